This design comes from an exercise in tuning for small area, a short achievable clock period and few clock cycles on the open sky130 flow, not from production work.
RTL that was checked went through simulation tests only; none was proved equivalent to the original.
Runs are listed by start time; runs that overlapped did not see each other's results, and the first one shown may already differ from the original design.
Some runs may be left out. An edit can pass the tests and still lose a function that they never use.
No functional check of the RTL was part of run 2.
Power figures rest on the tool's default switching activity, not on a simulated workload.

==> design/flow/config.mk <==
export PLATFORM = sky130hd
export DESIGN_NAME = mips_multiciclo
export DESIGN_NICKNAME = mips_multiciclo
export VERILOG_FILES = /design/flow/design.v
export SDC_FILE = /design/flow/constraint.sdc
export NUM_CORES = 4
export LEC_CHECK = 0
export CAP_MARGIN = 20
export CORE_MARGIN = 2
export CORE_UTILIZATION = 40
export SLEW_MARGIN = 20
==> design/flow/constraint.sdc <==
create_clock -name core_clock -period 10.0 [get_ports {clk}]
set_input_delay 2.0000 -clock core_clock [delete_from_list [all_inputs] [get_ports {clk}]]
set_output_delay 2.0000 -clock core_clock [all_outputs]
set_load 0.01 [all_outputs]
==> design/flow/design.v <==
`default_nettype none
package mips_mc_pkg;
    localparam int c_NUM_REGS = 32;
    localparam logic [5:0] OP_RTYPE = 6'h00;
    localparam logic [5:0] OP_J     = 6'h02;
    localparam logic [5:0] OP_JAL   = 6'h03;
    localparam logic [5:0] OP_BEQ   = 6'h04;
    localparam logic [5:0] OP_BNE   = 6'h05;
    localparam logic [5:0] OP_ADDI  = 6'h08;
    localparam logic [5:0] OP_SLTI  = 6'h0A;
    localparam logic [5:0] OP_ANDI  = 6'h0C;
    localparam logic [5:0] OP_ORI   = 6'h0D;
    localparam logic [5:0] OP_LUI   = 6'h0F;
    localparam logic [5:0] OP_LW    = 6'h23;
    localparam logic [5:0] OP_SW    = 6'h2B;
    localparam logic [5:0] FN_SLL = 6'h00;
    localparam logic [5:0] FN_SRL = 6'h02;
    localparam logic [5:0] FN_JR  = 6'h08;
    localparam logic [5:0] FN_ADD = 6'h20;
    localparam logic [5:0] FN_SUB = 6'h22;
    localparam logic [5:0] FN_AND = 6'h24;
    localparam logic [5:0] FN_OR  = 6'h25;
    localparam logic [5:0] FN_NOR = 6'h27;
    localparam logic [5:0] FN_SLT = 6'h2A;
    localparam logic [2:0] ST_FETCH  = 3'd0;
    localparam logic [2:0] ST_DECODE = 3'd1;
    localparam logic [2:0] ST_EXEC   = 3'd2;
    localparam logic [2:0] ST_MEM    = 3'd3;
    localparam logic [2:0] ST_WB     = 3'd4;
    localparam logic [2:0] ST_HALT   = 3'd5;
    typedef enum logic [3:0] {
        ALU_ADD, ALU_SUB, ALU_AND, ALU_OR, ALU_NOR,
        ALU_SLT, ALU_SLL, ALU_SRL, ALU_LUI
    } alu_op_t;
endpackage
`default_nettype wire
`default_nettype none
module mips_mc_regfile #(
    parameter int NUM_REGS = mips_mc_pkg::c_NUM_REGS
) (
    input  logic        clk,
    input  logic        reset,
    input  logic [4:0]  i_raddr_a,
    input  logic [4:0]  i_raddr_b,
    output logic [31:0] o_rdata_a,
    output logic [31:0] o_rdata_b,
    input  logic        i_we,
    input  logic [4:0]  i_waddr,
    input  logic [31:0] i_wdata
);
    logic [31:0] r_regs [NUM_REGS];
    always_ff @(posedge clk) begin
        if (reset) begin
            for (int i = 0; i < NUM_REGS; i++) begin
                r_regs[i] <= '0;
            end
        end else if (i_we && (i_waddr != 5'd0)) begin
            r_regs[i_waddr] <= i_wdata;
        end
    end
    assign o_rdata_a = (i_raddr_a == 5'd0) ? 32'd0 : r_regs[i_raddr_a];
    assign o_rdata_b = (i_raddr_b == 5'd0) ? 32'd0 : r_regs[i_raddr_b];
endmodule
`default_nettype wire
`default_nettype none
import mips_mc_pkg::*;
module mips_multiciclo #(
    parameter logic [31:0] RESET_PC   = 32'h0000_0000,
    parameter int          MEM_ADDR_W = 32,
    parameter int          NUM_REGS   = mips_mc_pkg::c_NUM_REGS
) (
    input  logic                  clk,
    input  logic                  reset,
    output logic                  mem_req,
    output logic                  mem_we,
    output logic [MEM_ADDR_W-1:0] mem_addr,
    output logic [31:0]           mem_wdata,
    input  logic [31:0]           mem_rdata,
    input  logic                  mem_ready,
    output logic [31:0]           pc_out,
    output logic [31:0]           instr_out,
    output logic                  instr_done,
    output logic                  halted
);
    logic [2:0]  r_state, w_next;
    logic [31:0] r_pc, r_ir, r_mdr, r_a, r_b, r_aluout;
    logic [31:0] w_alu_a, w_alu_b, w_alu_y, w_addr32, w_rf_a, w_rf_b, w_rf_wdata;
    logic [4:0]  w_rf_waddr;
    logic        w_rf_we;
    mips_mc_pkg::alu_op_t w_alu_op;
    logic [5:0]  w_op, w_funct;
    logic [4:0]  w_rs, w_rt, w_rd, w_shamt;
    logic [31:0] w_sext, w_zext;
    logic        w_is_ralu, w_is_jr, w_is_ialu, w_is_mem, w_is_jump, w_taken;
    assign w_op     = r_ir[31:26];
    assign w_rs     = r_ir[25:21];
    assign w_rt     = r_ir[20:16];
    assign w_rd     = r_ir[15:11];
    assign w_shamt  = r_ir[10:6];
    assign w_funct  = r_ir[5:0];
    assign w_sext   = {{16{r_ir[15]}}, r_ir[15:0]};
    assign w_zext   = {16'h0000, r_ir[15:0]};
    assign w_is_ralu = (w_op == OP_RTYPE) && ((w_funct == FN_ADD) || (w_funct == FN_SUB) ||
                                               (w_funct == FN_AND) || (w_funct == FN_OR)  ||
                                               (w_funct == FN_NOR) || (w_funct == FN_SLT) ||
                                               (w_funct == FN_SLL) || (w_funct == FN_SRL));
    assign w_is_jr   = (w_op == OP_RTYPE) && (w_funct == FN_JR);
    assign w_is_ialu = (w_op == OP_ADDI) || (w_op == OP_SLTI) || (w_op == OP_ANDI) ||
                       (w_op == OP_ORI) || (w_op == OP_LUI);
    assign w_is_mem  = (w_op == OP_LW) || (w_op == OP_SW);
    assign w_is_jump = (w_op == OP_J) || (w_op == OP_JAL);
    assign w_taken   = ((w_op == OP_BEQ) && (r_a == r_b)) || ((w_op == OP_BNE) && (r_a != r_b));
    mips_mc_regfile #(.NUM_REGS(NUM_REGS)) u_regfile (
        .clk       (clk),
        .reset     (reset),
        .i_raddr_a (w_rs),
        .i_raddr_b (w_rt),
        .o_rdata_a (w_rf_a),
        .o_rdata_b (w_rf_b),
        .i_we      (w_rf_we),
        .i_waddr   (w_rf_waddr),
        .i_wdata   (w_rf_wdata)
    );
    always_comb begin
        w_alu_a  = r_pc;
        w_alu_b  = 32'd4;
        w_alu_op = ALU_ADD;
        case (r_state)
            ST_DECODE: w_alu_b = {w_sext[29:0], 2'b00};
            ST_EXEC: begin
                w_alu_a = r_a;
                w_alu_b = w_sext;
                if (w_is_ralu) begin
                    w_alu_b = r_b;
                    case (w_funct)
                        FN_SUB:  w_alu_op = ALU_SUB;
                        FN_AND:  w_alu_op = ALU_AND;
                        FN_OR:   w_alu_op = ALU_OR;
                        FN_NOR:  w_alu_op = ALU_NOR;
                        FN_SLT:  w_alu_op = ALU_SLT;
                        FN_SLL:  w_alu_op = ALU_SLL;
                        FN_SRL:  w_alu_op = ALU_SRL;
                        default: w_alu_op = ALU_ADD;
                    endcase
                end else begin
                    case (w_op)
                        OP_SLTI: w_alu_op = ALU_SLT;
                        OP_ANDI: begin w_alu_b = w_zext; w_alu_op = ALU_AND; end
                        OP_ORI:  begin w_alu_b = w_zext; w_alu_op = ALU_OR;  end
                        OP_LUI:  begin w_alu_b = w_zext; w_alu_op = ALU_LUI; end
                        default: w_alu_op = ALU_ADD;
                    endcase
                end
            end
            default: ;
        endcase
    end
    always_comb begin
        case (w_alu_op)
            ALU_SUB: w_alu_y = w_alu_a - w_alu_b;
            ALU_AND: w_alu_y = w_alu_a & w_alu_b;
            ALU_OR:  w_alu_y = w_alu_a | w_alu_b;
            ALU_NOR: w_alu_y = ~(w_alu_a | w_alu_b);
            ALU_SLT: w_alu_y = {31'd0, $signed(w_alu_a) < $signed(w_alu_b)};
            ALU_SLL: w_alu_y = w_alu_b << w_shamt;
            ALU_SRL: w_alu_y = w_alu_b >> w_shamt;
            ALU_LUI: w_alu_y = {w_alu_b[15:0], 16'h0000};
            default: w_alu_y = w_alu_a + w_alu_b;
        endcase
    end
    always_ff @(posedge clk) begin
        if (reset) begin
            r_state <= ST_FETCH;
        end else begin
            r_state <= w_next;
        end
    end
    always_comb begin
        w_next = r_state;
        case (r_state)
            ST_FETCH:  if (mem_ready) w_next = ST_DECODE;
            ST_DECODE: w_next = (w_is_ralu || w_is_jr || w_is_ialu || w_is_mem || w_is_jump ||
                                 (w_op == OP_BEQ) || (w_op == OP_BNE)) ? ST_EXEC : ST_HALT;
            ST_EXEC:   w_next = (w_is_ralu || w_is_ialu) ? ST_WB :
                                w_is_mem ? ST_MEM : ST_FETCH;
            ST_MEM:    if (mem_ready) w_next = (w_op == OP_LW) ? ST_WB : ST_FETCH;
            ST_WB:     w_next = ST_FETCH;
            ST_HALT:   w_next = ST_HALT;
            default:   w_next = ST_FETCH;
        endcase
    end
    always_comb begin
        mem_req    = 1'b0;
        mem_we     = 1'b0;
        w_addr32   = r_pc;
        instr_done = 1'b0;
        case (r_state)
            ST_FETCH: mem_req = !reset;
            ST_MEM: begin
                mem_req    = !reset;
                mem_we     = !reset && (w_op == OP_SW);
                w_addr32   = r_aluout;
                instr_done = !reset && (w_next == ST_FETCH);
            end
            ST_EXEC, ST_WB: instr_done = !reset && (w_next == ST_FETCH);
            default: ;
        endcase
    end
    always_comb begin
        w_rf_we    = 1'b0;
        w_rf_waddr = w_is_ralu ? w_rd : w_rt;
        w_rf_wdata = (w_op == OP_LW) ? r_mdr : r_aluout;
        if (r_state == ST_WB) begin
            w_rf_we = 1'b1;
        end else if ((r_state == ST_EXEC) && (w_op == OP_JAL)) begin
            w_rf_we    = 1'b1;
            w_rf_waddr = 5'd31;
            w_rf_wdata = r_pc;
        end
    end
    always_ff @(posedge clk) begin
        if (reset) begin
            r_pc     <= RESET_PC;
            r_ir     <= '0;
            r_mdr    <= '0;
            r_a      <= '0;
            r_b      <= '0;
            r_aluout <= '0;
        end else begin
            case (r_state)
                ST_FETCH: if (mem_ready) begin
                    r_ir <= mem_rdata;
                    r_pc <= w_alu_y;
                end
                ST_DECODE: begin
                    r_a      <= w_rf_a;
                    r_b      <= w_rf_b;
                    r_aluout <= w_alu_y;
                end
                ST_EXEC: begin
                    if (w_is_ralu || w_is_ialu || w_is_mem) r_aluout <= w_alu_y;
                    else if (w_taken)   r_pc <= r_aluout;
                    else if (w_is_jump) r_pc <= {r_pc[31:28], r_ir[25:0], 2'b00};
                    else if (w_is_jr)   r_pc <= r_a;
                end
                ST_MEM: if (mem_ready && (w_op == OP_LW)) r_mdr <= mem_rdata;
                default: ;
            endcase
        end
    end
    assign mem_addr  = w_addr32[MEM_ADDR_W-1:0];
    assign mem_wdata = r_b;
    assign pc_out    = r_pc;
    assign instr_out = r_ir;
    assign halted    = (r_state == ST_HALT);
endmodule
`default_nettype wire
==> design/flow/run.sh <==
#!/bin/bash
# synth_recipe.tcl (not shown) runs the flow's synth.tcl, then flattens the netlist and writes it again
# the make line also repeats each setting of config.mk as NAME=value (left out here)
make -C /OpenROAD-flow-scripts/flow DESIGN_CONFIG=/design/flow/config.mk WORK_HOME=/design/flow/orfs CLKGATE_MAP_FILE= SYNTH_SCRIPT=/design/flow/synth_recipe.tcl finish
==> run_summary.xml, run 1 <==
<?xml version="1.0" encoding="UTF-8"?>
<metrics>
  <group name="die">
    <metric name="fp.coreArea" unit="mm²">0.178</metric>
    <metric name="die_width" unit="µm">427</metric>
    <metric name="design.die.area" unit="mm²">0.183</metric>
    <metric name="io_pins" unit="">167</metric>
    <metric name="initial_utilization" unit="">0.402</metric>
    <metric name="die_height" unit="µm">427</metric>
    <metric name="std_cell_rows" unit="">155</metric>
  </group>
  <group name="clock_tree">
    <metric name="post_cts_buffers" unit="">0</metric>
    <metric name="clkSinkCount" unit="">1229</metric>
    <metric name="cts_tree" unit="">built</metric>
    <metric name="post_cts_resize_count" unit="">0</metric>
    <metric name="cts_hold_repair.buffers" unit="">0</metric>
    <metric name="tritoncts.num_buffers" unit="">139</metric>
    <metric name="clk_root_buffer_cell" unit="">sky130_fd_sc_hd__clkbuf_16</metric>
    <metric name="clk_pin_slew_worst_paths" unit="ps">60</metric>
    <metric name="h-tree-depth" unit="">4</metric>
    <metric name="ctsLongestPathBuffers" unit="">3</metric>
    <metric name="worstSkewPairLatency" unit="ps">790</metric>
  </group>
  <group name="setup_path">
    <metric name="timing.critical_path.from_type" unit="">flip-flop</metric>
    <metric name="critPathLaunch" unit="">r_ir[27]</metric>
    <metric name="worstSetupEndpointType" unit="">output port</metric>
    <metric name="worstPathRequired" unit="ps">8000</metric>
    <metric name="worst-endpoint-arrival" unit="ps">4500</metric>
    <metric name="rr_endpoint" unit="">u_regfile.r_regs[2][22]</metric>
    <metric name="reg2reg_setup_slack" unit="ps">3590</metric>
    <metric name="class_of_the_most_critical_setup_path" unit="">reg2out</metric>
    <metric name="crit_path_max_fanout" unit="">34</metric>
    <metric name="r2r.worst_path.cells" unit="">10</metric>
    <metric name="r2r_start" unit="">r_state[2]</metric>
    <metric name="timing_endpoint_of_the_critical_path" unit="">instr_done</metric>
  </group>
  <group name="global_routing">
    <metric name="first_pass_grt_wire_length" unit="mm">402</metric>
    <metric name="first_global_vias" unit="">53200</metric>
    <metric name="gr-total-overflow" unit="">0</metric>
    <metric name="global_router_s_overall_resource_usage" unit="">0.310</metric>
    <metric name="grt_max_degree" unit="">97</metric>
    <metric name="antenna_violations_before_repair" unit="">11</metric>
  </group>
  <group name="route">
    <metric name="wl_per_cell" unit="µm">33.7</metric>
    <metric name="drc" unit="">0</metric>
    <metric name="route.detailed.vias_per_inst" unit="">6.48</metric>
    <metric name="route.antenna.remaining_nets" unit="">0</metric>
    <metric name="route.vias.total" unit="">55200</metric>
    <metric name="routed_wirelength" unit="mm">287</metric>
    <metric name="drtPass1Iterations" unit="">6</metric>
    <metric name="drtIter0Drc" unit="">7938</metric>
  </group>
  <group name="power">
    <metric name="power.static_leakage" unit="nW">26.4</metric>
    <metric name="vdd_drop_max" unit="V">0.000155</metric>
    <metric name="power_per_cell_area" unit="mW/mm²">198</metric>
  </group>
  <group name="placement">
    <metric name="placement.io_buffers" unit="">166</metric>
    <metric name="post-dp-hpwl" unit="mm">197</metric>
    <metric name="place.gp.congestion" unit="">1.03</metric>
    <metric name="placed_cell_count" unit="">8253</metric>
    <metric name="placed_area" unit="mm²">0.0758</metric>
  </group>
  <group name="logic_synthesis">
    <metric name="postSynth.asyncResetShare" unit="">0</metric>
    <metric name="ys.flop_type" unit="">sky130_fd_sc_hd__edfxtp_1</metric>
    <metric name="ys_seq_elements" unit="">1229</metric>
    <metric name="post_synth.cell_area_avg" unit="µm²">11.6</metric>
    <metric name="synth.yosys.seq_area_share" unit="">0.486</metric>
    <metric name="yosysUniqueCellTypes" unit="">112</metric>
    <metric name="synthesis.instances" unit="">6159</metric>
    <metric name="yosys_warnings" unit="">2</metric>
    <metric name="netlist_area" unit="mm²">0.0717</metric>
    <metric name="synth_enable_flop_cells" unit="">1024</metric>
  </group>
  <group name="status">
    <metric name="status" unit="">finished clean</metric>
  </group>
  <group name="finish">
    <metric name="design_area_final" unit="mm²">0.0803</metric>
    <metric name="fin_nets" unit="">6172</metric>
    <metric name="stdcell_count" unit="">8511</metric>
    <metric name="layout.core_utilization" unit="">0.451</metric>
    <metric name="post_route_cells_drive_above_1_share" unit="">0.202</metric>
    <metric name="flow.area_growth_from_synthesis" unit="%">12.0</metric>
  </group>
  <group name="sta">
    <metric name="max_transition_margin" unit="">0.214</metric>
    <metric name="finalCriticalPeriod" unit="ps">6500</metric>
    <metric name="transition_time_of_the_tightest_slew_check_pin" unit="ps">1170</metric>
    <metric name="period_share" unit="">0.650</metric>
    <metric name="endpoints_failing_hold" unit="">0</metric>
    <metric name="timing_max_transition_violations_final" unit="">0</metric>
    <metric name="fmax" unit="MHz">154</metric>
    <metric name="setup_tns" unit="ps">0</metric>
    <metric name="timing.final.setup_violations" unit="">0</metric>
    <metric name="clock_skew" unit="ps">30.6</metric>
    <metric name="rsz0062_at_grt" unit="">false</metric>
  </group>
  <group name="job">
    <metric name="max_cap_violations" unit="">0</metric>
  </group>
  <group name="worst_hold_path">
    <metric name="hold_path_class" unit="">reg2reg</metric>
  </group>
</metrics>
per-stage QoR:
step / worst slack (ps) / hold slack [ps] / total power (W)
after CTS: 3470 / 456 / 0.0158
after detailed placement: 3750 / 448 / 0.0106
after floorplan: 5130 / 436 / 0.00877
final: 3500 / 457 / 0.0159
after global routing: 3300 / 471 / 0.0163
after global placement: 3750 / 442 / 0.0106
per-layer routing:
layer,GRT usage,up-vias,share of wire
li1,-,22800,-
met1,0.394,28200,0.37
met2,0.493,3435,0.47
met3,0.0609,719,0.097
met4,0.182,8,0.068
met5,0,-,0.00019
state kept, by name, indices dropped and copies added, names as in the netlist, named ones only:
name,cells
r_a,32
r_aluout,32
r_b,32
r_ir,32
r_mdr,32
r_pc,32
r_state,3
u_regfile.r_regs,1024
where the power goes:
part | total [W] | switching [W] | internal [W]
sequential | 0.00624 | 0.000452 | 0.00579
clock | 0.00521 | 0.00221 | 0.00301
combinational | 0.00442 | 0.00281 | 0.00161
total | 0.0159 | 0.00547 | 0.0104
cell usage after synthesis (all sizes together) (13+ instances only):
library cell,number,area share
o211ai,38,0.0040
and3,20,0.0017
nand2,570,0.030
o21a,13,0.0014
nand2b,16,0.0014
a31oi,25,0.0022
a21o,22,0.0023
xnor2,34,0.0042
a2111oi,14,0.0021
nor2b,20,0.0017
a22oi,16,0.0017
mux2i,161,0.022
clkbuf,489,0.026
a21oi,336,0.024
dfxtp,205,0.057
a311oi,15,0.0018
nor3,77,0.0055
o22ai,15,0.0014
mux4,666,0.21
edfxtp,1024,0.43
nor2,1355,0.072
nor4,23,0.0023
or3,25,0.0022
buf,116,0.0070
xor2,36,0.0044
o31ai,19,0.0020
a221oi,23,0.0029
o21ai,220,0.015
o2111ai,14,0.0017
a211oi,45,0.0050
and2,16,0.0014
mux2,44,0.0069
nand4,32,0.0029
nand3,62,0.0045
inv,104,0.0054
ha,96,0.017
placed cells by master, fill, tap and decap left out, types with 15 or more instances in the layout:
| master | Yosys | final |
|---|---|---|
| sky130_fd_sc_hd__mux2_2 | 44 | 44 |
| sky130_fd_sc_hd__clkinv_1 | 2 | 24 |
| sky130_fd_sc_hd__clkinv_2 | 0 | 19 |
| sky130_fd_sc_hd__clkbuf_16 | 0 | 143 |
| sky130_fd_sc_hd__mux4_2 | 666 | 666 |
| sky130_fd_sc_hd__a31oi_1 | 25 | 25 |
| sky130_fd_sc_hd__and2_1 | 15 | 15 |
| sky130_fd_sc_hd__or3_1 | 25 | 25 |
| sky130_fd_sc_hd__nand2_1 | 567 | 504 |
| sky130_fd_sc_hd__o211ai_1 | 37 | 37 |
| sky130_fd_sc_hd__inv_1 | 95 | 94 |
| sky130_fd_sc_hd__nor2_1 | 1349 | 1345 |
| sky130_fd_sc_hd__a21oi_1 | 335 | 333 |
| sky130_fd_sc_hd__nor3_1 | 75 | 72 |
| sky130_fd_sc_hd__nand2_2 | 3 | 62 |
| sky130_fd_sc_hd__conb_1 | 1 | 32 |
| sky130_fd_sc_hd__mux2i_1 | 161 | 161 |
| sky130_fd_sc_hd__a211oi_1 | 42 | 42 |
| sky130_fd_sc_hd__clkbuf_1 | 488 | 36 |
| sky130_fd_sc_hd__a221oi_1 | 22 | 22 |
| sky130_fd_sc_hd__nor2b_1 | 20 | 20 |
| sky130_fd_sc_hd__nor4_1 | 21 | 20 |
| sky130_fd_sc_hd__ha_1 | 96 | 96 |
| sky130_fd_sc_hd__buf_4 | 3 | 143 |
| sky130_fd_sc_hd__nand3_1 | 60 | 58 |
| sky130_fd_sc_hd__nand4_1 | 31 | 31 |
| sky130_fd_sc_hd__o21ai_2 | 0 | 31 |
| sky130_fd_sc_hd__o31ai_1 | 19 | 19 |
| sky130_fd_sc_hd__nand2b_1 | 16 | 16 |
| sky130_fd_sc_hd__xnor2_1 | 34 | 34 |
| sky130_fd_sc_hd__a21o_1 | 22 | 22 |
| sky130_fd_sc_hd__xor2_1 | 36 | 36 |
| sky130_fd_sc_hd__a311oi_1 | 15 | 15 |
| sky130_fd_sc_hd__clkdlybuf4s50_1 | 0 | 165 |
| sky130_fd_sc_hd__and3_1 | 20 | 20 |
| sky130_fd_sc_hd__a22oi_1 | 16 | 16 |
| sky130_fd_sc_hd__o21ai_0 | 207 | 174 |
| sky130_fd_sc_hd__dfxtp_1 | 205 | 191 |
| sky130_fd_sc_hd__edfxtp_1 | 1024 | 1024 |
final cells by class:
cell class / count / area, µm²
inverters: 106 / 398
repair buffers: 313 / 2820
flip-flops and latches: 1229 / 34900
multi-input cells: 4250 / 34700
diodes: 4 / 10.0
clock buffers: 186 / 3810
well taps: 2355 / 2950
fillers: 16100 / 97900
clock inverters: 68 / 747
how the worst min path moves through the flow:
stage                      to  slack, ps  cells past startpoint       from
detailed placement  r_mdr[14]        450                      2  r_mdr[14]
finish              r_mdr[14]        460                      2  r_mdr[14]
floorplan            r_mdr[0]        440                      2   r_mdr[0]
CTS                 r_mdr[14]        460                      2  r_mdr[14]
global route         r_mdr[8]        470                      2   r_mdr[8]
global placement     r_mdr[9]        440                      2   r_mdr[9]
cell families after synthesis:
| family | after synthesis | synth area share |
|---|---|---|
| AOI/OAI and AO/OA | 922 | 0.0813 |
| adders and majority gates | 98 | 0.0173 |
| buffers and inverters | 711 | 0.0382 |
| other | 1 | 0.0000523 |
| muxes | 871 | 0.239 |
| xor gates and xnor gates | 70 | 0.00855 |
| and+or+nand+nor | 2257 | 0.130 |
| DFF | 1229 | 0.486 |
worst max-delay path: stages (launching register included):
cell and delay [ps]:
sky130_fd_sc_hd__dfxtp_1 540, sky130_fd_sc_hd__nor2b_1 260, sky130_fd_sc_hd__nand4b_1 320, sky130_fd_sc_hd__nor2_4 170, sky130_fd_sc_hd__buf_4 560, sky130_fd_sc_hd__and4_2 990
sky130_fd_sc_hd__a21oi_1 150, sky130_fd_sc_hd__nand2_1 130, sky130_fd_sc_hd__a211oi_1 70, sky130_fd_sc_hd__clkdlybuf4s50_1 520
Testbench counts, summed over its fixed seeds: cycles 108,460.
==> run 2: changes to the inputs <==
==> design/flow/design.v (replaced) <==
`default_nettype none
package mips_mc_pkg;
    localparam int c_NUM_REGS = 32;
    localparam logic [5:0] OP_RTYPE = 6'h00;
    localparam logic [5:0] OP_J     = 6'h02;
    localparam logic [5:0] OP_JAL   = 6'h03;
    localparam logic [5:0] OP_BEQ   = 6'h04;
    localparam logic [5:0] OP_BNE   = 6'h05;
    localparam logic [5:0] OP_ADDI  = 6'h08;
    localparam logic [5:0] OP_SLTI  = 6'h0A;
    localparam logic [5:0] OP_ANDI  = 6'h0C;
    localparam logic [5:0] OP_ORI   = 6'h0D;
    localparam logic [5:0] OP_LUI   = 6'h0F;
    localparam logic [5:0] OP_LW    = 6'h23;
    localparam logic [5:0] OP_SW    = 6'h2B;
    localparam logic [5:0] FN_SLL = 6'h00;
    localparam logic [5:0] FN_SRL = 6'h02;
    localparam logic [5:0] FN_JR  = 6'h08;
    localparam logic [5:0] FN_ADD = 6'h20;
    localparam logic [5:0] FN_SUB = 6'h22;
    localparam logic [5:0] FN_AND = 6'h24;
    localparam logic [5:0] FN_OR  = 6'h25;
    localparam logic [5:0] FN_NOR = 6'h27;
    localparam logic [5:0] FN_SLT = 6'h2A;
endpackage
`default_nettype wire
`default_nettype none
module mips_mc_regfile #(
    parameter int NUM_REGS = mips_mc_pkg::c_NUM_REGS
) (
    input  logic        clk,
    input  logic        reset,
    input  logic [4:0]  i_raddr_a,
    input  logic [4:0]  i_raddr_b,
    output logic [31:0] o_rdata_a,
    output logic [31:0] o_rdata_b,
    input  logic        i_we,
    input  logic [4:0]  i_waddr,
    input  logic [31:0] i_wdata
);
    logic [31:0]         r_regs [NUM_REGS];
    logic [NUM_REGS-1:0] r_valid;
    logic [NUM_REGS-1:0] w_sel_a, w_sel_b;
    assign r_regs[0] = '0;
    always_ff @(posedge clk) begin
        if (reset) begin
            r_valid <= '0;
        end else if (i_we && (i_waddr != 5'd0)) begin
            r_valid[i_waddr] <= 1'b1;
        end
    end
    for (genvar i = 1; i < NUM_REGS; i++) begin : g_reg
        always_ff @(posedge clk) begin
            if (i_we && (i_waddr == i)) r_regs[i] <= i_wdata;
        end
    end
    always_comb begin
        o_rdata_a = '0;
        o_rdata_b = '0;
        for (int i = 1; i < NUM_REGS; i++) begin
            w_sel_a[i] = (i_raddr_a == i) && r_valid[i];
            w_sel_b[i] = (i_raddr_b == i) && r_valid[i];
            o_rdata_a  = o_rdata_a | ({32{w_sel_a[i]}} & r_regs[i]);
            o_rdata_b  = o_rdata_b | ({32{w_sel_b[i]}} & r_regs[i]);
        end
        w_sel_a[0] = 1'b0;
        w_sel_b[0] = 1'b0;
    end
endmodule
`default_nettype wire
`default_nettype none
import mips_mc_pkg::*;
module mips_multiciclo #(
    parameter logic [31:0] RESET_PC   = 32'h0000_0000,
    parameter int          MEM_ADDR_W = 32,
    parameter int          NUM_REGS   = mips_mc_pkg::c_NUM_REGS
) (
    input  logic                  clk,
    input  logic                  reset,
    output logic                  mem_req,
    output logic                  mem_we,
    output logic [MEM_ADDR_W-1:0] mem_addr,
    output logic [31:0]           mem_wdata,
    input  logic [31:0]           mem_rdata,
    input  logic                  mem_ready,
    output logic [31:0]           pc_out,
    output logic [31:0]           instr_out,
    output logic                  instr_done,
    output logic                  halted
);
    logic        r_v;                     
    logic        r_mph;                   
    logic        r_mlw;                   
    logic        r_halt;
    logic        r_wdone;
    logic [31:0] r_maddr;                 
    logic [31:0] r_ir, r_pc4, r_a, r_b;   
    logic [31:0] r_op2;                   
    logic [31:0] r_sdr;                   
    logic [4:0]  r_ldst;                  
    logic [31:0] r_wir, r_wpc;            
    logic        d_beq, d_bne, d_pt, d_j, d_jr, d_lw, d_sw, d_wr, d_ill, d_sub;
    logic        d_sel_sum, d_sel_slt, d_sel_and, d_sel_or, d_sel_nor, d_sel_sll, d_sel_srl;
    logic        d_sel_lui, d_sel_link;
    logic [4:0]  d_dst;
    logic [5:0]  f_op, f_funct;
    logic [4:0]  f_rs, f_rt, f_rd, f_dst;
    logic        f_rtype, f_is_ralu, f_is_jr, f_is_ialu, f_is_lw, f_is_sw, f_is_beq, f_is_bne;
    logic        f_is_j, f_is_jal, f_legal, f_wr;
    assign f_op    = mem_rdata[31:26];
    assign f_rs    = mem_rdata[25:21];
    assign f_rt    = mem_rdata[20:16];
    assign f_rd    = mem_rdata[15:11];
    assign f_funct = mem_rdata[5:0];
    assign f_rtype   = (f_op == OP_RTYPE);
    assign f_is_ralu = f_rtype && ((f_funct == FN_ADD) || (f_funct == FN_SUB) ||
                                   (f_funct == FN_AND) || (f_funct == FN_OR)  ||
                                   (f_funct == FN_NOR) || (f_funct == FN_SLT) ||
                                   (f_funct == FN_SLL) || (f_funct == FN_SRL));
    assign f_is_jr   = f_rtype && (f_funct == FN_JR);
    assign f_is_ialu = (f_op == OP_ADDI) || (f_op == OP_SLTI) || (f_op == OP_ANDI) ||
                       (f_op == OP_ORI) || (f_op == OP_LUI);
    assign f_is_lw   = (f_op == OP_LW);
    assign f_is_sw   = (f_op == OP_SW);
    assign f_is_beq  = (f_op == OP_BEQ);
    assign f_is_bne  = (f_op == OP_BNE);
    assign f_is_j    = (f_op == OP_J);
    assign f_is_jal  = (f_op == OP_JAL);
    assign f_legal   = f_is_ralu || f_is_jr || f_is_ialu || f_is_lw || f_is_sw ||
                       f_is_beq || f_is_bne || f_is_j || f_is_jal;
    assign f_dst     = f_is_ralu ? f_rd : (f_is_jal ? 5'd31 : f_rt);
    assign f_wr      = (f_is_ralu || f_is_ialu || f_is_jal) && (f_dst != 5'd0);
    logic [31:0] w_sum, w_res;
    logic [32:0] w_sum_c;
    logic        w_lt;
    assign w_sum_c = {r_a, 1'b1} + {r_op2 ^ {32{d_sub}}, d_sub};
    assign w_sum   = w_sum_c[32:1];
    assign w_lt    = (r_a[31] ^ r_op2[31]) ? r_a[31] : w_sum[31];
    assign w_res = ({32{d_sel_sum}}  & w_sum) |
                   ({32{d_sel_slt}}  & {31'd0, w_lt}) |
                   ({32{d_sel_and}}  & (r_a & r_op2)) |
                   ({32{d_sel_or}}   & (r_a | r_op2)) |
                   ({32{d_sel_nor}}  & ~(r_a | r_op2)) |
                   ({32{d_sel_sll}}  & (r_b << r_ir[10:6])) |
                   ({32{d_sel_srl}}  & (r_b >> r_ir[10:6])) |
                   ({32{d_sel_lui}}  & {r_ir[15:0], 16'h0000}) |
                   ({32{d_sel_link}} & r_pc4);
    logic        w_ex, w_fire, w_mdone, w_commit, w_halt, w_eq, w_taken, w_mispred;
    logic        w_fwd_a, w_fwd_b;
    logic [31:0] w_redir, w_resume;
    logic [31:2] w_bt;
    assign w_ex      = r_v && !r_mph;
    assign w_fire    = !r_mph && !r_halt && mem_ready;
    assign w_mdone   = r_mph && mem_ready;
    assign w_commit  = w_fire && w_ex && !d_ill;
    assign w_halt    = w_fire && w_ex && d_ill;
    assign w_eq      = (r_a == r_b);
    assign w_taken   = (d_beq && w_eq) || (d_bne && !w_eq);
    assign w_mispred = w_ex && (d_beq || d_bne) && (w_taken != d_pt);
    assign w_bt      = r_pc4[31:2] + {{14{r_ir[15]}}, r_ir[15:0]};
    assign w_redir   = w_taken ? {w_bt, r_pc4[1:0]} : r_pc4;
    assign mem_req   = !r_halt;
    assign mem_we    = r_mph && !r_mlw;
    assign mem_addr  = r_maddr[MEM_ADDR_W-1:0];
    assign mem_wdata = r_sdr;
    logic [31:0] w_rf_a, w_rf_b, w_rf_wdata, w_a_next, w_b_next;
    logic [4:0]  w_rf_waddr;
    logic        w_rf_we;
    assign w_rf_we    = (w_ex && d_wr) || (r_mph && r_mlw);
    assign w_rf_waddr = r_mph ? r_ldst : d_dst;
    assign w_rf_wdata = r_mph ? mem_rdata : w_res;
    mips_mc_regfile #(.NUM_REGS(NUM_REGS)) u_regfile (
        .clk       (clk),
        .reset     (reset),
        .i_raddr_a (f_rs),
        .i_raddr_b (f_rt),
        .o_rdata_a (w_rf_a),
        .o_rdata_b (w_rf_b),
        .i_we      (w_rf_we),
        .i_waddr   (w_rf_waddr),
        .i_wdata   (w_rf_wdata)
    );
    assign w_fwd_a  = w_ex && d_wr && (d_dst == f_rs);
    assign w_fwd_b  = w_ex && d_wr && (d_dst == f_rt);
    assign w_a_next = w_fwd_a ? w_res : w_rf_a;
    assign w_b_next = w_fwd_b ? w_res : w_rf_b;
    logic [31:0] w_op2_next;
    assign w_op2_next = f_rtype ? w_b_next :
                        ((f_op == OP_ANDI) || (f_op == OP_ORI)) ? {16'h0000, mem_rdata[15:0]} :
                        {{16{mem_rdata[15]}}, mem_rdata[15:0]};
    logic [31:0] w_fa4, w_nfa;
    logic [30:0] w_bt_c;
    logic        f_pt;
    assign w_fa4  = r_maddr + 32'd4;
    assign w_bt_c = {r_maddr[31:2], 1'b1} + {{14{mem_rdata[15]}}, mem_rdata[15:0], 1'b1};
    assign f_pt   = (f_is_beq || f_is_bne) && mem_rdata[15];
    always_comb begin
        if (f_is_j || f_is_jal) w_nfa = {w_fa4[31:28], mem_rdata[25:0], 2'b00};
        else if (f_is_jr)       w_nfa = w_a_next;
        else if (f_pt)          w_nfa = {w_bt_c[30:1], r_maddr[1:0]};
        else                    w_nfa = w_fa4;
    end
    always_comb begin
        if (d_j)       w_resume = {r_pc4[31:28], r_ir[25:0], 2'b00};
        else if (d_jr) w_resume = (r_mlw && (r_ldst != 5'd0) && (r_ldst == r_ir[25:21])) ? mem_rdata : r_a;
        else if (d_pt) w_resume = {w_bt, r_pc4[1:0]};
        else           w_resume = r_pc4;
    end
    always_ff @(posedge clk) begin
        if (reset) begin
            r_v     <= 1'b0;
            r_mph   <= 1'b0;
            r_halt  <= 1'b0;
            r_wdone <= 1'b0;
            r_maddr <= RESET_PC;
        end else begin
            r_wdone <= (w_commit && !d_sw) || (w_mdone && !r_mlw);
            if (w_halt) r_halt <= 1'b1;
            if (w_fire) begin
                r_v <= !w_mispred;
                if (w_mispred) begin
                    r_maddr <= w_redir;
                end else if (w_ex && (d_lw || d_sw)) begin
                    r_mph   <= 1'b1;
                    r_maddr <= w_sum;
                end else begin
                    r_maddr <= w_nfa;
                end
            end
            if (w_mdone) begin
                r_mph <= 1'b0;
                r_maddr <= w_resume;
            end
        end
    end
    always_ff @(posedge clk) begin
        if (w_fire) begin
            r_ir       <= mem_rdata;
            r_pc4      <= w_fa4;
            r_a        <= w_a_next;
            r_b        <= w_b_next;
            r_op2      <= w_op2_next;
            d_beq      <= f_is_beq;
            d_bne      <= f_is_bne;
            d_pt       <= f_pt;
            d_j        <= f_is_j || f_is_jal;
            d_jr       <= f_is_jr;
            d_lw       <= f_is_lw;
            d_sw       <= f_is_sw;
            d_wr       <= f_wr;
            d_dst      <= f_dst;
            d_ill      <= !f_legal;
            d_sub      <= f_rtype ? f_funct[1] : (f_op == OP_SLTI);
            d_sel_sum  <= (f_rtype && ((f_funct == FN_ADD) || (f_funct == FN_SUB))) || (f_op == OP_ADDI);
            d_sel_slt  <= (f_rtype && (f_funct == FN_SLT)) || (f_op == OP_SLTI);
            d_sel_and  <= (f_rtype && (f_funct == FN_AND)) || (f_op == OP_ANDI);
            d_sel_or   <= (f_rtype && (f_funct == FN_OR))  || (f_op == OP_ORI);
            d_sel_nor  <= f_rtype && (f_funct == FN_NOR);
            d_sel_sll  <= f_rtype && (f_funct == FN_SLL);
            d_sel_srl  <= f_rtype && (f_funct == FN_SRL);
            d_sel_lui  <= (f_op == OP_LUI);
            d_sel_link <= f_is_jal;
        end else if (w_mdone && r_mlw) begin
            if ((r_ldst != 5'd0) && (r_ldst == r_ir[25:21])) r_a <= mem_rdata;
            if ((r_ldst != 5'd0) && (r_ldst == r_ir[20:16])) r_b <= mem_rdata;
            if ((r_ldst != 5'd0) && (r_ldst == r_ir[20:16]) && (r_ir[31:26] == OP_RTYPE))
                r_op2 <= mem_rdata;
        end
        if (w_commit && (d_lw || d_sw)) begin
            r_mlw  <= d_lw;
            r_sdr  <= r_b;
            r_ldst <= r_ir[20:16];
        end
        if (w_commit || w_halt) begin
            r_wir <= r_ir;
            r_wpc <= r_pc4;
        end
    end
    assign instr_done = r_wdone;
    assign pc_out     = r_wpc;
    assign instr_out  = r_wir;
    assign halted     = r_halt;
endmodule
`default_nettype wire
==> design/flow/flow/run.sh (new file) <==
#!/bin/bash
# Standard layout, with the port buffers made of buf_4 cells instead of the
# delay-cell buffers buffer_ports picks by default.
export BUFFER_PORTS_ARGS="-buffer_cell sky130_fd_sc_hd__buf_4"
cp standard.sh standard_copy.txt
bash standard.sh > standard.log 2>&1
==> design/flow/standard.sh (new file) <==
#!/bin/bash
# synth_recipe.tcl (not shown) runs the flow's synth.tcl, then flattens the netlist and writes it again
# the make line also repeats each setting of config.mk as NAME=value (left out here)
make -C /OpenROAD-flow-scripts/flow DESIGN_CONFIG=/design/flow/config.mk WORK_HOME=/design/flow/orfs CLKGATE_MAP_FILE= SYNTH_SCRIPT=/design/flow/synth_recipe.tcl "${@:-finish}"
--- a/design/flow/config.mk
+++ b/design/flow/config.mk
@@ -8,4 +8,5 @@
 export CAP_MARGIN = 20
 export CORE_MARGIN = 2
 export CORE_UTILIZATION = 40
+export SETUP_SLACK_MARGIN = 5
 export SLEW_MARGIN = 20
removed: design/flow/run.sh
==> run 2 against run 1 <==
  * Via count is 11% higher
  * Clock-buffer cell count fell by 9
  * Highest routed layer unchanged
  * Maximum frequency grew 27%
  * Final area fell by 3.3%
  * Final cell count is 5.1% lower
  * Critical endpoint is now r_maddr[29]
  * Setup slack improved by 1400 ps
  * Clock skew grew 33 ps
  * Still clean on timing, DRC and antenna
  * Die area down 4.2%
  * Global-route usage is 7.2 points higher
  * Sequential share of layout area is 7.7 points higher
  * Clock power rose by 6.5%
==> run_summary.xml, run 2 <==
<?xml version="1.0" encoding="UTF-8"?>
<metrics>
  <group name="setup_path">
    <metric name="crit_cells" unit="">12</metric>
    <metric name="r2r.worst_path.cells" unit="">11</metric>
    <metric name="worstSetupEndpointType" unit="">flip-flop</metric>
    <metric name="class_of_the_most_critical_setup_path" unit="">in2reg</metric>
    <metric name="worstPathCellList" unit="">buf_4, nor2_1, and3_2, buf_4, a22o_1, a221oi_1, nand4_1, o21ai_0, a21oi_1, nand2_1, a2111o_1, a31oi_1</metric>
    <metric name="worst-endpoint-arrival" unit="ps">5830</metric>
    <metric name="timing.critical_path.from_type" unit="">input pin</metric>
    <metric name="critPathLaunch" unit="">mem_rdata[21]</metric>
    <metric name="critical-path-max-stage-delay" unit="ps">940</metric>
    <metric name="critPathMostFrequentCell" unit="">sky130_fd_sc_hd__buf_4</metric>
    <metric name="reg2reg_setup_slack" unit="ps">5040</metric>
    <metric name="timing_endpoint_of_the_critical_path" unit="">r_maddr[29]</metric>
    <metric name="cp.buffers_inverters" unit="">2</metric>
    <metric name="r2r_start" unit="">d_sub</metric>
    <metric name="crit_path_max_fanout" unit="">18</metric>
    <metric name="critical-path-slowest-cell" unit="">sky130_fd_sc_hd__and3_2</metric>
    <metric name="rr_endpoint" unit="">u_regfile.r_regs[5][20]</metric>
    <metric name="worstPathRequired" unit="ps">10720</metric>
    <metric name="cpLargestDelayFamily" unit="">simple AND/OR/NAND/NOR gates</metric>
  </group>
  <group name="status">
    <metric name="status" unit="">finished clean</metric>
  </group>
  <group name="sta">
    <metric name="period_share" unit="">0.511</metric>
    <metric name="transition_time_of_the_tightest_slew_check_pin" unit="ps">1320</metric>
    <metric name="timing.final.setup_violations" unit="">0</metric>
    <metric name="rsz0062_at_grt" unit="">false</metric>
    <metric name="endpoints_failing_hold" unit="">0</metric>
    <metric name="finalCriticalPeriod" unit="ps">5110</metric>
    <metric name="timing_max_transition_violations_final" unit="">0</metric>
    <metric name="setup_tns" unit="ps">0</metric>
    <metric name="whs" unit="ps">444</metric>
    <metric name="max_transition_margin" unit="">0.108</metric>
    <metric name="clock_skew" unit="ps">63.4</metric>
    <metric name="fmax" unit="MHz">196</metric>
  </group>
  <group name="die">
    <metric name="design.die.area" unit="mm²">0.175</metric>
    <metric name="initial_utilization" unit="">0.401</metric>
    <metric name="io_pins" unit="">167</metric>
    <metric name="die_height" unit="µm">418</metric>
    <metric name="die_width" unit="µm">418</metric>
    <metric name="std_cell_rows" unit="">152</metric>
    <metric name="fp.coreArea" unit="mm²">0.171</metric>
  </group>
  <group name="clock_tree">
    <metric name="h-tree-depth" unit="">4</metric>
    <metric name="post_cts_buffers" unit="">0</metric>
    <metric name="clk_pin_slew_worst_paths" unit="ps">70</metric>
    <metric name="cts_tree" unit="">built</metric>
    <metric name="cts_hold_repair.buffers" unit="">0</metric>
    <metric name="ctsLongestPathBuffers" unit="">3</metric>
    <metric name="clkSinkCount" unit="">1345</metric>
    <metric name="worstSkewPairLatency" unit="ps">850</metric>
    <metric name="clk_root_buffer_cell" unit="">sky130_fd_sc_hd__clkbuf_16</metric>
    <metric name="tritoncts.num_buffers" unit="">146</metric>
  </group>
  <group name="logic_synthesis">
    <metric name="netlist.top_cell.by_area" unit="">sky130_fd_sc_hd__edfxtp_1</metric>
    <metric name="post_synth.cell_area_avg" unit="µm²">12.1</metric>
    <metric name="postSynth.asyncResetShare" unit="">0</metric>
    <metric name="ys.flop_type" unit="">sky130_fd_sc_hd__edfxtp_1</metric>
    <metric name="synth_top_area_frac" unit="">0.559</metric>
    <metric name="synthesis.instances" unit="">5660</metric>
    <metric name="synth.yosys.seq_area_share" unit="">0.578</metric>
    <metric name="synth.top_cells.by_area" unit="">sky130_fd_sc_hd__edfxtp_1 56%, sky130_fd_sc_hd__a22oi_1 6.8%, sky130_fd_sc_hd__a221oi_1 2.3%</metric>
    <metric name="yosys-top-cells-count" unit="">1278 x sky130_fd_sc_hd__edfxtp_1, 625 x sky130_fd_sc_hd__a22oi_1, 329 x sky130_fd_sc_hd__nor2_1</metric>
    <metric name="synth_enable_flop_cells" unit="">1278</metric>
    <metric name="yosys.cell_count.top_type" unit="">sky130_fd_sc_hd__edfxtp_1</metric>
    <metric name="ys_seq_elements" unit="">1345</metric>
    <metric name="netlist_area" unit="mm²">0.0687</metric>
    <metric name="yosys_warnings" unit="">3</metric>
    <metric name="yosysUniqueCellTypes" unit="">101</metric>
  </group>
  <group name="placement">
    <metric name="placement.io_buffers" unit="">166</metric>
    <metric name="post-dp-hpwl" unit="mm">216</metric>
    <metric name="place.gp.congestion" unit="">1.07</metric>
  </group>
  <group name="power">
    <metric name="switching_share" unit="">0.292</metric>
    <metric name="vdd_drop_max" unit="V">0.000196</metric>
    <metric name="cell_internal_pwr" unit="W">0.0104</metric>
    <metric name="power_per_cell_area" unit="mW/mm²">189</metric>
    <metric name="power.static_leakage" unit="nW">26.2</metric>
    <metric name="power.share.clock" unit="">0.379</metric>
    <metric name="power.sequential.fraction" unit="">0.465</metric>
    <metric name="design_power_total" unit="W">0.0147</metric>
    <metric name="combPwrFrac" unit="">0.156</metric>
    <metric name="switchingPower" unit="W">0.00427</metric>
  </group>
  <group name="route">
    <metric name="drtIter0Drc" unit="">14000</metric>
    <metric name="route.vias.total" unit="">61300</metric>
    <metric name="route.antenna.remaining_nets" unit="">0</metric>
    <metric name="wl_per_cell" unit="µm">42.8</metric>
    <metric name="drtPass1Iterations" unit="">14</metric>
    <metric name="routed_wirelength" unit="mm">346</metric>
    <metric name="drc" unit="">0</metric>
    <metric name="route.detailed.vias_per_inst" unit="">7.60</metric>
  </group>
  <group name="finish">
    <metric name="fill_cells" unit="">15300</metric>
    <metric name="final_cell_mix" unit="">1278 x sky130_fd_sc_hd__edfxtp_1, 623 x sky130_fd_sc_hd__a22oi_1, 352 x sky130_fd_sc_hd__buf_4</metric>
    <metric name="combined_area_of_the_multi_input_logic_cells" unit="mm²">0.0273</metric>
    <metric name="layout.area.seq" unit="mm²">0.0397</metric>
    <metric name="flow.area_growth_from_synthesis" unit="%">13.1</metric>
    <metric name="most_frequent_standard_cell_in_the_layout_excluding_fill_and_tap_cells" unit="">sky130_fd_sc_hd__edfxtp_1</metric>
    <metric name="post_route_cells_drive_above_1_share" unit="">0.149</metric>
    <metric name="largest_register_ff_count" unit="">992</metric>
    <metric name="largest_register_by_flop_count" unit="">u_regfile.r_regs</metric>
    <metric name="fin_nets" unit="">5849</metric>
  </group>
  <group name="worst_hold_path">
    <metric name="hold_path_class" unit="">reg2reg</metric>
  </group>
  <group name="global_routing">
    <metric name="antenna_violations_before_repair" unit="">12</metric>
    <metric name="first_global_vias" unit="">56200</metric>
    <metric name="gr-total-overflow" unit="">0</metric>
    <metric name="grt_max_degree" unit="">102</metric>
    <metric name="global_router_s_overall_resource_usage" unit="">0.382</metric>
    <metric name="first_pass_grt_wire_length" unit="mm">464</metric>
  </group>
  <group name="job">
    <metric name="max_cap_violations" unit="">0</metric>
  </group>
</metrics>
## run 2: metrics by stage
step                setup WS [ps]  cells   util  cell area [µm²]
floorplan                    5090   5660      -            68700
global placement             4260   7799  0.425            72700
detailed placement           4260   7799  0.425            72700
CTS                          5040   8068  0.453            77600
global route                 5020   8068  0.454            77700
finish                       4890   8074  0.454            77700
## run 2: kinds of logic after synthesis
family	synth area share
mux	0.0436
compound gates	0.208
simple gates	0.0965
fa+ha+maj	0.0184
flops	0.578
xor+xnor	0.0239
buf+inv	0.0308
## run 2: how the worst min path moves through the flow
stage	endpoint	slack, ps	startpoint	cells after the start
after floorplan	r_wir[30]	420	r_ir[30]	0
after global placement	r_wir[31]	430	r_ir[31]	0
after detailed placement	r_wir[29]	430	r_ir[29]	0
after CTS	r_wir[29]	440	r_ir[29]	0
after global routing	r_wir[29]	450	r_ir[29]	0
final	r_wir[29]	440	r_ir[29]	0
## run 2: timing repair
item / CTS / global route
endpoints found under the setup margin: 313 / 194
pin swaps: 0 / 1
gates resized for setup: 11 / 16
## run 2: cell type report
cell class	count	share of cell area
Antenna cell	6	0.000193
Clock buffer	177	0.0499
Clock inverter	92	0.0129
Inverter	65	0.00322
Multi-Input combinational cell	3799	0.352
Sequential cell	1345	0.511
Tap cell	2233	0.0360
Timing Repair Buffer	357	0.0347
## run 2: power groups by stage
stage                     Sequential, W  Combinational, W  Clock (W)
after floorplan                 0.00680           0.00132          0
after global placement          0.00692           0.00216          0
after detailed placement        0.00692           0.00217          0
after CTS                       0.00680           0.00218    0.00557
after global routing            0.00681           0.00238    0.00578
final                           0.00682           0.00229    0.00555
## run 2: metal layers
metal	GRT usage	share of wire	routed length, µm
met1	0.462	0.34	116000
met2	0.555	0.41	143000
met3	0.147	0.15	52700
met4	0.275	0.097	33500
met5	0.00361	0.00052	181
==> run 3: changes to the inputs <==
--- a/design/flow/design.v
+++ b/design/flow/design.v
@@ -136,15 +136,24 @@
     assign w_sum_c = {r_a, 1'b1} + {r_op2 ^ {32{d_sub}}, d_sub};
     assign w_sum   = w_sum_c[32:1];
     assign w_lt    = (r_a[31] ^ r_op2[31]) ? r_a[31] : w_sum[31];
-    assign w_res = ({32{d_sel_sum}}  & w_sum) |
-                   ({32{d_sel_slt}}  & {31'd0, w_lt}) |
-                   ({32{d_sel_and}}  & (r_a & r_op2)) |
-                   ({32{d_sel_or}}   & (r_a | r_op2)) |
-                   ({32{d_sel_nor}}  & ~(r_a | r_op2)) |
-                   ({32{d_sel_sll}}  & (r_b << r_ir[10:6])) |
-                   ({32{d_sel_srl}}  & (r_b >> r_ir[10:6])) |
-                   ({32{d_sel_lui}}  & {r_ir[15:0], 16'h0000}) |
-                   ({32{d_sel_link}} & r_pc4);
+    logic [31:0] w_shin, w_shl, w_shr;
+    always_comb begin
+        for (int i = 0; i < 32; i++) w_shin[i] = d_sel_srl ? r_b[31-i] : r_b[i];
+        w_shl = w_shin << r_ir[10:6];
+        for (int i = 0; i < 32; i++) w_shr[i] = w_shl[31-i];
+    end
+    logic        w_nm;
+    assign w_nm  = !r_mph;
+    assign w_res = ({32{d_sel_sum  && w_nm}} & w_sum) |
+                   ({32{d_sel_slt  && w_nm}} & {31'd0, w_lt}) |
+                   ({32{d_sel_and  && w_nm}} & (r_a & r_op2)) |
+                   ({32{d_sel_or   && w_nm}} & (r_a | r_op2)) |
+                   ({32{d_sel_nor  && w_nm}} & ~(r_a | r_op2)) |
+                   ({32{d_sel_sll  && w_nm}} & w_shl) |
+                   ({32{d_sel_srl  && w_nm}} & w_shr) |
+                   ({32{d_sel_lui  && w_nm}} & {r_ir[15:0], 16'h0000}) |
+                   ({32{d_sel_link && w_nm}} & r_pc4) |
+                   ({32{r_mph}}              & mem_rdata);
     logic        w_ex, w_fire, w_mdone, w_commit, w_halt, w_eq, w_taken, w_mispred;
     logic        w_fwd_a, w_fwd_b;
     logic [31:0] w_redir, w_resume;
@@ -156,9 +165,9 @@
     assign w_halt    = w_fire && w_ex && d_ill;
     assign w_eq      = (r_a == r_b);
     assign w_taken   = (d_beq && w_eq) || (d_bne && !w_eq);
-    assign w_mispred = w_ex && (d_beq || d_bne) && (w_taken != d_pt);
+    assign w_mispred = w_ex && (((d_beq || d_bne) && (w_taken != d_pt)) || d_jr);
     assign w_bt      = r_pc4[31:2] + {{14{r_ir[15]}}, r_ir[15:0]};
-    assign w_redir   = w_taken ? {w_bt, r_pc4[1:0]} : r_pc4;
+    assign w_redir   = d_jr ? r_a : w_taken ? {w_bt, r_pc4[1:0]} : r_pc4;
     assign mem_req   = !r_halt;
     assign mem_we    = r_mph && !r_mlw;
     assign mem_addr  = r_maddr[MEM_ADDR_W-1:0];
@@ -168,7 +177,7 @@
     logic        w_rf_we;
     assign w_rf_we    = (w_ex && d_wr) || (r_mph && r_mlw);
     assign w_rf_waddr = r_mph ? r_ldst : d_dst;
-    assign w_rf_wdata = r_mph ? mem_rdata : w_res;
+    assign w_rf_wdata = w_res;
     mips_mc_regfile #(.NUM_REGS(NUM_REGS)) u_regfile (
         .clk       (clk),
         .reset     (reset),
@@ -196,13 +205,11 @@
     assign f_pt   = (f_is_beq || f_is_bne) && mem_rdata[15];
     always_comb begin
         if (f_is_j || f_is_jal) w_nfa = {w_fa4[31:28], mem_rdata[25:0], 2'b00};
-        else if (f_is_jr)       w_nfa = w_a_next;
         else if (f_pt)          w_nfa = {w_bt_c[30:1], r_maddr[1:0]};
         else                    w_nfa = w_fa4;
     end
     always_comb begin
         if (d_j)       w_resume = {r_pc4[31:28], r_ir[25:0], 2'b00};
-        else if (d_jr) w_resume = (r_mlw && (r_ldst != 5'd0) && (r_ldst == r_ir[25:21])) ? mem_rdata : r_a;
         else if (d_pt) w_resume = {w_bt, r_pc4[1:0]};
         else           w_resume = r_pc4;
     end
==> design/flow/flow/run.sh (replaced) <==
#!/bin/bash
set -o pipefail
export BUFFER_PORTS_ARGS="-buffer_cell sky130_fd_sc_hd__buf_4"
bash standard.sh SETUP_SLACK_MARGIN=6 finish > standard.log 2>&1
--- a/design/flow/config.mk
+++ b/design/flow/config.mk
@@ -7,6 +7,5 @@
 export LEC_CHECK = 0
 export CAP_MARGIN = 20
 export CORE_MARGIN = 2
-export CORE_UTILIZATION = 40
-export SETUP_SLACK_MARGIN = 5
+export CORE_UTILIZATION = 50
 export SLEW_MARGIN = 20
==> run 3 against run 2 <==
  * Now fails the layout checks on capacitance limit
  * Setup slack improved by 860 ps
  * Area after synthesis is 2.8% lower
  * Non-clock buffer count increased by 66
  * Critical endpoint is now r_a[21]
  * Highest routed layer unchanged
==> run_summary.xml, run 3 <==
<?xml version="1.0" encoding="UTF-8"?>
<metrics>
  <group name="status">
    <metric name="status" unit="">complete, but fails checks</metric>
    <metric name="failed_checks" unit="">capacitance limit</metric>
  </group>
  <group name="logic_synthesis">
    <metric name="postSynth.asyncResetShare" unit="">0</metric>
    <metric name="yosysUniqueCellTypes" unit="">93</metric>
    <metric name="post_synth.cell_area_avg" unit="µm²">12.4</metric>
    <metric name="synthesis.instances" unit="">5385</metric>
    <metric name="synth_enable_flop_cells" unit="">1278</metric>
    <metric name="synth.top_cells.by_area" unit="">sky130_fd_sc_hd__edfxtp_1 57%, sky130_fd_sc_hd__a22oi_1 4.8%, sky130_fd_sc_hd__a221oi_1 3.6%</metric>
    <metric name="yosys-top-cells-count" unit="">1278 x sky130_fd_sc_hd__edfxtp_1, 427 x sky130_fd_sc_hd__a22oi_1, 365 x sky130_fd_sc_hd__clkbuf_1</metric>
    <metric name="ys_seq_elements" unit="">1345</metric>
    <metric name="yosys.area_share.simple" unit="">0.0884</metric>
    <metric name="synth-xor-area-share" unit="">0.0247</metric>
    <metric name="synth_mux_area_frac" unit="">0.0313</metric>
    <metric name="synth_top_area_frac" unit="">0.575</metric>
    <metric name="adder_and_majority_cell_fraction_of_the_synthesized_area" unit="">0.0190</metric>
    <metric name="yosys.cell_count.top_type" unit="">sky130_fd_sc_hd__edfxtp_1</metric>
    <metric name="yosys_warnings" unit="">3</metric>
    <metric name="netlist_area" unit="mm²">0.0668</metric>
    <metric name="netlist.top_cell.by_area" unit="">sky130_fd_sc_hd__edfxtp_1</metric>
    <metric name="synth.yosys.seq_area_share" unit="">0.595</metric>
    <metric name="ys.flop_type" unit="">sky130_fd_sc_hd__edfxtp_1</metric>
    <metric name="fraction_of_the_mapped_netlist_area_in_compound_gates" unit="">0.213</metric>
    <metric name="synth_comb_area_leader" unit="">compound AO/OA/AOI/OAI gates</metric>
  </group>
  <group name="die">
    <metric name="initial_utilization" unit="">0.502</metric>
    <metric name="fp.coreArea" unit="mm²">0.133</metric>
    <metric name="die_width" unit="µm">369</metric>
    <metric name="design.die.area" unit="mm²">0.136</metric>
    <metric name="io_pins" unit="">167</metric>
    <metric name="std_cell_rows" unit="">134</metric>
    <metric name="die_height" unit="µm">369</metric>
  </group>
  <group name="placement">
    <metric name="placed_cell_count" unit="">7076</metric>
    <metric name="placed_area" unit="mm²">0.0706</metric>
    <metric name="place.gp.congestion" unit="">1.06</metric>
    <metric name="placement.io_buffers" unit="">166</metric>
    <metric name="post-dp-hpwl" unit="mm">198</metric>
  </group>
  <group name="global_routing">
    <metric name="grt_max_degree" unit="">71</metric>
    <metric name="first_pass_grt_wire_length" unit="mm">452</metric>
    <metric name="global_router_s_overall_resource_usage" unit="">0.483</metric>
    <metric name="antenna_violations_before_repair" unit="">19</metric>
    <metric name="first_global_vias" unit="">54600</metric>
    <metric name="gr-total-overflow" unit="">0</metric>
  </group>
  <group name="finish">
    <metric name="flow.area_growth_from_synthesis" unit="%">16.6</metric>
    <metric name="layout.core_utilization" unit="">0.586</metric>
    <metric name="stdcell_count" unit="">7431</metric>
    <metric name="largest_register_by_flop_count" unit="">u_regfile.r_regs</metric>
    <metric name="final_cell_mix" unit="">1278 x sky130_fd_sc_hd__edfxtp_1, 425 x sky130_fd_sc_hd__a22oi_1, 329 x sky130_fd_sc_hd__buf_4</metric>
    <metric name="largest_register_ff_count" unit="">992</metric>
    <metric name="post_route_cells_drive_above_1_share" unit="">0.184</metric>
    <metric name="most_frequent_standard_cell_in_the_layout_excluding_fill_and_tap_cells" unit="">sky130_fd_sc_hd__edfxtp_1</metric>
    <metric name="fin_nets" unit="">5672</metric>
    <metric name="design_area_final" unit="mm²">0.0779</metric>
  </group>
  <group name="sta">
    <metric name="max_transition_margin" unit="">-0.0713</metric>
    <metric name="finalCriticalPeriod" unit="ps">4250</metric>
    <metric name="clock_skew" unit="ps">38.5</metric>
    <metric name="timing.final.setup_violations" unit="">0</metric>
    <metric name="rsz0062_at_grt" unit="">true</metric>
    <metric name="period_share" unit="">0.425</metric>
    <metric name="timing_max_transition_violations_final" unit="">2</metric>
    <metric name="fmax" unit="MHz">235</metric>
    <metric name="whs" unit="ps">476</metric>
    <metric name="endpoints_failing_hold" unit="">0</metric>
    <metric name="transition_time_of_the_tightest_slew_check_pin" unit="ps">1590</metric>
    <metric name="setup_tns" unit="ps">0</metric>
  </group>
  <group name="setup_path">
    <metric name="cp.buffers_inverters" unit="">2</metric>
    <metric name="worstPathRequired" unit="ps">10650</metric>
    <metric name="class_of_the_most_critical_setup_path" unit="">in2reg</metric>
    <metric name="crit_path_max_fanout" unit="">32</metric>
    <metric name="timing.critical_path.from_type" unit="">input pin</metric>
    <metric name="worstSetupEndpointType" unit="">flip-flop</metric>
    <metric name="reg2reg_setup_slack" unit="ps">5890</metric>
    <metric name="cpLargestDelayFamily" unit="">compound AO/OA/AOI/OAI gates</metric>
    <metric name="critical-path-slowest-cell" unit="">sky130_fd_sc_hd__a21oi_1</metric>
    <metric name="worst-endpoint-arrival" unit="ps">4900</metric>
    <metric name="critical-path-max-stage-delay" unit="ps">540</metric>
    <metric name="worstPathCellList" unit="">buf_4, nor3b_2, and3_2, clkbuf_8, a22o_1, a221oi_1, nand4_1, nor3_1, a21oi_1, o21ai_1, nand2_1</metric>
  </group>
  <group name="job">
    <metric name="max_cap_violations" unit="">1</metric>
  </group>
  <group name="clock_tree">
    <metric name="tritoncts.num_buffers" unit="">146</metric>
    <metric name="clk_pin_slew_worst_paths" unit="ps">50</metric>
    <metric name="worstSkewPairLatency" unit="ps">810</metric>
    <metric name="cts_tree" unit="">built</metric>
    <metric name="clk_root_buffer_cell" unit="">sky130_fd_sc_hd__clkbuf_16</metric>
    <metric name="h-tree-depth" unit="">4</metric>
    <metric name="ctsLongestPathBuffers" unit="">3</metric>
    <metric name="cts_hold_repair.buffers" unit="">0</metric>
    <metric name="clkSinkCount" unit="">1345</metric>
  </group>
  <group name="route">
    <metric name="wl_per_cell" unit="µm">45.9</metric>
    <metric name="drc" unit="">0</metric>
    <metric name="route.detailed.vias_per_inst" unit="">8.09</metric>
    <metric name="drtPass1Iterations" unit="">14</metric>
    <metric name="drtIter0Drc" unit="">13700</metric>
    <metric name="routed_wirelength" unit="mm">341</metric>
    <metric name="route.vias.total" unit="">60100</metric>
    <metric name="route.antenna.remaining_nets" unit="">0</metric>
  </group>
  <group name="power">
    <metric name="power.static_leakage" unit="nW">26.3</metric>
    <metric name="power_per_cell_area" unit="mW/mm²">197</metric>
    <metric name="vdd_drop_max" unit="V">0.000171</metric>
  </group>
  <group name="worst_hold_path">
    <metric name="hold_path_class" unit="">reg2reg</metric>
  </group>
</metrics>
run 3: cell types whose count changed in the layout (fill, tap and decap cells not counted), moves of 66 or more:
cell	change
sky130_fd_sc_hd__a22oi_1	-198
sky130_fd_sc_hd__a22o_1	+107
sky130_fd_sc_hd__nor2_1	-90
sky130_fd_sc_hd__a221oi_1	+83
sky130_fd_sc_hd__nand3_1	-81
sky130_fd_sc_hd__o21ai_0	-66
run 3: worst paths after layout:
check / from / to / cells after the start
setup / recovery: mem_rdata[25] / r_a[21] / 11
hold / removal: r_ir[29] / r_wir[29] / 0
setup reg to reg: r_b[31] / r_a[25] / 11
hold reg to reg: r_ir[29] / r_wir[29] / 0
run 3: final cells by class:
type	instances	area, µm²
sequential	1345	39700
multi-input combinational	3556	26900
timing repair inverter	4	30.0
clock buffer	177	3880
clock inverter	87	1030
tap	1768	2210
inverter	61	255
fill	10700	55100
timing repair buffer	423	3820
antenna	10	25.0
run 3: metrics by stage:
stage | total power, W | setup slack [ps]
final | 0.0153 | 5750
after floorplan | 0.00828 | 5340
after detailed placement | 0.00939 | 4730
after global routing | 0.0156 | 5870
after CTS | 0.0151 | 5950
after global placement | 0.00940 | 4760
run 3: cell families (layout without fill, tap and decap cells):
kind of cell,after synthesis,after routing
multiplexers,154,154
buffers and inverters,487,752
other,0,10
AND/OR/NAND/NOR,1198,1200
AO/OA/AOI/OAI,1913,1914
flip-flops,1345,1345
adder cells (fa/ha/maj),100,100
XOR/XNOR,188,188
run 3: metal layers:
layer / global-route usage / wire, µm / share of wire
met1: 0.579 / 111000 / 0.33
met2: 0.688 / 140000 / 0.41
met3: 0.192 / 54100 / 0.16
met4: 0.383 / 36000 / 0.11
met5: 0.00214 / 72 / 0.00021
run 3: timing repair:
action                     4_1_cts  5_1_grt
pin swaps                       23       39
cloned                           7        7
resized for setup              188      185
setup buffers                   27       40
setup endpoints to repair      765      329
run 3: power breakdown:
group | total [W] | switching, W | internal (W)
registers | 0.00691 | 0.000269 | 0.00664
clock network | 0.00565 | 0.00238 | 0.00327
logic | 0.00279 | 0.00190 | 0.000887
Testbench counts for the RTL of run 3, summed over its fixed seeds: cycles 36,311.
==> run 4: changes to the inputs <==
--- a/design/flow/config.mk
+++ b/design/flow/config.mk
@@ -8,4 +8,5 @@
 export CAP_MARGIN = 20
 export CORE_MARGIN = 2
 export CORE_UTILIZATION = 50
+export CTS_BUF_LIST = sky130_fd_sc_hd__clkbuf_8
 export SLEW_MARGIN = 20
==> run 4 against run 3 <==
  * Now clean on timing, DRC and antenna
  * Synthesized cell count is the same
  * Maximum frequency shrank 0.44%
  * Sequential share of layout area grew 0.91 points
  * Setup slack lost 19 ps
==> run_summary.xml, run 4 <==
<?xml version="1.0" encoding="UTF-8"?>
<metrics>
  <group name="status">
    <metric name="status" unit="">finished clean</metric>
  </group>
  <group name="placement">
    <metric name="place.gp.congestion" unit="">1.06</metric>
    <metric name="post-dp-hpwl" unit="mm">198</metric>
    <metric name="placement.io_buffers" unit="">166</metric>
    <metric name="placed_cell_count" unit="">7076</metric>
  </group>
  <group name="sta">
    <metric name="max_transition_margin" unit="">0.0904</metric>
    <metric name="rsz0062_at_grt" unit="">true</metric>
    <metric name="endpoints_failing_hold" unit="">0</metric>
    <metric name="transition_time_of_the_tightest_slew_check_pin" unit="ps">1360</metric>
    <metric name="period_share" unit="">0.427</metric>
    <metric name="finalCriticalPeriod" unit="ps">4270</metric>
    <metric name="timing_max_transition_violations_final" unit="">0</metric>
    <metric name="setup_tns" unit="ps">0</metric>
    <metric name="fmax" unit="MHz">234</metric>
    <metric name="timing.final.setup_violations" unit="">0</metric>
    <metric name="clock_skew" unit="ps">70.4</metric>
  </group>
  <group name="setup_path">
    <metric name="crit_path_max_fanout" unit="">26</metric>
    <metric name="critPathLaunch" unit="">mem_rdata[25]</metric>
    <metric name="worstPathRequired" unit="ps">10820</metric>
    <metric name="timing.critical_path.from_type" unit="">input pin</metric>
    <metric name="worst-endpoint-arrival" unit="ps">5090</metric>
    <metric name="worstSetupEndpointType" unit="">flip-flop</metric>
    <metric name="class_of_the_most_critical_setup_path" unit="">in2reg</metric>
    <metric name="r2r_start" unit="">r_b[13]</metric>
  </group>
  <group name="route">
    <metric name="drc" unit="">0</metric>
    <metric name="route.vias.total" unit="">60200</metric>
    <metric name="routed_wirelength" unit="mm">341</metric>
    <metric name="route.antenna.remaining_nets" unit="">0</metric>
    <metric name="drtPass1Iterations" unit="">17</metric>
    <metric name="route.detailed.vias_per_inst" unit="">7.97</metric>
    <metric name="wl_per_cell" unit="µm">45.1</metric>
    <metric name="drtIter0Drc" unit="">13500</metric>
  </group>
  <group name="clock_tree">
    <metric name="tritoncts.num_buffers" unit="">216</metric>
    <metric name="clk_pin_slew_worst_paths" unit="ps">60</metric>
    <metric name="ctsLongestPathBuffers" unit="">3</metric>
    <metric name="clkSinkCount" unit="">1345</metric>
    <metric name="cts_tree" unit="">built</metric>
    <metric name="clk_root_buffer_cell" unit="">sky130_fd_sc_hd__clkbuf_8</metric>
    <metric name="worstSkewPairLatency" unit="ps">1000</metric>
    <metric name="h-tree-depth" unit="">4</metric>
  </group>
  <group name="logic_synthesis">
    <metric name="netlist_area" unit="mm²">0.0668</metric>
    <metric name="post_synth.cell_area_avg" unit="µm²">12.4</metric>
    <metric name="postSynth.asyncResetShare" unit="">0</metric>
    <metric name="yosysUniqueCellTypes" unit="">93</metric>
    <metric name="yosys.cell_count.top_type" unit="">sky130_fd_sc_hd__edfxtp_1</metric>
    <metric name="synth_enable_flop_cells" unit="">1278</metric>
    <metric name="synth_top_area_frac" unit="">0.575</metric>
    <metric name="ys.flop_type" unit="">sky130_fd_sc_hd__edfxtp_1</metric>
    <metric name="ys_seq_elements" unit="">1345</metric>
    <metric name="synth.top_cells.by_area" unit="">sky130_fd_sc_hd__edfxtp_1 57%, sky130_fd_sc_hd__a22oi_1 4.8%, sky130_fd_sc_hd__a221oi_1 3.6%</metric>
    <metric name="yosys-top-cells-count" unit="">1278 x sky130_fd_sc_hd__edfxtp_1, 427 x sky130_fd_sc_hd__a22oi_1, 365 x sky130_fd_sc_hd__clkbuf_1</metric>
    <metric name="synthesis.instances" unit="">5385</metric>
    <metric name="netlist.top_cell.by_area" unit="">sky130_fd_sc_hd__edfxtp_1</metric>
    <metric name="yosys_warnings" unit="">3</metric>
    <metric name="synth.yosys.seq_area_share" unit="">0.595</metric>
  </group>
  <group name="global_routing">
    <metric name="global_router_s_overall_resource_usage" unit="">0.484</metric>
    <metric name="gr-total-overflow" unit="">0</metric>
    <metric name="first_global_vias" unit="">55200</metric>
    <metric name="grt_max_degree" unit="">71</metric>
    <metric name="first_pass_grt_wire_length" unit="mm">453</metric>
    <metric name="antenna_violations_before_repair" unit="">16</metric>
  </group>
  <group name="power">
    <metric name="vdd_drop_max" unit="V">0.000156</metric>
    <metric name="switchingPower" unit="W">0.00453</metric>
    <metric name="power.static_leakage" unit="nW">26.1</metric>
    <metric name="combPwrFrac" unit="">0.191</metric>
    <metric name="power.sequential.fraction" unit="">0.483</metric>
    <metric name="switching_share" unit="">0.316</metric>
    <metric name="power_per_cell_area" unit="mW/mm²">187</metric>
    <metric name="power.share.clock" unit="">0.326</metric>
    <metric name="cell_internal_pwr" unit="W">0.00980</metric>
  </group>
  <group name="die">
    <metric name="die_height" unit="µm">369</metric>
    <metric name="die_width" unit="µm">369</metric>
    <metric name="design.die.area" unit="mm²">0.136</metric>
    <metric name="io_pins" unit="">167</metric>
    <metric name="fp.coreArea" unit="mm²">0.133</metric>
    <metric name="std_cell_rows" unit="">134</metric>
    <metric name="initial_utilization" unit="">0.502</metric>
  </group>
  <group name="finish">
    <metric name="most_frequent_standard_cell_in_the_layout_excluding_fill_and_tap_cells" unit="">sky130_fd_sc_hd__edfxtp_1</metric>
    <metric name="fin_nets" unit="">5722</metric>
    <metric name="largest_register_ff_count" unit="">992</metric>
    <metric name="stdcell_count" unit="">7554</metric>
    <metric name="largest_register_by_flop_count" unit="">u_regfile.r_regs</metric>
    <metric name="flow.area_growth_from_synthesis" unit="%">14.6</metric>
    <metric name="post_route_cells_drive_above_1_share" unit="">0.183</metric>
    <metric name="final_cell_mix" unit="">1278 x sky130_fd_sc_hd__edfxtp_1, 425 x sky130_fd_sc_hd__a22oi_1, 331 x sky130_fd_sc_hd__buf_4</metric>
  </group>
  <group name="worst_hold_path">
    <metric name="timing.hold.worst.start" unit="">r_ir[29]</metric>
    <metric name="hold_path_class" unit="">reg2reg</metric>
  </group>
  <group name="job">
    <metric name="max_cap_violations" unit="">0</metric>
  </group>
</metrics>
-- run 4: what timing repair did --
| action | CTS | global route |
|---|---|---|
| resized for setup | 118 | 159 |
| hold buffers | 0 | 0 |
| endpoints found under the hold margin | 0 | 0 |
| cloned | 7 | 3 |
| setup endpoints to repair | 758 | 340 |
| setup buffers | 24 | 26 |
| pin swaps | 13 | 24 |
-- run 4: final timing paths --
kind                to  cells after the start  slack [ps]
min reg2reg  r_wir[29]                      0         470
max reg2reg    r_b[23]                     10        5870
max             r_a[7]                     11        5730
min          r_wir[29]                      0         470
-- run 4: area by class of cell --
| class | instances | area, µm² |
|---|---|---|
| Fill cell | 10900 | 56400 |
| Inverter | 61 | 256 |
| Clock inverter | 181 | 1060 |
| Timing Repair inverter | 4 | 30.0 |
| Multi-Input combinational cell | 3556 | 26700 |
| Tap cell | 1768 | 2210 |
| Timing Repair Buffer | 403 | 3460 |
| Sequential cell | 1345 | 39700 |
| Clock buffer | 223 | 3070 |
| Antenna cell | 13 | 32.5 |
-- run 4: kinds of logic (layout without fill, tap and decap cells) --
kind of cell    Yosys count  in the layout  share of synthesized area
xor+xnor                188            188                     0.0247
compound gates         1913           1914                      0.213
flops                  1345           1345                      0.595
fa+ha+maj               100            100                     0.0190
simple gates           1198           1200                     0.0884
mux                     154            154                     0.0313
buf+inv                 487            872                     0.0283
other cells               0             13                          0
-- run 4: critical path: stages --
cell and delay (ps):
sky130_fd_sc_hd__buf_4 180, sky130_fd_sc_hd__and3b_1 300, sky130_fd_sc_hd__and3_2 410, sky130_fd_sc_hd__buf_4 710, sky130_fd_sc_hd__a22o_1 260, sky130_fd_sc_hd__a221oi_1 60, sky130_fd_sc_hd__nand4_1 150, sky130_fd_sc_hd__nor3_1 60
sky130_fd_sc_hd__a21oi_1 590, sky130_fd_sc_hd__o21ai_0 190, sky130_fd_sc_hd__nand2_1 110
-- run 4: power groups by stage --
stage                     Clock, W  Combinational [W]  Sequential, W
after global placement           0            0.00237        0.00703
after detailed placement         0            0.00237        0.00703
after CTS                  0.00468            0.00251        0.00689
after global routing       0.00491            0.00282        0.00690
final                      0.00467            0.00274        0.00691
after floorplan                  0            0.00138        0.00690
-- run 4: metal layers --
layer | GRT usage | vias up | wire, µm
met5 | 0.00463 | - | 111
met1 | 0.582 | 28900 | 111000
met4 | 0.384 | 10 | 36400
met3 | 0.187 | 2067 | 53400
li1 | - | 22600 | -
met2 | 0.694 | 6638 | 139000
-- run 4: through the flow --
stage | hold WS (ps) | setup WS [ps] | instance area, µm² | util | power, W
after floorplan | 417 | 5340 | 67200 | - | 0.00828
after global placement | 478 | 4760 | 70600 | 0.531 | 0.00940
after detailed placement | 456 | 4730 | 70600 | 0.531 | 0.00939
after CTS | 465 | 5980 | 75600 | 0.568 | 0.0141
after global routing | 480 | 5840 | 76500 | 0.575 | 0.0146
final | 475 | 5730 | 76500 | 0.575 | 0.0143
==> run 5: changes to the inputs <==
--- a/design/flow/design.v
+++ b/design/flow/design.v
@@ -40,7 +40,10 @@
 );
     logic [31:0]         r_regs [NUM_REGS];
     logic [NUM_REGS-1:0] r_valid;
-    logic [NUM_REGS-1:0] w_sel_a, w_sel_b;
+    logic [NUM_REGS-1:0] w_sel_a, w_sel_b, w_wen;
+    logic                w_byp_a, w_byp_b;
+    assign w_byp_a = i_we && (i_waddr != 5'd0) && (i_waddr == i_raddr_a);
+    assign w_byp_b = i_we && (i_waddr != 5'd0) && (i_waddr == i_raddr_b);
     assign r_regs[0] = '0;
     always_ff @(posedge clk) begin
         if (reset) begin
@@ -50,16 +53,18 @@
         end
     end
     for (genvar i = 1; i < NUM_REGS; i++) begin : g_reg
+        assign w_wen[i] = i_we && (i_waddr == i);
         always_ff @(posedge clk) begin
-            if (i_we && (i_waddr == i)) r_regs[i] <= i_wdata;
-        end
-    end
-    always_comb begin
-        o_rdata_a = '0;
-        o_rdata_b = '0;
+            if (w_wen[i]) r_regs[i] <= i_wdata;
+        end
+    end
+    assign w_wen[0] = 1'b0;
+    always_comb begin
+        o_rdata_a = {32{w_byp_a}} & i_wdata;
+        o_rdata_b = {32{w_byp_b}} & i_wdata;
         for (int i = 1; i < NUM_REGS; i++) begin
-            w_sel_a[i] = (i_raddr_a == i) && r_valid[i];
-            w_sel_b[i] = (i_raddr_b == i) && r_valid[i];
+            w_sel_a[i] = (i_raddr_a == i) && r_valid[i] && !w_wen[i];
+            w_sel_b[i] = (i_raddr_b == i) && r_valid[i] && !w_wen[i];
             o_rdata_a  = o_rdata_a | ({32{w_sel_a[i]}} & r_regs[i]);
             o_rdata_b  = o_rdata_b | ({32{w_sel_b[i]}} & r_regs[i]);
         end
@@ -155,7 +160,6 @@
                    ({32{d_sel_link && w_nm}} & r_pc4) |
                    ({32{r_mph}}              & mem_rdata);
     logic        w_ex, w_fire, w_mdone, w_commit, w_halt, w_eq, w_taken, w_mispred;
-    logic        w_fwd_a, w_fwd_b;
     logic [31:0] w_redir, w_resume;
     logic [31:2] w_bt;
     assign w_ex      = r_v && !r_mph;
@@ -189,10 +193,8 @@
         .i_waddr   (w_rf_waddr),
         .i_wdata   (w_rf_wdata)
     );
-    assign w_fwd_a  = w_ex && d_wr && (d_dst == f_rs);
-    assign w_fwd_b  = w_ex && d_wr && (d_dst == f_rt);
-    assign w_a_next = w_fwd_a ? w_res : w_rf_a;
-    assign w_b_next = w_fwd_b ? w_res : w_rf_b;
+    assign w_a_next = w_rf_a;
+    assign w_b_next = w_rf_b;
     logic [31:0] w_op2_next;
     assign w_op2_next = f_rtype ? w_b_next :
                         ((f_op == OP_ANDI) || (f_op == OP_ORI)) ? {16'h0000, mem_rdata[15:0]} :
==> run 5 against run 4 <==
  * Wire length up 1.7%
  * Final area up 2.7%
  * Clock skew down 2.9 ps
  * Synthesized cell count up 0.13%
  * Clock-buffer cell count down 1
  * Maximum frequency up 1.9%
  * Sequential share of layout area down 1.4 points
==> run_summary.xml, run 5 <==
<?xml version="1.0" encoding="UTF-8"?>
<metrics>
  <group name="status">
    <metric name="status" unit="">finished clean</metric>
  </group>
  <group name="global_routing">
    <metric name="grt-busiest-layer" unit="">met2</metric>
    <metric name="antenna_violations_before_repair" unit="">13</metric>
    <metric name="grt_max_degree" unit="">58</metric>
    <metric name="gr-total-overflow" unit="">0</metric>
    <metric name="first_pass_grt_wire_length" unit="mm">464</metric>
    <metric name="global_route.usage.met1" unit="">0.587</metric>
    <metric name="met3_usage" unit="">0.201</metric>
    <metric name="global_router_s_overall_resource_usage" unit="">0.496</metric>
    <metric name="met2_usage" unit="">0.720</metric>
    <metric name="first_global_vias" unit="">56300</metric>
  </group>
  <group name="power">
    <metric name="power.static_leakage" unit="nW">25.9</metric>
    <metric name="vdd_drop_max" unit="V">0.000158</metric>
    <metric name="power_per_cell_area" unit="mW/mm²">192</metric>
    <metric name="design_power_total" unit="W">0.0151</metric>
  </group>
  <group name="finish">
    <metric name="largest_register_ff_count" unit="">992</metric>
    <metric name="fin_nets" unit="">5859</metric>
    <metric name="fill_cells" unit="">10700</metric>
    <metric name="post_route_cells_drive_above_1_share" unit="">0.215</metric>
    <metric name="final_cell_mix" unit="">1278 x sky130_fd_sc_hd__edfxtp_1, 670 x sky130_fd_sc_hd__a22oi_1, 414 x sky130_fd_sc_hd__buf_4</metric>
    <metric name="largest_register_by_flop_count" unit="">u_regfile.r_regs</metric>
    <metric name="flow.area_growth_from_synthesis" unit="%">18.2</metric>
    <metric name="most_frequent_standard_cell_in_the_layout_excluding_fill_and_tap_cells" unit="">sky130_fd_sc_hd__edfxtp_1</metric>
  </group>
  <group name="die">
    <metric name="fp.coreArea" unit="mm²">0.132</metric>
    <metric name="die_width" unit="µm">369</metric>
    <metric name="io_pins" unit="">167</metric>
    <metric name="design.die.area" unit="mm²">0.136</metric>
    <metric name="initial_utilization" unit="">0.504</metric>
    <metric name="die_height" unit="µm">369</metric>
    <metric name="std_cell_rows" unit="">133</metric>
  </group>
  <group name="clock_tree">
    <metric name="clkSinkCount" unit="">1345</metric>
    <metric name="worstSkewPairLatency" unit="ps">1010</metric>
    <metric name="clk_root_buffer_cell" unit="">sky130_fd_sc_hd__clkbuf_8</metric>
    <metric name="h-tree-depth" unit="">4</metric>
    <metric name="cts_hold_repair.buffers" unit="">0</metric>
    <metric name="cts_tree" unit="">built</metric>
    <metric name="ctsLongestPathBuffers" unit="">3</metric>
    <metric name="clk_pin_slew_worst_paths" unit="ps">60</metric>
    <metric name="tritoncts.num_buffers" unit="">217</metric>
  </group>
  <group name="setup_path">
    <metric name="timing.critical_path.from_type" unit="">input pin</metric>
    <metric name="critical-path-max-stage-delay" unit="ps">610</metric>
    <metric name="worstPathRequired" unit="ps">10690</metric>
    <metric name="class_of_the_most_critical_setup_path" unit="">in2reg</metric>
    <metric name="critPathMostFrequentCell" unit="">sky130_fd_sc_hd__buf_4</metric>
    <metric name="crit_path_max_fanout" unit="">42</metric>
    <metric name="worstPathCellList" unit="">buf_4, nand3_4, buf_4, buf_4, a221oi_1, nand4_1, nor4_1, a21oi_1</metric>
    <metric name="worst-endpoint-arrival" unit="ps">4870</metric>
    <metric name="critical-path-slowest-cell" unit="">sky130_fd_sc_hd__nor4_1</metric>
    <metric name="worstSetupEndpointType" unit="">flip-flop</metric>
  </group>
  <group name="logic_synthesis">
    <metric name="postSynth.asyncResetShare" unit="">0</metric>
    <metric name="ys.flop_type" unit="">sky130_fd_sc_hd__edfxtp_1</metric>
    <metric name="ys_seq_elements" unit="">1345</metric>
    <metric name="synth_top_area_frac" unit="">0.577</metric>
    <metric name="yosys.cell_count.top_type" unit="">sky130_fd_sc_hd__edfxtp_1</metric>
    <metric name="netlist.top_cell.by_area" unit="">sky130_fd_sc_hd__edfxtp_1</metric>
    <metric name="synth.yosys.seq_area_share" unit="">0.597</metric>
    <metric name="yosys-top-cells-count" unit="">1278 x sky130_fd_sc_hd__edfxtp_1, 673 x sky130_fd_sc_hd__a22oi_1, 368 x sky130_fd_sc_hd__nor2_1</metric>
    <metric name="yosys_warnings" unit="">3</metric>
    <metric name="synthesis.instances" unit="">5392</metric>
    <metric name="yosysUniqueCellTypes" unit="">95</metric>
    <metric name="post_synth.cell_area_avg" unit="µm²">12.3</metric>
    <metric name="netlist_area" unit="mm²">0.0665</metric>
    <metric name="synth.top_cells.by_area" unit="">sky130_fd_sc_hd__edfxtp_1 58%, sky130_fd_sc_hd__a22oi_1 7.6%, sky130_fd_sc_hd__a221oi_1 2.4%</metric>
    <metric name="synth_enable_flop_cells" unit="">1278</metric>
  </group>
  <group name="sta">
    <metric name="finalCriticalPeriod" unit="ps">4190</metric>
    <metric name="transition_time_of_the_tightest_slew_check_pin" unit="ps">1180</metric>
    <metric name="endpoints_failing_hold" unit="">0</metric>
    <metric name="rsz0062_at_grt" unit="">true</metric>
    <metric name="period_share" unit="">0.419</metric>
    <metric name="setup_tns" unit="ps">0</metric>
    <metric name="max_transition_margin" unit="">0.213</metric>
    <metric name="timing.final.setup_violations" unit="">0</metric>
    <metric name="clock_skew" unit="ps">67.5</metric>
    <metric name="fmax" unit="MHz">239</metric>
    <metric name="timing_max_transition_violations_final" unit="">0</metric>
  </group>
  <group name="route">
    <metric name="routed_wirelength" unit="mm">346</metric>
    <metric name="wl_per_cell" unit="µm">45.1</metric>
    <metric name="drc" unit="">0</metric>
    <metric name="drtPass1Iterations" unit="">12</metric>
    <metric name="route.vias.total" unit="">60600</metric>
    <metric name="route.antenna.remaining_nets" unit="">0</metric>
    <metric name="drtIter0Drc" unit="">13500</metric>
    <metric name="route.detailed.vias_per_inst" unit="">7.90</metric>
  </group>
  <group name="job">
    <metric name="max_cap_violations" unit="">0</metric>
  </group>
  <group name="placement">
    <metric name="placement.io_buffers" unit="">166</metric>
    <metric name="post-dp-hpwl" unit="mm">202</metric>
    <metric name="place.gp.congestion" unit="">1.04</metric>
  </group>
  <group name="worst_hold_path">
    <metric name="hold_path_class" unit="">reg2reg</metric>
  </group>
</metrics>
==> run 5: cell count changes after synthesis, moves of 20 or more <==
cell / previous run / this run
sky130_fd_sc_hd__a22oi_1: 427 / 673
sky130_fd_sc_hd__a22o_1: 257 / 119
sky130_fd_sc_hd__nor2_1: 242 / 368
sky130_fd_sc_hd__a221oi_1: 275 / 180
sky130_fd_sc_hd__clkbuf_1: 365 / 283
sky130_fd_sc_hd__and3_1: 86 / 26
sky130_fd_sc_hd__o21ai_0: 223 / 170
sky130_fd_sc_hd__buf_2: 12 / 62
sky130_fd_sc_hd__nand4_1: 151 / 194
sky130_fd_sc_hd__a31oi_1: 23 / 64
sky130_fd_sc_hd__nor3_1: 125 / 85
sky130_fd_sc_hd__nor4_1: 31 / 59
sky130_fd_sc_hd__o211ai_1: 57 / 33
sky130_fd_sc_hd__a21o_1: 66 / 46
==> run 5: per-stage QoR <==
step                 util  area, µm²  worst slack, ps  hold WS [ps]  std cells
floorplan               -      67400             5560           417       5392
global placement    0.541      71300             4260           422       7147
detailed placement  0.541      71300             4320           427       7147
CTS                 0.589      77600             5890           440       7627
global route        0.596      78500             5830           455       7669
finish              0.596      78600             5810           442       7678
==> run 5: kinds of logic after synthesis <==
group	after synthesis	share of synthesized area
AO/OA/AOI/OAI	1889	0.209
XOR/XNOR	188	0.0248
adder cells (fa/ha/maj)	101	0.0192
buffers and inverters	432	0.0265
flip-flops	1345	0.597
multiplexers	129	0.0270
AND/OR/NAND/NOR	1308	0.0960
==> run 5: repair_timing <==
item,in CTS,in global routing
gates cloned,7,2
gates resized for setup,195,121
pin swaps,34,41
setup endpoints to repair,875,288
setup buffers,64,39
==> run 5: worst paths after layout <==
kind / slack (ps) / to / start / cells after the start
setup / recovery: 5810 / r_a[0] / mem_ready / 8
hold reg to reg: 440 / r_wir[31] / r_ir[31] / 0
setup reg to reg: 5940 / r_op2[0] / d_sub / 14
hold / removal: 440 / r_wir[31] / r_ir[31] / 0
==> run 5: layout make-up <==
cell class                      count  area (µm²)  area share
Inverter                           54         248     0.00315
Timing Repair Buffer              483        4100      0.0521
Antenna cell                       10        25.0    0.000319
Multi-Input combinational cell   3619       27500       0.351
Tap cell                         1755        2200      0.0279
Timing Repair inverter              3        22.5    0.000287
Clock buffer                      222        3060      0.0389
Sequential cell                  1345       39700       0.506
Clock inverter                    187        1660      0.0212
==> run 5: report_power, final <==
part	internal (W)	switching [W]
clock	0.00283	0.00244
combinational	0.000904	0.00198
sequential	0.00666	0.000287
total	0.0104	0.00470
==> run 5: critical path, delay by kind of cell <==
family | cells | cell delay, ps
AO/OA/AOI/OAI | 2 | 490
buffers and inverters | 3 | 1120
AND/OR/NAND/NOR | 3 | 1160
==> run 5: metal layers <==
layer | wire length [µm] | share of wire | vias up
met1 | 112000 | 0.32 | 29200
met3 | 54800 | 0.16 | 1954
met5 | 559 | 0.0016 | -
li1 | - | - | 22900
met4 | 35000 | 0.10 | 18
met2 | 144000 | 0.42 | 6516
Testbench counts for the RTL of run 5, summed over its fixed seeds: cycles 36,311.
==> run 6: changes to the inputs <==
--- a/design/flow/design.v
+++ b/design/flow/design.v
@@ -36,14 +36,12 @@
     output logic [31:0] o_rdata_b,
     input  logic        i_we,
     input  logic [4:0]  i_waddr,
-    input  logic [31:0] i_wdata
+    input  logic [31:0] i_wdata,
+    output logic [31:0] o_r31             
 );
     logic [31:0]         r_regs [NUM_REGS];
     logic [NUM_REGS-1:0] r_valid;
-    logic [NUM_REGS-1:0] w_sel_a, w_sel_b, w_wen;
-    logic                w_byp_a, w_byp_b;
-    assign w_byp_a = i_we && (i_waddr != 5'd0) && (i_waddr == i_raddr_a);
-    assign w_byp_b = i_we && (i_waddr != 5'd0) && (i_waddr == i_raddr_b);
+    logic [NUM_REGS-1:0] w_sel_a, w_sel_b;
     assign r_regs[0] = '0;
     always_ff @(posedge clk) begin
         if (reset) begin
@@ -53,18 +51,17 @@
         end
     end
     for (genvar i = 1; i < NUM_REGS; i++) begin : g_reg
-        assign w_wen[i] = i_we && (i_waddr == i);
         always_ff @(posedge clk) begin
-            if (w_wen[i]) r_regs[i] <= i_wdata;
-        end
-    end
-    assign w_wen[0] = 1'b0;
+            if (i_we && (i_waddr == i)) r_regs[i] <= i_wdata;
+        end
+    end
+    assign o_r31 = {32{r_valid[NUM_REGS-1]}} & r_regs[NUM_REGS-1];
     always_comb begin
-        o_rdata_a = {32{w_byp_a}} & i_wdata;
-        o_rdata_b = {32{w_byp_b}} & i_wdata;
+        o_rdata_a = '0;
+        o_rdata_b = '0;
         for (int i = 1; i < NUM_REGS; i++) begin
-            w_sel_a[i] = (i_raddr_a == i) && r_valid[i] && !w_wen[i];
-            w_sel_b[i] = (i_raddr_b == i) && r_valid[i] && !w_wen[i];
+            w_sel_a[i] = (i_raddr_a == i) && r_valid[i];
+            w_sel_b[i] = (i_raddr_b == i) && r_valid[i];
             o_rdata_a  = o_rdata_a | ({32{w_sel_a[i]}} & r_regs[i]);
             o_rdata_b  = o_rdata_b | ({32{w_sel_b[i]}} & r_regs[i]);
         end
@@ -160,6 +157,7 @@
                    ({32{d_sel_link && w_nm}} & r_pc4) |
                    ({32{r_mph}}              & mem_rdata);
     logic        w_ex, w_fire, w_mdone, w_commit, w_halt, w_eq, w_taken, w_mispred;
+    logic        w_fwd_a, w_fwd_b;
     logic [31:0] w_redir, w_resume;
     logic [31:2] w_bt;
     assign w_ex      = r_v && !r_mph;
@@ -169,14 +167,15 @@
     assign w_halt    = w_fire && w_ex && d_ill;
     assign w_eq      = (r_a == r_b);
     assign w_taken   = (d_beq && w_eq) || (d_bne && !w_eq);
-    assign w_mispred = w_ex && (((d_beq || d_bne) && (w_taken != d_pt)) || d_jr);
+    assign w_mispred = w_ex && (((d_beq || d_bne) && (w_taken != d_pt)) ||
+                                (d_jr && (r_a != r_maddr)));
     assign w_bt      = r_pc4[31:2] + {{14{r_ir[15]}}, r_ir[15:0]};
     assign w_redir   = d_jr ? r_a : w_taken ? {w_bt, r_pc4[1:0]} : r_pc4;
     assign mem_req   = !r_halt;
     assign mem_we    = r_mph && !r_mlw;
     assign mem_addr  = r_maddr[MEM_ADDR_W-1:0];
     assign mem_wdata = r_sdr;
-    logic [31:0] w_rf_a, w_rf_b, w_rf_wdata, w_a_next, w_b_next;
+    logic [31:0] w_rf_a, w_rf_b, w_rf_wdata, w_a_next, w_b_next, w_r31;
     logic [4:0]  w_rf_waddr;
     logic        w_rf_we;
     assign w_rf_we    = (w_ex && d_wr) || (r_mph && r_mlw);
@@ -191,30 +190,51 @@
         .o_rdata_b (w_rf_b),
         .i_we      (w_rf_we),
         .i_waddr   (w_rf_waddr),
-        .i_wdata   (w_rf_wdata)
+        .i_wdata   (w_rf_wdata),
+        .o_r31     (w_r31)
     );
-    assign w_a_next = w_rf_a;
-    assign w_b_next = w_rf_b;
+    assign w_fwd_a  = w_ex && d_wr && (d_dst == f_rs);
+    assign w_fwd_b  = w_ex && d_wr && (d_dst == f_rt);
+    assign w_a_next = w_fwd_a ? w_res : w_rf_a;
+    assign w_b_next = w_fwd_b ? w_res : w_rf_b;
     logic [31:0] w_op2_next;
     assign w_op2_next = f_rtype ? w_b_next :
                         ((f_op == OP_ANDI) || (f_op == OP_ORI)) ? {16'h0000, mem_rdata[15:0]} :
                         {{16{mem_rdata[15]}}, mem_rdata[15:0]};
-    logic [31:0] w_fa4, w_nfa;
+    logic [31:0] w_fa4;
     logic [30:0] w_bt_c;
     logic        f_pt;
-    assign w_fa4  = r_maddr + 32'd4;
-    assign w_bt_c = {r_maddr[31:2], 1'b1} + {{14{mem_rdata[15]}}, mem_rdata[15:0], 1'b1};
-    assign f_pt   = (f_is_beq || f_is_bne) && mem_rdata[15];
-    always_comb begin
-        if (f_is_j || f_is_jal) w_nfa = {w_fa4[31:28], mem_rdata[25:0], 2'b00};
-        else if (f_pt)          w_nfa = {w_bt_c[30:1], r_maddr[1:0]};
-        else                    w_nfa = w_fa4;
-    end
+    logic [16:0] w_lo_bt, w_lo_inc;
+    logic [13:0] w_hi, w_hi_p1, w_hi_m1, w_hi_bt;
+    assign w_hi     = r_maddr[31:18];
+    assign w_hi_p1  = w_hi + 14'd1;
+    assign w_hi_m1  = w_hi - 14'd1;
+    assign w_lo_inc = {1'b0, r_maddr[17:2]} + 17'd1;
+    assign w_lo_bt  = {1'b0, r_maddr[17:2]} + {1'b0, mem_rdata[15:0]} + 17'd1;
+    assign w_hi_bt  = mem_rdata[15] ? (w_lo_bt[16] ? w_hi : w_hi_m1) :
+                                      (w_lo_bt[16] ? w_hi_p1 : w_hi);
+    assign w_fa4    = {(w_lo_inc[16] ? w_hi_p1 : w_hi), w_lo_inc[15:0], r_maddr[1:0]};
+    assign w_bt_c   = {w_hi_bt, w_lo_bt[15:0], 1'b0};
+    assign f_pt   = (f_is_beq && (mem_rdata[15] || (f_rs == f_rt))) ||
+                    (f_is_bne && mem_rdata[15] && (f_rs != f_rt));
     always_comb begin
         if (d_j)       w_resume = {r_pc4[31:28], r_ir[25:0], 2'b00};
+        else if (d_jr) w_resume = w_r31;
         else if (d_pt) w_resume = {w_bt, r_pc4[1:0]};
         else           w_resume = r_pc4;
     end
+    logic [31:0] w_ma_early, w_ma_next;
+    logic        w_ma_bt;
+    always_comb begin
+        if (r_mph)                        w_ma_early = w_resume;
+        else if (w_mispred)               w_ma_early = w_redir;
+        else if (w_ex && (d_lw || d_sw))  w_ma_early = w_sum;
+        else if (f_is_j || f_is_jal)      w_ma_early = {w_fa4[31:28], mem_rdata[25:0], 2'b00};
+        else if (f_is_jr)                 w_ma_early = w_r31;    
+        else                              w_ma_early = w_fa4;
+    end
+    assign w_ma_bt   = !r_mph && !w_mispred && !(w_ex && (d_lw || d_sw)) && f_pt;
+    assign w_ma_next = w_ma_bt ? {w_bt_c[30:1], r_maddr[1:0]} : w_ma_early;
     always_ff @(posedge clk) begin
         if (reset) begin
             r_v     <= 1'b0;
@@ -227,19 +247,10 @@
             if (w_halt) r_halt <= 1'b1;
             if (w_fire) begin
                 r_v <= !w_mispred;
-                if (w_mispred) begin
-                    r_maddr <= w_redir;
-                end else if (w_ex && (d_lw || d_sw)) begin
-                    r_mph   <= 1'b1;
-                    r_maddr <= w_sum;
-                end else begin
-                    r_maddr <= w_nfa;
-                end
+                if (!w_mispred && w_ex && (d_lw || d_sw)) r_mph <= 1'b1;
             end
-            if (w_mdone) begin
-                r_mph <= 1'b0;
-                r_maddr <= w_resume;
-            end
+            if (w_mdone) r_mph <= 1'b0;
+            if (w_fire || w_mdone) r_maddr <= w_ma_next;
         end
     end
     always_ff @(posedge clk) begin
==> run 6 against run 5 <==
  * Sequential power shrank 3%
  * Total power fell by 7.4%
  * Critical path depth grew 8
  * Clock skew is 30 ps higher
==> run_summary.xml, run 6 <==
<?xml version="1.0" encoding="UTF-8"?>
<metrics>
  <group name="sta">
    <metric name="clock_skew" unit="ps">97.2</metric>
    <metric name="whs" unit="ps">453</metric>
    <metric name="period_share" unit="">0.430</metric>
    <metric name="timing_max_transition_violations_final" unit="">0</metric>
    <metric name="max_transition_margin" unit="">0.153</metric>
    <metric name="setup_tns" unit="ps">0</metric>
    <metric name="fmax" unit="MHz">232</metric>
    <metric name="layout_setup_ws" unit="ps">5700</metric>
    <metric name="endpoints_failing_hold" unit="">0</metric>
    <metric name="timing.final.setup_violations" unit="">0</metric>
    <metric name="rsz0062_at_grt" unit="">true</metric>
    <metric name="finalCriticalPeriod" unit="ps">4300</metric>
    <metric name="transition_time_of_the_tightest_slew_check_pin" unit="ps">1270</metric>
  </group>
  <group name="route">
    <metric name="drtIter0Drc" unit="">14200</metric>
    <metric name="route.detailed.vias_per_inst" unit="">8.06</metric>
    <metric name="drc" unit="">0</metric>
    <metric name="wl_per_cell" unit="µm">46.6</metric>
    <metric name="drtPass1Iterations" unit="">14</metric>
    <metric name="routed_wirelength" unit="mm">358</metric>
    <metric name="route.vias.total" unit="">62000</metric>
    <metric name="route.antenna.remaining_nets" unit="">0</metric>
  </group>
  <group name="setup_path">
    <metric name="critPathMostFrequentCell" unit="">sky130_fd_sc_hd__buf_6</metric>
    <metric name="critical-path-max-stage-delay" unit="ps">470</metric>
    <metric name="r2r.worst_path.cells" unit="">16</metric>
    <metric name="rr_endpoint" unit="">r_op2[30]</metric>
    <metric name="timing.critical_path.from_type" unit="">flip-flop</metric>
    <metric name="worstPathCellList" unit="">buf_6, buf_16, buf_6, xor2_2, ha_1, a21oi_2, o211ai_1, a31oi_4, buf_12, or3_4, a21oi_4, o31ai_4, and4_4, nor3_4, a22oi_2, a221o_1</metric>
    <metric name="reg2reg_setup_slack" unit="ps">5700</metric>
    <metric name="worst-endpoint-arrival" unit="ps">4990</metric>
    <metric name="worstSetupEndpointType" unit="">flip-flop</metric>
    <metric name="worstPathRequired" unit="ps">10690</metric>
    <metric name="critPathLaunch" unit="">d_sub</metric>
    <metric name="timing_endpoint_of_the_critical_path" unit="">r_op2[30]</metric>
    <metric name="crit_path_max_fanout" unit="">6</metric>
    <metric name="class_of_the_most_critical_setup_path" unit="">reg2reg</metric>
    <metric name="r2r_start" unit="">d_sub</metric>
    <metric name="critical-path-slowest-cell" unit="">sky130_fd_sc_hd__edfxtp_1</metric>
  </group>
  <group name="global_routing">
    <metric name="grt_max_degree" unit="">89</metric>
    <metric name="global_router_s_overall_resource_usage" unit="">0.504</metric>
    <metric name="first_global_vias" unit="">56400</metric>
    <metric name="antenna_violations_before_repair" unit="">7</metric>
    <metric name="first_pass_grt_wire_length" unit="mm">472</metric>
    <metric name="gr-total-overflow" unit="">0</metric>
  </group>
  <group name="die">
    <metric name="fp.coreArea" unit="mm²">0.133</metric>
    <metric name="initial_utilization" unit="">0.503</metric>
    <metric name="die_height" unit="µm">370</metric>
    <metric name="die_width" unit="µm">370</metric>
    <metric name="std_cell_rows" unit="">134</metric>
    <metric name="design.die.area" unit="mm²">0.137</metric>
    <metric name="io_pins" unit="">167</metric>
  </group>
  <group name="logic_synthesis">
    <metric name="ys.flop_type" unit="">sky130_fd_sc_hd__edfxtp_1</metric>
    <metric name="netlist_area" unit="mm²">0.0670</metric>
    <metric name="postSynth.asyncResetShare" unit="">0</metric>
    <metric name="yosysUniqueCellTypes" unit="">100</metric>
    <metric name="post_synth.cell_area_avg" unit="µm²">12.3</metric>
    <metric name="yosys-top-cells-count" unit="">1278 x sky130_fd_sc_hd__edfxtp_1, 473 x sky130_fd_sc_hd__a22oi_1, 344 x sky130_fd_sc_hd__clkbuf_1</metric>
    <metric name="synth_enable_flop_cells" unit="">1278</metric>
    <metric name="synthesis.instances" unit="">5458</metric>
    <metric name="synth.yosys.seq_area_share" unit="">0.593</metric>
    <metric name="ys_seq_elements" unit="">1345</metric>
    <metric name="yosys_warnings" unit="">3</metric>
    <metric name="synth.top_cells.by_area" unit="">sky130_fd_sc_hd__edfxtp_1 57%, sky130_fd_sc_hd__a22oi_1 5.3%, sky130_fd_sc_hd__a221oi_1 3.5%</metric>
    <metric name="netlist.top_cell.by_area" unit="">sky130_fd_sc_hd__edfxtp_1</metric>
    <metric name="yosys.cell_count.top_type" unit="">sky130_fd_sc_hd__edfxtp_1</metric>
    <metric name="synth_top_area_frac" unit="">0.573</metric>
  </group>
  <group name="placement">
    <metric name="post-place-ws" unit="ps">4110</metric>
    <metric name="placed_area" unit="mm²">0.0713</metric>
    <metric name="placement.io_buffers" unit="">166</metric>
    <metric name="post-dp-hpwl" unit="mm">210</metric>
    <metric name="place.gp.congestion" unit="">1.10</metric>
  </group>
  <group name="status">
    <metric name="status" unit="">finished clean</metric>
  </group>
  <group name="clock_tree">
    <metric name="clk_root_buffer_cell" unit="">sky130_fd_sc_hd__clkbuf_8</metric>
    <metric name="clk_pin_slew_worst_paths" unit="ps">70</metric>
    <metric name="clkSinkCount" unit="">1345</metric>
    <metric name="h-tree-depth" unit="">4</metric>
    <metric name="cts_tree" unit="">built</metric>
    <metric name="worstSkewPairLatency" unit="ps">1010</metric>
    <metric name="ctsLongestPathBuffers" unit="">3</metric>
    <metric name="tritoncts.num_buffers" unit="">215</metric>
  </group>
  <group name="finish">
    <metric name="flow.area_growth_from_synthesis" unit="%">18.4</metric>
    <metric name="fin_nets" unit="">5861</metric>
    <metric name="design_area_final" unit="mm²">0.0793</metric>
    <metric name="layout.core_utilization" unit="">0.596</metric>
    <metric name="largest_register_by_flop_count" unit="">u_regfile.r_regs</metric>
    <metric name="most_frequent_standard_cell_in_the_layout_excluding_fill_and_tap_cells" unit="">sky130_fd_sc_hd__edfxtp_1</metric>
    <metric name="largest_register_ff_count" unit="">992</metric>
    <metric name="final_cell_mix" unit="">1278 x sky130_fd_sc_hd__edfxtp_1, 461 x sky130_fd_sc_hd__a22oi_1, 377 x sky130_fd_sc_hd__buf_4</metric>
    <metric name="post_route_cells_drive_above_1_share" unit="">0.223</metric>
  </group>
  <group name="power">
    <metric name="vdd_drop_max" unit="V">0.000160</metric>
    <metric name="power_per_cell_area" unit="mW/mm²">176</metric>
    <metric name="power.static_leakage" unit="nW">27.0</metric>
  </group>
  <group name="worst_hold_path">
    <metric name="hold_path_class" unit="">reg2reg</metric>
  </group>
  <group name="job">
    <metric name="max_cap_violations" unit="">0</metric>
  </group>
</metrics>
-- run 6: cells by family (layout without fill, tap and decap cells) --
kind of cell               Yosys count  count (layout)  share of synthesized area
muxes                              132             132                     0.0273
other                                0               9                          0
xor gates and xnor gates           219             219                     0.0288
and+or+nand+nor                   1229            1230                     0.0904
AOI/OAI and AO/OA                 1928            1929                      0.213
buffers and inverters              516             971                     0.0308
adders and majority gates           89              89                     0.0169
DFF                               1345            1345                      0.593
-- run 6: how the worst min path moves through the flow --
stage               cells past startpoint  startpoint         to
global route                            0    r_ir[29]  r_wir[29]
CTS                                     0    r_ir[31]  r_wir[31]
detailed placement                      0    r_ir[31]  r_wir[31]
finish                                  0    r_ir[31]  r_wir[31]
global placement                        0    r_ir[29]  r_wir[29]
floorplan                               0    r_ir[29]  r_wir[29]
-- run 6: cell type report --
| class | instances | area, µm² |
|---|---|---|
| Clock buffer | 219 | 3010 |
| Clock inverter | 176 | 1200 |
| Tap cell | 1768 | 2210 |
| Inverter | 68 | 348 |
| Fill cell | 10800 | 53800 |
| Timing Repair Buffer | 499 | 4700 |
| Antenna cell | 9 | 22.5 |
| Multi-Input combinational cell | 3599 | 28000 |
| Timing Repair inverter | 9 | 71.3 |
| Sequential cell | 1345 | 39700 |
-- run 6: timing repair --
action,4_1_cts,5_1_grt
gates resized for setup,247,240
pin swaps,49,74
setup endpoints to repair,1064,507
hold buffers,0,0
setup buffers,53,85
gates cloned,9,18
-- run 6: layer usage --
layer | share of wire | track usage | up-vias
met3 | 0.17 | 0.231 | 2272
met1 | 0.32 | 0.592 | 29700
li1 | - | - | 22900
met4 | 0.10 | 0.382 | 26
met5 | 0.0023 | 0.0269 | -
met2 | 0.40 | 0.717 | 7065
-- run 6: worst max-delay path, delay by kind of cell (launching register included) --
| kind | cells | cell delay, ps |
|---|---|---|
| flip-flops | 1 | 470 |
| adder cells (fa/ha/maj) | 1 | 350 |
| XOR/XNOR | 1 | 160 |
| AND/OR/NAND/NOR | 3 | 910 |
| AO/OA/AOI/OAI | 7 | 1480 |
| buffers and inverters | 4 | 610 |
-- run 6: metrics by stage --
step	std cells	total power [W]
finish	7692	0.0140
global route	7685	0.0142
CTS	7579	0.0135
detailed placement	7122	0.00872
global placement	7121	0.00871
floorplan	5458	0.00787
-- run 6: where the power goes --
group	internal, W	total (W)	switching, W
Sequential	0.00652	0.00676	0.000238
Clock	0.00236	0.00479	0.00242
Combinational	0.000834	0.00243	0.00160
Testbench counts for the RTL of run 6, summed over its fixed seeds: cycles 35,620.
==> run 7: changes to the inputs <==
--- a/design/flow/config.mk
+++ b/design/flow/config.mk
@@ -7,6 +7,6 @@
 export LEC_CHECK = 0
 export CAP_MARGIN = 20
 export CORE_MARGIN = 2
-export CORE_UTILIZATION = 50
+export CORE_UTILIZATION = 45
 export CTS_BUF_LIST = sky130_fd_sc_hd__clkbuf_8
 export SLEW_MARGIN = 20
==> run 7 against run 6 <==
  * Maximum frequency up 4.1%
  * Critical endpoint is now r_a[26]
  * First-iteration DRC count up 2.6%
  * Largest power group unchanged
  * Global-route usage down 4.9 points
  * Setup slack better by 170 ps
  * Register-to-register slack better by 190 ps
  * Sequential cell count unchanged
  * Critical path type is now in2reg
  * Highest routed layer unchanged
  * Area after synthesis unchanged
  * Via count down 0.82%
==> run_summary.xml, run 7 <==
<?xml version="1.0" encoding="UTF-8"?>
<metrics>
  <group name="clock_tree">
    <metric name="clk_root_buffer_cell" unit="">sky130_fd_sc_hd__clkbuf_8</metric>
    <metric name="clk_pin_slew_worst_paths" unit="ps">60</metric>
    <metric name="ctsLongestPathBuffers" unit="">3</metric>
    <metric name="worstSkewPairLatency" unit="ps">1020</metric>
    <metric name="tritoncts.num_buffers" unit="">218</metric>
    <metric name="clkSinkCount" unit="">1345</metric>
    <metric name="cts_tree" unit="">built</metric>
    <metric name="h-tree-depth" unit="">4</metric>
  </group>
  <group name="logic_synthesis">
    <metric name="synth_comb_area_leader" unit="">compound AO/OA/AOI/OAI gates</metric>
    <metric name="ys_seq_elements" unit="">1345</metric>
    <metric name="postSynth.asyncResetShare" unit="">0</metric>
    <metric name="yosys.area_share.simple" unit="">0.0904</metric>
    <metric name="ys.flop_type" unit="">sky130_fd_sc_hd__edfxtp_1</metric>
    <metric name="fraction_of_the_mapped_netlist_area_in_compound_gates" unit="">0.213</metric>
    <metric name="synth_enable_flop_cells" unit="">1278</metric>
    <metric name="synth_top_area_frac" unit="">0.573</metric>
    <metric name="adder_and_majority_cell_fraction_of_the_synthesized_area" unit="">0.0169</metric>
    <metric name="yosys-top-cells-count" unit="">1278 x sky130_fd_sc_hd__edfxtp_1, 473 x sky130_fd_sc_hd__a22oi_1, 344 x sky130_fd_sc_hd__clkbuf_1</metric>
    <metric name="yosysUniqueCellTypes" unit="">100</metric>
    <metric name="netlist.top_cell.by_area" unit="">sky130_fd_sc_hd__edfxtp_1</metric>
    <metric name="synthesis.instances" unit="">5458</metric>
    <metric name="post_synth.cell_area_avg" unit="µm²">12.3</metric>
    <metric name="synth.top_cells.by_area" unit="">sky130_fd_sc_hd__edfxtp_1 57%, sky130_fd_sc_hd__a22oi_1 5.3%, sky130_fd_sc_hd__a221oi_1 3.5%</metric>
    <metric name="synth_mux_area_frac" unit="">0.0273</metric>
    <metric name="synth.yosys.seq_area_share" unit="">0.593</metric>
    <metric name="yosys.cell_count.top_type" unit="">sky130_fd_sc_hd__edfxtp_1</metric>
    <metric name="synth-xor-area-share" unit="">0.0288</metric>
    <metric name="netlist_area" unit="mm²">0.0670</metric>
    <metric name="yosys_warnings" unit="">3</metric>
  </group>
  <group name="worst_hold_path">
    <metric name="worst_hold_path.num_cells" unit="">0</metric>
    <metric name="timing.hold.worst.start" unit="">r_ir[26]</metric>
    <metric name="worst_hold_path.endpoint" unit="">r_wir[26]</metric>
    <metric name="hold_path_class" unit="">reg2reg</metric>
  </group>
  <group name="finish">
    <metric name="combined_area_of_the_multi_input_logic_cells" unit="mm²">0.0279</metric>
    <metric name="final_cell_mix" unit="">1278 x sky130_fd_sc_hd__edfxtp_1, 460 x sky130_fd_sc_hd__a22oi_1, 384 x sky130_fd_sc_hd__buf_4</metric>
    <metric name="fill_cells" unit="">12400</metric>
    <metric name="layout.area.seq" unit="mm²">0.0397</metric>
    <metric name="flow.area_growth_from_synthesis" unit="%">17.9</metric>
    <metric name="layout.core_utilization" unit="">0.535</metric>
    <metric name="post_route_cells_drive_above_1_share" unit="">0.219</metric>
    <metric name="largest_register_by_flop_count" unit="">u_regfile.r_regs</metric>
    <metric name="fin_nets" unit="">5837</metric>
    <metric name="most_frequent_standard_cell_in_the_layout_excluding_fill_and_tap_cells" unit="">sky130_fd_sc_hd__edfxtp_1</metric>
    <metric name="largest_register_ff_count" unit="">992</metric>
  </group>
  <group name="setup_path">
    <metric name="worstSetupEndpointType" unit="">flip-flop</metric>
    <metric name="worst-endpoint-arrival" unit="ps">4990</metric>
    <metric name="r2r.worst_path.cells" unit="">16</metric>
    <metric name="class_of_the_most_critical_setup_path" unit="">in2reg</metric>
    <metric name="crit_path_max_fanout" unit="">16</metric>
    <metric name="worstPathRequired" unit="ps">10850</metric>
    <metric name="reg2reg_setup_slack" unit="ps">5890</metric>
    <metric name="critical-path-slowest-cell" unit="">sky130_fd_sc_hd__nand3_2</metric>
    <metric name="rr_endpoint" unit="">r_a[26]</metric>
    <metric name="r2r_start" unit="">d_sub</metric>
    <metric name="timing.critical_path.from_type" unit="">input pin</metric>
    <metric name="critical-path-max-stage-delay" unit="ps">1000</metric>
    <metric name="worstPathCellList" unit="">buf_4, xor2_1, nor4_4, nand3_2, nand3_1, nor3_1, a21oi_1, o21ai_4, nand2_1</metric>
    <metric name="cpLargestDelayFamily" unit="">simple AND/OR/NAND/NOR gates</metric>
    <metric name="cp.buffers_inverters" unit="">1</metric>
  </group>
  <group name="power">
    <metric name="switchingPower" unit="W">0.00418</metric>
    <metric name="power_per_cell_area" unit="mW/mm²">176</metric>
    <metric name="power.sequential.fraction" unit="">0.485</metric>
    <metric name="power.static_leakage" unit="nW">26.8</metric>
    <metric name="design_power_total" unit="W">0.0139</metric>
    <metric name="cell_internal_pwr" unit="W">0.00971</metric>
    <metric name="switching_share" unit="">0.301</metric>
    <metric name="vdd_drop_max" unit="V">0.000151</metric>
    <metric name="power.share.clock" unit="">0.346</metric>
    <metric name="combPwrFrac" unit="">0.169</metric>
  </group>
  <group name="route">
    <metric name="route.antenna.remaining_nets" unit="">0</metric>
    <metric name="wl_per_cell" unit="µm">45.6</metric>
    <metric name="drc" unit="">0</metric>
    <metric name="route.detailed.vias_per_inst" unit="">7.85</metric>
    <metric name="drtPass1Iterations" unit="">22</metric>
    <metric name="routed_wirelength" unit="mm">358</metric>
    <metric name="drtIter0Drc" unit="">14600</metric>
    <metric name="route.vias.total" unit="">61500</metric>
  </group>
  <group name="sta">
    <metric name="timing_max_transition_violations_final" unit="">0</metric>
    <metric name="transition_time_of_the_tightest_slew_check_pin" unit="ps">1280</metric>
    <metric name="period_share" unit="">0.413</metric>
    <metric name="endpoints_failing_hold" unit="">0</metric>
    <metric name="whs" unit="ps">453</metric>
    <metric name="clock_skew" unit="ps">64.0</metric>
    <metric name="max_transition_margin" unit="">0.143</metric>
    <metric name="setup_tns" unit="ps">0</metric>
    <metric name="finalCriticalPeriod" unit="ps">4130</metric>
    <metric name="layout_setup_ws" unit="ps">5870</metric>
    <metric name="rsz0062_at_grt" unit="">true</metric>
    <metric name="timing.final.setup_violations" unit="">0</metric>
    <metric name="fmax" unit="MHz">242</metric>
  </group>
  <group name="die">
    <metric name="io_pins" unit="">167</metric>
    <metric name="design.die.area" unit="mm²">0.152</metric>
    <metric name="initial_utilization" unit="">0.453</metric>
    <metric name="fp.coreArea" unit="mm²">0.148</metric>
    <metric name="die_height" unit="µm">390</metric>
    <metric name="die_width" unit="µm">390</metric>
    <metric name="std_cell_rows" unit="">141</metric>
  </group>
  <group name="global_routing">
    <metric name="antenna_violations_before_repair" unit="">23</metric>
    <metric name="gr-total-overflow" unit="">0</metric>
    <metric name="first_global_vias" unit="">57000</metric>
    <metric name="grt_max_degree" unit="">66</metric>
    <metric name="global_router_s_overall_resource_usage" unit="">0.456</metric>
    <metric name="first_pass_grt_wire_length" unit="mm">476</metric>
  </group>
  <group name="placement">
    <metric name="post-dp-hpwl" unit="mm">217</metric>
    <metric name="post-place-ws" unit="ps">4490</metric>
    <metric name="placement.io_buffers" unit="">166</metric>
    <metric name="place.gp.congestion" unit="">1.05</metric>
  </group>
  <group name="job">
    <metric name="max_cap_violations" unit="">0</metric>
  </group>
  <group name="status">
    <metric name="status" unit="">finished clean</metric>
  </group>
</metrics>
[run 7: power by group through the flow]
stage                     sequential (W)  clock, W  combinational (W)
after floorplan                  0.00674         0            0.00112
final                            0.00674   0.00480            0.00235
after detailed placement         0.00687         0            0.00187
after global placement           0.00687         0            0.00187
after global routing             0.00673   0.00503            0.00242
after CTS                        0.00674   0.00480            0.00205
[run 7: logic make-up (layout without fill, tap and decap cells)]
kind of cell / Yosys count / count (layout)
compound gates: 1928 / 1929
flops: 1345 / 1345
simple gates: 1229 / 1230
buf+inv: 516 / 948
xor+xnor: 219 / 219
mux: 132 / 132
fa+ha+maj: 89 / 89
other cells: 0 / 12
[run 7: repair_timing]
| item | in CTS | in global routing |
|---|---|---|
| hold buffers | 0 | 0 |
| cloned | 8 | 4 |
| setup buffers | 47 | 72 |
| resized for setup | 183 | 225 |
| setup endpoints to repair | 1030 | 281 |
| pin swaps | 28 | 60 |
[run 7: worst register-to-register path, cell delays in order, from the launching register on]
cell	delay, ps
sky130_fd_sc_hd__edfxtp_1	410
sky130_fd_sc_hd__buf_6	170
sky130_fd_sc_hd__buf_4	130
sky130_fd_sc_hd__bufbuf_16	310
sky130_fd_sc_hd__xor2_1	180
sky130_fd_sc_hd__ha_2	360
sky130_fd_sc_hd__nand4_1	160
sky130_fd_sc_hd__inv_2	110
sky130_fd_sc_hd__nand3_2	110
sky130_fd_sc_hd__or3_4	470
sky130_fd_sc_hd__a21oi_4	250
sky130_fd_sc_hd__nor3_2	80
sky130_fd_sc_hd__xor2_1	270
sky130_fd_sc_hd__o221ai_2	230
sky130_fd_sc_hd__buf_6	260
sky130_fd_sc_hd__o21ai_4	310
sky130_fd_sc_hd__nand2_1	90
[run 7: worst max path at each step]
stage                        startpoint          end  slack, ps  cells past startpoint
after floorplan            mem_rdata[0]  r_maddr[31]       5370                     15
after global placement    mem_rdata[26]  r_maddr[22]       4500                     12
after global routing              d_sub    r_op2[23]       5880                     16
final                     mem_rdata[24]      r_a[26]       5870                      9
after detailed placement  mem_rdata[28]  r_maddr[22]       4490                     12
after CTS                         d_sub      r_a[17]       5870                     12
[run 7: per-layer routing]
layer / track usage / part of all wire / vias up
li1: - / - / 22900
met1: 0.530 / 0.32 / 29400
met2: 0.654 / 0.41 / 6851
met3: 0.209 / 0.16 / 2271
met4: 0.345 / 0.10 / 34
met5: 0.0128 / 0.0020 / -
[run 7: final cells by class]
class	instances	share of cell area
Antenna cell	12	0.000380
Clock buffer	221	0.0385
Clock inverter	178	0.0154
Inverter	68	0.00395
Multi-Input combinational cell	3599	0.353
Sequential cell	1345	0.503
Tap cell	1930	0.0306
Timing Repair Buffer	478	0.0547
Timing Repair inverter	3	0.000285
[run 7: through the flow]
| stage | std cells | instance area [µm²] |
|---|---|---|
| 2_1_floorplan | 5458 | 68600 |
| 3_3_place_gp | 7291 | 71500 |
| 3_5_place_dp | 7292 | 71600 |
| 4_1_cts | 7746 | 77200 |
| 5_1_grt | 7824 | 78900 |
| 6_report | 7834 | 79000 |
==> run 8: changes to the inputs <==
--- a/design/flow/design.v
+++ b/design/flow/design.v
@@ -41,7 +41,10 @@
 );
     logic [31:0]         r_regs [NUM_REGS];
     logic [NUM_REGS-1:0] r_valid;
-    logic [NUM_REGS-1:0] w_sel_a, w_sel_b;
+    logic [NUM_REGS-1:0] w_sel_a, w_sel_b, w_wen;
+    logic                w_byp_a, w_byp_b;
+    assign w_byp_a = i_we && (i_waddr != 5'd0) && (i_waddr == i_raddr_a);
+    assign w_byp_b = i_we && (i_waddr != 5'd0) && (i_waddr == i_raddr_b);
     assign r_regs[0] = '0;
     always_ff @(posedge clk) begin
         if (reset) begin
@@ -51,17 +54,19 @@
         end
     end
     for (genvar i = 1; i < NUM_REGS; i++) begin : g_reg
+        assign w_wen[i] = i_we && (i_waddr == i);
         always_ff @(posedge clk) begin
-            if (i_we && (i_waddr == i)) r_regs[i] <= i_wdata;
+            if (w_wen[i]) r_regs[i] <= i_wdata;
         end
     end
+    assign w_wen[0] = 1'b0;
     assign o_r31 = {32{r_valid[NUM_REGS-1]}} & r_regs[NUM_REGS-1];
     always_comb begin
-        o_rdata_a = '0;
-        o_rdata_b = '0;
+        o_rdata_a = {32{w_byp_a}} & i_wdata;
+        o_rdata_b = {32{w_byp_b}} & i_wdata;
         for (int i = 1; i < NUM_REGS; i++) begin
-            w_sel_a[i] = (i_raddr_a == i) && r_valid[i];
-            w_sel_b[i] = (i_raddr_b == i) && r_valid[i];
+            w_sel_a[i] = (i_raddr_a == i) && r_valid[i] && !w_wen[i];
+            w_sel_b[i] = (i_raddr_b == i) && r_valid[i] && !w_wen[i];
             o_rdata_a  = o_rdata_a | ({32{w_sel_a[i]}} & r_regs[i]);
             o_rdata_b  = o_rdata_b | ({32{w_sel_b[i]}} & r_regs[i]);
         end
@@ -157,7 +162,6 @@
                    ({32{d_sel_link && w_nm}} & r_pc4) |
                    ({32{r_mph}}              & mem_rdata);
     logic        w_ex, w_fire, w_mdone, w_commit, w_halt, w_eq, w_taken, w_mispred;
-    logic        w_fwd_a, w_fwd_b;
     logic [31:0] w_redir, w_resume;
     logic [31:2] w_bt;
     assign w_ex      = r_v && !r_mph;
@@ -193,10 +197,8 @@
         .i_wdata   (w_rf_wdata),
         .o_r31     (w_r31)
     );
-    assign w_fwd_a  = w_ex && d_wr && (d_dst == f_rs);
-    assign w_fwd_b  = w_ex && d_wr && (d_dst == f_rt);
-    assign w_a_next = w_fwd_a ? w_res : w_rf_a;
-    assign w_b_next = w_fwd_b ? w_res : w_rf_b;
+    assign w_a_next = w_rf_a;
+    assign w_b_next = w_rf_b;
     logic [31:0] w_op2_next;
     assign w_op2_next = f_rtype ? w_b_next :
                         ((f_op == OP_ANDI) || (f_op == OP_ORI)) ? {16'h0000, mem_rdata[15:0]} :
--- a/design/flow/config.mk
+++ b/design/flow/config.mk
@@ -7,6 +7,6 @@
 export LEC_CHECK = 0
 export CAP_MARGIN = 20
 export CORE_MARGIN = 2
-export CORE_UTILIZATION = 45
+export CORE_UTILIZATION = 50
 export CTS_BUF_LIST = sky130_fd_sc_hd__clkbuf_8
 export SLEW_MARGIN = 20
==> run 8 against run 7 <==
  * Global-route usage increased by 6.3 points
  * Sequential power grew 1%
  * Total power rose by 1.9%
  * Critical path depth is 5 higher
  * Combinational power grew 9.8%
  * Worst hold slack better by 1.3 ps
  * Final cell count decreased by 0.59%
  * Register-to-register slack got worse by 190 ps
  * Wire length rose by 4.4%
  * Sequential share of layout area shrank 0.67 points
  * Setup slack lost 170 ps
  * Critical endpoint is now r_b[0]
  * Largest cell class unchanged
==> run_summary.xml, run 8 <==
<?xml version="1.0" encoding="UTF-8"?>
<metrics>
  <group name="setup_path">
    <metric name="worstPathRequired" unit="ps">10730</metric>
    <metric name="worstPathCellList" unit="">buf_12, mux2i_4, inv_1, ha_4, o221a_4, buf_16, and4b_2, buf_6, buf_8, a22o_1, a221oi_1, nand4_1, a211oi_4, a21oi_1</metric>
    <metric name="cpLargestDelayFamily" unit="">compound AO/OA/AOI/OAI gates</metric>
    <metric name="class_of_the_most_critical_setup_path" unit="">reg2reg</metric>
    <metric name="cp.buffers_inverters" unit="">5</metric>
    <metric name="worstSetupEndpointType" unit="">flip-flop</metric>
    <metric name="critical-path-max-stage-delay" unit="ps">540</metric>
    <metric name="crit_path_max_fanout" unit="">18</metric>
    <metric name="critical-path-slowest-cell" unit="">sky130_fd_sc_hd__nand4_1</metric>
    <metric name="timing.critical_path.from_type" unit="">flip-flop</metric>
    <metric name="worst-endpoint-arrival" unit="ps">5030</metric>
    <metric name="reg2reg_setup_slack" unit="ps">5700</metric>
  </group>
  <group name="sta">
    <metric name="max_transition_margin" unit="">0.184</metric>
    <metric name="timing_max_transition_violations_final" unit="">0</metric>
    <metric name="setup_tns" unit="ps">0</metric>
    <metric name="fmax" unit="MHz">233</metric>
    <metric name="transition_time_of_the_tightest_slew_check_pin" unit="ps">1220</metric>
    <metric name="timing.final.setup_violations" unit="">0</metric>
    <metric name="period_share" unit="">0.430</metric>
    <metric name="finalCriticalPeriod" unit="ps">4300</metric>
    <metric name="clock_skew" unit="ps">60.5</metric>
    <metric name="rsz0062_at_grt" unit="">true</metric>
    <metric name="endpoints_failing_hold" unit="">0</metric>
  </group>
  <group name="logic_synthesis">
    <metric name="synth_top_area_frac" unit="">0.566</metric>
    <metric name="netlist_area" unit="mm²">0.0678</metric>
    <metric name="yosys.cell_count.top_type" unit="">sky130_fd_sc_hd__edfxtp_1</metric>
    <metric name="synth_comb_area_leader" unit="">compound AO/OA/AOI/OAI gates</metric>
    <metric name="synth_enable_flop_cells" unit="">1278</metric>
    <metric name="synth-xor-area-share" unit="">0.0271</metric>
    <metric name="ys_seq_elements" unit="">1345</metric>
    <metric name="ys.flop_type" unit="">sky130_fd_sc_hd__edfxtp_1</metric>
    <metric name="synth.top_cells.by_area" unit="">sky130_fd_sc_hd__edfxtp_1 57%, sky130_fd_sc_hd__a221oi_1 4.2%, sky130_fd_sc_hd__a22oi_1 3.1%</metric>
    <metric name="yosys_warnings" unit="">3</metric>
    <metric name="post_synth.cell_area_avg" unit="µm²">12.4</metric>
    <metric name="synthesis.instances" unit="">5485</metric>
    <metric name="netlist.top_cell.by_area" unit="">sky130_fd_sc_hd__edfxtp_1</metric>
    <metric name="yosys-top-cells-count" unit="">1278 x sky130_fd_sc_hd__edfxtp_1, 372 x sky130_fd_sc_hd__clkbuf_1, 324 x sky130_fd_sc_hd__a221oi_1</metric>
    <metric name="yosys.area_share.simple" unit="">0.0935</metric>
    <metric name="fraction_of_the_mapped_netlist_area_in_compound_gates" unit="">0.215</metric>
    <metric name="adder_and_majority_cell_fraction_of_the_synthesized_area" unit="">0.0168</metric>
    <metric name="synth_mux_area_frac" unit="">0.0314</metric>
    <metric name="synth.yosys.seq_area_share" unit="">0.586</metric>
    <metric name="yosysUniqueCellTypes" unit="">89</metric>
    <metric name="postSynth.asyncResetShare" unit="">0</metric>
  </group>
  <group name="clock_tree">
    <metric name="clkSinkCount" unit="">1345</metric>
    <metric name="clk_root_buffer_cell" unit="">sky130_fd_sc_hd__clkbuf_8</metric>
    <metric name="cts_tree" unit="">built</metric>
    <metric name="clk_pin_slew_worst_paths" unit="ps">60</metric>
    <metric name="worstSkewPairLatency" unit="ps">1030</metric>
    <metric name="h-tree-depth" unit="">4</metric>
    <metric name="tritoncts.num_buffers" unit="">216</metric>
    <metric name="cts_hold_repair.buffers" unit="">0</metric>
    <metric name="ctsLongestPathBuffers" unit="">3</metric>
  </group>
  <group name="route">
    <metric name="drtPass1Iterations" unit="">15</metric>
    <metric name="drc" unit="">0</metric>
    <metric name="routed_wirelength" unit="mm">373</metric>
    <metric name="route.antenna.remaining_nets" unit="">0</metric>
    <metric name="wl_per_cell" unit="µm">48.0</metric>
    <metric name="route.vias.total" unit="">64200</metric>
    <metric name="drtIter0Drc" unit="">14500</metric>
    <metric name="route.detailed.vias_per_inst" unit="">8.25</metric>
  </group>
  <group name="global_routing">
    <metric name="gr-total-overflow" unit="">0</metric>
    <metric name="first_global_vias" unit="">58200</metric>
    <metric name="first_pass_grt_wire_length" unit="mm">487</metric>
    <metric name="global_router_s_overall_resource_usage" unit="">0.519</metric>
    <metric name="antenna_violations_before_repair" unit="">22</metric>
    <metric name="grt_max_degree" unit="">66</metric>
  </group>
  <group name="power">
    <metric name="vdd_drop_max" unit="V">0.000163</metric>
    <metric name="switchingPower" unit="W">0.00443</metric>
    <metric name="switching_share" unit="">0.313</metric>
    <metric name="cell_internal_pwr" unit="W">0.00974</metric>
    <metric name="power.static_leakage" unit="nW">27.0</metric>
    <metric name="combPwrFrac" unit="">0.182</metric>
    <metric name="power.sequential.fraction" unit="">0.481</metric>
    <metric name="power.share.clock" unit="">0.337</metric>
    <metric name="power_per_cell_area" unit="mW/mm²">177</metric>
  </group>
  <group name="die">
    <metric name="io_pins" unit="">167</metric>
    <metric name="std_cell_rows" unit="">135</metric>
    <metric name="initial_utilization" unit="">0.502</metric>
    <metric name="die_height" unit="µm">372</metric>
    <metric name="design.die.area" unit="mm²">0.139</metric>
    <metric name="die_width" unit="µm">372</metric>
    <metric name="fp.coreArea" unit="mm²">0.135</metric>
  </group>
  <group name="finish">
    <metric name="stdcell_count" unit="">7788</metric>
    <metric name="post_route_cells_drive_above_1_share" unit="">0.211</metric>
    <metric name="design_area_final" unit="mm²">0.0800</metric>
    <metric name="flow.area_growth_from_synthesis" unit="%">18.1</metric>
    <metric name="largest_register_ff_count" unit="">992</metric>
    <metric name="largest_register_by_flop_count" unit="">u_regfile.r_regs</metric>
    <metric name="most_frequent_standard_cell_in_the_layout_excluding_fill_and_tap_cells" unit="">sky130_fd_sc_hd__edfxtp_1</metric>
    <metric name="fill_cells" unit="">10900</metric>
    <metric name="fin_nets" unit="">5942</metric>
    <metric name="final_cell_mix" unit="">1278 x sky130_fd_sc_hd__edfxtp_1, 421 x sky130_fd_sc_hd__buf_4, 317 x sky130_fd_sc_hd__nand2_1</metric>
  </group>
  <group name="placement">
    <metric name="post-dp-hpwl" unit="mm">220</metric>
    <metric name="placement.io_buffers" unit="">166</metric>
    <metric name="placed_area" unit="mm²">0.0720</metric>
    <metric name="placed_cell_count" unit="">7199</metric>
    <metric name="place.gp.congestion" unit="">1.05</metric>
  </group>
  <group name="worst_hold_path">
    <metric name="hold_path_class" unit="">reg2reg</metric>
  </group>
  <group name="job">
    <metric name="max_cap_violations" unit="">0</metric>
  </group>
  <group name="status">
    <metric name="status" unit="">finished clean</metric>
  </group>
</metrics>
## run 8: cell families after synthesis
| kind of cell | Yosys count |
|---|---|
| mux | 147 |
| flops | 1345 |
| buf+inv | 527 |
| compound gates | 1898 |
| xor+xnor | 210 |
| simple gates | 1268 |
| fa+ha+maj | 90 |
## run 8: final cells by class
class	instances	area [µm²]	area share
flip-flops and latches	1345	39700	0.496
multi-input cells	3617	28200	0.352
repair buffers	546	5250	0.0656
clock buffers	221	3040	0.0380
well taps	1781	2230	0.0278
clock inverters	168	1150	0.0144
inverters	83	369	0.00461
repair inverters	8	57.6	0.000719
diodes	19	47.5	0.000594
## run 8: timing repair
action | 4_1_cts | 5_1_grt
setup buffers | 82 | 71
gates resized for setup | 245 | 173
endpoints found under the setup margin | 1127 | 389
pin swaps | 42 | 67
cloned | 15 | 13
## run 8: through the flow
stage,total power (W),setup WS (ps),util,hold WS (ps)
after CTS,0.0138,5940,0.581,449
after detailed placement,0.00898,4070,0.534,433
after global routing,0.0144,5770,0.593,462
after global placement,0.00898,4160,0.534,425
after floorplan,0.00801,5580,-,417
final,0.0142,5700,0.593,454
## run 8: routing by layer
metal	vias to the layer above	track usage	wire, µm
li1	23500	-	-
met2	7446	0.730	150000
met1	30900	0.603	119000
met3	2374	0.252	64100
met4	34	0.403	39100
met5	-	0.0126	897
## run 8: worst paths after layout
path	cells after the start	to	startpoint
worst max-delay path	14	r_b[0]	r_mph
worst max register to register	14	r_b[0]	r_mph
worst min-delay path	0	r_wir[29]	r_ir[29]
worst min register to register	0	r_wir[29]	r_ir[29]
## run 8: power groups by stage
stage               clock network [W]  logic, W  registers (W)
finish                        0.00477   0.00258        0.00681
global route                  0.00497   0.00264        0.00679
CTS                           0.00475   0.00230        0.00678
detailed placement                  0   0.00207        0.00691
global placement                    0   0.00207        0.00691
floorplan                           0   0.00125        0.00676
Testbench counts for the RTL of run 8, summed over its fixed seeds: cycles 35,620.
==> run 9: changes to the inputs <==
--- a/design/flow/design.v
+++ b/design/flow/design.v
@@ -41,10 +41,7 @@
 );
     logic [31:0]         r_regs [NUM_REGS];
     logic [NUM_REGS-1:0] r_valid;
-    logic [NUM_REGS-1:0] w_sel_a, w_sel_b, w_wen;
-    logic                w_byp_a, w_byp_b;
-    assign w_byp_a = i_we && (i_waddr != 5'd0) && (i_waddr == i_raddr_a);
-    assign w_byp_b = i_we && (i_waddr != 5'd0) && (i_waddr == i_raddr_b);
+    logic [NUM_REGS-1:0] w_sel_a, w_sel_b;
     assign r_regs[0] = '0;
     always_ff @(posedge clk) begin
         if (reset) begin
@@ -54,19 +51,17 @@
         end
     end
     for (genvar i = 1; i < NUM_REGS; i++) begin : g_reg
-        assign w_wen[i] = i_we && (i_waddr == i);
         always_ff @(posedge clk) begin
-            if (w_wen[i]) r_regs[i] <= i_wdata;
+            if (i_we && (i_waddr == i)) r_regs[i] <= i_wdata;
         end
     end
-    assign w_wen[0] = 1'b0;
     assign o_r31 = {32{r_valid[NUM_REGS-1]}} & r_regs[NUM_REGS-1];
     always_comb begin
-        o_rdata_a = {32{w_byp_a}} & i_wdata;
-        o_rdata_b = {32{w_byp_b}} & i_wdata;
+        o_rdata_a = '0;
+        o_rdata_b = '0;
         for (int i = 1; i < NUM_REGS; i++) begin
-            w_sel_a[i] = (i_raddr_a == i) && r_valid[i] && !w_wen[i];
-            w_sel_b[i] = (i_raddr_b == i) && r_valid[i] && !w_wen[i];
+            w_sel_a[i] = (i_raddr_a == i) && r_valid[i];
+            w_sel_b[i] = (i_raddr_b == i) && r_valid[i];
             o_rdata_a  = o_rdata_a | ({32{w_sel_a[i]}} & r_regs[i]);
             o_rdata_b  = o_rdata_b | ({32{w_sel_b[i]}} & r_regs[i]);
         end
@@ -162,6 +157,7 @@
                    ({32{d_sel_link && w_nm}} & r_pc4) |
                    ({32{r_mph}}              & mem_rdata);
     logic        w_ex, w_fire, w_mdone, w_commit, w_halt, w_eq, w_taken, w_mispred;
+    logic        w_fwd_a, w_fwd_b;
     logic [31:0] w_redir, w_resume;
     logic [31:2] w_bt;
     assign w_ex      = r_v && !r_mph;
@@ -197,46 +193,33 @@
         .i_wdata   (w_rf_wdata),
         .o_r31     (w_r31)
     );
-    assign w_a_next = w_rf_a;
-    assign w_b_next = w_rf_b;
+    assign w_fwd_a  = w_ex && d_wr && (d_dst == f_rs);
+    assign w_fwd_b  = w_ex && d_wr && (d_dst == f_rt);
+    assign w_a_next = w_fwd_a ? w_res : w_rf_a;
+    assign w_b_next = w_fwd_b ? w_res : w_rf_b;
     logic [31:0] w_op2_next;
     assign w_op2_next = f_rtype ? w_b_next :
                         ((f_op == OP_ANDI) || (f_op == OP_ORI)) ? {16'h0000, mem_rdata[15:0]} :
                         {{16{mem_rdata[15]}}, mem_rdata[15:0]};
-    logic [31:0] w_fa4;
+    logic [31:0] w_fa4, w_nfa;
     logic [30:0] w_bt_c;
     logic        f_pt;
-    logic [16:0] w_lo_bt, w_lo_inc;
-    logic [13:0] w_hi, w_hi_p1, w_hi_m1, w_hi_bt;
-    assign w_hi     = r_maddr[31:18];
-    assign w_hi_p1  = w_hi + 14'd1;
-    assign w_hi_m1  = w_hi - 14'd1;
-    assign w_lo_inc = {1'b0, r_maddr[17:2]} + 17'd1;
-    assign w_lo_bt  = {1'b0, r_maddr[17:2]} + {1'b0, mem_rdata[15:0]} + 17'd1;
-    assign w_hi_bt  = mem_rdata[15] ? (w_lo_bt[16] ? w_hi : w_hi_m1) :
-                                      (w_lo_bt[16] ? w_hi_p1 : w_hi);
-    assign w_fa4    = {(w_lo_inc[16] ? w_hi_p1 : w_hi), w_lo_inc[15:0], r_maddr[1:0]};
-    assign w_bt_c   = {w_hi_bt, w_lo_bt[15:0], 1'b0};
+    assign w_fa4  = r_maddr + 32'd4;
+    assign w_bt_c = {r_maddr[31:2], 1'b1} + {{14{mem_rdata[15]}}, mem_rdata[15:0], 1'b1};
     assign f_pt   = (f_is_beq && (mem_rdata[15] || (f_rs == f_rt))) ||
                     (f_is_bne && mem_rdata[15] && (f_rs != f_rt));
     always_comb begin
+        if (f_is_j || f_is_jal) w_nfa = {w_fa4[31:28], mem_rdata[25:0], 2'b00};
+        else if (f_is_jr)       w_nfa = w_r31;    
+        else if (f_pt)          w_nfa = {w_bt_c[30:1], r_maddr[1:0]};
+        else                    w_nfa = w_fa4;
+    end
+    always_comb begin
         if (d_j)       w_resume = {r_pc4[31:28], r_ir[25:0], 2'b00};
         else if (d_jr) w_resume = w_r31;
         else if (d_pt) w_resume = {w_bt, r_pc4[1:0]};
         else           w_resume = r_pc4;
     end
-    logic [31:0] w_ma_early, w_ma_next;
-    logic        w_ma_bt;
-    always_comb begin
-        if (r_mph)                        w_ma_early = w_resume;
-        else if (w_mispred)               w_ma_early = w_redir;
-        else if (w_ex && (d_lw || d_sw))  w_ma_early = w_sum;
-        else if (f_is_j || f_is_jal)      w_ma_early = {w_fa4[31:28], mem_rdata[25:0], 2'b00};
-        else if (f_is_jr)                 w_ma_early = w_r31;    
-        else                              w_ma_early = w_fa4;
-    end
-    assign w_ma_bt   = !r_mph && !w_mispred && !(w_ex && (d_lw || d_sw)) && f_pt;
-    assign w_ma_next = w_ma_bt ? {w_bt_c[30:1], r_maddr[1:0]} : w_ma_early;
     always_ff @(posedge clk) begin
         if (reset) begin
             r_v     <= 1'b0;
@@ -249,10 +232,19 @@
             if (w_halt) r_halt <= 1'b1;
             if (w_fire) begin
                 r_v <= !w_mispred;
-                if (!w_mispred && w_ex && (d_lw || d_sw)) r_mph <= 1'b1;
+                if (w_mispred) begin
+                    r_maddr <= w_redir;
+                end else if (w_ex && (d_lw || d_sw)) begin
+                    r_mph   <= 1'b1;
+                    r_maddr <= w_sum;
+                end else begin
+                    r_maddr <= w_nfa;
+                end
+            end
+            if (w_mdone) begin
+                r_mph <= 1'b0;
+                r_maddr <= w_resume;
             end
-            if (w_mdone) r_mph <= 1'b0;
-            if (w_fire || w_mdone) r_maddr <= w_ma_next;
         end
     end
     always_ff @(posedge clk) begin
==> run 9 against run 8 <==
  * First-iteration DRC count decreased by 4.2%
  * Register-to-register slack improved by 190 ps
  * Wire length is 4.5% lower
  * Clock-buffer cell count is the same
  * Combinational power increased by 7%
  * Clock skew fell by 24 ps
  * Synthesized cell count grew 2.0%
  * Clock power up 2%
==> run_summary.xml, run 9 <==
<?xml version="1.0" encoding="UTF-8"?>
<metrics>
  <group name="status">
    <metric name="status" unit="">finished clean</metric>
  </group>
  <group name="finish">
    <metric name="largest_register_by_flop_count" unit="">u_regfile.r_regs</metric>
    <metric name="fill_cells" unit="">11000</metric>
    <metric name="most_frequent_standard_cell_in_the_layout_excluding_fill_and_tap_cells" unit="">sky130_fd_sc_hd__edfxtp_1</metric>
    <metric name="largest_register_ff_count" unit="">992</metric>
    <metric name="fin_nets" unit="">6028</metric>
    <metric name="post_route_cells_drive_above_1_share" unit="">0.214</metric>
    <metric name="design_area_final" unit="mm²">0.0797</metric>
    <metric name="final_cell_mix" unit="">1278 x sky130_fd_sc_hd__edfxtp_1, 489 x sky130_fd_sc_hd__a22oi_1, 415 x sky130_fd_sc_hd__buf_4</metric>
    <metric name="flow.area_growth_from_synthesis" unit="%">17.7</metric>
    <metric name="layout.area.seq" unit="mm²">0.0397</metric>
    <metric name="combined_area_of_the_multi_input_logic_cells" unit="mm²">0.0284</metric>
  </group>
  <group name="setup_path">
    <metric name="worst-endpoint-arrival" unit="ps">4980</metric>
    <metric name="class_of_the_most_critical_setup_path" unit="">in2reg</metric>
    <metric name="r2r_start" unit="">d_sub</metric>
    <metric name="r2r.worst_path.cells" unit="">17</metric>
    <metric name="worstPathRequired" unit="ps">10830</metric>
    <metric name="timing.critical_path.from_type" unit="">input pin</metric>
    <metric name="reg2reg_setup_slack" unit="ps">5890</metric>
    <metric name="critPathLaunch" unit="">mem_rdata[24]</metric>
    <metric name="worstSetupEndpointType" unit="">flip-flop</metric>
    <metric name="crit_path_max_fanout" unit="">15</metric>
  </group>
  <group name="logic_synthesis">
    <metric name="yosys_warnings" unit="">3</metric>
    <metric name="netlist.top_cell.by_area" unit="">sky130_fd_sc_hd__edfxtp_1</metric>
    <metric name="ys_seq_elements" unit="">1345</metric>
    <metric name="synth.top_cells.by_area" unit="">sky130_fd_sc_hd__edfxtp_1 57%, sky130_fd_sc_hd__a22oi_1 5.4%, sky130_fd_sc_hd__a221oi_1 3.1%</metric>
    <metric name="ys.flop_type" unit="">sky130_fd_sc_hd__edfxtp_1</metric>
    <metric name="yosysUniqueCellTypes" unit="">98</metric>
    <metric name="synth_enable_flop_cells" unit="">1278</metric>
    <metric name="yosys-top-cells-count" unit="">1278 x sky130_fd_sc_hd__edfxtp_1, 491 x sky130_fd_sc_hd__a22oi_1, 363 x sky130_fd_sc_hd__clkbuf_1</metric>
    <metric name="post_synth.cell_area_avg" unit="µm²">12.1</metric>
    <metric name="synthesis.instances" unit="">5595</metric>
    <metric name="yosys.cell_count.top_type" unit="">sky130_fd_sc_hd__edfxtp_1</metric>
    <metric name="synth_top_area_frac" unit="">0.567</metric>
    <metric name="netlist_area" unit="mm²">0.0677</metric>
    <metric name="postSynth.asyncResetShare" unit="">0</metric>
    <metric name="synth.yosys.seq_area_share" unit="">0.587</metric>
  </group>
  <group name="placement">
    <metric name="place.gp.congestion" unit="">1.10</metric>
    <metric name="post-dp-hpwl" unit="mm">212</metric>
    <metric name="placed_area" unit="mm²">0.0718</metric>
    <metric name="placement.io_buffers" unit="">166</metric>
    <metric name="post-place-ws" unit="ps">4060</metric>
  </group>
  <group name="route">
    <metric name="drtPass1Iterations" unit="">13</metric>
    <metric name="drc" unit="">0</metric>
    <metric name="drtIter0Drc" unit="">13900</metric>
    <metric name="routed_wirelength" unit="mm">357</metric>
    <metric name="route.vias.total" unit="">62800</metric>
    <metric name="route.antenna.remaining_nets" unit="">0</metric>
    <metric name="wl_per_cell" unit="µm">45.3</metric>
    <metric name="route.detailed.vias_per_inst" unit="">7.98</metric>
  </group>
  <group name="job">
    <metric name="max_cap_violations" unit="">0</metric>
  </group>
  <group name="sta">
    <metric name="fmax" unit="MHz">241</metric>
    <metric name="timing.final.setup_violations" unit="">0</metric>
    <metric name="endpoints_failing_hold" unit="">0</metric>
    <metric name="setup_tns" unit="ps">0</metric>
    <metric name="max_transition_margin" unit="">0.194</metric>
    <metric name="layout_setup_ws" unit="ps">5850</metric>
    <metric name="clock_skew" unit="ps">36.6</metric>
    <metric name="finalCriticalPeriod" unit="ps">4150</metric>
    <metric name="rsz0062_at_grt" unit="">true</metric>
    <metric name="transition_time_of_the_tightest_slew_check_pin" unit="ps">1200</metric>
    <metric name="timing_max_transition_violations_final" unit="">0</metric>
    <metric name="whs" unit="ps">463</metric>
    <metric name="period_share" unit="">0.415</metric>
  </group>
  <group name="clock_tree">
    <metric name="worstSkewPairLatency" unit="ps">990</metric>
    <metric name="h-tree-depth" unit="">4</metric>
    <metric name="clk_pin_slew_worst_paths" unit="ps">60</metric>
    <metric name="cts_tree" unit="">built</metric>
    <metric name="tritoncts.num_buffers" unit="">218</metric>
    <metric name="cts_hold_repair.buffers" unit="">0</metric>
    <metric name="ctsLongestPathBuffers" unit="">3</metric>
    <metric name="clk_root_buffer_cell" unit="">sky130_fd_sc_hd__clkbuf_8</metric>
    <metric name="clkSinkCount" unit="">1345</metric>
  </group>
  <group name="power">
    <metric name="power_per_cell_area" unit="mW/mm²">181</metric>
    <metric name="power.static_leakage" unit="nW">27.4</metric>
    <metric name="vdd_drop_max" unit="V">0.000143</metric>
    <metric name="design_power_total" unit="W">0.0144</metric>
  </group>
  <group name="die">
    <metric name="die_width" unit="µm">372</metric>
    <metric name="design.die.area" unit="mm²">0.138</metric>
    <metric name="fp.coreArea" unit="mm²">0.135</metric>
    <metric name="std_cell_rows" unit="">135</metric>
    <metric name="die_height" unit="µm">372</metric>
    <metric name="initial_utilization" unit="">0.502</metric>
    <metric name="io_pins" unit="">167</metric>
  </group>
  <group name="global_routing">
    <metric name="gr-total-overflow" unit="">0</metric>
    <metric name="first_global_vias" unit="">57700</metric>
    <metric name="antenna_violations_before_repair" unit="">25</metric>
    <metric name="global_router_s_overall_resource_usage" unit="">0.499</metric>
    <metric name="first_pass_grt_wire_length" unit="mm">472</metric>
    <metric name="grt_max_degree" unit="">67</metric>
  </group>
  <group name="worst_hold_path">
    <metric name="hold_path_class" unit="">reg2reg</metric>
    <metric name="worst_hold_path.num_cells" unit="">0</metric>
    <metric name="timing.hold.worst.start" unit="">r_ir[29]</metric>
  </group>
</metrics>
run 9: kinds of logic after synthesis:
group / share of synthesized area
fa+ha+maj: 0.0187
buf+inv: 0.0293
xor+xnor: 0.0294
simple gates: 0.0933
compound gates: 0.211
mux: 0.0318
flops: 0.587
run 9: critical path: stages:
cell,delay [ps]
sky130_fd_sc_hd__buf_4,220
sky130_fd_sc_hd__nand2_1,90
sky130_fd_sc_hd__nor2_1,230
sky130_fd_sc_hd__and3_4,460
sky130_fd_sc_hd__buf_4,420
sky130_fd_sc_hd__buf_4,380
sky130_fd_sc_hd__a221oi_1,140
sky130_fd_sc_hd__nand3_1,110
sky130_fd_sc_hd__nor4_1,70
sky130_fd_sc_hd__a21oi_1,490
sky130_fd_sc_hd__o21ai_0,180
sky130_fd_sc_hd__nand2_1,100
run 9: worst paths after layout:
check | endpoint
worst max-delay path | r_a[4]
worst min-delay path | r_wir[29]
worst max register to register | r_b[24]
worst min register to register | r_wir[29]
run 9: final cells by class:
cell class | count | area share
timing repair inverter | 5 | 0.000471
clock inverter | 176 | 0.0156
tap | 1781 | 0.0280
clock buffer | 221 | 0.0382
multi-input combinational | 3744 | 0.356
antenna | 21 | 0.000659
timing repair buffer | 522 | 0.0597
inverter | 57 | 0.00314
sequential | 1345 | 0.498
run 9: what timing repair did:
item / CTS / global route
pin swaps: 37 / 85
setup buffers: 61 / 82
resized for setup: 195 / 287
endpoints found under the setup margin: 877 / 348
gates cloned: 9 / 9
run 9: power breakdown:
| group | leakage (nW) | switching, W | total (W) | internal (W) |
|---|---|---|---|---|
| Clock | 2.40 | 0.00239 | 0.00488 | 0.00248 |
| Combinational | 12.9 | 0.00181 | 0.00275 | 0.000942 |
| Sequential | 12.1 | 0.000251 | 0.00681 | 0.00656 |
run 9: stage by stage:
step | std cells | util
4_1_cts | 7759 | 0.575
2_1_floorplan | 5595 | -
6_report | 7872 | 0.591
5_1_grt | 7858 | 0.590
3_5_place_dp | 7292 | 0.532
3_3_place_gp | 7292 | 0.532
run 9: metal layers:
metal / GRT usage / routed length (µm)
met1: 0.577 / 113000
met2: 0.710 / 144000
met3: 0.231 / 60400
met4: 0.397 / 37500
met5: 0.0140 / 1030
Testbench counts for the RTL of run 9, summed over its fixed seeds: cycles 35,620.

-- afterwards: timing with drivers on the ports --
The flow's constraints put no driver on any port. The routed layouts listed below were extracted and timed again, unchanged, in two steps.
Step 1, drivers: a clkbuf_16 drives clk and a buf_2 each remaining input, both assumed.
Step 2 also shifts input and output timing later by t, the mid clock arrival at the registers, as if the neighbouring blocks saw the same clock.
a / b / c = no drivers / after step 1 / after step 2; a / b = the first two.
run	t, ns	setup WS [ns]	worst slew at a driven data input, ns
run 1	0.856	3.503 / 3.423 / 3.592	0.14
run 2	0.907	4.891 / 4.958 / 4.051	0.04
run 3	0.877	5.750 / 5.786 / 4.908	0.09
run 4	1.046	5.731 / 5.774 / 4.728	0.08
run 5	1.048	5.812 / 5.819 / 4.771	0.09
run 6	1.040	5.697 / 5.697 / 4.802	0.09
run 7	1.074	5.865 / 5.887 / 4.855	0.04
run 8	1.096	5.700 / 5.700 / 4.671	0.08
run 9	1.054	5.853 / 5.894 / 4.860	0.17
The setup slack of run 5, which loses most, moves by +0.007 ns with the drivers and by -1.041 ns with both steps.
